This is an optimization exercise on Yosys and OpenROAD, whose aim is small area, not a production implementation. At most, simulation tests tie the RTL to the original design; equivalence was not proved. The runs stand in the order in which they began. Some may have run side by side, so a run need not build on the results above it, and the first need not be the original design. Some runs may be left out. An edit can pass the tests and still lose a function that they never use. Function not checked in runs 1 to 3: the RTL went through the layout flow alone.

==> flow/design.v <==
package gdc_pkg;
	localparam logic [1:0] CMD_FWD  = 2'd0;
	localparam logic [1:0] CMD_BACK = 2'd1;
	localparam logic [1:0] CMD_LOAD = 2'd2;
	localparam logic [13:0] RST_YEAR = 14'd1970;
	localparam logic [3:0]  RST_MON  = 4'd1;
	localparam logic [4:0]  RST_DAY  = 5'd1;
	function automatic logic is_leap(input logic [13:0] y);
		logic [11:0] k;
		k = y[13:2];
		is_leap = (y[1:0] == 2'd0) && ((k % 12'd25 != 12'd0) || (y[3:2] == 2'd0));
	endfunction
	function automatic logic [4:0] month_len(input logic [3:0] m, input logic leap);
		case (m)
			4'd4, 4'd6, 4'd9, 4'd11: month_len = 5'd30;
			4'd2:                    month_len = leap ? 5'd29 : 5'd28;
			default:                 month_len = 5'd31;
		endcase
	endfunction
endpackage
module gdc_load_dec (
	input  logic [26:0] v,
	output logic [13:0] year,
	output logic [3:0]  month,
	output logic [4:0]  day,
	output logic        fmt_ok
);
	logic [16:0] acc;
	logic [13:0] r;
	logic [13:0] prod_m;
	logic [4:0]  m5;
	logic [6:0]  d7;
	assign acc  = 17'(v[26:11]) + 17'(v[26:12]) + 17'(v[26:14]) + 17'(v[26:17])
		- 17'(v[26:20]) - 17'(v[26:23]) + 17'd3;
	assign year = acc[16:3];
	assign r = v[13:0] - {year[0], 13'b0} - {year[2:0], 11'b0} + {year[5:0], 8'b0} - {year[9:0], 4'b0};
	assign prod_m = {r[10:0], 2'b0} + 14'(r[10:0]) + 14'd200;
	assign m5     = prod_m[13:9];
	assign d7     = r[6:0] - {m5[0], 6'b0} - {m5[1:0], 5'b0} - {m5[4:0], 2'b0};
	assign month  = m5[3:0];
	assign day    = d7[4:0];
	assign fmt_ok = (year < 14'd10000) && (r[13:11] == 3'd0)
		&& (m5 != 5'd0) && (m5 <= 5'd12) && (d7 != 7'd0) && (d7[6:5] == 2'b0);
endmodule
module gdc_step (
	input  logic [13:0] year,
	input  logic [3:0]  month,
	input  logic [4:0]  day,
	input  logic        leap,
	input  logic        back,
	output logic [13:0] year_pm,
	output logic [13:0] year_nx,
	output logic [3:0]  month_nx,
	output logic [4:0]  day_nx,
	output logic        year_chg
);
	logic [4:0] mlen_cur, mlen_prev;
	logic       last_day, first_day, edge_day;
	assign mlen_cur  = gdc_pkg::month_len(month, leap);
	assign mlen_prev = gdc_pkg::month_len(month - 4'd1, leap);
	assign last_day  = (day == mlen_cur);
	assign first_day = (day == 5'd1);
	assign edge_day  = back ? first_day : last_day;
	assign year_chg  = edge_day && (month == (back ? 4'd1 : 4'd12));
	assign year_pm = year + (back ? 14'h3fff : 14'h0001);
	always_comb begin
		year_nx  = year;
		month_nx = month;
		day_nx   = day;
		if (!edge_day) begin
			day_nx = back ? day - 5'd1 : day + 5'd1;
		end else if (!year_chg) begin
			month_nx = back ? month - 4'd1 : month + 4'd1;
			day_nx   = back ? mlen_prev : 5'd1;
		end else begin
			month_nx = back ? 4'd12 : 4'd1;
			day_nx   = back ? 5'd31 : 5'd1;
			if (back) year_nx = (year == 14'd0) ? 14'd9999 : year_pm;
			else      year_nx = (year == 14'd9999) ? 14'd0 : year_pm;
		end
	end
endmodule
module gdc_pack (
	input  logic [13:0] year,
	input  logic [3:0]  month,
	input  logic [4:0]  day,
	output logic [26:0] packed_date
);
	assign packed_date = {year, 13'b0} + {2'b0, year, 11'b0} - {5'b0, year, 8'b0} + {9'b0, year, 4'b0}
		+ {17'b0, month, 6'b0} + {18'b0, month, 5'b0} + {21'b0, month, 2'b0} + {22'b0, day};
endmodule
module gregorian_date_up_down_counter_core (
	input logic       clk,
	input logic       arst_n,
	input  logic        req_valid,
	output logic        req_ready,
	input  logic [1:0]  req_cmd,
	input  logic [26:0] req_load_value,
	output logic        rsp_valid,
	input  logic        rsp_ready,
	output logic [13:0] rsp_year_out,
	output logic [3:0]  rsp_month_out,
	output logic [4:0]  rsp_day_out,
	output logic [26:0] rsp_packed_now,
	output logic [26:0] rsp_packed_before,
	output logic        rsp_leap_flag,
	output logic        rsp_load_ok
);
	logic [13:0] year_q;
	logic [3:0]  mon_q;
	logic [4:0]  day_q;
	logic        leap_q;
	logic        vld_q;
	logic [26:0] before_q;
	logic        ok_q;
	logic        take;
	logic        is_step, is_back, is_load;
	logic [13:0] ld_year;
	logic [3:0]  ld_mon;
	logic [4:0]  ld_day;
	logic        ld_fmt_ok, load_ok;
	logic [13:0] year_pm, st_year;
	logic [3:0]  st_mon;
	logic [4:0]  st_day;
	logic        year_chg;
	logic        leap_new;
	logic [26:0] pack_now;
	assign req_ready = !vld_q || rsp_ready;
	assign take      = req_valid && req_ready;
	assign is_step   = !req_cmd[1];
	assign is_back   = req_cmd[0];
	assign is_load   = (req_cmd == gdc_pkg::CMD_LOAD);
	gdc_load_dec u_dec (
		.v      (req_load_value),
		.year   (ld_year),
		.month  (ld_mon),
		.day    (ld_day),
		.fmt_ok (ld_fmt_ok)
	);
	gdc_step u_step (
		.year     (year_q),
		.month    (mon_q),
		.day      (day_q),
		.leap     (leap_q),
		.back     (is_back),
		.year_pm  (year_pm),
		.year_nx  (st_year),
		.month_nx (st_mon),
		.day_nx   (st_day),
		.year_chg (year_chg)
	);
	gdc_pack u_pack (
		.year        (year_q),
		.month       (mon_q),
		.day         (day_q),
		.packed_date (pack_now)
	);
	assign leap_new = gdc_pkg::is_leap(is_load ? ld_year : year_pm);
	assign load_ok  = is_load && ld_fmt_ok && (ld_day <= gdc_pkg::month_len(ld_mon, leap_new));
	always_ff @(posedge clk or negedge arst_n) begin
		if (!arst_n) begin
			year_q <= gdc_pkg::RST_YEAR;
			mon_q  <= gdc_pkg::RST_MON;
			day_q  <= gdc_pkg::RST_DAY;
			leap_q <= 1'b0;
			vld_q  <= 1'b0;
		end else begin
			vld_q <= take || (vld_q && !rsp_ready);
			if (take && load_ok) begin
				year_q <= ld_year;
				mon_q  <= ld_mon;
				day_q  <= ld_day;
				leap_q <= leap_new;
			end else if (take && is_step) begin
				year_q <= st_year;
				mon_q  <= st_mon;
				day_q  <= st_day;
				if (year_chg) leap_q <= leap_new;
			end
		end
	end
	always_ff @(posedge clk) begin
		if (take) begin
			before_q <= pack_now;
			ok_q     <= load_ok;
		end
	end
	assign rsp_valid         = vld_q;
	assign rsp_year_out      = year_q;
	assign rsp_month_out     = mon_q;
	assign rsp_day_out       = day_q;
	assign rsp_packed_now    = pack_now;
	assign rsp_packed_before = before_q;
	assign rsp_leap_flag     = leap_q;
	assign rsp_load_ok       = ok_q;
endmodule
==> flow/run.sh <==
#!/bin/bash
# synth_recipe.tcl (not shown) runs the flow's synth.tcl, then flattens the netlist and writes it again
# the make line also repeats each setting of config.mk as NAME=value (left out here)
make -C /OpenROAD-flow-scripts/flow DESIGN_CONFIG=/design/flow/config.mk WORK_HOME=/design/flow/orfs CLKGATE_MAP_FILE= SYNTH_SCRIPT=/design/flow/synth_recipe.tcl finish
==> flow/config.mk <==
export PLATFORM = sky130hd
export DESIGN_NAME = gregorian_date_up_down_counter_core
export DESIGN_NICKNAME = gregorian_date_up_down_counter_core
export VERILOG_FILES = /design/flow/design.v
export SDC_FILE = /design/flow/constraint.sdc
export NUM_CORES = 4
export LEC_CHECK = 0
export CAP_MARGIN = 20
export CORE_MARGIN = 2
export CORE_UTILIZATION = 40
export SLEW_MARGIN = 20
==> flow/constraint.sdc <==
create_clock -name core_clock -period 10.0 [get_ports {clk}]
set_input_delay 2.0000 -clock core_clock [delete_from_list [all_inputs] [get_ports {clk}]]
set_output_delay 2.0000 -clock core_clock [all_outputs]
set_load 0.01 [all_outputs]
==> flow_summary.toml, run 1 <==
[status]
status = "finished with violations"
violations = "negative setup slack"

[routing]
drt_iter0_drc = 531
routed_via_density = 5.331
ant_nets = 0
dr.pass1.iters = 7
wl_per_cell_um = 15.88
routed_wl_um = 35860
drc = 0
vias = 12040

[cells_and_area]
fin_cells = 2258
ff_latch_area_um2 = 1478
drive_gt1_share_pct = 31.22
multi_input_area_um2 = 9891
num-fill-cells = 2502
diodes = 0
area_delta_synth_final_pct = 46.47
nets = 2133

[logic_synthesis]
synth_fp_nets = 1681
ys_ff_latch = 53
netlist_area_um2 = 11570
synth-seq-area-share_pct = 12.77
ys.flop_type = "edfxtp_1"
synth_area_per_cell_um2 = 8.142
synth_edf_count = 28
ys_async_sr_fraction_pct = 47.17
syn_inst = 1421
synth.distinct_cells = 108
yosysWarnings = 2

[flow_run]
max_cap_viol_count = 0

[cts]
clk_pin_slew_ns = 0.07
numCtsBuffers = 5
clk-insertion-delay-late_ns = 0.30
cts_tree = "done"
cts_root_buf = "clkbuf_16"
cts_max_level = 2
cts.sinks = 53
clock_path_buffers = 2

[sta]
worstMarginPinSlew_ns = 0.8677
min_period_ns = 12.19
finalHoldViolations = 0
rsz0062_at_grt = "true"
maxSlewHeadroom_pct = 42.01
drv_slew = 0
fmax_mhz = 82.07
setup-violations-final = 25
setup_ws_ns = -2.185
skew_ns = 0.009539
min_period_over_period_pct = 121.9

[setup_path]
required_ns = 10.24
worst_setup_path_start_kind = "primary input"
critPathMaxFanout = 8
cpPeakStageDelay_ns = 0.59
cp-end-kind = "register"
crit_type = "primary input to register"
slowest_stage = "or4_4"
crit_family = "compound AO/OA/AOI/OAI gates"
path_buf_inv = 11
arrival_ns = 12.43

[placement]
portBuffers = 113
dp.cells = 2196
place.gp.congestion = 0.9051
hpwl_um = 29100

[floorplanning]
die_h_um = 174.1
core.rowCount = 62
fp.dieArea_um2 = 30300
coreArea_um2 = 28630
initial_utilization_pct = 40.42
fp.dieW_um = 174.1
ios = 114

[global_routing]
track_usage_pct = 22.99
grt_max_degree = 30
grt_pass1_vias = 11880
antenna_found_initial = 0
grt_first_pass_wirelength_um = 58180
grt.overflow.total = 0

[worst_hold_path]
hold_class = "register to register"
==> sequential cells by signal, summed over array words and instances (netlist names) <==
| signal | flops |
|---|---|
| before_q | 27 |
| day_q | 5 |
| year_q | 14 |
| leap_q | 1 |
| ok_q | 1 |
| vld_q | 1 |
| mon_q | 4 |
==> routing by layer <==
| layer | vias up | track usage, % | share of wire (%) |
|---|---|---|---|
| li1 | 5937 | - | - |
| met3 | 60 | 1.465 | 4.3 |
| met2 | 337 | 42.00 | 50 |
| met4 | 0 | 5.462 | 2.2 |
| met1 | 5703 | 29.57 | 43 |
| met5 | - | 0 | 0 |
==> tightest hold or removal path, cell delays in order (launching register included) <==
cell and delay [ns]:
dfrtp_1 0.37, nand2b_1 0.10, nand2b_1 0.08
==> what timing repair did <==
item | in CTS | in global routing
setup buffers | 35 | 19
hold endpoints to repair | 0 | 0
hold buffers | 0 | 0
endpoints found under the setup margin | 25 | 25
pin swaps | 63 | 55
gates resized for setup | 159 | 75
cloned | 3 | 0
==> layout make-up <==
class | count | share of cell area, %
Clock inverter | 3 | 0.1181
Clock buffer | 5 | 0.7383
Timing Repair Buffer | 493 | 24.05
Inverter | 231 | 5.176
Sequential cell | 53 | 8.720
Tap cell | 384 | 2.835
Multi-Input combinational cell | 1089 | 58.37
==> metrics by stage <==
stage	TNS (ns)	instance area [um^2]	hold WS [ns]	util (%)	worst slack, ns
after global placement	-72.97	15530	0.5327	54.26	-2.982
final	-53.06	16950	0.5792	59.20	-2.185
after detailed placement	-76.66	15530	0.5499	54.26	-3.149
after global routing	-66.25	16950	0.6148	59.20	-2.723
after CTS	-52.62	16470	0.5789	57.53	-2.173
after floorplan	-45.97	11720	0.5753	-	-1.894
==> worst paths after layout <==
| path | startpoint | endpoint | slack (ns) | cells past startpoint |
|---|---|---|---|---|
| min | vld_q$_DFF_PN0_ | vld_q$_DFF_PN0_ | 0.58 | 2 |
| max | req_load_value[20] | mon_q[2]$_DFFE_PN0P_ | -2.19 | 52 |
| min in group asynchronous | arst_n | vld_q$_DFF_PN0_ | 1.68 | 1 |
| max in group asynchronous | arst_n | year_q[10]$_DFFE_PN1P_ | 7.94 | 1 |
| max reg2reg | year_q[1]$_DFFE_PN1P_ | mon_q[2]$_DFFE_PN0P_ | 0.33 | 47 |
| min reg2reg | vld_q$_DFF_PN0_ | vld_q$_DFF_PN0_ | 0.58 | 2 |
==> cells by family after synthesis <==
group	share of synthesized area [%]
AOI/OAI and AO/OA	24.45
and+or+nand+nor	16.05
buffers and inverters	9.657
adders and majority gates	28.77
xor gates and xnor gates	6.337
DFF	12.77
muxes	1.968
==> cells in the mapped netlist, drive strengths merged (5+ instances only) <==
cell / number / area share [%]
nand2: 84 / 2.8
nor3: 39 / 1.7
inv: 231 / 7.5
or4: 5 / 0.36
a21oi: 111 / 4.9
o21bai: 30 / 2.0
edfxtp: 28 / 7.3
xor2: 20 / 1.5
o22ai: 6 / 0.38
o21ai: 74 / 3.3
o21a: 11 / 0.71
o31ai: 9 / 0.79
nand2b: 15 / 0.81
and4: 5 / 0.40
a32oi: 5 / 0.51
nor2b: 14 / 0.76
xnor2: 62 / 4.8
nor4: 15 / 1.2
nor2: 79 / 2.6
nand4: 18 / 0.97
dfstp: 9 / 2.0
a21o: 16 / 1.0
buf: 28 / 1.5
or2: 7 / 0.38
a31oi: 17 / 0.97
mux2i: 19 / 1.6
clkbuf: 20 / 0.65
a21boi: 9 / 0.58
or3: 10 / 0.54
and2: 10 / 0.54
dfrtp: 16 / 3.5
ha: 162 / 18
o2111ai: 5 / 0.43
o211ai: 15 / 0.97
a211oi: 21 / 1.5
o221ai: 5 / 0.43
fa: 65 / 11
and3: 16 / 0.87
o2111a: 5 / 0.49
nand3: 30 / 1.3
==> cells in the final DEF, fill, tap and decap left out, types with 18 or more instances in the layout <==
cell type and n:
clkdlybuf4s50_1 96, nor3_1 34, o21ai_1 18, o21bai_1 27, nor2_1 72, buf_4 359
xnor2_1 57, o21ai_0 48, edfxtp_1 28, nand2_1 78, inv_1 216, ha_1 154
mux2i_1 19, nand3_1 22, nand4_1 18, xor2_1 18, fa_1 61, a21oi_1 94
Power of run 1 is not shown: default switching activity piles up to over one toggle a cycle in this logic, so the estimate is an artifact.
==> run 2, diff against run 1 <==
==> flow/design.v (replaced) <==
package gdc_pkg;
	localparam logic [1:0] CMD_FWD  = 2'd0;
	localparam logic [1:0] CMD_BACK = 2'd1;
	localparam logic [1:0] CMD_LOAD = 2'd2;
	localparam logic [13:0] RST_YEAR = 14'd1970;
	localparam logic [3:0]  RST_MON  = 4'd1;
	localparam logic [4:0]  RST_DAY  = 5'd1;
	function automatic logic [4:0] month_len(input logic [3:0] m, input logic leap);
		case (m)
			4'd4, 4'd6, 4'd9, 4'd11: month_len = 5'd30;
			4'd2:                    month_len = leap ? 5'd29 : 5'd28;
			default:                 month_len = 5'd31;
		endcase
	endfunction
	function automatic logic day_fits(input logic [4:0] d, input logic [3:0] m, input logic leap);
		case (m)
			4'd4, 4'd6, 4'd9, 4'd11: day_fits = (d != 5'd31);
			4'd2:                    day_fits = leap ? (d[4:1] != 4'b1111) : !(d[4:2] == 3'b111 && d[1:0] != 2'b00);
			default:                 day_fits = 1'b1;
		endcase
	endfunction
endpackage
module gdc_year_div (
	input  logic [26:11] v,
	output logic [13:0]  year
);
	logic yd_w1;
	logic yd_w2;
	logic yd_w3;
	logic yd_w4;
	logic yd_w5;
	logic yd_w6;
	logic yd_w7;
	logic yd_w8;
	logic yd_w9;
	logic yd_w10;
	logic yd_w11;
	logic yd_w12;
	logic yd_w13;
	logic yd_w14;
	logic yd_w15;
	logic yd_w16;
	logic yd_w17;
	logic yd_w18;
	logic yd_w19;
	logic yd_w20;
	logic yd_w21;
	logic yd_w22;
	logic yd_w23;
	logic yd_w24;
	logic yd_w25;
	logic yd_w26;
	logic yd_w27;
	logic yd_w28;
	logic yd_w29;
	logic yd_w30;
	logic yd_w31;
	logic yd_w32;
	logic yd_w33;
	logic yd_w34;
	logic yd_w35;
	logic yd_w36;
	logic yd_w37;
	logic yd_w38;
	logic yd_w39;
	logic yd_w40;
	logic yd_w41;
	logic yd_w42;
	logic yd_w43;
	logic yd_w44;
	logic yd_w45;
	logic yd_w46;
	logic yd_w47;
	logic yd_w48;
	logic yd_w49;
	logic yd_w50;
	logic yd_w51;
	logic yd_w52;
	logic yd_w53;
	logic yd_w54;
	logic yd_w55;
	logic yd_w56;
	logic yd_w57;
	logic yd_w58;
	logic yd_w59;
	logic yd_w60;
	logic yd_w61;
	logic yd_w62;
	logic yd_w63;
	logic yd_w64;
	logic yd_w65;
	logic yd_w66;
	logic yd_w67;
	logic yd_w68;
	logic yd_w69;
	logic yd_w70;
	logic yd_w71;
	logic yd_w72;
	logic yd_w73;
	logic yd_w74;
	logic yd_w75;
	logic yd_w76;
	logic yd_w77;
	logic yd_w78;
	logic yd_w79;
	logic yd_w80;
	logic yd_w81;
	logic yd_w82;
	logic yd_w83;
	logic yd_w84;
	logic yd_w85;
	logic yd_w86;
	logic yd_w87;
	logic yd_w88;
	logic yd_w89;
	logic yd_w90;
	logic yd_w91;
	logic yd_w92;
	logic yd_w93;
	logic yd_w94;
	logic yd_w95;
	logic yd_w96;
	logic yd_w97;
	logic yd_w98;
	logic yd_w99;
	logic yd_w100;
	logic yd_w101;
	logic yd_w102;
	logic yd_w103;
	logic yd_w104;
	logic yd_w105;
	logic yd_w106;
	logic yd_w107;
	logic yd_w108;
	logic yd_w109;
	logic yd_w110;
	logic yd_w111;
	logic yd_w112;
	logic yd_w113;
	logic yd_w114;
	logic yd_w115;
	logic yd_w116;
	logic yd_w117;
	logic yd_w118;
	logic yd_w119;
	logic yd_w120;
	logic yd_w121;
	logic yd_w122;
	logic yd_w123;
	logic yd_w124;
	logic yd_w125;
	logic yd_w126;
	logic yd_w127;
	logic yd_w128;
	logic yd_w129;
	logic yd_w130;
	logic yd_w131;
	logic yd_w132;
	logic yd_w133;
	logic yd_w134;
	logic yd_w135;
	logic yd_w136;
	logic yd_w137;
	logic yd_w138;
	logic yd_w139;
	logic yd_w140;
	logic yd_w141;
	logic yd_w142;
	logic yd_w143;
	logic yd_w144;
	logic yd_w145;
	logic yd_w146;
	logic yd_w147;
	logic yd_w148;
	logic yd_w149;
	logic yd_w150;
	logic yd_w151;
	logic yd_w152;
	logic yd_w153;
	logic yd_w154;
	logic yd_w155;
	logic yd_w156;
	logic yd_w157;
	logic yd_w158;
	logic yd_w159;
	logic yd_w160;
	logic yd_w161;
	logic yd_w162;
	logic yd_w163;
	logic yd_w164;
	logic yd_w165;
	logic yd_w166;
	logic yd_w167;
	logic yd_w168;
	logic yd_w169;
	logic yd_w170;
	logic yd_w171;
	logic yd_w172;
	logic yd_w173;
	logic yd_w174;
	logic yd_w175;
	logic yd_w176;
	logic yd_w177;
	logic yd_w178;
	logic yd_w179;
	logic yd_w180;
	logic yd_w181;
	logic yd_w182;
	logic yd_w183;
	assign yd_w1 = v[11] ^ v[12];
	assign yd_w2 = v[11] & v[12];
	assign yd_w3 = v[12] ^ v[13];
	assign yd_w4 = v[12] & v[13];
	assign yd_w5 = v[13] ^ v[14] ^ v[16];
	assign yd_w6 = (v[13] & v[14]) | (v[16] & (v[13] ^ v[14]));
	assign yd_w7 = v[14] ^ v[15];
	assign yd_w8 = v[14] & v[15];
	assign yd_w9 = v[15] ^ v[16];
	assign yd_w10 = v[15] & v[16];
	assign yd_w11 = v[16] ^ v[17];
	assign yd_w12 = v[16] & v[17];
	assign yd_w13 = v[17] ^ v[18];
	assign yd_w14 = v[17] & v[18];
	assign yd_w15 = yd_w1 ^ v[14] ^ v[17];
	assign yd_w16 = (yd_w1 & v[14]) | (v[17] & (yd_w1 ^ v[14]));
	assign yd_w17 = yd_w3 ^ v[15] ^ v[18];
	assign yd_w18 = (yd_w3 & v[15]) | (v[18] & (yd_w3 ^ v[15]));
	assign yd_w19 = ~v[21] ^ ~v[24];
	assign yd_w20 = ~v[21] & ~v[24];
	assign yd_w21 = yd_w5 ^ v[19] ^ ~v[22];
	assign yd_w22 = (yd_w5 & v[19]) | (~v[22] & (yd_w5 ^ v[19]));
	assign yd_w23 = ~v[25] ^ 1'b1 ^ yd_w4;
	assign yd_w24 = (~v[25] & 1'b1) | (yd_w4 & (~v[25] ^ 1'b1));
	assign yd_w25 = yd_w7 ^ v[17] ^ v[20];
	assign yd_w26 = (yd_w7 & v[17]) | (v[20] & (yd_w7 ^ v[17]));
	assign yd_w27 = ~v[23] ^ ~v[26] ^ yd_w6;
	assign yd_w28 = (~v[23] & ~v[26]) | (yd_w6 & (~v[23] ^ ~v[26]));
	assign yd_w29 = yd_w9 ^ v[18] ^ v[21];
	assign yd_w30 = (yd_w9 & v[18]) | (v[21] & (yd_w9 ^ v[18]));
	assign yd_w31 = ~v[24] ^ 1'b1 ^ yd_w8;
	assign yd_w32 = (~v[24] & 1'b1) | (yd_w8 & (~v[24] ^ 1'b1));
	assign yd_w33 = yd_w11 ^ v[19] ^ v[22];
	assign yd_w34 = (yd_w11 & v[19]) | (v[22] & (yd_w11 ^ v[19]));
	assign yd_w35 = ~v[25] ^ 1'b1 ^ yd_w10;
	assign yd_w36 = (~v[25] & 1'b1) | (yd_w10 & (~v[25] ^ 1'b1));
	assign yd_w37 = yd_w13 ^ v[20] ^ v[23];
	assign yd_w38 = (yd_w13 & v[20]) | (v[23] & (yd_w13 ^ v[20]));
	assign yd_w39 = ~v[26] ^ 1'b1 ^ yd_w12;
	assign yd_w40 = (~v[26] & 1'b1) | (yd_w12 & (~v[26] ^ 1'b1));
	assign yd_w41 = v[18] ^ v[19] ^ v[21];
	assign yd_w42 = (v[18] & v[19]) | (v[21] & (v[18] ^ v[19]));
	assign yd_w43 = v[24] ^ yd_w14;
	assign yd_w44 = v[24] & yd_w14;
	assign yd_w45 = v[19] ^ v[20] ^ v[22];
	assign yd_w46 = (v[19] & v[20]) | (v[22] & (v[19] ^ v[20]));
	assign yd_w47 = v[25] ^ 1'b1;
	assign yd_w48 = v[25] & 1'b1;
	assign yd_w49 = v[20] ^ v[21] ^ v[23];
	assign yd_w50 = (v[20] & v[21]) | (v[23] & (v[20] ^ v[21]));
	assign yd_w51 = v[26] ^ 1'b1;
	assign yd_w52 = v[26] & 1'b1;
	assign yd_w53 = v[21] ^ v[22] ^ v[24];
	assign yd_w54 = (v[21] & v[22]) | (v[24] & (v[21] ^ v[22]));
	assign yd_w55 = v[22] ^ v[23];
	assign yd_w56 = v[22] & v[23];
	assign yd_w57 = v[23] ^ v[24];
	assign yd_w58 = v[23] & v[24];
	assign yd_w59 = yd_w15 ^ ~v[20];
	assign yd_w60 = yd_w15 & ~v[20];
	assign yd_w61 = yd_w17 ^ yd_w19 ^ yd_w2;
	assign yd_w62 = (yd_w17 & yd_w19) | (yd_w2 & (yd_w17 ^ yd_w19));
	assign yd_w63 = yd_w21 ^ yd_w23 ^ yd_w18;
	assign yd_w64 = (yd_w21 & yd_w23) | (yd_w18 & (yd_w21 ^ yd_w23));
	assign yd_w65 = yd_w25 ^ yd_w27 ^ yd_w22;
	assign yd_w66 = (yd_w25 & yd_w27) | (yd_w22 & (yd_w25 ^ yd_w27));
	assign yd_w67 = yd_w29 ^ yd_w31 ^ yd_w26;
	assign yd_w68 = (yd_w29 & yd_w31) | (yd_w26 & (yd_w29 ^ yd_w31));
	assign yd_w69 = yd_w33 ^ yd_w35 ^ yd_w30;
	assign yd_w70 = (yd_w33 & yd_w35) | (yd_w30 & (yd_w33 ^ yd_w35));
	assign yd_w71 = yd_w37 ^ yd_w39 ^ yd_w34;
	assign yd_w72 = (yd_w37 & yd_w39) | (yd_w34 & (yd_w37 ^ yd_w39));
	assign yd_w73 = yd_w41 ^ yd_w43 ^ yd_w38;
	assign yd_w74 = (yd_w41 & yd_w43) | (yd_w38 & (yd_w41 ^ yd_w43));
	assign yd_w75 = yd_w45 ^ yd_w47 ^ yd_w42;
	assign yd_w76 = (yd_w45 & yd_w47) | (yd_w42 & (yd_w45 ^ yd_w47));
	assign yd_w77 = yd_w49 ^ yd_w51 ^ yd_w46;
	assign yd_w78 = (yd_w49 & yd_w51) | (yd_w46 & (yd_w49 ^ yd_w51));
	assign yd_w79 = yd_w53 ^ 1'b1 ^ yd_w50;
	assign yd_w80 = (yd_w53 & 1'b1) | (yd_w50 & (yd_w53 ^ 1'b1));
	assign yd_w81 = yd_w55 ^ v[25] ^ 1'b1;
	assign yd_w82 = (yd_w55 & v[25]) | (1'b1 & (yd_w55 ^ v[25]));
	assign yd_w83 = yd_w57 ^ v[26] ^ 1'b1;
	assign yd_w84 = (yd_w57 & v[26]) | (1'b1 & (yd_w57 ^ v[26]));
	assign yd_w85 = v[24] ^ v[25] ^ 1'b1;
	assign yd_w86 = (v[24] & v[25]) | (1'b1 & (v[24] ^ v[25]));
	assign yd_w87 = v[25] ^ v[26];
	assign yd_w88 = v[25] & v[26];
	assign yd_w89 = yd_w59 ^ ~v[23];
	assign yd_w90 = yd_w59 & ~v[23];
	assign yd_w91 = yd_w61 ^ yd_w16 ^ yd_w60;
	assign yd_w92 = (yd_w61 & yd_w16) | (yd_w60 & (yd_w61 ^ yd_w16));
	assign yd_w93 = yd_w63 ^ yd_w20 ^ yd_w62;
	assign yd_w94 = (yd_w63 & yd_w20) | (yd_w62 & (yd_w63 ^ yd_w20));
	assign yd_w95 = yd_w65 ^ yd_w24 ^ yd_w64;
	assign yd_w96 = (yd_w65 & yd_w24) | (yd_w64 & (yd_w65 ^ yd_w24));
	assign yd_w97 = yd_w67 ^ yd_w28 ^ yd_w66;
	assign yd_w98 = (yd_w67 & yd_w28) | (yd_w66 & (yd_w67 ^ yd_w28));
	assign yd_w99 = yd_w69 ^ yd_w32 ^ yd_w68;
	assign yd_w100 = (yd_w69 & yd_w32) | (yd_w68 & (yd_w69 ^ yd_w32));
	assign yd_w101 = yd_w71 ^ yd_w36 ^ yd_w70;
	assign yd_w102 = (yd_w71 & yd_w36) | (yd_w70 & (yd_w71 ^ yd_w36));
	assign yd_w103 = yd_w73 ^ yd_w40 ^ yd_w72;
	assign yd_w104 = (yd_w73 & yd_w40) | (yd_w72 & (yd_w73 ^ yd_w40));
	assign yd_w105 = yd_w75 ^ yd_w44 ^ yd_w74;
	assign yd_w106 = (yd_w75 & yd_w44) | (yd_w74 & (yd_w75 ^ yd_w44));
	assign yd_w107 = yd_w77 ^ yd_w48 ^ yd_w76;
	assign yd_w108 = (yd_w77 & yd_w48) | (yd_w76 & (yd_w77 ^ yd_w48));
	assign yd_w109 = yd_w79 ^ yd_w52 ^ yd_w78;
	assign yd_w110 = (yd_w79 & yd_w52) | (yd_w78 & (yd_w79 ^ yd_w52));
	assign yd_w111 = yd_w81 ^ yd_w54 ^ yd_w80;
	assign yd_w112 = (yd_w81 & yd_w54) | (yd_w80 & (yd_w81 ^ yd_w54));
	assign yd_w113 = yd_w83 ^ yd_w56 ^ yd_w82;
	assign yd_w114 = (yd_w83 & yd_w56) | (yd_w82 & (yd_w83 ^ yd_w56));
	assign yd_w115 = yd_w85 ^ yd_w58 ^ yd_w84;
	assign yd_w116 = (yd_w85 & yd_w58) | (yd_w84 & (yd_w85 ^ yd_w58));
	assign yd_w117 = yd_w87 ^ 1'b1 ^ yd_w86;
	assign yd_w118 = (yd_w87 & 1'b1) | (yd_w86 & (yd_w87 ^ 1'b1));
	assign yd_w119 = v[26] ^ 1'b1 ^ yd_w88;
	assign yd_w120 = (v[26] & 1'b1) | (yd_w88 & (v[26] ^ 1'b1));
	assign yd_w121 = yd_w89 ^ 1'b1;
	assign yd_w122 = yd_w89 & 1'b1;
	assign yd_w123 = yd_w91 ^ yd_w90 ^ yd_w122;
	assign yd_w124 = (yd_w91 & yd_w90) | (yd_w122 & (yd_w91 ^ yd_w90));
	assign yd_w125 = yd_w93 ^ yd_w92 ^ yd_w124;
	assign yd_w126 = (yd_w93 & yd_w92) | (yd_w124 & (yd_w93 ^ yd_w92));
	assign yd_w127 = yd_w95 ^ yd_w94 ^ yd_w126;
	assign yd_w128 = (yd_w95 & yd_w94) | (yd_w126 & (yd_w95 ^ yd_w94));
	assign yd_w129 = yd_w97 ^ yd_w96 ^ yd_w128;
	assign yd_w130 = (yd_w97 & yd_w96) | (yd_w128 & (yd_w97 ^ yd_w96));
	assign yd_w131 = yd_w99 ^ yd_w98 ^ yd_w130;
	assign yd_w132 = (yd_w99 & yd_w98) | (yd_w130 & (yd_w99 ^ yd_w98));
	assign yd_w133 = yd_w101 ^ yd_w100 ^ yd_w132;
	assign yd_w134 = (yd_w101 & yd_w100) | (yd_w132 & (yd_w101 ^ yd_w100));
	assign yd_w135 = yd_w103 ^ yd_w102 ^ yd_w134;
	assign yd_w136 = (yd_w103 & yd_w102) | (yd_w134 & (yd_w103 ^ yd_w102));
	assign yd_w137 = yd_w105 ^ yd_w104;
	assign yd_w138 = yd_w105 & yd_w104;
	assign yd_w139 = yd_w107 ^ yd_w106 ^ yd_w138;
	assign yd_w140 = (yd_w107 & yd_w106) | (yd_w138 & (yd_w107 ^ yd_w106));
	assign yd_w141 = yd_w109 ^ yd_w108 ^ yd_w140;
	assign yd_w142 = (yd_w109 & yd_w108) | (yd_w140 & (yd_w109 ^ yd_w108));
	assign yd_w143 = yd_w111 ^ yd_w110 ^ yd_w142;
	assign yd_w144 = (yd_w111 & yd_w110) | (yd_w142 & (yd_w111 ^ yd_w110));
	assign yd_w145 = yd_w113 ^ yd_w112 ^ yd_w144;
	assign yd_w146 = (yd_w113 & yd_w112) | (yd_w144 & (yd_w113 ^ yd_w112));
	assign yd_w147 = yd_w105 ^ yd_w104 ^ 1'b1;
	assign yd_w148 = (yd_w105 & yd_w104) | (1'b1 & (yd_w105 ^ yd_w104));
	assign yd_w149 = yd_w107 ^ yd_w106 ^ yd_w148;
	assign yd_w150 = (yd_w107 & yd_w106) | (yd_w148 & (yd_w107 ^ yd_w106));
	assign yd_w151 = yd_w109 ^ yd_w108 ^ yd_w150;
	assign yd_w152 = (yd_w109 & yd_w108) | (yd_w150 & (yd_w109 ^ yd_w108));
	assign yd_w153 = yd_w111 ^ yd_w110 ^ yd_w152;
	assign yd_w154 = (yd_w111 & yd_w110) | (yd_w152 & (yd_w111 ^ yd_w110));
	assign yd_w155 = yd_w113 ^ yd_w112 ^ yd_w154;
	assign yd_w156 = (yd_w113 & yd_w112) | (yd_w154 & (yd_w113 ^ yd_w112));
	assign yd_w157 = yd_w136 ? yd_w147 : yd_w137;
	assign yd_w158 = yd_w136 ? yd_w149 : yd_w139;
	assign yd_w159 = yd_w136 ? yd_w151 : yd_w141;
	assign yd_w160 = yd_w136 ? yd_w153 : yd_w143;
	assign yd_w161 = yd_w136 ? yd_w155 : yd_w145;
	assign yd_w162 = yd_w136 ? yd_w156 : yd_w146;
	assign yd_w163 = yd_w115 ^ yd_w114;
	assign yd_w164 = yd_w115 & yd_w114;
	assign yd_w165 = yd_w117 ^ yd_w116 ^ yd_w164;
	assign yd_w166 = (yd_w117 & yd_w116) | (yd_w164 & (yd_w117 ^ yd_w116));
	assign yd_w167 = yd_w119 ^ yd_w118 ^ yd_w166;
	assign yd_w168 = (yd_w119 & yd_w118) | (yd_w166 & (yd_w119 ^ yd_w118));
	assign yd_w169 = 1'b1 ^ yd_w120 ^ yd_w168;
	assign yd_w170 = (1'b1 & yd_w120) | (yd_w168 & (1'b1 ^ yd_w120));
	assign yd_w171 = yd_w115 ^ yd_w114 ^ 1'b1;
	assign yd_w172 = (yd_w115 & yd_w114) | (1'b1 & (yd_w115 ^ yd_w114));
	assign yd_w173 = yd_w117 ^ yd_w116 ^ yd_w172;
	assign yd_w174 = (yd_w117 & yd_w116) | (yd_w172 & (yd_w117 ^ yd_w116));
	assign yd_w175 = yd_w119 ^ yd_w118 ^ yd_w174;
	assign yd_w176 = (yd_w119 & yd_w118) | (yd_w174 & (yd_w119 ^ yd_w118));
	assign yd_w177 = 1'b1 ^ yd_w120 ^ yd_w176;
	assign yd_w178 = (1'b1 & yd_w120) | (yd_w176 & (1'b1 ^ yd_w120));
	assign yd_w179 = yd_w162 ? yd_w171 : yd_w163;
	assign yd_w180 = yd_w162 ? yd_w173 : yd_w165;
	assign yd_w181 = yd_w162 ? yd_w175 : yd_w167;
	assign yd_w182 = yd_w162 ? yd_w177 : yd_w169;
	assign yd_w183 = yd_w162 ? yd_w178 : yd_w170;
	assign year = {yd_w182, yd_w181, yd_w180, yd_w179, yd_w161, yd_w160, yd_w159, yd_w158, yd_w157, yd_w135, yd_w133, yd_w131, yd_w129, yd_w127};
endmodule
module gdc_rem (
	input  logic [13:0] vlo,
	input  logic [9:0]  year,
	output logic [13:0] r
);
	logic rm_w1;
	logic rm_w2;
	logic rm_w3;
	logic rm_w4;
	logic rm_w5;
	logic rm_w6;
	logic rm_w7;
	logic rm_w8;
	logic rm_w9;
	logic rm_w10;
	logic rm_w11;
	logic rm_w12;
	logic rm_w13;
	logic rm_w14;
	logic rm_w15;
	logic rm_w16;
	logic rm_w17;
	logic rm_w18;
	logic rm_w19;
	logic rm_w20;
	logic rm_w21;
	logic rm_w22;
	logic rm_w23;
	logic rm_w24;
	logic rm_w25;
	logic rm_w26;
	logic rm_w27;
	logic rm_w28;
	logic rm_w29;
	logic rm_w30;
	logic rm_w31;
	logic rm_w32;
	logic rm_w33;
	logic rm_w34;
	logic rm_w35;
	logic rm_w36;
	logic rm_w37;
	logic rm_w38;
	logic rm_w39;
	logic rm_w40;
	logic rm_w41;
	logic rm_w42;
	logic rm_w43;
	logic rm_w44;
	logic rm_w45;
	logic rm_w46;
	logic rm_w47;
	logic rm_w48;
	logic rm_w49;
	logic rm_w50;
	logic rm_w51;
	logic rm_w52;
	logic rm_w53;
	logic rm_w54;
	assign rm_w1 = vlo[11] ^ ~year[7];
	assign rm_w2 = vlo[11] & ~year[7];
	assign rm_w3 = vlo[12] ^ ~year[8];
	assign rm_w4 = vlo[12] & ~year[8];
	assign rm_w5 = vlo[13] ^ ~year[9] ^ year[5];
	assign rm_w6 = (vlo[13] & ~year[9]) | (year[5] & (vlo[13] ^ ~year[9]));
	assign rm_w7 = ~year[2] ^ ~year[0];
	assign rm_w8 = ~year[2] & ~year[0];
	assign rm_w9 = rm_w1 ^ year[3];
	assign rm_w10 = rm_w1 & year[3];
	assign rm_w11 = rm_w3 ^ year[4] ^ ~year[1];
	assign rm_w12 = (rm_w3 & year[4]) | (~year[1] & (rm_w3 ^ year[4]));
	assign rm_w13 = rm_w5 ^ rm_w7 ^ 1'b1;
	assign rm_w14 = (rm_w5 & rm_w7) | (1'b1 & (rm_w5 ^ rm_w7));
	assign rm_w15 = vlo[4] ^ ~year[0];
	assign rm_w16 = vlo[4] & ~year[0];
	assign rm_w17 = vlo[5] ^ ~year[1];
	assign rm_w18 = vlo[5] & ~year[1];
	assign rm_w19 = vlo[6] ^ ~year[2];
	assign rm_w20 = vlo[6] & ~year[2];
	assign rm_w21 = vlo[7] ^ ~year[3];
	assign rm_w22 = vlo[7] & ~year[3];
	assign rm_w23 = vlo[8] ^ ~year[4] ^ year[0];
	assign rm_w24 = (vlo[8] & ~year[4]) | (year[0] & (vlo[8] ^ ~year[4]));
	assign rm_w25 = vlo[9] ^ ~year[5] ^ year[1];
	assign rm_w26 = (vlo[9] & ~year[5]) | (year[1] & (vlo[9] ^ ~year[5]));
	assign rm_w27 = vlo[10] ^ ~year[6] ^ year[2];
	assign rm_w28 = (vlo[10] & ~year[6]) | (year[2] & (vlo[10] ^ ~year[6]));
	assign rm_w29 = rm_w9 ^ ~year[0] ^ 1'b1;
	assign rm_w30 = (rm_w9 & ~year[0]) | (1'b1 & (rm_w9 ^ ~year[0]));
	assign rm_w31 = rm_w11 ^ rm_w2 ^ rm_w10;
	assign rm_w32 = (rm_w11 & rm_w2) | (rm_w10 & (rm_w11 ^ rm_w2));
	assign rm_w33 = rm_w13 ^ rm_w4 ^ rm_w12;
	assign rm_w34 = (rm_w13 & rm_w4) | (rm_w12 & (rm_w13 ^ rm_w4));
	assign rm_w35 = rm_w15 ^ 1'b1;
	assign rm_w36 = rm_w15 & 1'b1;
	assign rm_w37 = rm_w17 ^ rm_w16 ^ rm_w36;
	assign rm_w38 = (rm_w17 & rm_w16) | (rm_w36 & (rm_w17 ^ rm_w16));
	assign rm_w39 = rm_w19 ^ rm_w18 ^ rm_w38;
	assign rm_w40 = (rm_w19 & rm_w18) | (rm_w38 & (rm_w19 ^ rm_w18));
	assign rm_w41 = rm_w21 ^ rm_w20 ^ rm_w40;
	assign rm_w42 = (rm_w21 & rm_w20) | (rm_w40 & (rm_w21 ^ rm_w20));
	assign rm_w43 = rm_w23 ^ rm_w22 ^ rm_w42;
	assign rm_w44 = (rm_w23 & rm_w22) | (rm_w42 & (rm_w23 ^ rm_w22));
	assign rm_w45 = rm_w25 ^ rm_w24 ^ rm_w44;
	assign rm_w46 = (rm_w25 & rm_w24) | (rm_w44 & (rm_w25 ^ rm_w24));
	assign rm_w47 = rm_w27 ^ rm_w26 ^ rm_w46;
	assign rm_w48 = (rm_w27 & rm_w26) | (rm_w46 & (rm_w27 ^ rm_w26));
	assign rm_w49 = rm_w29 ^ rm_w28 ^ rm_w48;
	assign rm_w50 = (rm_w29 & rm_w28) | (rm_w48 & (rm_w29 ^ rm_w28));
	assign rm_w51 = rm_w31 ^ rm_w30 ^ rm_w50;
	assign rm_w52 = (rm_w31 & rm_w30) | (rm_w50 & (rm_w31 ^ rm_w30));
	assign rm_w53 = rm_w33 ^ rm_w32 ^ rm_w52;
	assign rm_w54 = (rm_w33 & rm_w32) | (rm_w52 & (rm_w33 ^ rm_w32));
	assign r[13:4] = {rm_w53, rm_w51, rm_w49, rm_w47, rm_w45, rm_w43, rm_w41, rm_w39, rm_w37, rm_w35};
	assign r[3:0] = vlo[3:0];
endmodule
module gdc_load_dec (
	input  logic [13:0] year,
	input  logic [13:0] vlo,
	output logic [3:0]  month,
	output logic [4:0]  day,
	output logic        fmt_ok
);
	logic [13:0] r;
	logic [3:0]  m;
	logic        exact, plus1;
	logic [3:0]  tdiff;
	logic        borrow;
	gdc_rem u_rem (.vlo(vlo), .year(year[9:0]), .r(r));
	always_comb begin
		m = 4'd0; exact = 1'b0; plus1 = 1'b0;
		case (r[10:5])
			6'd3:  begin m = 4'd1;  exact = 1'b1; end
			6'd4:  begin m = 4'd1;  plus1 = 1'b1; end
			6'd6:  begin m = 4'd2;  exact = 1'b1; end
			6'd7:  begin m = 4'd2;  plus1 = 1'b1; end
			6'd9:  begin m = 4'd3;  exact = 1'b1; end
			6'd10: begin m = 4'd3;  plus1 = 1'b1; end
			6'd12: begin m = 4'd4;  exact = 1'b1; end
			6'd13: begin m = 4'd4;  plus1 = 1'b1; end
			6'd15: begin m = 4'd5;  exact = 1'b1; end
			6'd16: begin m = 4'd5;  plus1 = 1'b1; end
			6'd18: begin m = 4'd6;  exact = 1'b1; end
			6'd19: begin m = 4'd6;  plus1 = 1'b1; end
			6'd21: begin m = 4'd7;  exact = 1'b1; end
			6'd22: begin m = 4'd7;  plus1 = 1'b1; end
			6'd25: begin m = 4'd8;  exact = 1'b1; end
			6'd26: begin m = 4'd8;  plus1 = 1'b1; end
			6'd28: begin m = 4'd9;  exact = 1'b1; end
			6'd29: begin m = 4'd9;  plus1 = 1'b1; end
			6'd31: begin m = 4'd10; exact = 1'b1; end
			6'd32: begin m = 4'd10; plus1 = 1'b1; end
			6'd34: begin m = 4'd11; exact = 1'b1; end
			6'd35: begin m = 4'd11; plus1 = 1'b1; end
			6'd37: begin m = 4'd12; exact = 1'b1; end
			6'd38: begin m = 4'd12; plus1 = 1'b1; end
			default: ;
		endcase
	end
	logic [3:0] bw;
	assign bw[0] = 1'b0;
	for (genvar i = 0; i < 3; i++) begin : g_sub
		assign tdiff[i] = r[2+i] ^ m[i] ^ bw[i];
		assign bw[i+1]  = (!r[2+i] && (m[i] || bw[i])) || (m[i] && bw[i]);
	end
	assign tdiff[3] = bw[3];
	assign borrow   = bw[3];
	logic big;
	assign big = year[13] && (year[12] || year[11]
		|| (year[10] && year[9] && year[8] && (year[7] || year[6] || year[5] || year[4])));
	assign month  = m;
	assign day    = {tdiff[2:0], r[1:0]};
	assign fmt_ok = !big && (r[13:11] == 3'd0)
		&& (exact ? !borrow : (plus1 && borrow)) && (day != 5'd0);
endmodule
module gdc_leap_res (
	input  logic [13:0] year,
	output logic [8:0]  s
);
	logic lp_w1;
	logic lp_w2;
	logic lp_w3;
	logic lp_w4;
	logic lp_w5;
	logic lp_w6;
	logic lp_w7;
	logic lp_w8;
	logic lp_w9;
	logic lp_w10;
	logic lp_w11;
	logic lp_w12;
	logic lp_w13;
	logic lp_w14;
	logic lp_w15;
	logic lp_w16;
	logic lp_w17;
	logic lp_w18;
	logic lp_w19;
	logic lp_w20;
	logic lp_w21;
	logic lp_w22;
	logic lp_w23;
	logic lp_w24;
	logic lp_w25;
	logic lp_w26;
	logic lp_w27;
	logic lp_w28;
	logic lp_w29;
	logic lp_w30;
	logic lp_w31;
	logic lp_w32;
	logic lp_w33;
	logic lp_w34;
	logic lp_w35;
	logic lp_w36;
	logic lp_w37;
	logic lp_w38;
	logic lp_w39;
	logic lp_w40;
	logic lp_w41;
	logic lp_w42;
	logic lp_w43;
	logic lp_w44;
	assign lp_w1 = ~year[7] ^ year[2];
	assign lp_w2 = ~year[7] & year[2];
	assign lp_w3 = ~year[8] ^ year[3] ^ ~year[13];
	assign lp_w4 = (~year[8] & year[3]) | (~year[13] & (~year[8] ^ year[3]));
	assign lp_w5 = ~year[9] ^ year[4];
	assign lp_w6 = ~year[9] & year[4];
	assign lp_w7 = year[7] ^ ~year[10];
	assign lp_w8 = year[7] & ~year[10];
	assign lp_w9 = year[8] ^ ~year[11] ^ year[6];
	assign lp_w10 = (year[8] & ~year[11]) | (year[6] & (year[8] ^ ~year[11]));
	assign lp_w11 = lp_w1 ^ ~year[12];
	assign lp_w12 = lp_w1 & ~year[12];
	assign lp_w13 = lp_w3 ^ 1'b1 ^ lp_w2;
	assign lp_w14 = (lp_w3 & 1'b1) | (lp_w2 & (lp_w3 ^ 1'b1));
	assign lp_w15 = lp_w5 ^ 1'b1 ^ lp_w4;
	assign lp_w16 = (lp_w5 & 1'b1) | (lp_w4 & (lp_w5 ^ 1'b1));
	assign lp_w17 = lp_w7 ^ year[5] ^ lp_w6;
	assign lp_w18 = (lp_w7 & year[5]) | (lp_w6 & (lp_w7 ^ year[5]));
	assign lp_w19 = lp_w9 ^ 1'b1 ^ lp_w8;
	assign lp_w20 = (lp_w9 & 1'b1) | (lp_w8 & (lp_w9 ^ 1'b1));
	assign lp_w21 = year[9] ^ 1'b1 ^ lp_w10;
	assign lp_w22 = (year[9] & 1'b1) | (lp_w10 & (year[9] ^ 1'b1));
	assign lp_w23 = year[10] ^ 1'b1;
	assign lp_w24 = year[10] & 1'b1;
	assign lp_w25 = year[11] ^ 1'b1;
	assign lp_w26 = year[11] & 1'b1;
	assign lp_w27 = lp_w11 ^ 1'b1;
	assign lp_w28 = lp_w11 & 1'b1;
	assign lp_w29 = lp_w13 ^ lp_w12 ^ lp_w28;
	assign lp_w30 = (lp_w13 & lp_w12) | (lp_w28 & (lp_w13 ^ lp_w12));
	assign lp_w31 = lp_w15 ^ lp_w14 ^ lp_w30;
	assign lp_w32 = (lp_w15 & lp_w14) | (lp_w30 & (lp_w15 ^ lp_w14));
	assign lp_w33 = lp_w17 ^ lp_w16 ^ lp_w32;
	assign lp_w34 = (lp_w17 & lp_w16) | (lp_w32 & (lp_w17 ^ lp_w16));
	assign lp_w35 = lp_w19 ^ lp_w18 ^ lp_w34;
	assign lp_w36 = (lp_w19 & lp_w18) | (lp_w34 & (lp_w19 ^ lp_w18));
	assign lp_w37 = lp_w21 ^ lp_w20 ^ lp_w36;
	assign lp_w38 = (lp_w21 & lp_w20) | (lp_w36 & (lp_w21 ^ lp_w20));
	assign lp_w39 = lp_w23 ^ lp_w22 ^ lp_w38;
	assign lp_w40 = (lp_w23 & lp_w22) | (lp_w38 & (lp_w23 ^ lp_w22));
	assign lp_w41 = lp_w25 ^ lp_w24 ^ lp_w40;
	assign lp_w42 = (lp_w25 & lp_w24) | (lp_w40 & (lp_w25 ^ lp_w24));
	assign lp_w43 = 1'b1 ^ lp_w26 ^ lp_w42;
	assign lp_w44 = (1'b1 & lp_w26) | (lp_w42 & (1'b1 ^ lp_w26));
	assign s = {lp_w43, lp_w41, lp_w39, lp_w37, lp_w35, lp_w33, lp_w31, lp_w29, lp_w27};
endmodule
module gdc_leap (
	input  logic [13:0] year,
	output logic        leap
);
	logic [8:0] s;
	logic       cent;
	gdc_leap_res u_res (.year(year), .s(s));
	always_comb begin
		case (s)
			9'd25, 9'd50, 9'd75, 9'd100, 9'd125, 9'd150,
			9'd175, 9'd200, 9'd225, 9'd250, 9'd275, 9'd300: cent = 1'b1;
			default: cent = 1'b0;
		endcase
	end
	assign leap = (year[1:0] == 2'd0) && (!cent || (year[3:2] == 2'd0));
endmodule
module gdc_step (
	input  logic [13:0] year,
	input  logic [3:0]  month,
	input  logic [4:0]  day,
	input  logic        leap,
	input  logic        back,
	output logic [13:0] year_pm,
	output logic [13:0] year_nx,
	output logic [3:0]  month_nx,
	output logic [4:0]  day_nx,
	output logic        year_chg
);
	logic [4:0]  mlen_cur, mlen_prev;
	logic [3:0]  mon_prev;
	logic        last_day, first_day, edge_day;
	logic [14:0] yc;
	logic [5:0]  dc;
	logic [4:0]  mc;
	logic [4:0]  day_pm;
	logic [3:0]  mon_pm;
	assign yc[0] = 1'b1;
	assign dc[0] = 1'b1;
	assign mc[0] = 1'b1;
	for (genvar i = 0; i < 14; i++) begin : g_y
		assign year_pm[i] = year[i] ^ yc[i];
		assign yc[i+1]    = yc[i] & (year[i] ^ back);
	end
	for (genvar i = 0; i < 5; i++) begin : g_d
		assign day_pm[i] = day[i] ^ dc[i];
		assign dc[i+1]   = dc[i] & (day[i] ^ back);
	end
	for (genvar i = 0; i < 4; i++) begin : g_m
		assign mon_pm[i] = month[i] ^ mc[i];
		assign mc[i+1]   = mc[i] & (month[i] ^ back);
	end
	assign mon_prev  = mon_pm;
	assign mlen_cur  = gdc_pkg::month_len(month, leap);
	assign mlen_prev = gdc_pkg::month_len(mon_prev, leap);
	assign last_day  = (day == mlen_cur);
	assign first_day = (day == 5'd1);
	assign edge_day  = back ? first_day : last_day;
	assign year_chg  = edge_day && (month == (back ? 4'd1 : 4'd12));
	always_comb begin
		year_nx  = year;
		month_nx = month;
		day_nx   = day_pm;
		if (edge_day) begin
			if (!year_chg) begin
				month_nx = mon_pm;
				day_nx   = back ? mlen_prev : 5'd1;
			end else begin
				month_nx = back ? 4'd12 : 4'd1;
				day_nx   = back ? 5'd31 : 5'd1;
				if (back) year_nx = (year == 14'd0) ? 14'd9999 : year_pm;
				else      year_nx = (year == 14'd9999) ? 14'd0 : year_pm;
			end
		end
	end
endmodule
module gdc_pack (
	input  logic [13:0] year,
	input  logic [3:0]  month,
	input  logic [4:0]  day,
	output logic [26:0] packed_date
);
	logic pk_w1;
	logic pk_w2;
	logic pk_w3;
	logic pk_w4;
	logic pk_w5;
	logic pk_w6;
	logic pk_w7;
	logic pk_w8;
	logic pk_w9;
	logic pk_w10;
	logic pk_w11;
	logic pk_w12;
	logic pk_w13;
	logic pk_w14;
	logic pk_w15;
	logic pk_w16;
	logic pk_w17;
	logic pk_w18;
	logic pk_w19;
	logic pk_w20;
	logic pk_w21;
	logic pk_w22;
	logic pk_w23;
	logic pk_w24;
	logic pk_w25;
	logic pk_w26;
	logic pk_w27;
	logic pk_w28;
	logic pk_w29;
	logic pk_w30;
	logic pk_w31;
	logic pk_w32;
	logic pk_w33;
	logic pk_w34;
	logic pk_w35;
	logic pk_w36;
	logic pk_w37;
	logic pk_w38;
	logic pk_w39;
	logic pk_w40;
	logic pk_w41;
	logic pk_w42;
	logic pk_w43;
	logic pk_w44;
	logic pk_w45;
	logic pk_w46;
	logic pk_w47;
	logic pk_w48;
	logic pk_w49;
	logic pk_w50;
	logic pk_w51;
	logic pk_w52;
	logic pk_w53;
	logic pk_w54;
	logic pk_w55;
	logic pk_w56;
	logic pk_w57;
	logic pk_w58;
	logic pk_w59;
	logic pk_w60;
	logic pk_w61;
	logic pk_w62;
	logic pk_w63;
	logic pk_w64;
	logic pk_w65;
	logic pk_w66;
	logic pk_w67;
	logic pk_w68;
	logic pk_w69;
	logic pk_w70;
	logic pk_w71;
	logic pk_w72;
	logic pk_w73;
	logic pk_w74;
	logic pk_w75;
	logic pk_w76;
	logic pk_w77;
	logic pk_w78;
	logic pk_w79;
	logic pk_w80;
	logic pk_w81;
	logic pk_w82;
	logic pk_w83;
	logic pk_w84;
	logic pk_w85;
	logic pk_w86;
	logic pk_w87;
	logic pk_w88;
	logic pk_w89;
	logic pk_w90;
	logic pk_w91;
	logic pk_w92;
	logic pk_w93;
	logic pk_w94;
	logic pk_w95;
	logic pk_w96;
	logic pk_w97;
	logic pk_w98;
	logic pk_w99;
	logic pk_w100;
	logic pk_w101;
	logic pk_w102;
	logic pk_w103;
	logic pk_w104;
	logic pk_w105;
	logic pk_w106;
	logic pk_w107;
	logic pk_w108;
	logic pk_w109;
	logic pk_w110;
	logic pk_w111;
	logic pk_w112;
	logic pk_w113;
	logic pk_w114;
	logic pk_w115;
	logic pk_w116;
	logic pk_w117;
	logic pk_w118;
	logic pk_w119;
	logic pk_w120;
	logic pk_w121;
	logic pk_w122;
	logic pk_w123;
	logic pk_w124;
	logic pk_w125;
	logic pk_w126;
	logic pk_w127;
	logic pk_w128;
	logic pk_w129;
	logic pk_w130;
	logic pk_w131;
	logic pk_w132;
	logic pk_w133;
	logic pk_w134;
	logic pk_w135;
	logic pk_w136;
	logic pk_w137;
	logic pk_w138;
	logic pk_w139;
	logic pk_w140;
	logic pk_w141;
	logic pk_w142;
	logic pk_w143;
	logic pk_w144;
	logic pk_w145;
	logic pk_w146;
	logic pk_w147;
	logic pk_w148;
	logic pk_w149;
	logic pk_w150;
	logic pk_w151;
	logic pk_w152;
	logic pk_w153;
	logic pk_w154;
	logic pk_w155;
	logic pk_w156;
	logic pk_w157;
	logic pk_w158;
	logic pk_w159;
	logic pk_w160;
	logic pk_w161;
	logic pk_w162;
	logic pk_w163;
	logic pk_w164;
	logic pk_w165;
	logic pk_w166;
	logic pk_w167;
	logic pk_w168;
	logic pk_w169;
	logic pk_w170;
	logic pk_w171;
	logic pk_w172;
	logic pk_w173;
	logic pk_w174;
	logic pk_w175;
	logic pk_w176;
	logic pk_w177;
	logic pk_w178;
	logic pk_w179;
	logic pk_w180;
	logic pk_w181;
	logic pk_w182;
	logic pk_w183;
	assign pk_w1 = ~year[0] ^ year[4];
	assign pk_w2 = ~year[0] & year[4];
	assign pk_w3 = pk_w1 ^ month[2];
	assign pk_w4 = pk_w1 & month[2];
	assign pk_w5 = ~year[1] ^ year[5] ^ month[3];
	assign pk_w6 = (~year[1] & year[5]) | (month[3] & (~year[1] ^ year[5]));
	assign pk_w7 = year[0] ^ year[2];
	assign pk_w8 = year[0] & year[2];
	assign pk_w9 = year[1] ^ year[3] ^ ~year[6];
	assign pk_w10 = (year[1] & year[3]) | (~year[6] & (year[1] ^ year[3]));
	assign pk_w11 = year[2] ^ year[4] ^ ~year[7];
	assign pk_w12 = (year[2] & year[4]) | (~year[7] & (year[2] ^ year[4]));
	assign pk_w13 = year[3] ^ year[5] ^ ~year[8];
	assign pk_w14 = (year[3] & year[5]) | (~year[8] & (year[3] ^ year[5]));
	assign pk_w15 = year[4] ^ year[6] ^ ~year[9];
	assign pk_w16 = (year[4] & year[6]) | (~year[9] & (year[4] ^ year[6]));
	assign pk_w17 = year[5] ^ year[7];
	assign pk_w18 = year[5] & year[7];
	assign pk_w19 = year[6] ^ year[8];
	assign pk_w20 = year[6] & year[8];
	assign pk_w21 = year[7] ^ year[9];
	assign pk_w22 = year[7] & year[9];
	assign pk_w23 = year[8] ^ year[10];
	assign pk_w24 = year[8] & year[10];
	assign pk_w25 = year[9] ^ year[11];
	assign pk_w26 = year[9] & year[11];
	assign pk_w27 = year[10] ^ year[12];
	assign pk_w28 = year[10] & year[12];
	assign pk_w29 = year[11] ^ year[13];
	assign pk_w30 = year[11] & year[13];
	assign pk_w31 = year[0] ^ month[2];
	assign pk_w32 = year[0] & month[2];
	assign pk_w33 = year[1] ^ month[0] ^ month[3];
	assign pk_w34 = (year[1] & month[0]) | (month[3] & (year[1] ^ month[0]));
	assign pk_w35 = year[2] ^ month[0] ^ month[1];
	assign pk_w36 = (year[2] & month[0]) | (month[1] & (year[2] ^ month[0]));
	assign pk_w37 = year[3] ^ month[1] ^ month[2];
	assign pk_w38 = (year[3] & month[1]) | (month[2] & (year[3] ^ month[1]));
	assign pk_w39 = pk_w3 ^ month[3] ^ 1'b1;
	assign pk_w40 = (pk_w3 & month[3]) | (1'b1 & (pk_w3 ^ month[3]));
	assign pk_w41 = pk_w5 ^ pk_w2 ^ pk_w4;
	assign pk_w42 = (pk_w5 & pk_w2) | (pk_w4 & (pk_w5 ^ pk_w2));
	assign pk_w43 = ~year[2] ^ year[6] ^ pk_w6;
	assign pk_w44 = (~year[2] & year[6]) | (pk_w6 & (~year[2] ^ year[6]));
	assign pk_w45 = year[0] ^ ~year[3] ^ year[7];
	assign pk_w46 = (year[0] & ~year[3]) | (year[7] & (year[0] ^ ~year[3]));
	assign pk_w47 = year[1] ^ ~year[4] ^ year[8];
	assign pk_w48 = (year[1] & ~year[4]) | (year[8] & (year[1] ^ ~year[4]));
	assign pk_w49 = pk_w7 ^ ~year[5] ^ year[9];
	assign pk_w50 = (pk_w7 & ~year[5]) | (year[9] & (pk_w7 ^ ~year[5]));
	assign pk_w51 = pk_w9 ^ year[10] ^ pk_w8;
	assign pk_w52 = (pk_w9 & year[10]) | (pk_w8 & (pk_w9 ^ year[10]));
	assign pk_w53 = pk_w11 ^ year[11] ^ pk_w10;
	assign pk_w54 = (pk_w11 & year[11]) | (pk_w10 & (pk_w11 ^ year[11]));
	assign pk_w55 = pk_w13 ^ year[12] ^ pk_w12;
	assign pk_w56 = (pk_w13 & year[12]) | (pk_w12 & (pk_w13 ^ year[12]));
	assign pk_w57 = pk_w15 ^ year[13] ^ pk_w14;
	assign pk_w58 = (pk_w15 & year[13]) | (pk_w14 & (pk_w15 ^ year[13]));
	assign pk_w59 = pk_w17 ^ ~year[10] ^ pk_w16;
	assign pk_w60 = (pk_w17 & ~year[10]) | (pk_w16 & (pk_w17 ^ ~year[10]));
	assign pk_w61 = pk_w19 ^ ~year[11] ^ pk_w18;
	assign pk_w62 = (pk_w19 & ~year[11]) | (pk_w18 & (pk_w19 ^ ~year[11]));
	assign pk_w63 = pk_w21 ^ ~year[12] ^ pk_w20;
	assign pk_w64 = (pk_w21 & ~year[12]) | (pk_w20 & (pk_w21 ^ ~year[12]));
	assign pk_w65 = pk_w23 ^ ~year[13] ^ pk_w22;
	assign pk_w66 = (pk_w23 & ~year[13]) | (pk_w22 & (pk_w23 ^ ~year[13]));
	assign pk_w67 = pk_w25 ^ 1'b1 ^ pk_w24;
	assign pk_w68 = (pk_w25 & 1'b1) | (pk_w24 & (pk_w25 ^ 1'b1));
	assign pk_w69 = pk_w27 ^ 1'b1 ^ pk_w26;
	assign pk_w70 = (pk_w27 & 1'b1) | (pk_w26 & (pk_w27 ^ 1'b1));
	assign pk_w71 = pk_w29 ^ 1'b1 ^ pk_w28;
	assign pk_w72 = (pk_w29 & 1'b1) | (pk_w28 & (pk_w29 ^ 1'b1));
	assign pk_w73 = year[12] ^ 1'b1 ^ pk_w30;
	assign pk_w74 = (year[12] & 1'b1) | (pk_w30 & (year[12] ^ 1'b1));
	assign pk_w75 = year[13] ^ 1'b1;
	assign pk_w76 = year[13] & 1'b1;
	assign pk_w77 = month[0] ^ day[2];
	assign pk_w78 = month[0] & day[2];
	assign pk_w79 = month[1] ^ day[3] ^ pk_w78;
	assign pk_w80 = (month[1] & day[3]) | (pk_w78 & (month[1] ^ day[3]));
	assign pk_w81 = pk_w31 ^ day[4] ^ pk_w80;
	assign pk_w82 = (pk_w31 & day[4]) | (pk_w80 & (pk_w31 ^ day[4]));
	assign pk_w83 = pk_w33 ^ pk_w32 ^ pk_w82;
	assign pk_w84 = (pk_w33 & pk_w32) | (pk_w82 & (pk_w33 ^ pk_w32));
	assign pk_w85 = pk_w35 ^ pk_w34 ^ pk_w84;
	assign pk_w86 = (pk_w35 & pk_w34) | (pk_w84 & (pk_w35 ^ pk_w34));
	assign pk_w87 = pk_w37 ^ pk_w36 ^ pk_w86;
	assign pk_w88 = (pk_w37 & pk_w36) | (pk_w86 & (pk_w37 ^ pk_w36));
	assign pk_w89 = pk_w39 ^ pk_w38 ^ pk_w88;
	assign pk_w90 = (pk_w39 & pk_w38) | (pk_w88 & (pk_w39 ^ pk_w38));
	assign pk_w91 = pk_w41 ^ pk_w40;
	assign pk_w92 = pk_w41 & pk_w40;
	assign pk_w93 = pk_w43 ^ pk_w42 ^ pk_w92;
	assign pk_w94 = (pk_w43 & pk_w42) | (pk_w92 & (pk_w43 ^ pk_w42));
	assign pk_w95 = pk_w45 ^ pk_w44 ^ pk_w94;
	assign pk_w96 = (pk_w45 & pk_w44) | (pk_w94 & (pk_w45 ^ pk_w44));
	assign pk_w97 = pk_w47 ^ pk_w46 ^ pk_w96;
	assign pk_w98 = (pk_w47 & pk_w46) | (pk_w96 & (pk_w47 ^ pk_w46));
	assign pk_w99 = pk_w49 ^ pk_w48 ^ pk_w98;
	assign pk_w100 = (pk_w49 & pk_w48) | (pk_w98 & (pk_w49 ^ pk_w48));
	assign pk_w101 = pk_w41 ^ pk_w40 ^ 1'b1;
	assign pk_w102 = (pk_w41 & pk_w40) | (1'b1 & (pk_w41 ^ pk_w40));
	assign pk_w103 = pk_w43 ^ pk_w42 ^ pk_w102;
	assign pk_w104 = (pk_w43 & pk_w42) | (pk_w102 & (pk_w43 ^ pk_w42));
	assign pk_w105 = pk_w45 ^ pk_w44 ^ pk_w104;
	assign pk_w106 = (pk_w45 & pk_w44) | (pk_w104 & (pk_w45 ^ pk_w44));
	assign pk_w107 = pk_w47 ^ pk_w46 ^ pk_w106;
	assign pk_w108 = (pk_w47 & pk_w46) | (pk_w106 & (pk_w47 ^ pk_w46));
	assign pk_w109 = pk_w49 ^ pk_w48 ^ pk_w108;
	assign pk_w110 = (pk_w49 & pk_w48) | (pk_w108 & (pk_w49 ^ pk_w48));
	assign pk_w111 = pk_w90 ? pk_w101 : pk_w91;
	assign pk_w112 = pk_w90 ? pk_w103 : pk_w93;
	assign pk_w113 = pk_w90 ? pk_w105 : pk_w95;
	assign pk_w114 = pk_w90 ? pk_w107 : pk_w97;
	assign pk_w115 = pk_w90 ? pk_w109 : pk_w99;
	assign pk_w116 = pk_w90 ? pk_w110 : pk_w100;
	assign pk_w117 = pk_w51 ^ pk_w50;
	assign pk_w118 = pk_w51 & pk_w50;
	assign pk_w119 = pk_w53 ^ pk_w52 ^ pk_w118;
	assign pk_w120 = (pk_w53 & pk_w52) | (pk_w118 & (pk_w53 ^ pk_w52));
	assign pk_w121 = pk_w55 ^ pk_w54 ^ pk_w120;
	assign pk_w122 = (pk_w55 & pk_w54) | (pk_w120 & (pk_w55 ^ pk_w54));
	assign pk_w123 = pk_w57 ^ pk_w56 ^ pk_w122;
	assign pk_w124 = (pk_w57 & pk_w56) | (pk_w122 & (pk_w57 ^ pk_w56));
	assign pk_w125 = pk_w59 ^ pk_w58 ^ pk_w124;
	assign pk_w126 = (pk_w59 & pk_w58) | (pk_w124 & (pk_w59 ^ pk_w58));
	assign pk_w127 = pk_w61 ^ pk_w60 ^ pk_w126;
	assign pk_w128 = (pk_w61 & pk_w60) | (pk_w126 & (pk_w61 ^ pk_w60));
	assign pk_w129 = pk_w51 ^ pk_w50 ^ 1'b1;
	assign pk_w130 = (pk_w51 & pk_w50) | (1'b1 & (pk_w51 ^ pk_w50));
	assign pk_w131 = pk_w53 ^ pk_w52 ^ pk_w130;
	assign pk_w132 = (pk_w53 & pk_w52) | (pk_w130 & (pk_w53 ^ pk_w52));
	assign pk_w133 = pk_w55 ^ pk_w54 ^ pk_w132;
	assign pk_w134 = (pk_w55 & pk_w54) | (pk_w132 & (pk_w55 ^ pk_w54));
	assign pk_w135 = pk_w57 ^ pk_w56 ^ pk_w134;
	assign pk_w136 = (pk_w57 & pk_w56) | (pk_w134 & (pk_w57 ^ pk_w56));
	assign pk_w137 = pk_w59 ^ pk_w58 ^ pk_w136;
	assign pk_w138 = (pk_w59 & pk_w58) | (pk_w136 & (pk_w59 ^ pk_w58));
	assign pk_w139 = pk_w61 ^ pk_w60 ^ pk_w138;
	assign pk_w140 = (pk_w61 & pk_w60) | (pk_w138 & (pk_w61 ^ pk_w60));
	assign pk_w141 = pk_w116 ? pk_w129 : pk_w117;
	assign pk_w142 = pk_w116 ? pk_w131 : pk_w119;
	assign pk_w143 = pk_w116 ? pk_w133 : pk_w121;
	assign pk_w144 = pk_w116 ? pk_w135 : pk_w123;
	assign pk_w145 = pk_w116 ? pk_w137 : pk_w125;
	assign pk_w146 = pk_w116 ? pk_w139 : pk_w127;
	assign pk_w147 = pk_w116 ? pk_w140 : pk_w128;
	assign pk_w148 = pk_w63 ^ pk_w62;
	assign pk_w149 = pk_w63 & pk_w62;
	assign pk_w150 = pk_w65 ^ pk_w64 ^ pk_w149;
	assign pk_w151 = (pk_w65 & pk_w64) | (pk_w149 & (pk_w65 ^ pk_w64));
	assign pk_w152 = pk_w67 ^ pk_w66 ^ pk_w151;
	assign pk_w153 = (pk_w67 & pk_w66) | (pk_w151 & (pk_w67 ^ pk_w66));
	assign pk_w154 = pk_w69 ^ pk_w68 ^ pk_w153;
	assign pk_w155 = (pk_w69 & pk_w68) | (pk_w153 & (pk_w69 ^ pk_w68));
	assign pk_w156 = pk_w71 ^ pk_w70 ^ pk_w155;
	assign pk_w157 = (pk_w71 & pk_w70) | (pk_w155 & (pk_w71 ^ pk_w70));
	assign pk_w158 = pk_w73 ^ pk_w72 ^ pk_w157;
	assign pk_w159 = (pk_w73 & pk_w72) | (pk_w157 & (pk_w73 ^ pk_w72));
	assign pk_w160 = pk_w75 ^ pk_w74 ^ pk_w159;
	assign pk_w161 = (pk_w75 & pk_w74) | (pk_w159 & (pk_w75 ^ pk_w74));
	assign pk_w162 = pk_w63 ^ pk_w62 ^ 1'b1;
	assign pk_w163 = (pk_w63 & pk_w62) | (1'b1 & (pk_w63 ^ pk_w62));
	assign pk_w164 = pk_w65 ^ pk_w64 ^ pk_w163;
	assign pk_w165 = (pk_w65 & pk_w64) | (pk_w163 & (pk_w65 ^ pk_w64));
	assign pk_w166 = pk_w67 ^ pk_w66 ^ pk_w165;
	assign pk_w167 = (pk_w67 & pk_w66) | (pk_w165 & (pk_w67 ^ pk_w66));
	assign pk_w168 = pk_w69 ^ pk_w68 ^ pk_w167;
	assign pk_w169 = (pk_w69 & pk_w68) | (pk_w167 & (pk_w69 ^ pk_w68));
	assign pk_w170 = pk_w71 ^ pk_w70 ^ pk_w169;
	assign pk_w171 = (pk_w71 & pk_w70) | (pk_w169 & (pk_w71 ^ pk_w70));
	assign pk_w172 = pk_w73 ^ pk_w72 ^ pk_w171;
	assign pk_w173 = (pk_w73 & pk_w72) | (pk_w171 & (pk_w73 ^ pk_w72));
	assign pk_w174 = pk_w75 ^ pk_w74 ^ pk_w173;
	assign pk_w175 = (pk_w75 & pk_w74) | (pk_w173 & (pk_w75 ^ pk_w74));
	assign pk_w176 = pk_w147 ? pk_w162 : pk_w148;
	assign pk_w177 = pk_w147 ? pk_w164 : pk_w150;
	assign pk_w178 = pk_w147 ? pk_w166 : pk_w152;
	assign pk_w179 = pk_w147 ? pk_w168 : pk_w154;
	assign pk_w180 = pk_w147 ? pk_w170 : pk_w156;
	assign pk_w181 = pk_w147 ? pk_w172 : pk_w158;
	assign pk_w182 = pk_w147 ? pk_w174 : pk_w160;
	assign pk_w183 = pk_w147 ? pk_w175 : pk_w161;
	assign packed_date = {pk_w182, pk_w181, pk_w180, pk_w179, pk_w178, pk_w177, pk_w176, pk_w146, pk_w145, pk_w144, pk_w143, pk_w142, pk_w141, pk_w115, pk_w114, pk_w113, pk_w112, pk_w111, pk_w89, pk_w87, pk_w85, pk_w83, pk_w81, pk_w79, pk_w77, day[1], day[0]};
endmodule
module gregorian_date_up_down_counter_core (
	input logic       clk,
	input logic       arst_n,
	input  logic        req_valid,
	output logic        req_ready,
	input  logic [1:0]  req_cmd,
	input  logic [26:0] req_load_value,
	output logic        rsp_valid,
	input  logic        rsp_ready,
	output logic [13:0] rsp_year_out,
	output logic [3:0]  rsp_month_out,
	output logic [4:0]  rsp_day_out,
	output logic [26:0] rsp_packed_now,
	output logic [26:0] rsp_packed_before,
	output logic        rsp_leap_flag,
	output logic        rsp_load_ok
);
	logic        v1_q;
	logic [1:0]  cmd1_q;
	logic [13:0] ly1_q;
	logic [13:0] vlo1_q;
	logic [13:0] year_q;
	logic [3:0]  mon_q;
	logic [4:0]  day_q;
	logic        leap_q;
	logic        vld_q;
	logic [26:0] before_q;
	logic        ok_q;
	logic        rdy2, take, adv;
	logic        is_step, is_back, is_load;
	logic [13:0] ld_year_c;
	logic [3:0]  ld_mon;
	logic [4:0]  ld_day;
	logic        ld_fmt_ok, load_ok;
	logic [13:0] year_pm, st_year;
	logic [3:0]  st_mon;
	logic [4:0]  st_day;
	logic        year_chg;
	logic        leap_new;
	logic [26:0] pack_now;
	assign rdy2      = !vld_q || rsp_ready;
	assign req_ready = !v1_q || rdy2;
	assign take      = req_valid && req_ready;
	assign adv       = v1_q && rdy2;
	gdc_year_div u_ydiv (.v(req_load_value[26:11]), .year(ld_year_c));
	always_ff @(posedge clk or negedge arst_n) begin
		if (!arst_n) begin
			v1_q <= 1'b0;
		end else if (req_ready) begin
			v1_q <= req_valid;
		end
	end
	always_ff @(posedge clk) begin
		if (take) begin
			cmd1_q <= req_cmd;
			ly1_q  <= ld_year_c;
			vlo1_q <= req_load_value[13:0];
		end
	end
	assign is_step = !cmd1_q[1];
	assign is_back = cmd1_q[0];
	assign is_load = (cmd1_q == gdc_pkg::CMD_LOAD);
	gdc_load_dec u_dec (
		.year   (ly1_q),
		.vlo    (vlo1_q),
		.month  (ld_mon),
		.day    (ld_day),
		.fmt_ok (ld_fmt_ok)
	);
	gdc_step u_step (
		.year     (year_q),
		.month    (mon_q),
		.day      (day_q),
		.leap     (leap_q),
		.back     (is_back),
		.year_pm  (year_pm),
		.year_nx  (st_year),
		.month_nx (st_mon),
		.day_nx   (st_day),
		.year_chg (year_chg)
	);
	gdc_leap u_leap (.year(is_load ? ly1_q : year_pm), .leap(leap_new));
	assign load_ok = is_load && ld_fmt_ok && gdc_pkg::day_fits(ld_day, ld_mon, leap_new);
	gdc_pack u_pack (
		.year        (year_q),
		.month       (mon_q),
		.day         (day_q),
		.packed_date (pack_now)
	);
	always_ff @(posedge clk or negedge arst_n) begin
		if (!arst_n) begin
			year_q <= gdc_pkg::RST_YEAR;
			mon_q  <= gdc_pkg::RST_MON;
			day_q  <= gdc_pkg::RST_DAY;
			leap_q <= 1'b0;
			vld_q  <= 1'b0;
		end else begin
			if (rdy2) vld_q <= v1_q;
			if (adv && load_ok) begin
				year_q <= ly1_q;
				mon_q  <= ld_mon;
				day_q  <= ld_day;
				leap_q <= leap_new;
			end else if (adv && is_step) begin
				year_q <= st_year;
				mon_q  <= st_mon;
				day_q  <= st_day;
				if (year_chg) leap_q <= leap_new;
			end
		end
	end
	always_ff @(posedge clk) begin
		if (adv) begin
			before_q <= pack_now;
			ok_q     <= load_ok;
		end
	end
	assign rsp_valid         = vld_q;
	assign rsp_year_out      = year_q;
	assign rsp_month_out     = mon_q;
	assign rsp_day_out       = day_q;
	assign rsp_packed_now    = pack_now;
	assign rsp_packed_before = before_q;
	assign rsp_leap_flag     = leap_q;
	assign rsp_load_ok       = ok_q;
endmodule
==> run 2 against run 1 <==
  * Still fails the layout checks on negative setup slack
  * Via count fell by 45%
  * Area after synthesis down 20%
  * Routed wire length decreased by 43%
  * Final area decreased by 35%
  * Clock skew up 0.0013 ns
  * Setup slack improved by 1.5 ns
  * Cell count shrank 42%
  * Non-clock buffer count down 336
  * Clock-buffer cell count grew 5
==> flow_summary.toml, run 2 <==
[status]
status = "finished with violations"
violations = "negative setup slack"

[global_routing]
grt.overflow.total = 0
antenna_found_initial = 0
grt_first_pass_wirelength_um = 33490
track_usage_pct = 17.26
grt_max_degree = 34
grt_pass1_vias = 6600

[logic_synthesis]
synth.most_common_cell = "inv_1"
synth_commonest_cells = "inv_1 (193), fa_1 (112), ha_1 (76)"
ys_ff_latch = 84
muxShareOfSynthArea_pct = 3.995
synth-compound-area-share_pct = 9.399
yosysWarnings = 4
synth_area_per_cell_um2 = 10.16
ys.flop_type = "edfxtp_1"
synth_top_area_share_pct = 24.27
netlist_area_um2 = 9239
synth_xor_area_share_pct = 4.036
synth_comb_area_leader = "adder cells"
syn_inst = 909
synth_top_area_cell = "fa_1"
synth_adder_area_share_pct = 34.56
yosys.area_share.simple_pct = 10.28
synth_edf_count = 58
synth_fp_nets = 1130
synth.distinct_cells = 69
ys_async_sr_fraction_pct = 30.95
synth_area_leaders = "fa_1 (24%), edfxtp_1 (19%), ha_1 (10%)"
synth-seq-area-share_pct = 26.02

[cts]
holdBufCountCts = 0
cts_max_level = 3
cts_tree = "done"
cts_root_buf = "clkbuf_16"
clk-insertion-delay-late_ns = 0.35
clk_pin_slew_ns = 0.07
numCtsBuffers = 9
clock_path_buffers = 2
cts.sinks = 84

[sta]
setup_ws_ns = -0.6553
min_period_over_period_pct = 106.6
worstMarginPinSlew_ns = 0.9142
skew_ns = 0.01087
fmax_mhz = 93.85
drv_slew = 0
tns_ns = -1.612
min_period_ns = 10.66
finalHoldViolations = 0
setup-violations-final = 3
maxSlewHeadroom_pct = 38.73
rsz0062_at_grt = "true"

[setup_path]
required_ns = 8.00
critPathMaxFanout = 2
r2r_slack_ns = 1.30
path_common_cell = "fa_2"
r2r-end = "year_q[13]$_DFFE_PN0P_"
arrival_ns = 8.66
crit-reg2reg-launch = "cmd1_q[0]$_DFFE_PP_"
crit_path_end = "rsp_packed_now[25]"
cpPeakStageDelay_ns = 0.55
r2r_cells = 27
crit_type = "register to output pin"
worst_setup_path_start_kind = "register"
cp-end-kind = "output pin"
startpoint = "mon_q[0]$_DFFE_PN1P_"
slowest_stage = "fa_2"

[floorplanning]
ios = 114
coreArea_um2 = 22640
core.rowCount = 55
fp.dieW_um = 156.0
die_h_um = 156.0
initial_utilization_pct = 40.81
fp.dieArea_um2 = 24330

[worst_hold_path]
hold_class = "register to register"

[placement]
portBuffers = 113
preCtsSetupSlack_ns = -0.7457
hpwl_um = 16290
place.gp.congestion = 0.8708

[routing]
routed_wl_um = 20280
drt_iter0_drc = 484
vias = 6632
wl_per_cell_um = 15.54
drc = 0
dr.pass1.iters = 7
ant_nets = 0
routed_via_density = 5.082

[cells_and_area]
final_common_cell = "inv_1"
regMostFlops = "before_q"
largest_reg_flops = 27
nets = 1236
drive_gt1_share_pct = 12.75
area_delta_synth_final_pct = 20.10
diodes = 0
final_cell_mix = "inv_1 (190), clkdlybuf4s50_1 (108), fa_1 (86)"

[flow_run]
max_cap_viol_count = 0
## run 2: worst min path at each step
stage	slack [ns]	depth (start not counted)	from	end
4_1_cts	0.49	1	v1_q$_DFFE_PN0N_	vld_q$_DFFE_PN0P_
2_1_floorplan	0.45	1	v1_q$_DFFE_PN0N_	vld_q$_DFFE_PN0P_
3_5_place_dp	0.48	1	v1_q$_DFFE_PN0N_	vld_q$_DFFE_PN0P_
6_report	0.48	1	v1_q$_DFFE_PN0N_	vld_q$_DFFE_PN0P_
3_3_place_gp	0.46	1	v1_q$_DFFE_PN0N_	vld_q$_DFFE_PN0P_
5_1_grt	0.53	1	v1_q$_DFFE_PN0N_	vld_q$_DFFE_PN0P_
## run 2: through the flow
step	hold slack [ns]	utilization (%)	std cells	cell area, um^2
6_report	0.4827	49.01	1305	11100
4_1_cts	0.4906	48.80	1304	11050
5_1_grt	0.5278	49.01	1305	11100
3_3_place_gp	0.4628	47.47	1287	10750
3_5_place_dp	0.4755	47.47	1287	10750
2_1_floorplan	0.4490	-	909	9293
## run 2: layer usage
metal / track usage, % / up-vias / routed length, um
li1: - / 3184 / -
met1: 24.83 / 3204 / 9835
met2: 26.91 / 221 / 8964
met3: 2.250 / 23 / 1041
met4: 5.898 / 0 / 437
met5: 0.4141 / - / 0
## run 2: cell families (layout without fill, tap and decap cells)
logic type                 count (synthesis)  after routing
AOI/OAI and AO/OA                        131            131
xor gates and xnor gates                  41             41
adders and majority gates                188            188
buffers and inverters                    255            366
DFF                                       84             84
muxes                                     32             32
and+or+nand+nor                          178            178
## run 2: final cells by class
type,instances,area [um^2]
Clock buffer,10,229.0
Timing Repair Buffer,157,1471
Inverter,193,724.4
Sequential cell,84,2404
Tap cell,285,356.6
Multi-Input combinational cell,570,5844
Fill cell,2067,11540
Clock inverter,6,66.31
## run 2: what timing repair did
item	4_1_cts	5_1_grt
pin swaps	0	1
setup buffers	1	1
setup endpoints to repair	5	8
gates resized for setup	20	15
## run 2: critical path: cells and delay by family, from the launching register on
kind / cells / cell delay, ns
AOI/OAI and AO/OA: 2 / 0.10
and+or+nand+nor: 2 / 0.22
adders and majority gates: 21 / 7.05
muxes: 1 / 0.16
DFF: 1 / 0.54
buffers and inverters: 4 / 0.24
Power of run 2 is left out for the same reason.
==> run 3, diff against run 2 <==
--- a/flow/design.v
+++ b/flow/design.v
@@ -180,31 +180,2 @@
 	logic yd_w154;
-	logic yd_w155;
-	logic yd_w156;
-	logic yd_w157;
-	logic yd_w158;
-	logic yd_w159;
-	logic yd_w160;
-	logic yd_w161;
-	logic yd_w162;
-	logic yd_w163;
-	logic yd_w164;
-	logic yd_w165;
-	logic yd_w166;
-	logic yd_w167;
-	logic yd_w168;
-	logic yd_w169;
-	logic yd_w170;
-	logic yd_w171;
-	logic yd_w172;
-	logic yd_w173;
-	logic yd_w174;
-	logic yd_w175;
-	logic yd_w176;
-	logic yd_w177;
-	logic yd_w178;
-	logic yd_w179;
-	logic yd_w180;
-	logic yd_w181;
-	logic yd_w182;
-	logic yd_w183;
 	assign yd_w1 = v[11] ^ v[12];
@@ -345,4 +316,4 @@
 	assign yd_w136 = (yd_w103 & yd_w102) | (yd_w134 & (yd_w103 ^ yd_w102));
-	assign yd_w137 = yd_w105 ^ yd_w104;
-	assign yd_w138 = yd_w105 & yd_w104;
+	assign yd_w137 = yd_w105 ^ yd_w104 ^ yd_w136;
+	assign yd_w138 = (yd_w105 & yd_w104) | (yd_w136 & (yd_w105 ^ yd_w104));
 	assign yd_w139 = yd_w107 ^ yd_w106 ^ yd_w138;
@@ -355,40 +326,11 @@
 	assign yd_w146 = (yd_w113 & yd_w112) | (yd_w144 & (yd_w113 ^ yd_w112));
-	assign yd_w147 = yd_w105 ^ yd_w104 ^ 1'b1;
-	assign yd_w148 = (yd_w105 & yd_w104) | (1'b1 & (yd_w105 ^ yd_w104));
-	assign yd_w149 = yd_w107 ^ yd_w106 ^ yd_w148;
-	assign yd_w150 = (yd_w107 & yd_w106) | (yd_w148 & (yd_w107 ^ yd_w106));
-	assign yd_w151 = yd_w109 ^ yd_w108 ^ yd_w150;
-	assign yd_w152 = (yd_w109 & yd_w108) | (yd_w150 & (yd_w109 ^ yd_w108));
-	assign yd_w153 = yd_w111 ^ yd_w110 ^ yd_w152;
-	assign yd_w154 = (yd_w111 & yd_w110) | (yd_w152 & (yd_w111 ^ yd_w110));
-	assign yd_w155 = yd_w113 ^ yd_w112 ^ yd_w154;
-	assign yd_w156 = (yd_w113 & yd_w112) | (yd_w154 & (yd_w113 ^ yd_w112));
-	assign yd_w157 = yd_w136 ? yd_w147 : yd_w137;
-	assign yd_w158 = yd_w136 ? yd_w149 : yd_w139;
-	assign yd_w159 = yd_w136 ? yd_w151 : yd_w141;
-	assign yd_w160 = yd_w136 ? yd_w153 : yd_w143;
-	assign yd_w161 = yd_w136 ? yd_w155 : yd_w145;
-	assign yd_w162 = yd_w136 ? yd_w156 : yd_w146;
-	assign yd_w163 = yd_w115 ^ yd_w114;
-	assign yd_w164 = yd_w115 & yd_w114;
-	assign yd_w165 = yd_w117 ^ yd_w116 ^ yd_w164;
-	assign yd_w166 = (yd_w117 & yd_w116) | (yd_w164 & (yd_w117 ^ yd_w116));
-	assign yd_w167 = yd_w119 ^ yd_w118 ^ yd_w166;
-	assign yd_w168 = (yd_w119 & yd_w118) | (yd_w166 & (yd_w119 ^ yd_w118));
-	assign yd_w169 = 1'b1 ^ yd_w120 ^ yd_w168;
-	assign yd_w170 = (1'b1 & yd_w120) | (yd_w168 & (1'b1 ^ yd_w120));
-	assign yd_w171 = yd_w115 ^ yd_w114 ^ 1'b1;
-	assign yd_w172 = (yd_w115 & yd_w114) | (1'b1 & (yd_w115 ^ yd_w114));
-	assign yd_w173 = yd_w117 ^ yd_w116 ^ yd_w172;
-	assign yd_w174 = (yd_w117 & yd_w116) | (yd_w172 & (yd_w117 ^ yd_w116));
-	assign yd_w175 = yd_w119 ^ yd_w118 ^ yd_w174;
-	assign yd_w176 = (yd_w119 & yd_w118) | (yd_w174 & (yd_w119 ^ yd_w118));
-	assign yd_w177 = 1'b1 ^ yd_w120 ^ yd_w176;
-	assign yd_w178 = (1'b1 & yd_w120) | (yd_w176 & (1'b1 ^ yd_w120));
-	assign yd_w179 = yd_w162 ? yd_w171 : yd_w163;
-	assign yd_w180 = yd_w162 ? yd_w173 : yd_w165;
-	assign yd_w181 = yd_w162 ? yd_w175 : yd_w167;
-	assign yd_w182 = yd_w162 ? yd_w177 : yd_w169;
-	assign yd_w183 = yd_w162 ? yd_w178 : yd_w170;
-	assign year = {yd_w182, yd_w181, yd_w180, yd_w179, yd_w161, yd_w160, yd_w159, yd_w158, yd_w157, yd_w135, yd_w133, yd_w131, yd_w129, yd_w127};
+	assign yd_w147 = yd_w115 ^ yd_w114 ^ yd_w146;
+	assign yd_w148 = (yd_w115 & yd_w114) | (yd_w146 & (yd_w115 ^ yd_w114));
+	assign yd_w149 = yd_w117 ^ yd_w116 ^ yd_w148;
+	assign yd_w150 = (yd_w117 & yd_w116) | (yd_w148 & (yd_w117 ^ yd_w116));
+	assign yd_w151 = yd_w119 ^ yd_w118 ^ yd_w150;
+	assign yd_w152 = (yd_w119 & yd_w118) | (yd_w150 & (yd_w119 ^ yd_w118));
+	assign yd_w153 = 1'b1 ^ yd_w120 ^ yd_w152;
+	assign yd_w154 = (1'b1 & yd_w120) | (yd_w152 & (1'b1 ^ yd_w120));
+	assign year = {yd_w153, yd_w151, yd_w149, yd_w147, yd_w145, yd_w143, yd_w141, yd_w139, yd_w137, yd_w135, yd_w133, yd_w131, yd_w129, yd_w127};
 endmodule
@@ -870,59 +812,2 @@
 	logic pk_w126;
-	logic pk_w127;
-	logic pk_w128;
-	logic pk_w129;
-	logic pk_w130;
-	logic pk_w131;
-	logic pk_w132;
-	logic pk_w133;
-	logic pk_w134;
-	logic pk_w135;
-	logic pk_w136;
-	logic pk_w137;
-	logic pk_w138;
-	logic pk_w139;
-	logic pk_w140;
-	logic pk_w141;
-	logic pk_w142;
-	logic pk_w143;
-	logic pk_w144;
-	logic pk_w145;
-	logic pk_w146;
-	logic pk_w147;
-	logic pk_w148;
-	logic pk_w149;
-	logic pk_w150;
-	logic pk_w151;
-	logic pk_w152;
-	logic pk_w153;
-	logic pk_w154;
-	logic pk_w155;
-	logic pk_w156;
-	logic pk_w157;
-	logic pk_w158;
-	logic pk_w159;
-	logic pk_w160;
-	logic pk_w161;
-	logic pk_w162;
-	logic pk_w163;
-	logic pk_w164;
-	logic pk_w165;
-	logic pk_w166;
-	logic pk_w167;
-	logic pk_w168;
-	logic pk_w169;
-	logic pk_w170;
-	logic pk_w171;
-	logic pk_w172;
-	logic pk_w173;
-	logic pk_w174;
-	logic pk_w175;
-	logic pk_w176;
-	logic pk_w177;
-	logic pk_w178;
-	logic pk_w179;
-	logic pk_w180;
-	logic pk_w181;
-	logic pk_w182;
-	logic pk_w183;
 	assign pk_w1 = ~year[0] ^ year[4];
@@ -1017,4 +902,4 @@
 	assign pk_w90 = (pk_w39 & pk_w38) | (pk_w88 & (pk_w39 ^ pk_w38));
-	assign pk_w91 = pk_w41 ^ pk_w40;
-	assign pk_w92 = pk_w41 & pk_w40;
+	assign pk_w91 = pk_w41 ^ pk_w40 ^ pk_w90;
+	assign pk_w92 = (pk_w41 & pk_w40) | (pk_w90 & (pk_w41 ^ pk_w40));
 	assign pk_w93 = pk_w43 ^ pk_w42 ^ pk_w92;
@@ -1027,86 +912,29 @@
 	assign pk_w100 = (pk_w49 & pk_w48) | (pk_w98 & (pk_w49 ^ pk_w48));
-	assign pk_w101 = pk_w41 ^ pk_w40 ^ 1'b1;
-	assign pk_w102 = (pk_w41 & pk_w40) | (1'b1 & (pk_w41 ^ pk_w40));
-	assign pk_w103 = pk_w43 ^ pk_w42 ^ pk_w102;
-	assign pk_w104 = (pk_w43 & pk_w42) | (pk_w102 & (pk_w43 ^ pk_w42));
-	assign pk_w105 = pk_w45 ^ pk_w44 ^ pk_w104;
-	assign pk_w106 = (pk_w45 & pk_w44) | (pk_w104 & (pk_w45 ^ pk_w44));
-	assign pk_w107 = pk_w47 ^ pk_w46 ^ pk_w106;
-	assign pk_w108 = (pk_w47 & pk_w46) | (pk_w106 & (pk_w47 ^ pk_w46));
-	assign pk_w109 = pk_w49 ^ pk_w48 ^ pk_w108;
-	assign pk_w110 = (pk_w49 & pk_w48) | (pk_w108 & (pk_w49 ^ pk_w48));
-	assign pk_w111 = pk_w90 ? pk_w101 : pk_w91;
-	assign pk_w112 = pk_w90 ? pk_w103 : pk_w93;
-	assign pk_w113 = pk_w90 ? pk_w105 : pk_w95;
-	assign pk_w114 = pk_w90 ? pk_w107 : pk_w97;
-	assign pk_w115 = pk_w90 ? pk_w109 : pk_w99;
-	assign pk_w116 = pk_w90 ? pk_w110 : pk_w100;
-	assign pk_w117 = pk_w51 ^ pk_w50;
-	assign pk_w118 = pk_w51 & pk_w50;
-	assign pk_w119 = pk_w53 ^ pk_w52 ^ pk_w118;
-	assign pk_w120 = (pk_w53 & pk_w52) | (pk_w118 & (pk_w53 ^ pk_w52));
-	assign pk_w121 = pk_w55 ^ pk_w54 ^ pk_w120;
-	assign pk_w122 = (pk_w55 & pk_w54) | (pk_w120 & (pk_w55 ^ pk_w54));
-	assign pk_w123 = pk_w57 ^ pk_w56 ^ pk_w122;
-	assign pk_w124 = (pk_w57 & pk_w56) | (pk_w122 & (pk_w57 ^ pk_w56));
-	assign pk_w125 = pk_w59 ^ pk_w58 ^ pk_w124;
-	assign pk_w126 = (pk_w59 & pk_w58) | (pk_w124 & (pk_w59 ^ pk_w58));
-	assign pk_w127 = pk_w61 ^ pk_w60 ^ pk_w126;
-	assign pk_w128 = (pk_w61 & pk_w60) | (pk_w126 & (pk_w61 ^ pk_w60));
-	assign pk_w129 = pk_w51 ^ pk_w50 ^ 1'b1;
-	assign pk_w130 = (pk_w51 & pk_w50) | (1'b1 & (pk_w51 ^ pk_w50));
-	assign pk_w131 = pk_w53 ^ pk_w52 ^ pk_w130;
-	assign pk_w132 = (pk_w53 & pk_w52) | (pk_w130 & (pk_w53 ^ pk_w52));
-	assign pk_w133 = pk_w55 ^ pk_w54 ^ pk_w132;
-	assign pk_w134 = (pk_w55 & pk_w54) | (pk_w132 & (pk_w55 ^ pk_w54));
-	assign pk_w135 = pk_w57 ^ pk_w56 ^ pk_w134;
-	assign pk_w136 = (pk_w57 & pk_w56) | (pk_w134 & (pk_w57 ^ pk_w56));
-	assign pk_w137 = pk_w59 ^ pk_w58 ^ pk_w136;
-	assign pk_w138 = (pk_w59 & pk_w58) | (pk_w136 & (pk_w59 ^ pk_w58));
-	assign pk_w139 = pk_w61 ^ pk_w60 ^ pk_w138;
-	assign pk_w140 = (pk_w61 & pk_w60) | (pk_w138 & (pk_w61 ^ pk_w60));
-	assign pk_w141 = pk_w116 ? pk_w129 : pk_w117;
-	assign pk_w142 = pk_w116 ? pk_w131 : pk_w119;
-	assign pk_w143 = pk_w116 ? pk_w133 : pk_w121;
-	assign pk_w144 = pk_w116 ? pk_w135 : pk_w123;
-	assign pk_w145 = pk_w116 ? pk_w137 : pk_w125;
-	assign pk_w146 = pk_w116 ? pk_w139 : pk_w127;
-	assign pk_w147 = pk_w116 ? pk_w140 : pk_w128;
-	assign pk_w148 = pk_w63 ^ pk_w62;
-	assign pk_w149 = pk_w63 & pk_w62;
-	assign pk_w150 = pk_w65 ^ pk_w64 ^ pk_w149;
-	assign pk_w151 = (pk_w65 & pk_w64) | (pk_w149 & (pk_w65 ^ pk_w64));
-	assign pk_w152 = pk_w67 ^ pk_w66 ^ pk_w151;
-	assign pk_w153 = (pk_w67 & pk_w66) | (pk_w151 & (pk_w67 ^ pk_w66));
-	assign pk_w154 = pk_w69 ^ pk_w68 ^ pk_w153;
-	assign pk_w155 = (pk_w69 & pk_w68) | (pk_w153 & (pk_w69 ^ pk_w68));
-	assign pk_w156 = pk_w71 ^ pk_w70 ^ pk_w155;
-	assign pk_w157 = (pk_w71 & pk_w70) | (pk_w155 & (pk_w71 ^ pk_w70));
-	assign pk_w158 = pk_w73 ^ pk_w72 ^ pk_w157;
-	assign pk_w159 = (pk_w73 & pk_w72) | (pk_w157 & (pk_w73 ^ pk_w72));
-	assign pk_w160 = pk_w75 ^ pk_w74 ^ pk_w159;
-	assign pk_w161 = (pk_w75 & pk_w74) | (pk_w159 & (pk_w75 ^ pk_w74));
-	assign pk_w162 = pk_w63 ^ pk_w62 ^ 1'b1;
-	assign pk_w163 = (pk_w63 & pk_w62) | (1'b1 & (pk_w63 ^ pk_w62));
-	assign pk_w164 = pk_w65 ^ pk_w64 ^ pk_w163;
-	assign pk_w165 = (pk_w65 & pk_w64) | (pk_w163 & (pk_w65 ^ pk_w64));
-	assign pk_w166 = pk_w67 ^ pk_w66 ^ pk_w165;
-	assign pk_w167 = (pk_w67 & pk_w66) | (pk_w165 & (pk_w67 ^ pk_w66));
-	assign pk_w168 = pk_w69 ^ pk_w68 ^ pk_w167;
-	assign pk_w169 = (pk_w69 & pk_w68) | (pk_w167 & (pk_w69 ^ pk_w68));
-	assign pk_w170 = pk_w71 ^ pk_w70 ^ pk_w169;
-	assign pk_w171 = (pk_w71 & pk_w70) | (pk_w169 & (pk_w71 ^ pk_w70));
-	assign pk_w172 = pk_w73 ^ pk_w72 ^ pk_w171;
-	assign pk_w173 = (pk_w73 & pk_w72) | (pk_w171 & (pk_w73 ^ pk_w72));
-	assign pk_w174 = pk_w75 ^ pk_w74 ^ pk_w173;
-	assign pk_w175 = (pk_w75 & pk_w74) | (pk_w173 & (pk_w75 ^ pk_w74));
-	assign pk_w176 = pk_w147 ? pk_w162 : pk_w148;
-	assign pk_w177 = pk_w147 ? pk_w164 : pk_w150;
-	assign pk_w178 = pk_w147 ? pk_w166 : pk_w152;
-	assign pk_w179 = pk_w147 ? pk_w168 : pk_w154;
-	assign pk_w180 = pk_w147 ? pk_w170 : pk_w156;
-	assign pk_w181 = pk_w147 ? pk_w172 : pk_w158;
-	assign pk_w182 = pk_w147 ? pk_w174 : pk_w160;
-	assign pk_w183 = pk_w147 ? pk_w175 : pk_w161;
-	assign packed_date = {pk_w182, pk_w181, pk_w180, pk_w179, pk_w178, pk_w177, pk_w176, pk_w146, pk_w145, pk_w144, pk_w143, pk_w142, pk_w141, pk_w115, pk_w114, pk_w113, pk_w112, pk_w111, pk_w89, pk_w87, pk_w85, pk_w83, pk_w81, pk_w79, pk_w77, day[1], day[0]};
+	assign pk_w101 = pk_w51 ^ pk_w50 ^ pk_w100;
+	assign pk_w102 = (pk_w51 & pk_w50) | (pk_w100 & (pk_w51 ^ pk_w50));
+	assign pk_w103 = pk_w53 ^ pk_w52 ^ pk_w102;
+	assign pk_w104 = (pk_w53 & pk_w52) | (pk_w102 & (pk_w53 ^ pk_w52));
+	assign pk_w105 = pk_w55 ^ pk_w54 ^ pk_w104;
+	assign pk_w106 = (pk_w55 & pk_w54) | (pk_w104 & (pk_w55 ^ pk_w54));
+	assign pk_w107 = pk_w57 ^ pk_w56 ^ pk_w106;
+	assign pk_w108 = (pk_w57 & pk_w56) | (pk_w106 & (pk_w57 ^ pk_w56));
+	assign pk_w109 = pk_w59 ^ pk_w58 ^ pk_w108;
+	assign pk_w110 = (pk_w59 & pk_w58) | (pk_w108 & (pk_w59 ^ pk_w58));
+	assign pk_w111 = pk_w61 ^ pk_w60 ^ pk_w110;
+	assign pk_w112 = (pk_w61 & pk_w60) | (pk_w110 & (pk_w61 ^ pk_w60));
+	assign pk_w113 = pk_w63 ^ pk_w62 ^ pk_w112;
+	assign pk_w114 = (pk_w63 & pk_w62) | (pk_w112 & (pk_w63 ^ pk_w62));
+	assign pk_w115 = pk_w65 ^ pk_w64 ^ pk_w114;
+	assign pk_w116 = (pk_w65 & pk_w64) | (pk_w114 & (pk_w65 ^ pk_w64));
+	assign pk_w117 = pk_w67 ^ pk_w66 ^ pk_w116;
+	assign pk_w118 = (pk_w67 & pk_w66) | (pk_w116 & (pk_w67 ^ pk_w66));
+	assign pk_w119 = pk_w69 ^ pk_w68 ^ pk_w118;
+	assign pk_w120 = (pk_w69 & pk_w68) | (pk_w118 & (pk_w69 ^ pk_w68));
+	assign pk_w121 = pk_w71 ^ pk_w70 ^ pk_w120;
+	assign pk_w122 = (pk_w71 & pk_w70) | (pk_w120 & (pk_w71 ^ pk_w70));
+	assign pk_w123 = pk_w73 ^ pk_w72 ^ pk_w122;
+	assign pk_w124 = (pk_w73 & pk_w72) | (pk_w122 & (pk_w73 ^ pk_w72));
+	assign pk_w125 = pk_w75 ^ pk_w74 ^ pk_w124;
+	assign pk_w126 = (pk_w75 & pk_w74) | (pk_w124 & (pk_w75 ^ pk_w74));
+	assign packed_date = {pk_w125, pk_w123, pk_w121, pk_w119, pk_w117, pk_w115, pk_w113, pk_w111, pk_w109, pk_w107, pk_w105, pk_w103, pk_w101, pk_w99, pk_w97, pk_w95, pk_w93, pk_w91, pk_w89, pk_w87, pk_w85, pk_w83, pk_w81, pk_w79, pk_w77, day[1], day[0]};
 endmodule
==> run 3 against run 2 <==
  * The layout still fails its checks (negative setup slack)
  * Clock-buffer cell count did not move
  * Setup slack got worse by 0.60 ns
  * Synthesized cell count decreased by 2.3%
  * Clock skew rose by 0.0014 ns
  * Via count is 2.7% lower
  * Global-route usage shrank 0.14 points
  * Worst hold slack gained 0.0089 ns
  * Area after synthesis down 0.92%
  * Register-to-register slack worse by 0.44 ns
  * Non-clock buffer count grew 7
==> flow_summary.toml, run 3 <==
[status]
status = "finished with violations"
violations = "negative setup slack"

[cts]
numCtsBuffers = 9
cts_root_buf = "clkbuf_16"
clock_path_buffers = 2
cts_max_level = 3
holdBufCountCts = 0
cts.sinks = 84
clk_pin_slew_ns = 0.07
cts_tree = "done"
clk-insertion-delay-late_ns = 0.35

[floorplanning]
coreArea_um2 = 22570
die_h_um = 155.3
core.rowCount = 55
initial_utilization_pct = 40.55
ios = 114
fp.dieW_um = 155.3
fp.dieArea_um2 = 24110

[logic_synthesis]
synth_top_area_share_pct = 25.59
syn_inst = 888
ys_ff_latch = 84
synth_area_per_cell_um2 = 10.31
synth_edf_count = 58
synth-seq-area-share_pct = 26.26
synth.distinct_cells = 70
synth_commonest_cells = "inv_1 (177), fa_1 (117), ha_1 (66)"
synth_area_leaders = "fa_1 (26%), edfxtp_1 (19%), ha_1 (9.0%)"
ys_async_sr_fraction_pct = 30.95
synth_fp_nets = 1104
ys.flop_type = "edfxtp_1"
netlist_area_um2 = 9154
synth_top_area_cell = "fa_1"
synth.most_common_cell = "inv_1"
yosysWarnings = 4

[sta]
setup_ws_ns = -1.255
fmax_mhz = 88.85
min_period_ns = 11.26
rsz0062_at_grt = "true"
maxSlewHeadroom_pct = 36.31
worstMarginPinSlew_ns = 0.9405
setup-violations-final = 5
finalHoldViolations = 0
skew_ns = 0.01227
drv_slew = 0
min_period_over_period_pct = 112.6

[flow_run]
max_cap_viol_count = 0

[placement]
hpwl_um = 16000
dp.cells = 1274
place.gp.congestion = 0.8487
portBuffers = 113

[global_routing]
antenna_found_initial = 0
grt_max_degree = 31
use_met2_pct = 27.98
grtUsageMet3_pct = 1.866
grt_first_pass_wirelength_um = 32860
grtUsageMet1_pct = 24.62
track_usage_pct = 17.12
grt_pass1_vias = 6379
grt.overflow.total = 0
busiest_layer = "met2"

[routing]
wl_per_cell_um = 15.15
drt_iter0_drc = 369
drc = 0
dr.pass1.iters = 5
routed_wl_um = 19550
ant_nets = 0
vias = 6451
routed_via_density = 4.997

[setup_path]
crit_type = "register to output pin"
r2r-end = "mon_q[2]$_DFFE_PN0P_"
r2r_cells = 27
critPathMaxFanout = 2
path_buf_inv = 5
startpoint = "year_q[1]$_DFFE_PN1P_"
crit_family = "adder cells"
path_common_cell = "fa_2"
cp-end-kind = "output pin"
arrival_ns = 9.26
crit_cells = 29
r2r_slack_ns = 0.86
required_ns = 8.00
worst_setup_path_start_kind = "register"
slowest_stage = "dfstp_2"
crit-reg2reg-launch = "year_q[0]$_DFFE_PN0P_"
crit_path_end = "rsp_packed_now[26]"
cpPeakStageDelay_ns = 0.55

[cells_and_area]
fin_cells = 1291
final_cell_mix = "inv_1 (173), clkdlybuf4s50_1 (104), fa_1 (84)"
num-fill-cells = 2102
diodes = 0
final_common_cell = "inv_1"
area_delta_synth_final_pct = 21.31
drive_gt1_share_pct = 14.61
nets = 1217
largest_reg_flops = 27
regMostFlops = "before_q"

[worst_hold_path]
worst_hold_startpoint = "v1_q$_DFFE_PN0N_"
hold_class = "register to register"
-- run 3: repair_timing --
item | 4_1_cts | 5_1_grt
resized for setup | 38 | 7
endpoints found under the hold margin | 0 | 0
pin swaps | 1 | 2
setup endpoints to repair | 8 | 8
setup buffers | 1 | 0
-- run 3: worst min-delay path by stage --
stage	to	slack (ns)	depth (start not counted)
3_3_place_gp	vld_q$_DFFE_PN0P_	0.48	1
4_1_cts	vld_q$_DFFE_PN0P_	0.50	1
3_5_place_dp	vld_q$_DFFE_PN0P_	0.49	1
6_report	vld_q$_DFFE_PN0P_	0.49	1
5_1_grt	vld_q$_DFFE_PN0P_	0.52	1
2_1_floorplan	vld_q$_DFFE_PN0P_	0.46	1
-- run 3: worst register-to-register path, cell delays in order (launching register included) --
cell	delay, ns
dfrtp_1	0.38
buf_4	0.18
or4b_4	0.56
mux2_2	0.37
or2_2	0.39
or3_1	0.37
and2_1	0.16
o21ai_0	0.29
inv_1	0.10
ha_1	0.30
ha_1	0.20
ha_1	0.39
a21oi_1	0.11
fa_1	0.39
fa_1	0.38
fa_1	0.38
fa_1	0.39
fa_1	0.40
fa_1	0.69
or3b_2	0.47
a211oi_1	0.19
o21ai_0	0.10
nand4b_1	0.12
a311oi_1	0.09
o31a_1	0.35
o211ai_4	0.75
buf_4	0.30
mux2i_1	0.25
-- run 3: area by class of cell --
| type | count | area (um^2) | area share [%] |
|---|---|---|---|
| multi-input cells | 565 | 5816 | 52.37 |
| inverters | 177 | 666.9 | 6.006 |
| flip-flops and latches | 84 | 2404 | 21.65 |
| clock buffers | 10 | 229.0 | 2.062 |
| repair buffers | 164 | 1520 | 13.69 |
| well taps | 285 | 356.6 | 3.211 |
| clock inverters | 6 | 112.6 | 1.014 |
-- run 3: cell families after synthesis --
logic type	after synthesis	share of synthesized area (%)
adder cells (fa/ha/maj)	183	34.61
AO/OA/AOI/OAI	128	9.486
AND/OR/NAND/NOR	189	11.19
multiplexers	32	4.101
buffers and inverters	239	11.19
XOR/XNOR	33	3.157
flip-flops	84	26.26
-- run 3: layer usage --
| layer | part of all wire, % | wire [um] | up-vias |
|---|---|---|---|
| li1 | - | - | 3142 |
| met1 | 49 | 9534 | 3128 |
| met2 | 46 | 9015 | 163 |
| met3 | 3.9 | 764 | 18 |
| met4 | 1.2 | 239 | 0 |
| met5 | 0 | 0 | - |
-- run 3: per-stage QoR --
stage          hold slack (ns)  cell area [um^2]  setup TNS, ns  setup slack [ns]  util [%]
6_report                0.4916             11100         -3.543            -1.255     49.20
5_1_grt                 0.5248             11100         -4.857            -1.586     49.20
4_1_cts                 0.4992             11100         -3.686            -1.291     49.16
3_5_place_dp            0.4921             10720         -5.632            -1.352     47.49
3_3_place_gp            0.4769             10700         -5.239            -1.306     47.42
2_1_floorplan           0.4572              9220         -1.866           -0.8350         -
Power of run 3 is not shown: the default activity estimate is doubtful for this run.
==> run 4, diff against run 3 <==
--- a/flow/design.v
+++ b/flow/design.v
@@ -180,2 +180,25 @@
 	logic yd_w154;
+	logic yd_w155;
+	logic yd_w156;
+	logic yd_w157;
+	logic yd_w158;
+	logic yd_w159;
+	logic yd_w160;
+	logic yd_w161;
+	logic yd_w162;
+	logic yd_w163;
+	logic yd_w164;
+	logic yd_w165;
+	logic yd_w166;
+	logic yd_w167;
+	logic yd_w168;
+	logic yd_w169;
+	logic yd_w170;
+	logic yd_w171;
+	logic yd_w172;
+	logic yd_w173;
+	logic yd_w174;
+	logic yd_w175;
+	logic yd_w176;
+	logic yd_w177;
 	assign yd_w1 = v[11] ^ v[12];
@@ -322,15 +345,38 @@
 	assign yd_w142 = (yd_w109 & yd_w108) | (yd_w140 & (yd_w109 ^ yd_w108));
-	assign yd_w143 = yd_w111 ^ yd_w110 ^ yd_w142;
-	assign yd_w144 = (yd_w111 & yd_w110) | (yd_w142 & (yd_w111 ^ yd_w110));
-	assign yd_w145 = yd_w113 ^ yd_w112 ^ yd_w144;
-	assign yd_w146 = (yd_w113 & yd_w112) | (yd_w144 & (yd_w113 ^ yd_w112));
-	assign yd_w147 = yd_w115 ^ yd_w114 ^ yd_w146;
-	assign yd_w148 = (yd_w115 & yd_w114) | (yd_w146 & (yd_w115 ^ yd_w114));
-	assign yd_w149 = yd_w117 ^ yd_w116 ^ yd_w148;
-	assign yd_w150 = (yd_w117 & yd_w116) | (yd_w148 & (yd_w117 ^ yd_w116));
-	assign yd_w151 = yd_w119 ^ yd_w118 ^ yd_w150;
-	assign yd_w152 = (yd_w119 & yd_w118) | (yd_w150 & (yd_w119 ^ yd_w118));
-	assign yd_w153 = 1'b1 ^ yd_w120 ^ yd_w152;
-	assign yd_w154 = (1'b1 & yd_w120) | (yd_w152 & (1'b1 ^ yd_w120));
-	assign year = {yd_w153, yd_w151, yd_w149, yd_w147, yd_w145, yd_w143, yd_w141, yd_w139, yd_w137, yd_w135, yd_w133, yd_w131, yd_w129, yd_w127};
+	assign yd_w143 = yd_w99 & yd_w98;
+	assign yd_w144 = yd_w99 | yd_w98;
+	assign yd_w145 = yd_w101 & yd_w100;
+	assign yd_w146 = yd_w101 | yd_w100;
+	assign yd_w147 = yd_w103 & yd_w102;
+	assign yd_w148 = yd_w103 | yd_w102;
+	assign yd_w149 = yd_w105 & yd_w104;
+	assign yd_w150 = yd_w105 | yd_w104;
+	assign yd_w151 = yd_w107 & yd_w106;
+	assign yd_w152 = yd_w107 | yd_w106;
+	assign yd_w153 = yd_w109 & yd_w108;
+	assign yd_w154 = yd_w109 | yd_w108;
+	assign yd_w155 = yd_w145 | (yd_w146 & yd_w143);
+	assign yd_w156 = yd_w146 & yd_w144;
+	assign yd_w157 = yd_w149 | (yd_w150 & yd_w147);
+	assign yd_w158 = yd_w150 & yd_w148;
+	assign yd_w159 = yd_w153 | (yd_w154 & yd_w151);
+	assign yd_w160 = yd_w154 & yd_w152;
+	assign yd_w161 = yd_w157 | (yd_w158 & yd_w155);
+	assign yd_w162 = yd_w158 & yd_w156;
+	assign yd_w163 = yd_w159 | (yd_w160 & yd_w161);
+	assign yd_w164 = yd_w160 & yd_w162;
+	assign yd_w165 = yd_w163 | (yd_w164 & yd_w130);
+	assign yd_w166 = yd_w111 ^ yd_w110 ^ yd_w165;
+	assign yd_w167 = (yd_w111 & yd_w110) | (yd_w165 & (yd_w111 ^ yd_w110));
+	assign yd_w168 = yd_w113 ^ yd_w112 ^ yd_w167;
+	assign yd_w169 = (yd_w113 & yd_w112) | (yd_w167 & (yd_w113 ^ yd_w112));
+	assign yd_w170 = yd_w115 ^ yd_w114 ^ yd_w169;
+	assign yd_w171 = (yd_w115 & yd_w114) | (yd_w169 & (yd_w115 ^ yd_w114));
+	assign yd_w172 = yd_w117 ^ yd_w116 ^ yd_w171;
+	assign yd_w173 = (yd_w117 & yd_w116) | (yd_w171 & (yd_w117 ^ yd_w116));
+	assign yd_w174 = yd_w119 ^ yd_w118 ^ yd_w173;
+	assign yd_w175 = (yd_w119 & yd_w118) | (yd_w173 & (yd_w119 ^ yd_w118));
+	assign yd_w176 = 1'b1 ^ yd_w120 ^ yd_w175;
+	assign yd_w177 = (1'b1 & yd_w120) | (yd_w175 & (1'b1 ^ yd_w120));
+	assign year = {yd_w176, yd_w174, yd_w172, yd_w170, yd_w168, yd_w166, yd_w141, yd_w139, yd_w137, yd_w135, yd_w133, yd_w131, yd_w129, yd_w127};
 endmodule
@@ -812,2 +858,29 @@
 	logic pk_w126;
+	logic pk_w127;
+	logic pk_w128;
+	logic pk_w129;
+	logic pk_w130;
+	logic pk_w131;
+	logic pk_w132;
+	logic pk_w133;
+	logic pk_w134;
+	logic pk_w135;
+	logic pk_w136;
+	logic pk_w137;
+	logic pk_w138;
+	logic pk_w139;
+	logic pk_w140;
+	logic pk_w141;
+	logic pk_w142;
+	logic pk_w143;
+	logic pk_w144;
+	logic pk_w145;
+	logic pk_w146;
+	logic pk_w147;
+	logic pk_w148;
+	logic pk_w149;
+	logic pk_w150;
+	logic pk_w151;
+	logic pk_w152;
+	logic pk_w153;
 	assign pk_w1 = ~year[0] ^ year[4];
@@ -928,13 +1001,40 @@
 	assign pk_w116 = (pk_w65 & pk_w64) | (pk_w114 & (pk_w65 ^ pk_w64));
-	assign pk_w117 = pk_w67 ^ pk_w66 ^ pk_w116;
-	assign pk_w118 = (pk_w67 & pk_w66) | (pk_w116 & (pk_w67 ^ pk_w66));
-	assign pk_w119 = pk_w69 ^ pk_w68 ^ pk_w118;
-	assign pk_w120 = (pk_w69 & pk_w68) | (pk_w118 & (pk_w69 ^ pk_w68));
-	assign pk_w121 = pk_w71 ^ pk_w70 ^ pk_w120;
-	assign pk_w122 = (pk_w71 & pk_w70) | (pk_w120 & (pk_w71 ^ pk_w70));
-	assign pk_w123 = pk_w73 ^ pk_w72 ^ pk_w122;
-	assign pk_w124 = (pk_w73 & pk_w72) | (pk_w122 & (pk_w73 ^ pk_w72));
-	assign pk_w125 = pk_w75 ^ pk_w74 ^ pk_w124;
-	assign pk_w126 = (pk_w75 & pk_w74) | (pk_w124 & (pk_w75 ^ pk_w74));
-	assign packed_date = {pk_w125, pk_w123, pk_w121, pk_w119, pk_w117, pk_w115, pk_w113, pk_w111, pk_w109, pk_w107, pk_w105, pk_w103, pk_w101, pk_w99, pk_w97, pk_w95, pk_w93, pk_w91, pk_w89, pk_w87, pk_w85, pk_w83, pk_w81, pk_w79, pk_w77, day[1], day[0]};
+	assign pk_w117 = pk_w53 & pk_w52;
+	assign pk_w118 = pk_w53 | pk_w52;
+	assign pk_w119 = pk_w55 & pk_w54;
+	assign pk_w120 = pk_w55 | pk_w54;
+	assign pk_w121 = pk_w57 & pk_w56;
+	assign pk_w122 = pk_w57 | pk_w56;
+	assign pk_w123 = pk_w59 & pk_w58;
+	assign pk_w124 = pk_w59 | pk_w58;
+	assign pk_w125 = pk_w61 & pk_w60;
+	assign pk_w126 = pk_w61 | pk_w60;
+	assign pk_w127 = pk_w63 & pk_w62;
+	assign pk_w128 = pk_w63 | pk_w62;
+	assign pk_w129 = pk_w65 & pk_w64;
+	assign pk_w130 = pk_w65 | pk_w64;
+	assign pk_w131 = pk_w119 | (pk_w120 & pk_w117);
+	assign pk_w132 = pk_w120 & pk_w118;
+	assign pk_w133 = pk_w123 | (pk_w124 & pk_w121);
+	assign pk_w134 = pk_w124 & pk_w122;
+	assign pk_w135 = pk_w127 | (pk_w128 & pk_w125);
+	assign pk_w136 = pk_w128 & pk_w126;
+	assign pk_w137 = pk_w133 | (pk_w134 & pk_w131);
+	assign pk_w138 = pk_w134 & pk_w132;
+	assign pk_w139 = pk_w129 | (pk_w130 & pk_w135);
+	assign pk_w140 = pk_w130 & pk_w136;
+	assign pk_w141 = pk_w139 | (pk_w140 & pk_w137);
+	assign pk_w142 = pk_w140 & pk_w138;
+	assign pk_w143 = pk_w141 | (pk_w142 & pk_w102);
+	assign pk_w144 = pk_w67 ^ pk_w66 ^ pk_w143;
+	assign pk_w145 = (pk_w67 & pk_w66) | (pk_w143 & (pk_w67 ^ pk_w66));
+	assign pk_w146 = pk_w69 ^ pk_w68 ^ pk_w145;
+	assign pk_w147 = (pk_w69 & pk_w68) | (pk_w145 & (pk_w69 ^ pk_w68));
+	assign pk_w148 = pk_w71 ^ pk_w70 ^ pk_w147;
+	assign pk_w149 = (pk_w71 & pk_w70) | (pk_w147 & (pk_w71 ^ pk_w70));
+	assign pk_w150 = pk_w73 ^ pk_w72 ^ pk_w149;
+	assign pk_w151 = (pk_w73 & pk_w72) | (pk_w149 & (pk_w73 ^ pk_w72));
+	assign pk_w152 = pk_w75 ^ pk_w74 ^ pk_w151;
+	assign pk_w153 = (pk_w75 & pk_w74) | (pk_w151 & (pk_w75 ^ pk_w74));
+	assign packed_date = {pk_w152, pk_w150, pk_w148, pk_w146, pk_w144, pk_w115, pk_w113, pk_w111, pk_w109, pk_w107, pk_w105, pk_w103, pk_w101, pk_w99, pk_w97, pk_w95, pk_w93, pk_w91, pk_w89, pk_w87, pk_w85, pk_w83, pk_w81, pk_w79, pk_w77, day[1], day[0]};
 endmodule
==> run 4 against run 3 <==
  * Now clean on timing, DRC and antenna
  * Non-clock buffer count fell by 33
  * Clock skew decreased by 0.0010 ns
  * Final area grew 2.3%
  * Via count up 5.7%
  * Sequential share of layout area is 0.50 points lower
  * Flip-flop and latch count is the same
  * Critical path depth grew 1
==> flow_summary.toml, run 4 <==
[cells_and_area]
final_cell_mix = "inv_1 (204), fa_1 (110), clkdlybuf4s50_1 (109)"
regMostFlops = "before_q"
fin_cells = 1375
nets = 1286
final_area_um2 = 11360
final_common_cell = "inv_1"
post-route-util_pct = 47.01
largest_reg_flops = 27
diodes = 0
drive_gt1_share_pct = 7.992
num-fill-cells = 2285
area_delta_synth_final_pct = 16.39

[global_routing]
grt_max_degree = 34
track_usage_pct = 16.89
antenna_found_initial = 0
grt.overflow.total = 0
grt_first_pass_wirelength_um = 34750
grt_pass1_vias = 6797

[floorplanning]
fp.dieArea_um2 = 25680
die_h_um = 160.2
fp.dieW_um = 160.2
core.rowCount = 57
initial_utilization_pct = 40.39
ios = 114
coreArea_um2 = 24180

[sta]
skew_ns = 0.01126
worstMarginPinSlew_ns = 0.8682
min_period_over_period_pct = 96.69
setup-violations-final = 0
tns_ns = 0
finalHoldViolations = 0
maxSlewHeadroom_pct = 41.59
drv_slew = 0
min_period_ns = 9.669
fmax_mhz = 103.4

[routing]
drt_iter0_drc = 394
vias = 6818
dr.pass1.iters = 7
drc = 0
ant_nets = 0
routed_via_density = 4.959
routed_wl_um = 20770
wl_per_cell_um = 15.10

[cts]
cts_root_buf = "clkbuf_16"
clk-insertion-delay-late_ns = 0.36
holdBufCountCts = 0
cts_max_level = 3
numCtsBuffers = 9
cts_tree = "done"
clock_path_buffers = 2
cts.sinks = 84
clk_pin_slew_ns = 0.07

[logic_synthesis]
netlist_area_um2 = 9764
ys_ff_latch = 84
synth-seq-area-share_pct = 24.62
ys.flop_type = "edfxtp_1"
ys_async_sr_fraction_pct = 30.95
synth_commonest_cells = "inv_1 (204), fa_1 (115), ha_1 (92)"
synth_area_per_cell_um2 = 10.09
yosysWarnings = 4
synth_top_area_cell = "fa_1"
synth.most_common_cell = "inv_1"
synth_top_area_share_pct = 23.58
synth_area_leaders = "fa_1 (24%), edfxtp_1 (18%), ha_1 (12%)"
syn_inst = 968
synth_edf_count = 58
synth.distinct_cells = 77
synth_fp_nets = 1208

[setup_path]
cpPeakStageDelay_ns = 0.59
required_ns = 8.00
cp-end-kind = "output pin"
arrival_ns = 7.67
worst_setup_path_start_kind = "register"
path_common_cell = "fa_1"
crit-reg2reg-launch = "year_q[0]$_DFFE_PN0P_"
slowest_stage = "dfstp_2"
critPathMaxFanout = 4
startpoint = "mon_q[0]$_DFFE_PN1P_"
crit_type = "register to output pin"

[placement]
hpwl_um = 16600
portBuffers = 113
place.gp.congestion = 0.8608
dp.cells = 1358
placed_area_um2 = 11050

[flow_run]
max_cap_viol_count = 0

[status]
status = "timing/DRC/antenna clean"

[worst_hold_path]
worst_hold_startpoint = "v1_q$_DFFE_PN0N_"
hold_class = "register to register"
-- run 4: cell count changes after synthesis, moves of 6 or more --
| cell | previous run | this run |
|---|---|---|
| inv_1 | 177 | 204 |
| ha_1 | 66 | 92 |
| nand3_1 | 9 | 18 |
| buf_2 | 0 | 8 |
| clkbuf_1 | 31 | 23 |
| xnor2_1 | 22 | 30 |
| nor2b_1 | 5 | 12 |
| nand2b_1 | 18 | 12 |
| o311ai_0 | 0 | 6 |
-- run 4: logic make-up after synthesis --
group | Yosys count | share of synthesized area (%)
buffers and inverters | 268 | 11.76
adder cells (fa/ha/maj) | 207 | 35.37
AND/OR/NAND/NOR | 200 | 11.08
AO/OA/AOI/OAI | 140 | 10.02
flip-flops | 84 | 24.62
XOR/XNOR | 36 | 3.229
multiplexers | 33 | 3.921
-- run 4: critical path, delay by kind of cell, from the launching register on --
family	cells	cell delay [ns]
AOI/OAI and AO/OA	6	0.58
xor gates and xnor gates	2	0.34
adders and majority gates	15	5.17
buffers and inverters	5	0.43
DFF	1	0.59
and+or+nand+nor	2	0.20
-- run 4: final timing paths --
check | endpoint | slack (ns) | depth (start not counted)
setup / recovery | rsp_packed_now[26] | 0.33 | 30
hold / removal | vld_q$_DFFE_PN0P_ | 0.49 | 1
setup reg to reg | year_q[2]$_DFFE_PN0P_ | 1.13 | 25
hold reg to reg | vld_q$_DFFE_PN0P_ | 0.49 | 1
max in group asynchronous | year_q[7]$_DFFE_PN1P_ | 7.65 | 2
min in group asynchronous | mon_q[1]$_DFFE_PN0P_ | 2.02 | 2
-- run 4: per-layer routing --
| layer | wire (um) | GRT usage (%) | up-vias |
|---|---|---|---|
| met3 | 805 | 2.260 | 25 |
| met5 | 0 | 0 | - |
| met2 | 9648 | 27.84 | 169 |
| met1 | 9914 | 23.08 | 3314 |
| li1 | - | - | 3310 |
| met4 | 397 | 5.651 | 0 |
-- run 4: layout make-up --
type | instances | area, um^2 | area share, %
tap | 324 | 405.4 | 3.567
timing repair buffer | 131 | 1261 | 11.10
sequential | 84 | 2404 | 21.15
inverter | 204 | 765.7 | 6.738
clock buffer | 10 | 250.2 | 2.202
clock inverter | 6 | 45.04 | 0.3963
multi-input combinational | 616 | 6233 | 54.85
-- run 4: metrics by stage --
step	hold WS (ns)	setup slack, ns
after floorplan	0.4490	0.8005
after global placement	0.4656	0.1083
after detailed placement	0.4821	0.06732
after CTS	0.4992	0.006199
after global routing	0.5276	-0.01660
final	0.4944	0.3310
-- run 4: what timing repair did --
| action | in CTS | in global routing |
|---|---|---|
| pin swaps | 0 | 2 |
| resized for setup | 5 | 8 |
| setup buffers | 1 | 0 |
| endpoints found under the setup margin | 3 | 5 |
Power of run 4 is left out: the tool's default activity adds up to more than one toggle a clock period on the data nets, which glitch-free logic cannot reach.
==> run 5, diff against run 4 <==
--- a/flow/design.v
+++ b/flow/design.v
@@ -673,3 +673,2 @@
 	input  logic        back,
-	output logic [13:0] year_pm,
 	output logic [13:0] year_nx,
@@ -677,2 +676,3 @@
 	output logic [4:0]  day_nx,
+	output logic        month_chg,
 	output logic        year_chg
@@ -680,4 +680,3 @@
 	logic [4:0]  mlen_cur, mlen_prev;
-	logic [3:0]  mon_prev;
-	logic        last_day, first_day, edge_day;
+	logic        last_day, first_day;
 	logic [14:0] yc;
@@ -685,4 +684,6 @@
 	logic [4:0]  mc;
+	logic [13:0] year_pm;
 	logic [4:0]  day_pm;
 	logic [3:0]  mon_pm;
+	logic        wrap;
 	assign yc[0] = 1'b1;
@@ -702,25 +703,12 @@
 	end
-	assign mon_prev  = mon_pm;
 	assign mlen_cur  = gdc_pkg::month_len(month, leap);
-	assign mlen_prev = gdc_pkg::month_len(mon_prev, leap);
+	assign mlen_prev = gdc_pkg::month_len(mon_pm, leap);
 	assign last_day  = (day == mlen_cur);
 	assign first_day = (day == 5'd1);
-	assign edge_day  = back ? first_day : last_day;
-	assign year_chg  = edge_day && (month == (back ? 4'd1 : 4'd12));
-	always_comb begin
-		year_nx  = year;
-		month_nx = month;
-		day_nx   = day_pm;
-		if (edge_day) begin
-			if (!year_chg) begin
-				month_nx = mon_pm;
-				day_nx   = back ? mlen_prev : 5'd1;
-			end else begin
-				month_nx = back ? 4'd12 : 4'd1;
-				day_nx   = back ? 5'd31 : 5'd1;
-				if (back) year_nx = (year == 14'd0) ? 14'd9999 : year_pm;
-				else      year_nx = (year == 14'd9999) ? 14'd0 : year_pm;
-			end
-		end
-	end
+	assign month_chg = back ? first_day : last_day;
+	assign year_chg  = month_chg && (month == (back ? 4'd1 : 4'd12));
+	assign wrap      = back ? (year == 14'd0) : (year == 14'd9999);
+	assign year_nx  = wrap ? (back ? 14'd9999 : 14'd0) : year_pm;
+	assign month_nx = year_chg ? (back ? 4'd12 : 4'd1) : mon_pm;
+	assign day_nx   = !month_chg ? day_pm : (back ? (year_chg ? 5'd31 : mlen_prev) : 5'd1);
 endmodule
@@ -1074,6 +1062,7 @@
 	logic        ld_fmt_ok, load_ok;
-	logic [13:0] year_pm, st_year;
+	logic [13:0] st_year, year_d;
 	logic [3:0]  st_mon;
 	logic [4:0]  st_day;
-	logic        year_chg;
+	logic        month_chg, year_chg;
+	logic        en_y, en_m, en_d;
 	logic        leap_new;
@@ -1115,3 +1104,2 @@
 		.back     (is_back),
-		.year_pm  (year_pm),
 		.year_nx  (st_year),
@@ -1119,5 +1107,7 @@
 		.day_nx   (st_day),
+		.month_chg (month_chg),
 		.year_chg (year_chg)
 	);
-	gdc_leap u_leap (.year(is_load ? ly1_q : year_pm), .leap(leap_new));
+	assign year_d = is_load ? ly1_q : st_year;
+	gdc_leap u_leap (.year(year_d), .leap(leap_new));
 	assign load_ok = is_load && ld_fmt_ok && gdc_pkg::day_fits(ld_day, ld_mon, leap_new);
@@ -1129,2 +1119,5 @@
 	);
+	assign en_y = adv && (load_ok || (is_step && year_chg));
+	assign en_m = adv && (load_ok || (is_step && month_chg));
+	assign en_d = adv && (load_ok || is_step);
 	always_ff @(posedge clk or negedge arst_n) begin
@@ -1138,13 +1131,8 @@
 			if (rdy2) vld_q <= v1_q;
-			if (adv && load_ok) begin
-				year_q <= ly1_q;
-				mon_q  <= ld_mon;
-				day_q  <= ld_day;
+			if (en_y) begin
+				year_q <= year_d;
 				leap_q <= leap_new;
-			end else if (adv && is_step) begin
-				year_q <= st_year;
-				mon_q  <= st_mon;
-				day_q  <= st_day;
-				if (year_chg) leap_q <= leap_new;
 			end
+			if (en_m) mon_q <= is_load ? ld_mon : st_mon;
+			if (en_d) day_q <= is_load ? ld_day : st_day;
 		end
--- a/flow/config.mk
+++ b/flow/config.mk
@@ -9,3 +9,3 @@
 export CORE_MARGIN = 2
-export CORE_UTILIZATION = 40
+export CORE_UTILIZATION = 70
 export SLEW_MARGIN = 20
==> run 5 against run 4 <==
  * Still clean on timing, DRC and antenna
  * Register-to-register slack improved by 0.36 ns
  * Global-route usage grew 14 points
  * Clock skew about the same
  * Core utilization increased by 35 points
  * Synthesized cell count decreased by 4.0%
  * Worst hold slack improved by 0.033 ns
  * Via count is 3.4% higher
  * Routed wire length rose by 4.0%
  * Highest routed layer unchanged
==> flow_summary.toml, run 5 <==
[floorplanning]
die_h_um = 120.4
coreArea_um2 = 13240
initial_utilization_pct = 71.62
ios = 114
fp.dieArea_um2 = 14500
core.rowCount = 42
fp.dieW_um = 120.4

[logic_synthesis]
yosysWarnings = 4
synth_area_per_cell_um2 = 10.21
syn_inst = 929
yosys.area_share.simple_pct = 10.83
synth_adder_area_share_pct = 36.28
synth.most_common_cell = "inv_1"
synth_fp_nets = 1168
synth_top_area_cell = "fa_1"
ys_ff_latch = 84
synth_area_leaders = "fa_1 (24%), edfxtp_1 (18%), ha_1 (12%)"
synth-seq-area-share_pct = 25.34
synth_commonest_cells = "inv_1 (202), fa_1 (115), ha_1 (91)"
netlist_area_um2 = 9484
ys_async_sr_fraction_pct = 30.95
synth-compound-area-share_pct = 10.17
synth_edf_count = 58
muxShareOfSynthArea_pct = 2.480
synth_xor_area_share_pct = 3.232
synth_comb_area_leader = "adder cells"
synth.distinct_cells = 82
synth_top_area_share_pct = 24.27
ys.flop_type = "edfxtp_1"

[global_routing]
antenna_found_initial = 0
grt_max_degree = 31
grt.overflow.total = 0
grt_pass1_vias = 7254
grt_first_pass_wirelength_um = 34960
track_usage_pct = 30.81

[cells_and_area]
nets = 1250
regMostFlops = "before_q"
diodes = 0
largest_reg_flops = 27
final_cell_mix = "inv_1 (201), clkdlybuf4s50_1 (109), fa_1 (106)"
num-fill-cells = 780
fin_cells = 1192
final_common_cell = "inv_1"
drive_gt1_share_pct = 7.185
area_delta_synth_final_pct = 15.18

[cts]
holdBufCountCts = 0
clk_pin_slew_ns = 0.07
clk-insertion-delay-late_ns = 0.36
clock_path_buffers = 2
cts.sinks = 84
numCtsBuffers = 9
cts_max_level = 3
cts_root_buf = "clkbuf_16"
cts_tree = "done"

[setup_path]
slowest_stage = "dfstp_2"
worst_setup_path_start_kind = "register"
critPathMaxFanout = 3
r2r_slack_ns = 1.49
path_common_cell = "fa_2"
cpPeakStageDelay_ns = 0.56
arrival_ns = 7.85
required_ns = 8.00
crit_type = "register to output pin"
cp-end-kind = "output pin"

[placement]
portBuffers = 113
dp.cells = 1175
hpwl_um = 17240
place.gp.congestion = 0.9501

[sta]
maxSlewHeadroom_pct = 30.82
finalHoldViolations = 0
setup-violations-final = 0
fmax_mhz = 101.6
drv_slew = 0
worstMarginPinSlew_ns = 1.031
min_period_over_period_pct = 98.47
min_period_ns = 9.847
skew_ns = 0.01107

[routing]
wl_per_cell_um = 18.12
drc = 0
ant_nets = 0
vias = 7053
drt_iter0_drc = 620
routed_via_density = 5.917
routed_wl_um = 21600
dr.pass1.iters = 7

[status]
status = "timing/DRC/antenna clean"

[flow_run]
max_cap_viol_count = 0

[worst_hold_path]
hold_class = "register to register"
[run 5: cell types whose count changed after synthesis, sizes merged, moves of 6 or more]
cell    before  now
nor3         9   16
clkbuf      23   17
mux2i       18   10
nor2b       12    3
nand3       19    7
nor2        48   39
[run 5: cell type report]
| class | instances | area [um^2] | area share (%) |
|---|---|---|---|
| multi-input combinational | 585 | 6023 | 55.14 |
| sequential | 84 | 2404 | 22.00 |
| timing repair buffer | 129 | 1241 | 11.36 |
| inverter | 202 | 758.2 | 6.941 |
| clock buffer | 10 | 229.0 | 2.096 |
| tap | 176 | 220.2 | 2.016 |
| clock inverter | 6 | 48.80 | 0.4467 |
[run 5: what timing repair did]
item,in CTS,in global routing
gates resized for setup,12,12
endpoints found under the setup margin,4,5
pin swaps,4,4
setup buffers,1,0
[run 5: kinds of logic after synthesis]
family,after synthesis
buffers and inverters,260
xor gates and xnor gates,35
and+or+nand+nor,179
muxes,21
DFF,84
AOI/OAI and AO/OA,144
adders and majority gates,206
[run 5: per-stage QoR]
step / utilization [%] / cell area, um^2 / setup WS (ns) / TNS [ns] / hold WS [ns]
floorplan: - / 9484 / 0.6870 / 0 / 0.4572
global placement: 80.05 / 10600 / 0.1041 / 0 / 0.4688
detailed placement: 80.05 / 10600 / -0.1709 / -0.1709 / 0.5042
CTS: 82.26 / 10890 / -0.08047 / -0.08047 / 0.5207
global route: 82.49 / 10920 / -0.04395 / -0.04395 / 0.5363
finish: 82.49 / 10920 / 0.1533 / 0 / 0.5270
[run 5: path summary, 6_finish.rpt]
path	from	to	depth (start not counted)
max	mon_q[0]$_DFFE_PN1P_	rsp_packed_now[26]	30
min	v1_q$_DFFE_PN0N_	vld_q$_DFFE_PN0P_	1
max reg2reg	year_q[4]$_DFFE_PN1P_	day_q[2]$_DFFE_PN0P_	32
min reg2reg	v1_q$_DFFE_PN0N_	vld_q$_DFFE_PN0P_	1
max in group asynchronous	arst_n	year_q[9]$_DFFE_PN1P_	2
min in group asynchronous	arst_n	day_q[1]$_DFFE_PN0P_	2
[run 5: critical path, delay by kind of cell (launching register included)]
kind | cells | cell delay (ns)
buffers and inverters | 5 | 0.45
AND/OR/NAND/NOR | 2 | 0.18
AO/OA/AOI/OAI | 6 | 0.71
adder cells (fa/ha/maj) | 15 | 5.28
XOR/XNOR | 2 | 0.31
flip-flops | 1 | 0.56
[run 5: layer usage]
metal / GRT usage, % / wire [um] / vias to the layer above / share of wire [%]
met1: 38.21 / 8511 / 3489 / 39
met4: 8.503 / 403 / 0 / 1.9
met3: 4.953 / 1273 / 44 / 5.9
met2: 55.90 / 11410 / 312 / 53
li1: - / - / 3208 / -
met5: 0 / 0 / - / 0
Power of run 5 is left out for the same reason.
==> run 6, diff against run 5 <==
==> flow/flow/run.sh (new file) <==
#!/bin/bash
# The standard layout, with the port buffers that placement inserts made
# sky130_fd_sc_hd__buf_1 instead of the flow's default choice. Synthesis is the
# standard one, run on its own first so the buffer setting reaches only placement.
set -euo pipefail
bash standard.sh synth > synth.log 2>&1
bash standard.sh "BUFFER_PORTS_ARGS=-buffer_cell sky130_fd_sc_hd__buf_1" finish > layout.log 2>&1
==> flow/standard.sh (new file) <==
#!/bin/bash
# synth_recipe.tcl (not shown) runs the flow's synth.tcl, then flattens the netlist and writes it again
# the make line also repeats each setting of config.mk as NAME=value (left out here)
make -C /OpenROAD-flow-scripts/flow DESIGN_CONFIG=/design/flow/config.mk WORK_HOME=/design/flow/orfs CLKGATE_MAP_FILE= SYNTH_SCRIPT=/design/flow/synth_recipe.tcl "${@:-finish}"
removed: flow/run.sh
==> run 6 against run 5 <==
  * First-iteration DRC count is 16% lower
  * Critical path type unchanged
  * Worst hold slack worse by 0.032 ns
  * Non-clock buffer count is 2 lower
  * Register-to-register slack better by 0.07 ns
==> flow_summary.toml, run 6 <==
[worst_hold_path]
hold_class = "register to register"
worst_hold_startpoint = "v1_q$_DFFE_PN0N_"

[logic_synthesis]
muxShareOfSynthArea_pct = 2.480
synth_adder_area_share_pct = 36.28
synth_xor_area_share_pct = 3.232
synth_commonest_cells = "inv_1 (202), fa_1 (115), ha_1 (91)"
synth_comb_area_leader = "adder cells"
synth_edf_count = 58
ys.flop_type = "edfxtp_1"
ys_async_sr_fraction_pct = 30.95
synth.distinct_cells = 82
yosysWarnings = 4
synth_top_area_share_pct = 24.27
netlist_area_um2 = 9484
synth_area_leaders = "fa_1 (24%), edfxtp_1 (18%), ha_1 (12%)"
syn_inst = 929
synth_fp_nets = 1168
synth-compound-area-share_pct = 10.17
synth-seq-area-share_pct = 25.34
yosys.area_share.simple_pct = 10.83
synth_area_per_cell_um2 = 10.21
ys_ff_latch = 84
synth.most_common_cell = "inv_1"
synth_top_area_cell = "fa_1"

[cts]
cts_max_level = 3
cts_root_buf = "clkbuf_16"
cts.sinks = 84
holdBufCountCts = 0
clk_pin_slew_ns = 0.07
clock_path_buffers = 2
numCtsBuffers = 9
clk-insertion-delay-late_ns = 0.36
cts_tree = "done"

[routing]
routed_wl_um = 20820
drt_iter0_drc = 521
wl_per_cell_um = 17.49
drc = 0
vias = 6899
ant_nets = 0
routed_via_density = 5.797
dr.pass1.iters = 5

[sta]
min_period_ns = 9.803
min_period_over_period_pct = 98.03
skew_ns = 0.01182
drv_slew = 0
tns_ns = 0
finalHoldViolations = 0
maxSlewHeadroom_pct = 33.22
fmax_mhz = 102.0
worstMarginPinSlew_ns = 0.9956
setup-violations-final = 0

[global_routing]
grt_first_pass_wirelength_um = 34490
grt.overflow.total = 0
grt_pass1_vias = 7195
antenna_found_initial = 0
grt_max_degree = 31
track_usage_pct = 30.49

[setup_path]
arrival_ns = 7.80
crit_type = "register to output pin"
worst_setup_path_start_kind = "register"
crit-reg2reg-launch = "year_q[4]$_DFFE_PN1P_"
cp-end-kind = "output pin"
startpoint = "mon_q[0]$_DFFE_PN1P_"
required_ns = 8.00
critPathMaxFanout = 4

[floorplanning]
initial_utilization_pct = 71.62
fp.dieArea_um2 = 14500
fp.dieW_um = 120.4
die_h_um = 120.4
coreArea_um2 = 13240
core.rowCount = 42
ios = 114

[placement]
place.gp.congestion = 0.9366
hpwl_um = 16810
portBuffers = 113

[cells_and_area]
area_delta_synth_final_pct = 7.559
largest_reg_flops = 27
nets = 1248
diodes = 0
ff_latch_area_um2 = 2405
drive_gt1_share_pct = 7.002
multi_input_area_um2 = 6010
post-route-util_pct = 77.03
num-fill-cells = 933
final_common_cell = "inv_1"
regMostFlops = "before_q"
final_cell_mix = "inv_1 (200), buf_1 (111), fa_1 (104)"

[flow_run]
max_cap_viol_count = 0

[status]
status = "timing/DRC/antenna clean"
-- run 6: cell counts after synthesis --
No cell type changed its count.
-- run 6: worst paths after layout --
| path | to | slack (ns) | cells past startpoint |
|---|---|---|---|
| setup / recovery | rsp_packed_now[21] | 0.20 | 24 |
| hold / removal | vld_q$_DFFE_PN0P_ | 0.50 | 1 |
| setup reg to reg | day_q[2]$_DFFE_PN0P_ | 1.56 | 32 |
| hold reg to reg | vld_q$_DFFE_PN0P_ | 0.50 | 1 |
| max in group asynchronous | year_q[5]$_DFFE_PN1P_ | 8.04 | 2 |
| min in group asynchronous | v1_q$_DFFE_PN0N_ | 1.63 | 2 |
-- run 6: area by class of cell --
class,count,share of cell area [%]
multi-input combinational,585,58.91
inverter,202,7.433
clock buffer,12,2.416
timing repair buffer,127,5.250
clock inverter,4,0.2576
sequential,84,23.57
tap,176,2.159
-- run 6: cells by family after synthesis --
family,after synthesis
muxes,21
buffers and inverters,260
AOI/OAI and AO/OA,144
xor gates and xnor gates,35
DFF,84
adders and majority gates,206
and+or+nand+nor,179
-- run 6: repair_timing --
action                     CTS  global route
setup buffers                0             3
pin swaps                    0             4
setup endpoints to repair    1             4
gates resized for setup      4            13
-- run 6: worst max-delay path, cell delays in order, from the launching register on --
cell and delay, ns:
dfstp_2 0.58, fa_1 0.42, inv_1 0.10, fa_1 0.18, inv_1 0.05, fa_2 0.35
fa_2 0.33, inv_1 0.08, fa_1 0.17, inv_1 0.05, fa_1 0.40, fa_2 0.36
fa_2 0.35, fa_2 0.35, fa_2 0.37, fa_2 0.42, buf_4 0.15, fa_1 0.37
fa_1 0.41, fa_1 0.41, fa_1 0.42, fa_1 0.40, fa_1 0.39, xor2_1 0.18
clkbuf_2 0.16
-- run 6: layer usage --
metal  track usage [%]  vias up  part of all wire, %
met5                 0        -                    0
met4             10.03        0                  2.5
met3             4.906       40                  5.5
met1             37.86     3407                   40
met2             54.45      247                   52
li1                  -     3205                    -
-- run 6: per-stage QoR --
| step | instances | hold slack (ns) | setup slack (ns) | instance area, um^2 |
|---|---|---|---|---|
| floorplan | 929 | 0.4572 | 0.6870 | 9484 |
| global placement | 1171 | 0.4675 | 0.4823 | 9863 |
| detailed placement | 1171 | 0.4777 | 0.3096 | 9863 |
| CTS | 1187 | 0.4953 | 0.02220 | 10140 |
| global route | 1190 | 0.5087 | -0.02610 | 10200 |
| finish | 1190 | 0.4955 | 0.1970 | 10200 |
Power of run 6 is left out for the same reason.
==> run 7, diff against run 6 <==
--- a/flow/design.v
+++ b/flow/design.v
@@ -559,3 +559,3 @@
 	input  logic [13:0] year,
-	output logic [8:0]  s
+	output logic [6:0]  s
 );
@@ -601,51 +601,43 @@
 	logic lp_w40;
-	logic lp_w41;
-	logic lp_w42;
-	logic lp_w43;
-	logic lp_w44;
-	assign lp_w1 = ~year[7] ^ year[2];
-	assign lp_w2 = ~year[7] & year[2];
-	assign lp_w3 = ~year[8] ^ year[3] ^ ~year[13];
-	assign lp_w4 = (~year[8] & year[3]) | (~year[13] & (~year[8] ^ year[3]));
-	assign lp_w5 = ~year[9] ^ year[4];
-	assign lp_w6 = ~year[9] & year[4];
-	assign lp_w7 = year[7] ^ ~year[10];
-	assign lp_w8 = year[7] & ~year[10];
-	assign lp_w9 = year[8] ^ ~year[11] ^ year[6];
-	assign lp_w10 = (year[8] & ~year[11]) | (year[6] & (year[8] ^ ~year[11]));
-	assign lp_w11 = lp_w1 ^ ~year[12];
-	assign lp_w12 = lp_w1 & ~year[12];
-	assign lp_w13 = lp_w3 ^ 1'b1 ^ lp_w2;
-	assign lp_w14 = (lp_w3 & 1'b1) | (lp_w2 & (lp_w3 ^ 1'b1));
-	assign lp_w15 = lp_w5 ^ 1'b1 ^ lp_w4;
-	assign lp_w16 = (lp_w5 & 1'b1) | (lp_w4 & (lp_w5 ^ 1'b1));
-	assign lp_w17 = lp_w7 ^ year[5] ^ lp_w6;
-	assign lp_w18 = (lp_w7 & year[5]) | (lp_w6 & (lp_w7 ^ year[5]));
-	assign lp_w19 = lp_w9 ^ 1'b1 ^ lp_w8;
-	assign lp_w20 = (lp_w9 & 1'b1) | (lp_w8 & (lp_w9 ^ 1'b1));
-	assign lp_w21 = year[9] ^ 1'b1 ^ lp_w10;
-	assign lp_w22 = (year[9] & 1'b1) | (lp_w10 & (year[9] ^ 1'b1));
-	assign lp_w23 = year[10] ^ 1'b1;
-	assign lp_w24 = year[10] & 1'b1;
-	assign lp_w25 = year[11] ^ 1'b1;
-	assign lp_w26 = year[11] & 1'b1;
-	assign lp_w27 = lp_w11 ^ 1'b1;
-	assign lp_w28 = lp_w11 & 1'b1;
-	assign lp_w29 = lp_w13 ^ lp_w12 ^ lp_w28;
-	assign lp_w30 = (lp_w13 & lp_w12) | (lp_w28 & (lp_w13 ^ lp_w12));
-	assign lp_w31 = lp_w15 ^ lp_w14 ^ lp_w30;
-	assign lp_w32 = (lp_w15 & lp_w14) | (lp_w30 & (lp_w15 ^ lp_w14));
-	assign lp_w33 = lp_w17 ^ lp_w16 ^ lp_w32;
-	assign lp_w34 = (lp_w17 & lp_w16) | (lp_w32 & (lp_w17 ^ lp_w16));
-	assign lp_w35 = lp_w19 ^ lp_w18 ^ lp_w34;
-	assign lp_w36 = (lp_w19 & lp_w18) | (lp_w34 & (lp_w19 ^ lp_w18));
-	assign lp_w37 = lp_w21 ^ lp_w20 ^ lp_w36;
-	assign lp_w38 = (lp_w21 & lp_w20) | (lp_w36 & (lp_w21 ^ lp_w20));
-	assign lp_w39 = lp_w23 ^ lp_w22 ^ lp_w38;
-	assign lp_w40 = (lp_w23 & lp_w22) | (lp_w38 & (lp_w23 ^ lp_w22));
-	assign lp_w41 = lp_w25 ^ lp_w24 ^ lp_w40;
-	assign lp_w42 = (lp_w25 & lp_w24) | (lp_w40 & (lp_w25 ^ lp_w24));
-	assign lp_w43 = 1'b1 ^ lp_w26 ^ lp_w42;
-	assign lp_w44 = (1'b1 & lp_w26) | (lp_w42 & (1'b1 ^ lp_w26));
-	assign s = {lp_w43, lp_w41, lp_w39, lp_w37, lp_w35, lp_w33, lp_w31, lp_w29, lp_w27};
+	assign lp_w1 = year[3] ^ year[7] ^ year[8];
+	assign lp_w2 = (year[3] & year[7]) | (year[8] & (year[3] ^ year[7]));
+	assign lp_w3 = year[4] ^ year[7] ^ year[8];
+	assign lp_w4 = (year[4] & year[7]) | (year[8] & (year[4] ^ year[7]));
+	assign lp_w5 = year[10] ^ year[11];
+	assign lp_w6 = year[10] & year[11];
+	assign lp_w7 = year[5] ^ year[8] ^ year[11];
+	assign lp_w8 = (year[5] & year[8]) | (year[11] & (year[5] ^ year[8]));
+	assign lp_w9 = year[2] ^ year[7];
+	assign lp_w10 = year[2] & year[7];
+	assign lp_w11 = lp_w1 ^ year[9] ^ year[10];
+	assign lp_w12 = (lp_w1 & year[9]) | (year[10] & (lp_w1 ^ year[9]));
+	assign lp_w13 = lp_w3 ^ lp_w5 ^ year[13];
+	assign lp_w14 = (lp_w3 & lp_w5) | (year[13] & (lp_w3 ^ lp_w5));
+	assign lp_w15 = lp_w7 ^ year[12] ^ lp_w4;
+	assign lp_w16 = (lp_w7 & year[12]) | (lp_w4 & (lp_w7 ^ year[12]));
+	assign lp_w17 = year[6] ^ year[12] ^ year[13];
+	assign lp_w18 = (year[6] & year[12]) | (year[13] & (year[6] ^ year[12]));
+	assign lp_w19 = lp_w9 ^ year[9];
+	assign lp_w20 = lp_w9 & year[9];
+	assign lp_w21 = lp_w11 ^ year[13] ^ lp_w10;
+	assign lp_w22 = (lp_w11 & year[13]) | (lp_w10 & (lp_w11 ^ year[13]));
+	assign lp_w23 = lp_w13 ^ lp_w2 ^ lp_w12;
+	assign lp_w24 = (lp_w13 & lp_w2) | (lp_w12 & (lp_w13 ^ lp_w2));
+	assign lp_w25 = lp_w15 ^ lp_w6 ^ lp_w14;
+	assign lp_w26 = (lp_w15 & lp_w6) | (lp_w14 & (lp_w15 ^ lp_w6));
+	assign lp_w27 = lp_w17 ^ lp_w8 ^ lp_w16;
+	assign lp_w28 = (lp_w17 & lp_w8) | (lp_w16 & (lp_w17 ^ lp_w8));
+	assign lp_w29 = lp_w19 ^ year[13];
+	assign lp_w30 = lp_w19 & year[13];
+	assign lp_w31 = lp_w21 ^ lp_w20 ^ lp_w30;
+	assign lp_w32 = (lp_w21 & lp_w20) | (lp_w30 & (lp_w21 ^ lp_w20));
+	assign lp_w33 = lp_w23 ^ lp_w22 ^ lp_w32;
+	assign lp_w34 = (lp_w23 & lp_w22) | (lp_w32 & (lp_w23 ^ lp_w22));
+	assign lp_w35 = lp_w25 ^ lp_w24 ^ lp_w34;
+	assign lp_w36 = (lp_w25 & lp_w24) | (lp_w34 & (lp_w25 ^ lp_w24));
+	assign lp_w37 = lp_w27 ^ lp_w26 ^ lp_w36;
+	assign lp_w38 = (lp_w27 & lp_w26) | (lp_w36 & (lp_w27 ^ lp_w26));
+	assign lp_w39 = lp_w18 ^ lp_w28 ^ lp_w38;
+	assign lp_w40 = (lp_w18 & lp_w28) | (lp_w38 & (lp_w18 ^ lp_w28));
+	assign s = {lp_w40, lp_w39, lp_w37, lp_w35, lp_w33, lp_w31, lp_w29};
 endmodule
@@ -655,3 +647,3 @@
 );
-	logic [8:0] s;
+	logic [6:0] s;
 	logic       cent;
@@ -660,4 +652,3 @@
 		case (s)
-			9'd25, 9'd50, 9'd75, 9'd100, 9'd125, 9'd150,
-			9'd175, 9'd200, 9'd225, 9'd250, 9'd275, 9'd300: cent = 1'b1;
+			7'd0, 7'd25, 7'd50, 7'd75, 7'd100: cent = 1'b1;
 			default: cent = 1'b0;
@@ -1077,4 +1068,4 @@
 			v1_q <= 1'b0;
-		end else if (req_ready) begin
-			v1_q <= req_valid;
+		end else begin
+			v1_q <= take || (v1_q && !rdy2);
 		end
--- a/flow/config.mk
+++ b/flow/config.mk
@@ -10,2 +10,4 @@
 export CORE_UTILIZATION = 70
+export CTS_BUF_LIST = sky130_fd_sc_hd__clkbuf_4 sky130_fd_sc_hd__clkbuf_8
+export CTS_CLUSTER_SIZE = 10
 export SLEW_MARGIN = 20
==> run 7 against run 6 <==
  * Register-to-register slack lost 0.18 ns
  * Area after synthesis shrank 2.7%
  * Critical path type unchanged
  * Clock-buffer cell count shrank 2
==> flow_summary.toml, run 7 <==
[status]
status = "timing/DRC/antenna clean"

[logic_synthesis]
synth_commonest_cells = "inv_1 (211), fa_1 (122), ha_1 (86)"
ys_async_sr_fraction_pct = 30.95
syn_inst = 884
synth_top_area_cell = "fa_1"
synth.distinct_cells = 65
synth.most_common_cell = "inv_1"
yosysWarnings = 4
ys.flop_type = "edfxtp_1"
netlist_area_um2 = 9229
synth_area_leaders = "fa_1 (26%), edfxtp_1 (19%), ha_1 (12%)"
synth_top_area_share_pct = 26.46
ys_ff_latch = 84
synth_fp_nets = 1125
synth-seq-area-share_pct = 26.04
synth_area_per_cell_um2 = 10.44
synth_edf_count = 58

[sta]
skew_ns = 0.01432
drv_slew = 0
whs_ns = 0.5302
tns_ns = 0
min_period_ns = 9.675
worstMarginPinSlew_ns = 0.7706
finalHoldViolations = 0
fmax_mhz = 103.4
setup-violations-final = 0
maxSlewHeadroom_pct = 47.95
rsz0062_at_grt = "false"
min_period_over_period_pct = 96.75

[setup_path]
arrival_ns = 7.67
cpPeakStageDelay_ns = 0.67
r2r-end = "day_q[2]$_DFFE_PN0P_"
worst_setup_path_start_kind = "register"
slowest_stage = "dfstp_4"
critPathMaxFanout = 6
cp-end-kind = "output pin"
crit_type = "register to output pin"
crit-reg2reg-launch = "cmd1_q[0]$_DFFE_PP_"
required_ns = 8.00
r2r_cells = 27
path_common_cell = "fa_2"
startpoint = "mon_q[0]$_DFFE_PN1P_"
r2r_slack_ns = 1.38

[floorplanning]
fp.dieArea_um2 = 14120
coreArea_um2 = 12720
die_h_um = 118.8
initial_utilization_pct = 72.54
ios = 114
core.rowCount = 41
fp.dieW_um = 118.8

[cells_and_area]
nets = 1217
area_delta_synth_final_pct = 7.931
fin_cells = 1153
drive_gt1_share_pct = 6.830
num-fill-cells = 860
diodes = 0
regMostFlops = "before_q"
largest_reg_flops = 27
final_cell_mix = "inv_1 (211), fa_1 (113), buf_1 (112)"
final_common_cell = "inv_1"

[placement]
portBuffers = 113
dp.cells = 1133
place.gp.congestion = 0.8821
hpwl_um = 16240

[routing]
vias = 6518
ant_nets = 0
drc = 0
dr.pass1.iters = 6
drt_iter0_drc = 728
routed_via_density = 5.653
wl_per_cell_um = 17.69
routed_wl_um = 20390

[global_routing]
antenna_found_initial = 0
grt_first_pass_wirelength_um = 33690
grt.overflow.total = 0
grt_pass1_vias = 6988
track_usage_pct = 30.77
grt_max_degree = 27

[cts]
cts.sinks = 84
cts_max_level = 3
cts_root_buf = "clkbuf_8"
cts_tree = "done"
clock_path_buffers = 2
numCtsBuffers = 9
clk-insertion-delay-late_ns = 0.39
clk_pin_slew_ns = 0.09

[worst_hold_path]
min_path_cells = 1
hold_class = "register to register"
whs_endpoint = "vld_q$_DFFE_PN0P_"
worst_hold_startpoint = "v1_q$_DFF_PN0_"

[flow_run]
max_cap_viol_count = 0
[run 7: cell types whose count changed in the layout (fill, tap and decap cells not counted), sizes merged, moves of 5 or more]
cell / previous run / this run
inv: 201 / 212
a21oi: 35 / 44
nand2: 37 / 29
nand4b: 8 / 0
o21ai: 31 / 23
fa: 115 / 122
nor3: 16 / 10
ha: 91 / 86
nor2: 39 / 34
nor2b: 3 / 8
[run 7: cells by family (layout without fill, tap and decap cells)]
family / after synthesis / count (layout) / share of synthesized area [%]
AOI/OAI and AO/OA: 129 / 129 / 9.612
xor gates and xnor gates: 36 / 36 / 3.566
adders and majority gates: 208 / 208 / 38.12
buffers and inverters: 256 / 353 / 11.66
DFF: 84 / 84 / 26.04
muxes: 22 / 22 / 2.508
and+or+nand+nor: 149 / 149 / 8.487
[run 7: layout make-up]
cell class | instances | area (um^2) | share of cell area, %
Sequential cell | 84 | 2409 | 24.18
Timing Repair Buffer | 126 | 523.0 | 5.251
Multi-Input combinational cell | 544 | 5779 | 58.02
Clock inverter | 6 | 111.4 | 1.118
Tap cell | 172 | 215.2 | 2.161
Clock buffer | 10 | 131.4 | 1.319
Inverter | 211 | 792.0 | 7.951
[run 7: through the flow]
step	area, um^2	setup slack [ns]	utilization (%)
global route	9961	0.005830	78.29
floorplan	9229	0.7563	-
CTS	9936	0.03421	78.10
finish	9961	0.3253	78.29
global placement	9652	0.4643	75.87
detailed placement	9652	0.1942	75.87
[run 7: layer usage]
layer,wire (um),global-route usage [%],vias to the layer above
li1,-,-,3016
met1,7844,37.97,3219
met2,10880,54.81,233
met3,1099,4.693,50
met4,572,11.38,0
met5,0,0,-
[run 7: worst max-delay path: cells and delay by family (launching register included)]
kind | cells | cell delay, ns
AO/OA/AOI/OAI | 6 | 0.63
adder cells (fa/ha/maj) | 15 | 5.02
AND/OR/NAND/NOR | 2 | 0.19
XOR/XNOR | 2 | 0.34
buffers and inverters | 5 | 0.43
flip-flops | 1 | 0.67
[run 7: worst max-delay path by stage]
| stage | end | slack, ns | depth (start not counted) |
|---|---|---|---|
| after CTS | rsp_packed_now[26] | 0.03 | 30 |
| final | rsp_packed_now[26] | 0.33 | 30 |
| after global placement | rsp_packed_now[26] | 0.46 | 30 |
| after floorplan | rsp_packed_now[26] | 0.76 | 30 |
| after detailed placement | rsp_packed_now[26] | 0.19 | 30 |
| after global routing | rsp_packed_now[26] | 0.006 | 30 |
[run 7: what timing repair did]
action                                  4_1_cts  5_1_grt
hold buffers                                  0        0
setup buffers                                 4        0
gates resized for setup                       5        8
pin swaps                                     1        3
cloned                                        0        0
endpoints found under the setup margin        3        2
hold endpoints to repair                      0        0
Power of run 7 is left out for the same reason.
==> run 8, diff against run 7 <==
--- a/flow/config.mk
+++ b/flow/config.mk
@@ -10,4 +10,3 @@
 export CORE_UTILIZATION = 70
-export CTS_BUF_LIST = sky130_fd_sc_hd__clkbuf_4 sky130_fd_sc_hd__clkbuf_8
-export CTS_CLUSTER_SIZE = 10
+export CTS_BUF_LIST = sky130_fd_sc_hd__clkbuf_8
 export SLEW_MARGIN = 20
==> run 8 against run 7 <==
  * Still clean on timing, DRC and antenna
  * Area after synthesis did not move
  * Register-to-register slack got worse by 0.02 ns
  * Clock-buffer cell count fell by 1
  * Critical path depth did not move
  * Routed wire length rose by 0.19%
  * Cell count did not move
  * Worst hold slack got worse by 0.022 ns
  * Global-route usage barely moved
  * Core utilization barely moved
  * Flip-flop and latch count did not move
  * Sequential share of layout area barely moved
  * Via count rose by 0.54%
==> flow_summary.toml, run 8 <==
[global_routing]
grt_first_pass_wirelength_um = 33670
grt_pass1_vias = 6996
grt_max_degree = 27
antenna_found_initial = 0
grt.overflow.total = 0
track_usage_pct = 30.73

[floorplanning]
fp.dieW_um = 118.8
initial_utilization_pct = 72.54
fp.dieArea_um2 = 14120
die_h_um = 118.8
core.rowCount = 41
coreArea_um2 = 12720
ios = 114

[cells_and_area]
final_cell_mix = "inv_1 (212), fa_1 (113), buf_1 (112)"
largest_reg_flops = 27
regMostFlops = "before_q"
diodes = 0
nets = 1217
post-route-util_pct = 78.27
final_common_cell = "inv_1"
drive_gt1_share_pct = 6.728
area_delta_synth_final_pct = 7.890

[sta]
rsz0062_at_grt = "false"
finalHoldViolations = 0
min_period_over_period_pct = 96.71
fmax_mhz = 103.4
tns_ns = 0
worstMarginPinSlew_ns = 0.7464
skew_ns = 0.01558
maxSlewHeadroom_pct = 49.58
setup-violations-final = 0
drv_slew = 0
min_period_ns = 9.671
setup_ws_ns = 0.3286

[logic_synthesis]
synth_top_area_share_pct = 26.46
synth_top_area_cell = "fa_1"
synth_adder_area_share_pct = 38.12
synth_fp_nets = 1125
synth_xor_area_share_pct = 3.566
ys_ff_latch = 84
synth_area_leaders = "fa_1 (26%), edfxtp_1 (19%), ha_1 (12%)"
syn_inst = 884
synth-seq-area-share_pct = 26.04
yosysWarnings = 4
synth.most_common_cell = "inv_1"
ys.flop_type = "edfxtp_1"
netlist_area_um2 = 9229
synth_comb_area_leader = "adder cells"
synth.distinct_cells = 65
synth_commonest_cells = "inv_1 (211), fa_1 (122), ha_1 (86)"
ys_async_sr_fraction_pct = 30.95
synth_area_per_cell_um2 = 10.44
synth_edf_count = 58
synth-compound-area-share_pct = 9.612
muxShareOfSynthArea_pct = 2.508
yosys.area_share.simple_pct = 8.487

[routing]
wl_per_cell_um = 17.72
routed_wl_um = 20430
ant_nets = 0
drc = 0
drt_iter0_drc = 718
routed_via_density = 5.683
vias = 6553
dr.pass1.iters = 6

[placement]
preCtsSetupSlack_ns = 0.1942
hpwl_um = 16240
place.gp.congestion = 0.8821
portBuffers = 113

[worst_hold_path]
worst_hold_startpoint = "v1_q$_DFF_PN0_"
hold_class = "register to register"

[setup_path]
crit_path_end = "rsp_packed_now[26]"
r2r_cells = 27
cpPeakStageDelay_ns = 0.67
crit-reg2reg-launch = "cmd1_q[0]$_DFFE_PP_"
critPathMaxFanout = 6
cp-end-kind = "output pin"
startpoint = "mon_q[0]$_DFFE_PN1P_"
path_common_cell = "fa_2"
worst_setup_path_start_kind = "register"
crit_type = "register to output pin"
r2r-end = "day_q[2]$_DFFE_PN0P_"
slowest_stage = "dfstp_4"
r2r_slack_ns = 1.36
arrival_ns = 7.67
required_ns = 8.00

[cts]
clk_pin_slew_ns = 0.09
cts_root_buf = "clkbuf_8"
numCtsBuffers = 9
clk-insertion-delay-late_ns = 0.40
cts.sinks = 84
holdBufCountCts = 0
cts_tree = "done"
clock_path_buffers = 2
cts_max_level = 3

[flow_run]
max_cap_viol_count = 0

[status]
status = "timing/DRC/antenna clean"
run 8: worst min path at each step:
stage | end | slack (ns) | depth (start not counted)
after floorplan | vld_q$_DFFE_PN0P_ | 0.46 | 1
after global placement | vld_q$_DFFE_PN0P_ | 0.46 | 1
after detailed placement | vld_q$_DFFE_PN0P_ | 0.49 | 1
after CTS | vld_q$_DFFE_PN0P_ | 0.51 | 1
after global routing | vld_q$_DFFE_PN0P_ | 0.52 | 1
final | vld_q$_DFFE_PN0P_ | 0.51 | 1
run 8: routing by layer:
layer  routed length [um]  vias to the layer above  track usage [%]
li1                     -                     3015                -
met1                 7908                     3236            37.71
met2                10890                      249            54.78
met3                 1081                       53            5.077
met4                  555                        0            11.24
met5                    0                        -                0
run 8: what timing repair did:
item,4_1_cts,5_1_grt
cloned,0,0
pin swaps,1,3
endpoints found under the setup margin,3,2
setup buffers,4,0
gates resized for setup,5,8
run 8: cells by family after synthesis:
kind of cell	after synthesis
AND/OR/NAND/NOR	149
buffers and inverters	256
AO/OA/AOI/OAI	129
adder cells (fa/ha/maj)	208
flip-flops	84
XOR/XNOR	36
multiplexers	22
run 8: layout make-up:
type,count,area (um^2)
multi-input cells,544,5779
clock inverters,7,115.1
well taps,172,215.2
fillers,858,2765
flip-flops and latches,84,2409
inverters,211,792.0
clock buffers,9,123.9
repair buffers,126,523.0
run 8: metrics by stage:
| stage | cells | hold slack [ns] | cell area, um^2 |
|---|---|---|---|
| 2_1_floorplan | 884 | 0.4572 | 9229 |
| 3_5_place_dp | 1133 | 0.4883 | 9652 |
| 6_report | 1153 | 0.5082 | 9957 |
| 3_3_place_gp | 1133 | 0.4639 | 9652 |
| 4_1_cts | 1153 | 0.5072 | 9932 |
| 5_1_grt | 1153 | 0.5203 | 9957 |
run 8: worst max-delay path, delay by kind of cell (launching register included):
family          cells  cell delay, ns
buf+inv             5            0.43
flops               1            0.67
xor+xnor            2            0.34
simple gates        2            0.19
fa+ha+maj          15            5.02
compound gates      6            0.63
Power of run 8 is left out for the same reason.
==> run 9, diff against run 8 <==
==> flow/flow/run.sh (replaced) <==
#!/bin/bash
# The standard layout with two changes after the standard synthesis:
#  - flow/polopt.py re-chooses the polarity of the full adders in the synthesized
#    netlist so that fewer inverters are needed (registers are not touched);
#  - the port buffers that placement inserts are sky130_fd_sc_hd__buf_1.
set -euo pipefail
R="$PWD/orfs/results/sky130hd/gregorian_date_up_down_counter_core/base"
bash standard.sh "$R/1_2_yosys.v" > synth.log 2>&1
cp "$R/1_2_yosys.v" 1_2_yosys.standard.v
python3 flow/polopt.py "$R/1_2_yosys.v" > polopt.log 2>&1
bash standard.sh "BUFFER_PORTS_ARGS=-buffer_cell sky130_fd_sc_hd__buf_1" finish > layout.log 2>&1
==> flow/flow/polopt.py (new file) <==
#!/usr/bin/env python3
"""Inverter polarity clean-up on a mapped sky130hd netlist.

A full adder is self-dual: FA(~a, ~b, ~c) = (~sum, ~cout). Synthesis leaves many
inverters between adder cells. This pass chooses, for every sky130_fd_sc_hd__fa_*
cell, whether it computes on its inputs as they are or on their complements
(then its outputs are complements), so that the fewest signals need an
inverter; then it rebuilds the inverters, one per signal that needs one.
Registers and every other cell are left as they are.

usage: polopt.py NETLIST.v   (rewrites the file in place)
"""
import random
import re
import sys

INV = "sky130_fd_sc_hd__inv_1"
FA_RE = re.compile(r"sky130_fd_sc_hd__fa_\d+$")
INV_RE = re.compile(r"sky130_fd_sc_hd__inv_\d+$")
OUT_PINS = {"X", "Y", "Q", "Q_N", "SUM", "COUT", "HI", "LO"}

path = sys.argv[1]
src = open(path).read()
m_mod = re.search(r"\bmodule\b.*?;\n", src, re.S)
head_end = m_mod.end()
m_end = src.rindex("endmodule")
body = src[head_end:m_end]

cell_re = re.compile(r"^\s*(sky130_fd_sc_hd__\w+)\s+(\S+)\s*\((.*?)\);\s*$", re.S | re.M)
pin_re = re.compile(r"\.(\w+)\(\s*(.*?)\s*\)(?=\s*,|\s*$)", re.S)

cells = []
first = None
last = 0
for m in cell_re.finditer(body):
    if first is None:
        first = m.start()
    last = m.end()
    pins = [(p, n.strip()) for p, n in pin_re.findall(m.group(3))]
    cells.append([m.group(1), m.group(2), pins])
decls = body[:first]
tail = body[last:]
assert "assign" not in tail and "assign" not in decls, "assign statements not handled"

# ports
ports = set()
for m in re.finditer(r"^\s*(input|output|inout)\s+(\[[^\]]*\]\s*)?(\S+)\s*;", decls, re.M):
    ports.add(m.group(3))


def is_port(net):
    n = net.strip()
    if n.startswith("\\"):
        return False
    return n.split("[")[0] in ports


driver = {}
for ci, (t, name, pins) in enumerate(cells):
    for p, n in pins:
        if p in OUT_PINS:
            driver[n] = (ci, p)

inv_cells = set()
for ci, (t, name, pins) in enumerate(cells):
    if INV_RE.match(t):
        pd = dict(pins)
        # keep inverters that drive ports: they stay as ordinary cells
        if is_port(pd["Y"]):
            continue
        inv_cells.add(ci)


def root(net):
    """logical root net and parity through removable inverters"""
    par = 0
    seen = 0
    while net in driver and driver[net][0] in inv_cells:
        ci = driver[net][0]
        net = dict(cells[ci][2])["A"]
        par ^= 1
        seen += 1
        assert seen < 1000
    return net, par


fa_cells = [ci for ci, c in enumerate(cells) if FA_RE.match(c[0])]
flippable = set()
for ci in fa_cells:
    pd = dict(cells[ci][2])
    if not any(is_port(pd[p]) for p in ("SUM", "COUT")):
        flippable.add(ci)

# consumers: (cell index, pin, root, parity)
uses = []
for ci, (t, name, pins) in enumerate(cells):
    if ci in inv_cells:
        continue
    for pi, (p, n) in enumerate(pins):
        if p in OUT_PINS:
            continue
        if n.startswith("1'b") or n == "":
            continue
        r, par = root(n)
        uses.append((ci, pi, r, par))
port_need = []
for n in list(driver.keys()):
    if is_port(n):
        pass  # port nets are driven by their own cell, unchanged

uses_of_root = {}
for u in uses:
    uses_of_root.setdefault(u[2], []).append(u)

flip = {ci: 0 for ci in fa_cells}


def p_avail(r):
    d = driver.get(r)
    if d and d[0] in flip:
        return flip[d[0]]
    return 0


def need_inv(u):
    ci, pi, r, par = u
    f = flip.get(ci, 0)
    return (par ^ f ^ p_avail(r)) == 1


def cost_root(r):
    return 1 if any(need_inv(u) for u in uses_of_root.get(r, [])) else 0


def roots_of_fa(ci):
    rs = set()
    for p, n in cells[ci][2]:
        if p in OUT_PINS:
            rs.add(n)
        else:
            rs.add(root(n)[0])
    return rs


def greedy(order):
    improved = True
    rounds = 0
    while improved and rounds < 50:
        improved = False
        rounds += 1
        for ci in order:
            rs = roots_of_fa(ci)
            c0 = sum(cost_root(r) for r in rs)
            flip[ci] ^= 1
            c1 = sum(cost_root(r) for r in rs)
            if c1 < c0:
                improved = True
            else:
                flip[ci] ^= 1
    return sum(cost_root(r) for r in uses_of_root)


before = len(inv_cells)
rng = random.Random(1)
order = sorted(flippable)
best = (greedy(order), dict(flip))
for trial in range(40):
    for ci in order:
        flip[ci] = rng.randint(0, 1) if trial % 2 else 0
    rng.shuffle(order)
    c = greedy(order)
    if c < best[0]:
        best = (c, dict(flip))
flip.clear()
flip.update(best[1])

# rebuild: every flipped FA gets its outputs on new nets; consumers are wired to
# the root net or to the one inverter of that root
k = [0]


def new_net(tag):
    k[0] += 1
    return f"_pol{tag}{k[0]}_"


new_wires = []
rename = {}   # old output net of a flipped FA -> net now carrying its complement
for ci in flip:
    if flip[ci]:
        pins = cells[ci][2]
        for i, (p, n) in enumerate(pins):
            if p in ("SUM", "COUT"):
                nn = new_net("f")
                new_wires.append(nn)
                pins[i] = (p, nn)
                rename[n] = nn

inv_of = {}
new_cells = []


def phys(r):
    return rename.get(r, r)


for u in uses:
    ci, pi, r, par = u
    p, n = cells[ci][2][pi]
    if need_inv(u):
        if r not in inv_of:
            nn = new_net("i")
            new_wires.append(nn)
            inv_of[r] = nn
            new_cells.append([INV, f"_polinv{len(new_cells)}_", [("A", phys(r)), ("Y", nn)]])
        cells[ci][2][pi] = (p, inv_of[r])
    else:
        cells[ci][2][pi] = (p, phys(r))

# nets of flipped FA outputs that are still referenced by kept port inverters are
# handled above (kept inverters are ordinary consumers)
def fmt(n):
    return n + " " if n.startswith("\\") else n


out = [src[:head_end], decls]
for w in new_wires:
    out.append(f"  wire {w};\n")
for ci, (t, name, pins) in enumerate(cells):
    if ci in inv_cells:
        continue
    conns = ",\n".join(f"    .{p}({fmt(n)})" for p, n in pins)
    out.append(f"  {t} {name} (\n{conns}\n  );\n")
for t, name, pins in new_cells:
    conns = ",\n".join(f"    .{p}({fmt(n)})" for p, n in pins)
    out.append(f"  {t} {name} (\n{conns}\n  );\n")
out.append(tail)
out.append(src[m_end:])
open(path, "w").write("".join(out))
print(f"polopt: {len(fa_cells)} full adders, {sum(flip.values())} flipped, "
      f"inverters {before} -> {len(new_cells)}")
==> run 9 against run 8 <==
  * First-iteration DRC count shrank 26%
  * Clock-buffer cell count grew 1
  * Clock skew shrank 0.0012 ns
  * Critical path depth shrank 2
  * Worst hold slack gained 0.016 ns
  * Via count shrank 3.8%
  * Still clean on timing, DRC and antenna
  * Global-route usage is essentially flat
  * Largest cell class unchanged
  * Die area shrank 2.9%
==> flow_summary.toml, run 9 <==
[status]
status = "timing/DRC/antenna clean"

[cts]
clock_path_buffers = 2
cts.sinks = 84
clk_pin_slew_ns = 0.09
numCtsBuffers = 9
clk-insertion-delay-late_ns = 0.39
holdBufCountCts = 0
cts_root_buf = "clkbuf_8"
cts_max_level = 3
cts_tree = "done"

[setup_path]
crit_family = "adder cells"
cpPeakStageDelay_ns = 0.40
worst_setup_path_start_kind = "register"
r2r-end = "day_q[2]$_DFFE_PN0P_"
r2r_slack_ns = 1.26
cp-end-kind = "output pin"
crit_path_end = "rsp_packed_now[26]"
startpoint = "day_q[2]$_DFFE_PN0P_"
required_ns = 8.00
path_buf_inv = 1
critPathMaxFanout = 2
r2r_cells = 20
slowest_stage = "dfrtp_1"
crit-reg2reg-launch = "cmd1_q[0]$_DFFE_PP_"
crit_type = "register to output pin"
path_common_cell = "fa_2"
crit_cells = 28
arrival_ns = 7.85

[sta]
rsz0062_at_grt = "true"
maxSlewHeadroom_pct = 46.47
finalHoldViolations = 0
setup-violations-final = 0
whs_ns = 0.5237
skew_ns = 0.01438
drv_slew = 0
min_period_ns = 9.855
min_period_over_period_pct = 98.55
worstMarginPinSlew_ns = 0.8029
setup_ws_ns = 0.1453
fmax_mhz = 101.5

[logic_synthesis]
yosysWarnings = 4
synth_fp_nets = 1051
netlist_area_um2 = 8951
syn_inst = 810
synth_area_per_cell_um2 = 11.05

[cells_and_area]
area_delta_synth_final_pct = 8.513
nets = 1144
drive_gt1_share_pct = 8.269
largest_reg_flops = 27
final_cell_mix = "inv_1 (138), buf_1 (111), fa_1 (105)"
final_common_cell = "inv_1"
final_area_um2 = 9713
diodes = 0
regMostFlops = "before_q"

[global_routing]
track_usage_pct = 30.78
grt_first_pass_wirelength_um = 31800
grt_max_degree = 33
grt_pass1_vias = 6628
grt.overflow.total = 0
antenna_found_initial = 0

[placement]
preCtsSetupSlack_ns = -0.2179
place.gp.congestion = 0.8691
portBuffers = 113
placed_area_um2 = 9412
hpwl_um = 15700

[flow_run]
max_cap_viol_count = 0

[floorplanning]
ios = 114
core.rowCount = 41
initial_utilization_pct = 71.22
coreArea_um2 = 12570
fp.dieW_um = 117.1
fp.dieArea_um2 = 13710
die_h_um = 117.1

[routing]
routed_wl_um = 19630
drt_iter0_drc = 530
drc = 0
dr.pass1.iters = 5
ant_nets = 0
routed_via_density = 5.843
wl_per_cell_um = 18.19
vias = 6305

[worst_hold_path]
hold_class = "register to register"
min_path_cells = 1
## run 9: worst reg2reg max path, stage by stage (launching register included)
cell and delay, ns:
edfxtp_1 0.87, and4b_1 0.33, a41oi_1 0.61, nand2b_1 0.33, o22ai_1 0.50, fa_1 0.52
fa_1 0.57, fa_1 0.45, fa_1 0.45, fa_1 0.39, fa_1 0.39, fa_1 0.39
fa_1 0.45, or4_1 0.52, a21oi_1 0.16, a21oi_1 0.09, or4_1 0.54, o211ai_2 0.14
a21oi_2 0.17, o21ai_2 0.34, mux2_2 0.41
## run 9: worst min-delay path by stage
stage | startpoint | end | slack (ns)
floorplan | v1_q$_DFF_PN0_ | vld_q$_DFFE_PN0P_ | 0.46
global placement | v1_q$_DFF_PN0_ | vld_q$_DFFE_PN0P_ | 0.47
detailed placement | v1_q$_DFF_PN0_ | vld_q$_DFFE_PN0P_ | 0.51
CTS | v1_q$_DFF_PN0_ | vld_q$_DFFE_PN0P_ | 0.53
global route | v1_q$_DFF_PN0_ | vld_q$_DFFE_PN0P_ | 0.56
finish | v1_q$_DFF_PN0_ | vld_q$_DFFE_PN0P_ | 0.52
## run 9: through the flow
stage / utilization [%] / std cells / TNS [ns]
2_1_floorplan: - / 810 / 0
3_5_place_dp: 74.88 / 1064 / -0.2496
3_3_place_gp: 74.88 / 1064 / 0
4_1_cts: 77.06 / 1079 / 0
6_report: 77.28 / 1079 / 0
5_1_grt: 77.28 / 1079 / -0.1565
## run 9: layer usage
metal,GRT usage [%],routed length (um),vias up
met2,53.68,10500,213
li1,-,-,2864
met1,38.75,7565,3178
met4,10.43,514,0
met3,6.179,1049,50
met5,0,0,-
## run 9: area by class of cell
cell class,count,area (um^2)
Clock buffer,10,137.6
Multi-Input combinational cell,544,5802
Timing Repair Buffer,127,539.3
Sequential cell,84,2404
Tap cell,172,215.2
Fill cell,834,2855
Clock inverter,5,101.3
Inverter,137,514.2
## run 9: what timing repair did
item | 4_1_cts | 5_1_grt
setup buffers | 0 | 0
endpoints found under the hold margin | 0 | 0
setup endpoints to repair | 6 | 4
pin swaps | 2 | 2
gates resized for setup | 15 | 8
Power of run 9 is left out for the same reason.
==> run 10, diff against run 9 <==
--- a/flow/design.v
+++ b/flow/design.v
@@ -23,3 +23,3 @@
 module gdc_year_div (
-	input  logic [26:11] v,
+	input  logic [26:10] v,
 	output logic [13:0]  year
@@ -203,128 +203,132 @@
 	logic yd_w177;
-	assign yd_w1 = v[11] ^ v[12];
-	assign yd_w2 = v[11] & v[12];
-	assign yd_w3 = v[12] ^ v[13];
-	assign yd_w4 = v[12] & v[13];
-	assign yd_w5 = v[13] ^ v[14] ^ v[16];
-	assign yd_w6 = (v[13] & v[14]) | (v[16] & (v[13] ^ v[14]));
-	assign yd_w7 = v[14] ^ v[15];
-	assign yd_w8 = v[14] & v[15];
-	assign yd_w9 = v[15] ^ v[16];
-	assign yd_w10 = v[15] & v[16];
-	assign yd_w11 = v[16] ^ v[17];
-	assign yd_w12 = v[16] & v[17];
-	assign yd_w13 = v[17] ^ v[18];
-	assign yd_w14 = v[17] & v[18];
-	assign yd_w15 = yd_w1 ^ v[14] ^ v[17];
-	assign yd_w16 = (yd_w1 & v[14]) | (v[17] & (yd_w1 ^ v[14]));
-	assign yd_w17 = yd_w3 ^ v[15] ^ v[18];
-	assign yd_w18 = (yd_w3 & v[15]) | (v[18] & (yd_w3 ^ v[15]));
-	assign yd_w19 = ~v[21] ^ ~v[24];
-	assign yd_w20 = ~v[21] & ~v[24];
-	assign yd_w21 = yd_w5 ^ v[19] ^ ~v[22];
-	assign yd_w22 = (yd_w5 & v[19]) | (~v[22] & (yd_w5 ^ v[19]));
-	assign yd_w23 = ~v[25] ^ 1'b1 ^ yd_w4;
-	assign yd_w24 = (~v[25] & 1'b1) | (yd_w4 & (~v[25] ^ 1'b1));
-	assign yd_w25 = yd_w7 ^ v[17] ^ v[20];
-	assign yd_w26 = (yd_w7 & v[17]) | (v[20] & (yd_w7 ^ v[17]));
-	assign yd_w27 = ~v[23] ^ ~v[26] ^ yd_w6;
-	assign yd_w28 = (~v[23] & ~v[26]) | (yd_w6 & (~v[23] ^ ~v[26]));
-	assign yd_w29 = yd_w9 ^ v[18] ^ v[21];
-	assign yd_w30 = (yd_w9 & v[18]) | (v[21] & (yd_w9 ^ v[18]));
-	assign yd_w31 = ~v[24] ^ 1'b1 ^ yd_w8;
-	assign yd_w32 = (~v[24] & 1'b1) | (yd_w8 & (~v[24] ^ 1'b1));
-	assign yd_w33 = yd_w11 ^ v[19] ^ v[22];
-	assign yd_w34 = (yd_w11 & v[19]) | (v[22] & (yd_w11 ^ v[19]));
-	assign yd_w35 = ~v[25] ^ 1'b1 ^ yd_w10;
-	assign yd_w36 = (~v[25] & 1'b1) | (yd_w10 & (~v[25] ^ 1'b1));
-	assign yd_w37 = yd_w13 ^ v[20] ^ v[23];
-	assign yd_w38 = (yd_w13 & v[20]) | (v[23] & (yd_w13 ^ v[20]));
-	assign yd_w39 = ~v[26] ^ 1'b1 ^ yd_w12;
-	assign yd_w40 = (~v[26] & 1'b1) | (yd_w12 & (~v[26] ^ 1'b1));
-	assign yd_w41 = v[18] ^ v[19] ^ v[21];
-	assign yd_w42 = (v[18] & v[19]) | (v[21] & (v[18] ^ v[19]));
-	assign yd_w43 = v[24] ^ yd_w14;
-	assign yd_w44 = v[24] & yd_w14;
-	assign yd_w45 = v[19] ^ v[20] ^ v[22];
-	assign yd_w46 = (v[19] & v[20]) | (v[22] & (v[19] ^ v[20]));
-	assign yd_w47 = v[25] ^ 1'b1;
-	assign yd_w48 = v[25] & 1'b1;
-	assign yd_w49 = v[20] ^ v[21] ^ v[23];
-	assign yd_w50 = (v[20] & v[21]) | (v[23] & (v[20] ^ v[21]));
-	assign yd_w51 = v[26] ^ 1'b1;
-	assign yd_w52 = v[26] & 1'b1;
-	assign yd_w53 = v[21] ^ v[22] ^ v[24];
-	assign yd_w54 = (v[21] & v[22]) | (v[24] & (v[21] ^ v[22]));
-	assign yd_w55 = v[22] ^ v[23];
-	assign yd_w56 = v[22] & v[23];
-	assign yd_w57 = v[23] ^ v[24];
-	assign yd_w58 = v[23] & v[24];
-	assign yd_w59 = yd_w15 ^ ~v[20];
-	assign yd_w60 = yd_w15 & ~v[20];
-	assign yd_w61 = yd_w17 ^ yd_w19 ^ yd_w2;
-	assign yd_w62 = (yd_w17 & yd_w19) | (yd_w2 & (yd_w17 ^ yd_w19));
-	assign yd_w63 = yd_w21 ^ yd_w23 ^ yd_w18;
-	assign yd_w64 = (yd_w21 & yd_w23) | (yd_w18 & (yd_w21 ^ yd_w23));
-	assign yd_w65 = yd_w25 ^ yd_w27 ^ yd_w22;
-	assign yd_w66 = (yd_w25 & yd_w27) | (yd_w22 & (yd_w25 ^ yd_w27));
-	assign yd_w67 = yd_w29 ^ yd_w31 ^ yd_w26;
-	assign yd_w68 = (yd_w29 & yd_w31) | (yd_w26 & (yd_w29 ^ yd_w31));
-	assign yd_w69 = yd_w33 ^ yd_w35 ^ yd_w30;
-	assign yd_w70 = (yd_w33 & yd_w35) | (yd_w30 & (yd_w33 ^ yd_w35));
-	assign yd_w71 = yd_w37 ^ yd_w39 ^ yd_w34;
-	assign yd_w72 = (yd_w37 & yd_w39) | (yd_w34 & (yd_w37 ^ yd_w39));
-	assign yd_w73 = yd_w41 ^ yd_w43 ^ yd_w38;
-	assign yd_w74 = (yd_w41 & yd_w43) | (yd_w38 & (yd_w41 ^ yd_w43));
-	assign yd_w75 = yd_w45 ^ yd_w47 ^ yd_w42;
-	assign yd_w76 = (yd_w45 & yd_w47) | (yd_w42 & (yd_w45 ^ yd_w47));
-	assign yd_w77 = yd_w49 ^ yd_w51 ^ yd_w46;
-	assign yd_w78 = (yd_w49 & yd_w51) | (yd_w46 & (yd_w49 ^ yd_w51));
-	assign yd_w79 = yd_w53 ^ 1'b1 ^ yd_w50;
-	assign yd_w80 = (yd_w53 & 1'b1) | (yd_w50 & (yd_w53 ^ 1'b1));
-	assign yd_w81 = yd_w55 ^ v[25] ^ 1'b1;
-	assign yd_w82 = (yd_w55 & v[25]) | (1'b1 & (yd_w55 ^ v[25]));
-	assign yd_w83 = yd_w57 ^ v[26] ^ 1'b1;
-	assign yd_w84 = (yd_w57 & v[26]) | (1'b1 & (yd_w57 ^ v[26]));
-	assign yd_w85 = v[24] ^ v[25] ^ 1'b1;
-	assign yd_w86 = (v[24] & v[25]) | (1'b1 & (v[24] ^ v[25]));
-	assign yd_w87 = v[25] ^ v[26];
-	assign yd_w88 = v[25] & v[26];
-	assign yd_w89 = yd_w59 ^ ~v[23];
-	assign yd_w90 = yd_w59 & ~v[23];
-	assign yd_w91 = yd_w61 ^ yd_w16 ^ yd_w60;
-	assign yd_w92 = (yd_w61 & yd_w16) | (yd_w60 & (yd_w61 ^ yd_w16));
-	assign yd_w93 = yd_w63 ^ yd_w20 ^ yd_w62;
-	assign yd_w94 = (yd_w63 & yd_w20) | (yd_w62 & (yd_w63 ^ yd_w20));
-	assign yd_w95 = yd_w65 ^ yd_w24 ^ yd_w64;
-	assign yd_w96 = (yd_w65 & yd_w24) | (yd_w64 & (yd_w65 ^ yd_w24));
-	assign yd_w97 = yd_w67 ^ yd_w28 ^ yd_w66;
-	assign yd_w98 = (yd_w67 & yd_w28) | (yd_w66 & (yd_w67 ^ yd_w28));
-	assign yd_w99 = yd_w69 ^ yd_w32 ^ yd_w68;
-	assign yd_w100 = (yd_w69 & yd_w32) | (yd_w68 & (yd_w69 ^ yd_w32));
-	assign yd_w101 = yd_w71 ^ yd_w36 ^ yd_w70;
-	assign yd_w102 = (yd_w71 & yd_w36) | (yd_w70 & (yd_w71 ^ yd_w36));
-	assign yd_w103 = yd_w73 ^ yd_w40 ^ yd_w72;
-	assign yd_w104 = (yd_w73 & yd_w40) | (yd_w72 & (yd_w73 ^ yd_w40));
-	assign yd_w105 = yd_w75 ^ yd_w44 ^ yd_w74;
-	assign yd_w106 = (yd_w75 & yd_w44) | (yd_w74 & (yd_w75 ^ yd_w44));
-	assign yd_w107 = yd_w77 ^ yd_w48 ^ yd_w76;
-	assign yd_w108 = (yd_w77 & yd_w48) | (yd_w76 & (yd_w77 ^ yd_w48));
-	assign yd_w109 = yd_w79 ^ yd_w52 ^ yd_w78;
-	assign yd_w110 = (yd_w79 & yd_w52) | (yd_w78 & (yd_w79 ^ yd_w52));
-	assign yd_w111 = yd_w81 ^ yd_w54 ^ yd_w80;
-	assign yd_w112 = (yd_w81 & yd_w54) | (yd_w80 & (yd_w81 ^ yd_w54));
-	assign yd_w113 = yd_w83 ^ yd_w56 ^ yd_w82;
-	assign yd_w114 = (yd_w83 & yd_w56) | (yd_w82 & (yd_w83 ^ yd_w56));
-	assign yd_w115 = yd_w85 ^ yd_w58 ^ yd_w84;
-	assign yd_w116 = (yd_w85 & yd_w58) | (yd_w84 & (yd_w85 ^ yd_w58));
-	assign yd_w117 = yd_w87 ^ 1'b1 ^ yd_w86;
-	assign yd_w118 = (yd_w87 & 1'b1) | (yd_w86 & (yd_w87 ^ 1'b1));
-	assign yd_w119 = v[26] ^ 1'b1 ^ yd_w88;
-	assign yd_w120 = (v[26] & 1'b1) | (yd_w88 & (v[26] ^ 1'b1));
-	assign yd_w121 = yd_w89 ^ 1'b1;
-	assign yd_w122 = yd_w89 & 1'b1;
-	assign yd_w123 = yd_w91 ^ yd_w90 ^ yd_w122;
-	assign yd_w124 = (yd_w91 & yd_w90) | (yd_w122 & (yd_w91 ^ yd_w90));
-	assign yd_w125 = yd_w93 ^ yd_w92 ^ yd_w124;
-	assign yd_w126 = (yd_w93 & yd_w92) | (yd_w124 & (yd_w93 ^ yd_w92));
+	logic yd_w178;
+	logic yd_w179;
+	logic yd_w180;
+	logic yd_w181;
+	assign yd_w1 = v[10] ^ v[11] ^ v[13];
+	assign yd_w2 = (v[10] & v[11]) | (v[13] & (v[10] ^ v[11]));
+	assign yd_w3 = v[11] ^ v[12] ^ v[14];
+	assign yd_w4 = (v[11] & v[12]) | (v[14] & (v[11] ^ v[12]));
+	assign yd_w5 = v[18] ^ v[19];
+	assign yd_w6 = v[18] & v[19];
+	assign yd_w7 = v[12] ^ v[13] ^ v[15];
+	assign yd_w8 = (v[12] & v[13]) | (v[15] & (v[12] ^ v[13]));
+	assign yd_w9 = v[19] ^ v[20] ^ v[22];
+	assign yd_w10 = (v[19] & v[20]) | (v[22] & (v[19] ^ v[20]));
+	assign yd_w11 = v[13] ^ v[14] ^ v[16];
+	assign yd_w12 = (v[13] & v[14]) | (v[16] & (v[13] ^ v[14]));
+	assign yd_w13 = v[20] ^ v[21] ^ v[23];
+	assign yd_w14 = (v[20] & v[21]) | (v[23] & (v[20] ^ v[21]));
+	assign yd_w15 = v[24] ^ v[25];
+	assign yd_w16 = v[24] & v[25];
+	assign yd_w17 = v[14] ^ v[15] ^ v[17];
+	assign yd_w18 = (v[14] & v[15]) | (v[17] & (v[14] ^ v[15]));
+	assign yd_w19 = v[21] ^ v[22] ^ v[24];
+	assign yd_w20 = (v[21] & v[22]) | (v[24] & (v[21] ^ v[22]));
+	assign yd_w21 = v[25] ^ v[26];
+	assign yd_w22 = v[25] & v[26];
+	assign yd_w23 = v[15] ^ v[16] ^ v[18];
+	assign yd_w24 = (v[15] & v[16]) | (v[18] & (v[15] ^ v[16]));
+	assign yd_w25 = v[22] ^ v[23] ^ v[25];
+	assign yd_w26 = (v[22] & v[23]) | (v[25] & (v[22] ^ v[23]));
+	assign yd_w27 = v[16] ^ v[17] ^ v[19];
+	assign yd_w28 = (v[16] & v[17]) | (v[19] & (v[16] ^ v[17]));
+	assign yd_w29 = yd_w1 ^ v[17] ^ v[18];
+	assign yd_w30 = (yd_w1 & v[17]) | (v[18] & (yd_w1 ^ v[17]));
+	assign yd_w31 = yd_w3 ^ yd_w5 ^ v[21];
+	assign yd_w32 = (yd_w3 & yd_w5) | (v[21] & (yd_w3 ^ yd_w5));
+	assign yd_w33 = v[22] ^ v[23];
+	assign yd_w34 = v[22] & v[23];
+	assign yd_w35 = yd_w7 ^ yd_w9 ^ v[23];
+	assign yd_w36 = (yd_w7 & yd_w9) | (v[23] & (yd_w7 ^ yd_w9));
+	assign yd_w37 = v[24] ^ yd_w4 ^ yd_w6;
+	assign yd_w38 = (v[24] & yd_w4) | (yd_w6 & (v[24] ^ yd_w4));
+	assign yd_w39 = yd_w11 ^ yd_w13 ^ yd_w15;
+	assign yd_w40 = (yd_w11 & yd_w13) | (yd_w15 & (yd_w11 ^ yd_w13));
+	assign yd_w41 = 1'b1 ^ yd_w8 ^ yd_w10;
+	assign yd_w42 = (1'b1 & yd_w8) | (yd_w10 & (1'b1 ^ yd_w8));
+	assign yd_w43 = yd_w17 ^ yd_w19 ^ yd_w21;
+	assign yd_w44 = (yd_w17 & yd_w19) | (yd_w21 & (yd_w17 ^ yd_w19));
+	assign yd_w45 = yd_w12 ^ yd_w14 ^ yd_w16;
+	assign yd_w46 = (yd_w12 & yd_w14) | (yd_w16 & (yd_w12 ^ yd_w14));
+	assign yd_w47 = yd_w23 ^ yd_w25 ^ v[26];
+	assign yd_w48 = (yd_w23 & yd_w25) | (v[26] & (yd_w23 ^ yd_w25));
+	assign yd_w49 = yd_w18 ^ yd_w20 ^ yd_w22;
+	assign yd_w50 = (yd_w18 & yd_w20) | (yd_w22 & (yd_w18 ^ yd_w20));
+	assign yd_w51 = yd_w27 ^ v[23] ^ v[24];
+	assign yd_w52 = (yd_w27 & v[23]) | (v[24] & (yd_w27 ^ v[23]));
+	assign yd_w53 = v[26] ^ yd_w24 ^ yd_w26;
+	assign yd_w54 = (v[26] & yd_w24) | (yd_w26 & (v[26] ^ yd_w24));
+	assign yd_w55 = v[17] ^ v[18] ^ v[20];
+	assign yd_w56 = (v[17] & v[18]) | (v[20] & (v[17] ^ v[18]));
+	assign yd_w57 = v[24] ^ v[25] ^ yd_w28;
+	assign yd_w58 = (v[24] & v[25]) | (yd_w28 & (v[24] ^ v[25]));
+	assign yd_w59 = v[18] ^ v[19] ^ v[21];
+	assign yd_w60 = (v[18] & v[19]) | (v[21] & (v[18] ^ v[19]));
+	assign yd_w61 = v[25] ^ v[26];
+	assign yd_w62 = v[25] & v[26];
+	assign yd_w63 = v[19] ^ v[20] ^ v[22];
+	assign yd_w64 = (v[19] & v[20]) | (v[22] & (v[19] ^ v[20]));
+	assign yd_w65 = yd_w29 ^ v[20];
+	assign yd_w66 = yd_w29 & v[20];
+	assign yd_w67 = yd_w31 ^ yd_w33 ^ yd_w2;
+	assign yd_w68 = (yd_w31 & yd_w33) | (yd_w2 & (yd_w31 ^ yd_w33));
+	assign yd_w69 = yd_w35 ^ yd_w37 ^ yd_w32;
+	assign yd_w70 = (yd_w35 & yd_w37) | (yd_w32 & (yd_w35 ^ yd_w37));
+	assign yd_w71 = yd_w39 ^ yd_w41 ^ yd_w36;
+	assign yd_w72 = (yd_w39 & yd_w41) | (yd_w36 & (yd_w39 ^ yd_w41));
+	assign yd_w73 = yd_w43 ^ yd_w45 ^ yd_w40;
+	assign yd_w74 = (yd_w43 & yd_w45) | (yd_w40 & (yd_w43 ^ yd_w45));
+	assign yd_w75 = yd_w47 ^ yd_w49 ^ yd_w44;
+	assign yd_w76 = (yd_w47 & yd_w49) | (yd_w44 & (yd_w47 ^ yd_w49));
+	assign yd_w77 = yd_w51 ^ yd_w53 ^ yd_w48;
+	assign yd_w78 = (yd_w51 & yd_w53) | (yd_w48 & (yd_w51 ^ yd_w53));
+	assign yd_w79 = yd_w55 ^ yd_w57 ^ yd_w52;
+	assign yd_w80 = (yd_w55 & yd_w57) | (yd_w52 & (yd_w55 ^ yd_w57));
+	assign yd_w81 = yd_w59 ^ yd_w61 ^ yd_w56;
+	assign yd_w82 = (yd_w59 & yd_w61) | (yd_w56 & (yd_w59 ^ yd_w61));
+	assign yd_w83 = yd_w63 ^ v[26] ^ yd_w60;
+	assign yd_w84 = (yd_w63 & v[26]) | (yd_w60 & (yd_w63 ^ v[26]));
+	assign yd_w85 = v[20] ^ v[21] ^ v[23];
+	assign yd_w86 = (v[20] & v[21]) | (v[23] & (v[20] ^ v[21]));
+	assign yd_w87 = v[21] ^ v[22];
+	assign yd_w88 = v[21] & v[22];
+	assign yd_w89 = v[22] ^ v[23];
+	assign yd_w90 = v[22] & v[23];
+	assign yd_w91 = v[23] ^ v[24];
+	assign yd_w92 = v[23] & v[24];
+	assign yd_w93 = yd_w65 ^ v[21];
+	assign yd_w94 = yd_w65 & v[21];
+	assign yd_w95 = yd_w67 ^ yd_w30 ^ yd_w66;
+	assign yd_w96 = (yd_w67 & yd_w30) | (yd_w66 & (yd_w67 ^ yd_w30));
+	assign yd_w97 = yd_w69 ^ yd_w34 ^ yd_w68;
+	assign yd_w98 = (yd_w69 & yd_w34) | (yd_w68 & (yd_w69 ^ yd_w34));
+	assign yd_w99 = yd_w71 ^ yd_w38 ^ yd_w70;
+	assign yd_w100 = (yd_w71 & yd_w38) | (yd_w70 & (yd_w71 ^ yd_w38));
+	assign yd_w101 = yd_w73 ^ yd_w42 ^ yd_w72;
+	assign yd_w102 = (yd_w73 & yd_w42) | (yd_w72 & (yd_w73 ^ yd_w42));
+	assign yd_w103 = yd_w75 ^ yd_w46 ^ yd_w74;
+	assign yd_w104 = (yd_w75 & yd_w46) | (yd_w74 & (yd_w75 ^ yd_w46));
+	assign yd_w105 = yd_w77 ^ yd_w50 ^ yd_w76;
+	assign yd_w106 = (yd_w77 & yd_w50) | (yd_w76 & (yd_w77 ^ yd_w50));
+	assign yd_w107 = yd_w79 ^ yd_w54 ^ yd_w78;
+	assign yd_w108 = (yd_w79 & yd_w54) | (yd_w78 & (yd_w79 ^ yd_w54));
+	assign yd_w109 = yd_w81 ^ yd_w58 ^ yd_w80;
+	assign yd_w110 = (yd_w81 & yd_w58) | (yd_w80 & (yd_w81 ^ yd_w58));
+	assign yd_w111 = yd_w83 ^ yd_w62 ^ yd_w82;
+	assign yd_w112 = (yd_w83 & yd_w62) | (yd_w82 & (yd_w83 ^ yd_w62));
+	assign yd_w113 = yd_w85 ^ yd_w64 ^ yd_w84;
+	assign yd_w114 = (yd_w85 & yd_w64) | (yd_w84 & (yd_w85 ^ yd_w64));
+	assign yd_w115 = yd_w87 ^ v[24] ^ yd_w86;
+	assign yd_w116 = (yd_w87 & v[24]) | (yd_w86 & (yd_w87 ^ v[24]));
+	assign yd_w117 = yd_w89 ^ v[25] ^ yd_w88;
+	assign yd_w118 = (yd_w89 & v[25]) | (yd_w88 & (yd_w89 ^ v[25]));
+	assign yd_w119 = yd_w91 ^ v[26] ^ yd_w90;
+	assign yd_w120 = (yd_w91 & v[26]) | (yd_w90 & (yd_w91 ^ v[26]));
+	assign yd_w121 = v[24] ^ v[25] ^ yd_w92;
+	assign yd_w122 = (v[24] & v[25]) | (yd_w92 & (v[24] ^ v[25]));
+	assign yd_w123 = v[25] ^ v[26];
+	assign yd_w124 = v[25] & v[26];
+	assign yd_w125 = yd_w93 ^ v[22];
+	assign yd_w126 = yd_w93 & v[22];
 	assign yd_w127 = yd_w95 ^ yd_w94 ^ yd_w126;
@@ -345,8 +349,8 @@
 	assign yd_w142 = (yd_w109 & yd_w108) | (yd_w140 & (yd_w109 ^ yd_w108));
-	assign yd_w143 = yd_w99 & yd_w98;
-	assign yd_w144 = yd_w99 | yd_w98;
-	assign yd_w145 = yd_w101 & yd_w100;
-	assign yd_w146 = yd_w101 | yd_w100;
-	assign yd_w147 = yd_w103 & yd_w102;
-	assign yd_w148 = yd_w103 | yd_w102;
+	assign yd_w143 = yd_w111 ^ yd_w110 ^ yd_w142;
+	assign yd_w144 = (yd_w111 & yd_w110) | (yd_w142 & (yd_w111 ^ yd_w110));
+	assign yd_w145 = yd_w113 ^ yd_w112 ^ yd_w144;
+	assign yd_w146 = (yd_w113 & yd_w112) | (yd_w144 & (yd_w113 ^ yd_w112));
+	assign yd_w147 = yd_w115 ^ yd_w114 ^ yd_w146;
+	assign yd_w148 = (yd_w115 & yd_w114) | (yd_w146 & (yd_w115 ^ yd_w114));
 	assign yd_w149 = yd_w105 & yd_w104;
@@ -357,19 +361,19 @@
 	assign yd_w154 = yd_w109 | yd_w108;
-	assign yd_w155 = yd_w145 | (yd_w146 & yd_w143);
-	assign yd_w156 = yd_w146 & yd_w144;
-	assign yd_w157 = yd_w149 | (yd_w150 & yd_w147);
-	assign yd_w158 = yd_w150 & yd_w148;
-	assign yd_w159 = yd_w153 | (yd_w154 & yd_w151);
-	assign yd_w160 = yd_w154 & yd_w152;
-	assign yd_w161 = yd_w157 | (yd_w158 & yd_w155);
-	assign yd_w162 = yd_w158 & yd_w156;
-	assign yd_w163 = yd_w159 | (yd_w160 & yd_w161);
-	assign yd_w164 = yd_w160 & yd_w162;
-	assign yd_w165 = yd_w163 | (yd_w164 & yd_w130);
-	assign yd_w166 = yd_w111 ^ yd_w110 ^ yd_w165;
-	assign yd_w167 = (yd_w111 & yd_w110) | (yd_w165 & (yd_w111 ^ yd_w110));
-	assign yd_w168 = yd_w113 ^ yd_w112 ^ yd_w167;
-	assign yd_w169 = (yd_w113 & yd_w112) | (yd_w167 & (yd_w113 ^ yd_w112));
-	assign yd_w170 = yd_w115 ^ yd_w114 ^ yd_w169;
-	assign yd_w171 = (yd_w115 & yd_w114) | (yd_w169 & (yd_w115 ^ yd_w114));
+	assign yd_w155 = yd_w111 & yd_w110;
+	assign yd_w156 = yd_w111 | yd_w110;
+	assign yd_w157 = yd_w113 & yd_w112;
+	assign yd_w158 = yd_w113 | yd_w112;
+	assign yd_w159 = yd_w115 & yd_w114;
+	assign yd_w160 = yd_w115 | yd_w114;
+	assign yd_w161 = yd_w151 | (yd_w152 & yd_w149);
+	assign yd_w162 = yd_w152 & yd_w150;
+	assign yd_w163 = yd_w155 | (yd_w156 & yd_w153);
+	assign yd_w164 = yd_w156 & yd_w154;
+	assign yd_w165 = yd_w159 | (yd_w160 & yd_w157);
+	assign yd_w166 = yd_w160 & yd_w158;
+	assign yd_w167 = yd_w163 | (yd_w164 & yd_w161);
+	assign yd_w168 = yd_w164 & yd_w162;
+	assign yd_w169 = yd_w165 | (yd_w166 & yd_w167);
+	assign yd_w170 = yd_w166 & yd_w168;
+	assign yd_w171 = yd_w169 | (yd_w170 & yd_w136);
 	assign yd_w172 = yd_w117 ^ yd_w116 ^ yd_w171;
@@ -378,5 +382,9 @@
 	assign yd_w175 = (yd_w119 & yd_w118) | (yd_w173 & (yd_w119 ^ yd_w118));
-	assign yd_w176 = 1'b1 ^ yd_w120 ^ yd_w175;
-	assign yd_w177 = (1'b1 & yd_w120) | (yd_w175 & (1'b1 ^ yd_w120));
-	assign year = {yd_w176, yd_w174, yd_w172, yd_w170, yd_w168, yd_w166, yd_w141, yd_w139, yd_w137, yd_w135, yd_w133, yd_w131, yd_w129, yd_w127};
+	assign yd_w176 = yd_w121 ^ yd_w120 ^ yd_w175;
+	assign yd_w177 = (yd_w121 & yd_w120) | (yd_w175 & (yd_w121 ^ yd_w120));
+	assign yd_w178 = yd_w123 ^ yd_w122 ^ yd_w177;
+	assign yd_w179 = (yd_w123 & yd_w122) | (yd_w177 & (yd_w123 ^ yd_w122));
+	assign yd_w180 = v[26] ^ yd_w124 ^ yd_w179;
+	assign yd_w181 = (v[26] & yd_w124) | (yd_w179 & (v[26] ^ yd_w124));
+	assign year = {yd_w181, yd_w180, yd_w178, yd_w176, yd_w174, yd_w172, yd_w147, yd_w145, yd_w143, yd_w141, yd_w139, yd_w137, yd_w135, yd_w133};
 endmodule
@@ -1064,3 +1072,3 @@
 	assign adv       = v1_q && rdy2;
-	gdc_year_div u_ydiv (.v(req_load_value[26:11]), .year(ld_year_c));
+	gdc_year_div u_ydiv (.v(req_load_value[26:10]), .year(ld_year_c));
 	always_ff @(posedge clk or negedge arst_n) begin
==> run 10 against run 9 <==
  * Still clean on timing, DRC and antenna
  * Register-to-register slack better by 0.25 ns
  * Core utilization is 0.88 points lower
  * Setup slack worse by 0.085 ns
  * Clock skew is 0.0013 ns higher
  * Die area is 0.99% lower
  * Via count is 1.9% lower
  * Largest cell class unchanged
  * Area after synthesis is 1.0% lower
  * Flip-flop and latch count stayed put
  * Final area is 1.9% lower
  * Routed wire length hardly changed
  * Worst hold slack worse by 0.025 ns
  * Maximum frequency is 0.86% lower
==> flow_summary.toml, run 10 <==
[placement]
portBuffers = 113
hpwl_um = 15420
dp.cells = 1038
place.gp.congestion = 0.9293

[logic_synthesis]
yosysWarnings = 4
synth_area_per_cell_um2 = 11.20
synth_fp_nets = 1032
syn_inst = 791
netlist_area_um2 = 8860

[sta]
tns_ns = 0
finalHoldViolations = 0
fmax_mhz = 100.6
worstMarginPinSlew_ns = 0.9393
maxSlewHeadroom_pct = 37.38
setup-violations-final = 0
drv_slew = 0
min_period_ns = 9.940
skew_ns = 0.01571
min_period_over_period_pct = 99.40

[cells_and_area]
final_common_cell = "fa_1"
nets = 1118
largest_reg_flops = 27
diodes = 0
regMostFlops = "before_q"
drive_gt1_share_pct = 8.277
fin_cells = 1054
area_delta_synth_final_pct = 7.499
post-route-util_pct = 76.40
num-fill-cells = 838
final_cell_mix = "fa_1 (115), buf_1 (112), inv_1 (105)"

[routing]
routed_wl_um = 19610
routed_via_density = 5.867
dr.pass1.iters = 6
ant_nets = 0
drt_iter0_drc = 470
wl_per_cell_um = 18.60
drc = 0
vias = 6184

[setup_path]
r2r_slack_ns = 1.51
slowest_stage = "fa_2"
worst_setup_path_start_kind = "register"
cpPeakStageDelay_ns = 0.40
path_cells = "ha_1 -> fa_2 -> fa_2 -> fa_2 -> fa_2 -> fa_2 -> fa_2 -> fa_2 -> fa_2 -> fa_2 -> fa_2 -> fa_2 -> fa_2 -> fa_2 -> fa_2 -> fa_2 -> fa_2 -> fa_2 -> fa_2 -> xor2_2 -> buf_2"
cp-end-kind = "output pin"
critPathMaxFanout = 2
crit_cells = 21
required_ns = 8.00
path_buf_inv = 1
startpoint = "mon_q[0]$_DFFE_PN1P_"
crit_type = "register to output pin"
arrival_ns = 7.94
crit-reg2reg-launch = "cmd1_q[0]$_DFFE_PP_"
r2r_cells = 22
path_common_cell = "fa_2"
crit_family = "adder cells"
r2r-end = "year_q[1]$_DFFE_PN1P_"

[worst_hold_path]
min_path_cells = 1
worst_hold_startpoint = "v1_q$_DFF_PN0_"
hold_class = "register to register"
whs_endpoint = "vld_q$_DFFE_PN0P_"

[cts]
cts_setup_buffers = 0
clk_pin_slew_ns = 0.09
cts.sinks = 84
cts_tree = "done"
cts_root_buf = "clkbuf_8"
clock_path_buffers = 2
cts_max_level = 3
clk-insertion-delay-late_ns = 0.40
numCtsBuffers = 9

[global_routing]
grt_pass1_vias = 6419
grt.overflow.total = 0
antenna_found_initial = 0
track_usage_pct = 30.99
grt_max_degree = 32
grt_first_pass_wirelength_um = 31740

[status]
status = "timing/DRC/antenna clean"

[floorplanning]
ios = 114
fp.dieArea_um2 = 13570
core.rowCount = 41
initial_utilization_pct = 71.07
coreArea_um2 = 12470
die_h_um = 116.5
fp.dieW_um = 116.5

[flow_run]
max_cap_viol_count = 0
## run 10: through the flow
step	setup WS (ns)	area, um^2	hold WS [ns]
final	0.06025	9524	0.4986
after global routing	-0.09883	9524	0.5605
after CTS	0.04318	9499	0.5013
after detailed placement	-0.05984	9284	0.4826
after global placement	0.02950	9284	0.4602
after floorplan	0.1955	8860	0.4490
## run 10: timing repair
action	CTS	global route
gates resized for setup	13	8
setup endpoints to repair	5	4
hold buffers	0	0
pin swaps	1	5
## run 10: worst register-to-register path, stage by stage (launching register included)
cell	delay [ns]
edfxtp_1	0.97
clkinv_1	0.57
or3_1	0.47
a21boi_0	0.41
nand2_1	0.16
xnor2_1	0.17
o21ai_0	0.40
ha_1	0.34
fa_1	0.47
fa_1	0.53
fa_1	0.45
fa_1	0.39
fa_1	0.39
fa_1	0.45
nor4_1	0.32
a32o_1	0.17
nand3_1	0.08
o2bb2ai_1	0.15
nand2_1	0.14
a41oi_4	0.18
o21ai_4	0.62
o21ai_0	0.24
a221oi_2	0.33
## run 10: layout make-up
| type | instances | area [um^2] | area share (%) |
|---|---|---|---|
| clock buffer | 9 | 123.9 | 1.301 |
| inverter | 105 | 394.1 | 4.138 |
| multi-input combinational | 549 | 5787 | 60.76 |
| sequential | 84 | 2404 | 25.24 |
| timing repair buffer | 128 | 541.8 | 5.688 |
| tap | 172 | 215.2 | 2.260 |
| clock inverter | 7 | 58.81 | 0.6174 |
## run 10: worst max-delay path by stage
stage	end	slack, ns
2_1_floorplan	rsp_packed_now[21]	0.20
3_3_place_gp	rsp_packed_now[21]	0.03
3_5_place_dp	rsp_packed_now[21]	-0.06
4_1_cts	rsp_packed_now[21]	0.04
5_1_grt	rsp_packed_now[21]	-0.1
6_report	rsp_packed_now[21]	0.06
## run 10: routing by layer
metal	up-vias	GRT usage [%]	wire length [um]
met5	-	0	0
met4	0	9.048	453
met3	38	5.241	1243
met2	253	54.77	10060
met1	3095	39.64	7848
li1	2798	-	-
Power of run 10 is left out for the same reason.

afterwards: timing with drivers on the ports:
Ports are ideal in the flow. The routed layouts listed here were re-timed in OpenROAD. Step 1 (the two cells are an assumption about what drives the block):
set clk [get_ports {clk}]
set_driving_cell -lib_cell sky130_fd_sc_hd__clkbuf_16 $clk
set_driving_cell -lib_cell sky130_fd_sc_hd__buf_2 [delete_from_list [all_inputs] $clk]
Step 2 moves the port delays by t, midway between the first and last clock arrival at a register: inputs arrive t later, outputs are due t later. That takes back most of the time a late clock gives input paths. Three values: no drivers, after step 1, after step 2; two values: the first two.
run | t, ns | setup slack, ns | latest minus earliest clock arrival (ns) | worst slew at a driven data input, ns
run 1 | 0.335 | -2.185 / -2.181 / -2.516 | 0.010 / 0.010 | 0.05
run 2 | 0.394 | -0.655 / -0.701 / -0.307 | 0.011 / 0.011 | 0.04
run 3 | 0.384 | -1.255 / -1.295 / -0.911 | 0.012 / 0.012 | 0.04
run 4 | 0.396 | 0.331 / 0.285 / 0.681 | 0.011 / 0.011 | 0.04
run 5 | 0.397 | 0.153 / 0.112 / 0.508 | 0.011 / 0.011 | 0.05
run 6 | 0.392 | 0.197 / 0.154 / 0.546 | 0.012 / 0.012 | 0.03
run 7 | 0.424 | 0.325 / 0.288 / 0.713 | 0.015 / 0.015 | 0.04
run 8 | 0.426 | 0.329 / 0.291 / 0.717 | 0.017 / 0.018 | 0.04
run 9 | 0.421 | 0.145 / 0.106 / 0.527 | 0.015 / 0.014 | 0.04
run 10 | 0.428 | 0.060 / 0.021 / 0.449 | 0.015 / 0.016 | 0.03
The setup slack of run 1, which loses most, moves by +0.004 ns with the drivers and by -0.331 ns with both steps.
